What follows belongs to an exercise in optimizing a design on an open flow for small area, a short achievable clock period and few clock cycles per item; a production flow would make more cautious choices. RTL that was checked went through simulation tests only; none was proved equivalent to the original. Order is by start time. A run may have started before the one above it ended, and the first run may already hold edits. Not every run is shown, and edits may drop behaviour that the tests do not exercise. The RTL of run 2 was laid out without a check of its function. Power figures rest on the tool's default switching activity, not on a simulated workload.

==> flow/run.sh <==
#!/bin/bash
# synth_recipe.tcl (not shown) runs the flow's synth.tcl, then flattens the netlist and writes it again
# the make line also repeats each setting of config.mk as NAME=value (left out here)
make -C /OpenROAD-flow-scripts/flow DESIGN_CONFIG=/design/flow/config.mk WORK_HOME=/design/flow/orfs CLKGATE_MAP_FILE= SYNTH_SCRIPT=/design/flow/synth_recipe.tcl finish
==> flow/config.mk <==
export PLATFORM = sky130hd
export DESIGN_NAME = sort_pipe
export DESIGN_NICKNAME = sort_pipe
export VERILOG_FILES = /design/flow/design.v
export SDC_FILE = /design/flow/constraint.sdc
export NUM_CORES = 4
export LEC_CHECK = 0
export CAP_MARGIN = 20
export CORE_MARGIN = 2
export CORE_UTILIZATION = 40
export PLACE_DENSITY = 0.6
export SLEW_MARGIN = 20
==> flow/constraint.sdc <==
create_clock -name core_clock -period 4.5 [get_ports {clk}]
set_input_delay 0.9000 -clock core_clock [delete_from_list [all_inputs] [get_ports {clk}]]
set_output_delay 0.9000 -clock core_clock [all_outputs]
set_load 0.01 [all_outputs]
==> flow/design.v <==
module sort_pipe #(
  parameter int DATA_W   = 8,
  parameter int LOG_SIZE = 4,
  parameter int SIZE     = 2**LOG_SIZE,
  parameter int SIGNED   = 0
) (
  input  logic                       clk,
  input  logic                       rst,
  input  logic                       i_valid,
  output logic                       o_ready,
  input  logic                       i_desc,
  input  logic [DATA_W*SIZE-1:0]     i_din,
  output logic                       o_valid,
  input  logic                       i_ready,
  output logic                       o_desc,
  output logic [DATA_W*SIZE-1:0]     o_dout,
  output logic [LOG_SIZE*SIZE-1:0]   o_idx
);
  localparam int L  = LOG_SIZE*(LOG_SIZE+1)/2;
  localparam int KW = DATA_W*SIZE;
  localparam int IW = LOG_SIZE*SIZE;
  logic [L*KW-1:0] r_key;
  logic [L*IW-1:0] r_idx;
  logic [L-1:0]    r_desc;
  logic [L-1:0]    r_vld;
  logic [L*KW-1:0] w_kin;
  logic [L*IW-1:0] w_iin;
  logic [L*KW-1:0] w_knx;
  logic [L*IW-1:0] w_inx;
  logic [L-1:0]    w_dnx;
  logic [L-1:0]    w_vnx;
  logic [KW-1:0]   w_din_g;
  logic [IW-1:0]   w_idx_entry;
  logic            w_ce;
  logic            w_in_xfer;
  assign w_ce      = ~r_vld[L-1] | i_ready;
  assign o_ready   = w_ce;
  assign w_in_xfer = i_valid & w_ce;
  assign w_din_g   = w_in_xfer ? i_din : '0;
  function automatic logic prec(input logic [DATA_W-1:0] ka, input logic [LOG_SIZE-1:0] ia,
                                input logic [DATA_W-1:0] kb, input logic [LOG_SIZE-1:0] ib,
                                input logic desc);
    logic lt, gt;
    if (SIGNED != 0) begin
      lt = $signed(ka) < $signed(kb);
      gt = $signed(ka) > $signed(kb);
    end else begin
      lt = ka < kb;
      gt = ka > kb;
    end
    prec = (desc ? gt : lt) | ((ka == kb) & (ia < ib));
  endfunction
  for (genvar k = 0; k < SIZE; k++) begin : g_entry
    assign w_idx_entry[k*LOG_SIZE +: LOG_SIZE] = LOG_SIZE'(k);
  end
  for (genvar p = 0; p < LOG_SIZE; p++) begin : g_p
    for (genvar qq = 0; qq <= p; qq++) begin : g_q
      localparam int S = p*(p+1)/2 + qq;
      localparam int Q = p - qq;
      if (S == 0) begin : g_first
        assign w_kin[0 +: KW] = w_din_g;
        assign w_iin[0 +: IW] = w_idx_entry;
        assign w_dnx[0]       = w_in_xfer & i_desc;
        assign w_vnx[0]       = w_in_xfer;
      end else begin : g_next
        assign w_kin[S*KW +: KW] = r_key[(S-1)*KW +: KW];
        assign w_iin[S*IW +: IW] = r_idx[(S-1)*IW +: IW];
        assign w_dnx[S]          = r_desc[S-1];
        assign w_vnx[S]          = r_vld[S-1];
      end
      for (genvar j = 0; j < SIZE; j++) begin : g_j
        if (((j >> Q) & 1) == 0) begin : g_cmp
          localparam int PJ = j ^ (1 << Q);
          localparam bit RV = ((j >> (p+1)) & 1) != 0;
          logic [DATA_W-1:0]   w_kl, w_kh;
          logic [LOG_SIZE-1:0] w_il, w_ih;
          logic                w_swap;
          assign w_kl = w_kin[S*KW + j*DATA_W  +: DATA_W];
          assign w_kh = w_kin[S*KW + PJ*DATA_W +: DATA_W];
          assign w_il = w_iin[S*IW + j*LOG_SIZE  +: LOG_SIZE];
          assign w_ih = w_iin[S*IW + PJ*LOG_SIZE +: LOG_SIZE];
          assign w_swap = RV ? prec(w_kl, w_il, w_kh, w_ih, w_dnx[S])
                             : prec(w_kh, w_ih, w_kl, w_il, w_dnx[S]);
          assign w_knx[S*KW + j*DATA_W  +: DATA_W]   = w_swap ? w_kh : w_kl;
          assign w_knx[S*KW + PJ*DATA_W +: DATA_W]   = w_swap ? w_kl : w_kh;
          assign w_inx[S*IW + j*LOG_SIZE  +: LOG_SIZE] = w_swap ? w_ih : w_il;
          assign w_inx[S*IW + PJ*LOG_SIZE +: LOG_SIZE] = w_swap ? w_il : w_ih;
        end
      end
    end
  end
  always_ff @(posedge clk) begin
    if (rst) begin
      r_key  <= '0;
      r_idx  <= '0;
      r_desc <= '0;
      r_vld  <= '0;
    end else if (w_ce) begin
      r_key  <= w_knx;
      r_idx  <= w_inx;
      r_desc <= w_dnx;
      r_vld  <= w_vnx;
    end
  end
  assign o_valid = r_vld[L-1];
  assign o_desc  = r_desc[L-1];
  assign o_dout  = r_key[(L-1)*KW +: KW];
  assign o_idx   = r_idx[(L-1)*IW +: IW];
endmodule
==> impl_metrics.yaml, run 1 <==
status:
  status: "complete, no violations"
timing:
  setup_ws_ps: 916
  fin_tns_setup_ps: 0
  fmax_mhz: 279
  skew_ps: 89.6
  fin_crit_ps: 3580
  maxSlewHeadroom_pct: 20.8
  hold_viol_final: 0
  fin_hold_ws_ps: 449
  max_slew.worst_pin.slew_ps: 1190
  setup_viol: 0
  rsz0062_at_grt: "no"
  maxSlewViolCount: 0
  fin_crit_sh_pct: 79.7
detailed_routing:
  routedWlPerCell_um: 24.6
  routed_via_density: 6.43
  drcViolationCount: 0
  via_count: 105359
  drtAntennaViolNets: 0
  firstDrtPassIters: 6
  wirelength_mm: 404
  drt_iter0_markers: 11582
cts:
  htreeDepth: 4
  worstSkewPairLatency_ps: 920
  cts_tree: "done"
  cts-buffers-inserted: 211
  post-cts-setup-buffers: 0
  cts_buffer_depth: 3
  cts_hold_buf: 0
  clk_pin_slew_ps: 60
  cts_resized: 0
  cts_sinks: 1823
  cts-root-buf: "clkbuf_16"
placed_design:
  pre_cts_ws_ps: 60.9
  dp_hpwl_mm: 294
  place_congestion: 0.988
  portBuffers: 327
setup_path:
  slowest_delay_ps: 500
  crit_path_cell_trace: "clkdlybuf4s50_1, nor2b_4, inv_8, and2_2, buf_12, nand2_1, ha_1, nor2b_1, o211ai_1, a21o_1, nand3_1, nand2_1, a2111oi_0"
  end_kind: "flip-flop"
  cp.required_ps: 5280
  critPathSlowestCell: "clkdlybuf4s50_1"
  cp_top_family: "simple AND/OR/NAND/NOR gates"
  cp.arrival_ps: 4360
  critPathBufInv: 3
  rr_worst_depth: 11
  crit_cells: 13
  crit_type: "input port to flip-flop"
  critPathMaxFanout: 32
  worstSetupStartpointType: "input port"
  crit_top_cell: "nand2_1"
  r2r_setup_slack_ps: 1030
synthesis:
  syn_inst: 13131
  syn-num-nets: 14051
  ys.flop_type: "dfxtp_1"
  syn_avg_cell_area_um2: 8.00
  synthAdderAreaFrac_pct: 9.38
  synth.distinct_cells: 63
  synth_area_leaders: "dfxtp_1, ha_1, nor2_1"
  synth-compound-area-share_pct: 28.6
  synth_warnings: 1
  synth_xor_xnor_area_share_pct: 0
  synth_top_area_share_pct: 34.8
  ys_seq_elements: 1823
  synth-seq-area-share_pct: 34.8
  syn_area_um2: 105000
  synthMuxAreaShare_pct: 0
  synth-simple-area-share_pct: 19.8
  synth_largest_area_cell: "dfxtp_1"
  ys_async_sr_fraction_pct: 0
  synth_edf_count: 0
  synth_comb_area_leader: "compound AO/OA/AOI/OAI gates"
cells_and_area:
  nFillCells: 25741
  nets: 13623
  area_growth_pct: 12.4
  layout-drive-gt1-share_pct: 6.32
floorplanning:
  start_util_pct: 40.1
  rows: 188
  die_area_um2: 267000
  die_h_um: 516
  core-area_um2: 262000
  num_io_pins: 328
  fp.dieW_um: 516
grt:
  grt_pass1_wl_mm: 608
  grt_usage_pct: 29.0
  grt_pass1_vias: 97336
  grt_max_degree: 267
  globalRoute.totalOverflow: 0
  grt_antenna_before_repair: 4
worst_hold_path:
  whs_path_depth: 2
  hold_path.class: "flip-flop to flip-flop"
power_and_ir_drop:
  pwr_density_cell_nw_per_um2: 751
  irDropWorstVdd_mv: 0.521
  power_uw: 88600
  leakage_uw: 0.0434
job:
  max_cap_viol_count: 0
[tightest hold or removal path: stages, from the launching register on]
cell	delay, ps
dfxtp_1	310
nand2_1	50
a21oi_1	50
[synthesized netlist by cell type (8+ instances only)]
| library cell | number |
|---|---|
| clkbuf_1 | 1236 |
| and2_1 | 13 |
| inv_1 | 781 |
| or2_2 | 63 |
| o211a_1 | 28 |
| a21boi_0 | 162 |
| o31a_1 | 26 |
| nor2b_1 | 90 |
| a31oi_1 | 190 |
| buf_1 | 33 |
| o21ai_0 | 594 |
| nor3_1 | 43 |
| o21a_1 | 16 |
| o21bai_1 | 34 |
| and3_1 | 72 |
| o31ai_1 | 291 |
| a211oi_1 | 144 |
| nand3_1 | 256 |
| a221oi_1 | 302 |
| nand2b_1 | 32 |
| a32oi_1 | 8 |
| o21ai_1 | 9 |
| nand4_1 | 275 |
| o211ai_1 | 127 |
| a21o_1 | 43 |
| a21oi_1 | 401 |
| o32ai_2 | 32 |
| dfxtp_1 | 1823 |
| a2111oi_0 | 935 |
| o311a_1 | 36 |
| a2111oi_1 | 25 |
| nor2_1 | 2414 |
| a41oi_1 | 167 |
| nor4_1 | 808 |
| buf_2 | 31 |
| or3_1 | 47 |
| nand2_1 | 287 |
| ha_1 | 787 |
| a311oi_1 | 378 |
| a211o_1 | 17 |
| or2_0 | 34 |
[cell type report]
class	count	area (um2)	share of cell area [%]
Sequential cell	1823	36500	30.9
Multi-Input combinational cell	9222	60800	51.5
Antenna cell	1	2.50	0.00212
Clock buffer	318	6290	5.33
Clock inverter	63	852	0.722
Inverter	782	2940	2.49
Timing Repair Buffer	663	6270	5.31
Tap cell	3515	4400	3.72
[flip-flops by register name, summed over array words and instances (netlist names)]
signal,count
r_key,1280
r_desc,10
r_idx,523
r_vld,10
[logic make-up after synthesis]
kind of cell    after synthesis
compound gates             3982
fa+ha+maj                   787
buf+inv                    2086
flops                      1823
simple gates               4453
[through the flow]
stage	cells	area, um2	util, %
2_1_floorplan	13131	105000	-
3_3_place_gp	16003	111000	42.3
3_5_place_dp	16004	111000	42.3
4_1_cts	16385	118000	45.1
5_1_grt	16387	118000	45.1
6_report	16387	118000	45.1
[final timing paths]
check,start,endpoint
max,i_ready,r_key[97]
min,r_vld[1],r_vld[1]
max reg2reg,r_vld[9],r_key[97]
min reg2reg,r_vld[1],r_vld[1]
[report_power, final]
part	internal, uW	total (uW)	switching [uW]	leakage (uW)
sequential	20600	27200	6630	0.0149
combinational	16800	43800	26900	0.0250
clock	10200	17700	7490	0.00351
total	47600	88600	41000	0.0434
[routing by layer]
layer	up-vias	GRT usage (%)	share of wire [%]
met3	871	3.93	6.7
met2	4287	45.3	44
met5	-	0	0.0035
li1	49295	-	-
met1	50904	38.3	42
met4	2	17.0	6.6
[placed cells by master (no fill, tap or decap), types with 36 or more instances in the layout]
cell,netlist,final
nor2b_1,90,90
a2111oi_0,935,932
ha_1,787,787
or2_2,63,63
nand2_1,287,287
o21ai_0,594,586
nand3_1,256,256
a311oi_1,378,378
a21oi_1,401,401
clkbuf_16,0,211
buf_4,4,299
dfxtp_1,1823,1821
inv_1,781,781
o31ai_1,291,286
and3_1,72,72
a221oi_1,302,302
a41oi_1,167,167
nor4_1,808,808
buf_12,0,36
a21o_1,43,43
or3_1,47,47
clkbuf_8,0,61
a21boi_0,162,161
clkbuf_1,1236,46
o311a_1,36,36
a31oi_1,190,190
a211oi_1,144,144
clkdlybuf4s50_1,0,325
o211ai_1,127,127
nor2_1,2414,2414
nand4_1,275,275
Testbench counts, summed over its fixed seeds: cycles 3,280, items 3,200.
==> inputs of run 2 (changes only) <==
==> flow/design.v (replaced) <==
module sort_pipe #(
  parameter int DATA_W   = 8,
  parameter int LOG_SIZE = 4,
  parameter int SIZE     = 2**LOG_SIZE,
  parameter int SIGNED   = 0
) (
  input  logic                       clk,
  input  logic                       rst,
  input  logic                       i_valid,
  output logic                       o_ready,
  input  logic                       i_desc,
  input  logic [DATA_W*SIZE-1:0]     i_din,
  output logic                       o_valid,
  input  logic                       i_ready,
  output logic                       o_desc,
  output logic [DATA_W*SIZE-1:0]     o_dout,
  output logic [LOG_SIZE*SIZE-1:0]   o_idx
);
  localparam int KW = DATA_W*SIZE;
  localparam int IW = LOG_SIZE*SIZE;
  localparam int NP = SIZE*(SIZE-1)/2;
  function automatic int pidx(input int i, input int j);
    pidx = i*SIZE - i*(i+1)/2 + (j - i - 1);
  endfunction
  function automatic logic key_le(input logic [DATA_W-1:0] a, input logic [DATA_W-1:0] b);
    logic [DATA_W-1:0] g, p;
    for (int i = 0; i < DATA_W; i++) begin
      g[i] = ~a[i] & b[i];
      p[i] = ~a[i] | b[i];
    end
    for (int s = 1; s < DATA_W; s = s * 2) begin
      for (int i = 0; i + s < DATA_W; i = i + 2 * s) begin
        g[i] = g[i + s] | (p[i + s] & g[i]);
        p[i] = p[i + s] & p[i];
      end
    end
    key_le = g[0] | p[0];
  endfunction
  logic              w_ce;
  logic              r1_vld, r1_desc, r2_vld, r2_desc;
  assign w_ce    = ~r2_vld | i_ready;
  assign o_ready = w_ce;
  logic [KW-1:0]     r1_key;
  logic [NP-1:0]     r1_c;         
  logic [NP-1:0]     w_c;
  logic [DATA_W-1:0] w_kx [SIZE];
  for (genvar i = 0; i < SIZE; i++) begin : g_kx
    logic [DATA_W-1:0] k;
    assign k = i_din[i*DATA_W +: DATA_W];
    assign w_kx[i] = (SIGNED != 0) ? {~k[DATA_W-1] ^ i_desc, k[DATA_W-2:0] ^ {(DATA_W-1){i_desc}}}
                                   : k ^ {DATA_W{i_desc}};
  end
  for (genvar i = 0; i < SIZE; i++) begin : g_ci
    for (genvar j = i + 1; j < SIZE; j++) begin : g_cj
      assign w_c[pidx(i, j)] = key_le(w_kx[i], w_kx[j]);
    end
  end
  logic [KW-1:0]     r2_key;
  logic [IW-1:0]     r2_rank;
  logic [IW-1:0]     w_rank;
  for (genvar j = 0; j < SIZE; j++) begin : g_rank
    logic [SIZE-2:0] pre;
    for (genvar i = 0; i < SIZE; i++) begin : g_pre
      if (i < j) begin : g_lo
        assign pre[i] = r1_c[pidx(i, j)];
      end else if (i > j) begin : g_hi
        assign pre[i-1] = ~r1_c[pidx(j, i)];
      end
    end
    assign w_rank[j*LOG_SIZE +: LOG_SIZE] = popcount(pre);
  end
  function automatic logic [1:0] fadd(input logic a, input logic b, input logic c);
    fadd = {(a & b) | (a & c) | (b & c), a ^ b ^ c};
  endfunction
  function automatic logic [LOG_SIZE-1:0] popcount(input logic [SIZE-2:0] v);
    if (SIZE == 16) begin
      logic [1:0] f [5];
      logic [1:0] s2, s3, a, d, e, h;
      for (int i = 0; i < 5; i++) f[i] = fadd(v[3*i], v[3*i+1], v[3*i+2]);
      s2 = fadd(f[0][0], f[1][0], f[2][0]);            
      s3 = fadd(f[3][0], f[4][0], s2[0]);
      a  = fadd(f[0][1], f[1][1], f[2][1]);            
      d  = fadd(f[3][1], f[4][1], s2[1]);
      e  = fadd(a[0], d[0], s3[1]);
      h  = fadd(a[1], d[1], e[1]);                     
      popcount = LOG_SIZE'({h, e[0], s3[0]});
    end else begin
      popcount = '0;
      for (int i = 0; i < SIZE - 1; i++) popcount = popcount + LOG_SIZE'(v[i]);
    end
  endfunction
  for (genvar r = 0; r < SIZE; r++) begin : g_out
    logic [DATA_W-1:0]   k;
    logic [LOG_SIZE-1:0] x;
    always_comb begin
      k = '0;
      x = '0;
      for (int j = 0; j < SIZE; j++) begin
        if (r2_rank[j*LOG_SIZE +: LOG_SIZE] == LOG_SIZE'(r)) begin
          k = k | r2_key[j*DATA_W +: DATA_W];
          x = x | LOG_SIZE'(j);
        end
      end
    end
    assign o_dout[r*DATA_W +: DATA_W]   = k;
    assign o_idx[r*LOG_SIZE +: LOG_SIZE] = x;
  end
  always_ff @(posedge clk) begin
    if (rst) begin
      r1_vld <= 1'b0;
      r2_vld <= 1'b0;
    end else if (w_ce) begin
      r1_vld <= i_valid;
      r2_vld <= r1_vld;
    end
  end
  always_ff @(posedge clk) begin
    if (w_ce) begin
      r1_desc <= i_desc;
      r1_key  <= i_din;
      r1_c    <= w_c;
      r2_desc <= r1_desc;
      r2_key  <= r1_key;
      r2_rank <= w_rank;
    end
  end
  assign o_valid = r2_vld;
  assign o_desc  = r2_desc;
endmodule
--- a/flow/config.mk
+++ b/flow/config.mk
@@ -6,7 +6,9 @@
 export NUM_CORES = 4
 export LEC_CHECK = 0
+export ABC_AREA = 1
 export CAP_MARGIN = 20
 export CORE_MARGIN = 2
 export CORE_UTILIZATION = 40
 export PLACE_DENSITY = 0.6
+export SETUP_SLACK_MARGIN = 1.5
 export SLEW_MARGIN = 20
==> impl_metrics.yaml, run 2 <==
placed_design:
  dp_hpwl_mm: 300
  place_congestion: 1.22
  portBuffers: 327
floorplanning:
  die_h_um: 368
  start_util_pct: 40.3
  fp.dieW_um: 368
  rows: 133
  num_io_pins: 328
grt:
  globalRoute.totalOverflow: 6
  grt_usage_pct: 69.1
  grt_max_degree: 167
synthesis:
  synth-seq-area-share_pct: 25.2
  synthAdderAreaFrac_pct: 6.66
  synth-simple-area-share_pct: 52.4
  synth_top_area_share_pct: 33.1
  syn_avg_cell_area_um2: 5.81
  yosys.cell_count.top_type: "nand2_1"
  syn_inst: 9103
  syn_area_um2: 52900
  synthMuxAreaShare_pct: 0
  synth_area_leaders: "nand2_1, edfxtp_1, nor2_1"
  synth_edf_count: 442
  synth-compound-area-share_pct: 3.06
  ys.flop_type: "edfxtp_1"
  synth_largest_area_cell: "nand2_1"
  synth_comb_area_leader: "simple AND/OR/NAND/NOR gates"
  ys_top_cells_by_count: "nand2_1, nor2_1, inv_1"
  synth.distinct_cells: 34
  ys_async_sr_fraction_pct: 0
  synth_warnings: 18
  ys_seq_elements: 444
  syn-num-nets: 9412
  synth_xor_xnor_area_share_pct: 3.45
status:
  failed_stage: "global routing (5_1_grt)"
  status: "aborted with a tool error"
  error: "[ERROR GRT-0232] Routing congestion too high. Check the congestion heatmap in the GUI."
cts:
  htreeDepth: 2
  cts-root-buf: "clkbuf_16"
  cts_sinks: 444
  cts_buffer_depth: 3
  cts-buffers-inserted: 45
==> run 2: cell count changes after synthesis, moves of 396 or more <==
cell       previous run  this run
nand2_1             287      4666
dfxtp_1            1823         2
nor2_1             2414      1132
clkbuf_1           1236       230
a2111oi_0           935         0
ha_1                787         0
nor4_1              808        47
edfxtp_1              0       442
a21oi_1             401         5
==> run 2: metal layers <==
metal  overflow  GRT usage [%]
met2          3           87.5
met3          2           49.5
met5          0           16.7
met1          0           70.3
met4          1           70.1
==> run 2: cells by family after synthesis <==
| group | count (synthesis) |
|---|---|
| XOR/XNOR | 124 |
| AO/OA/AOI/OAI | 296 |
| adder cells (fa/ha/maj) | 176 |
| AND/OR/NAND/NOR | 6871 |
| flip-flops | 444 |
| buffers and inverters | 1192 |
==> run 2: power groups by stage <==
stage / Sequential [uW] / Combinational (uW) / Clock [uW]
after detailed placement: 7590 / 30300 / 0
after floorplan: 6690 / 13700 / 0
after CTS: 7290 / 36300 / 4280
after global placement: 7580 / 29800 / 0
==> run 2: metrics by stage <==
stage,instance area (um2),power (uW),instances,hold slack [ps],setup WS (ps)
floorplan,52900,20400,9103,400,-3580
global placement,60800,37400,11267,401,872
detailed placement,60800,37900,11269,405,827
CTS,71800,47900,11892,406,1040
==> run 2: worst min-delay path by stage <==
stage                 from     endpoint  slack [ps]  cells after the start
4_1_cts         r1_key[16]   r2_key[16]         410                      0
2_1_floorplan      r1_desc      r2_desc         400                      0
3_5_place_dp   r1_key[111]  r2_key[111]         400                      0
3_3_place_gp   r1_key[116]  r2_key[116]         400                      0
==> run 2: repair_timing <==
action / CTS
setup buffers: 522
hold buffers: 0
resized for setup: 1988
gates cloned: 19
setup endpoints to repair: 227
pin swaps: 359
==> inputs of run 3 (changes only) <==
==> flow/design.v (replaced) <==
module sort_pipe #(
  parameter int DATA_W   = 8,
  parameter int LOG_SIZE = 4,
  parameter int SIZE     = 2**LOG_SIZE,
  parameter int SIGNED   = 0
) (
  input  logic                       clk,
  input  logic                       rst,
  input  logic                       i_valid,
  output logic                       o_ready,
  input  logic                       i_desc,
  input  logic [DATA_W*SIZE-1:0]     i_din,
  output logic                       o_valid,
  input  logic                       i_ready,
  output logic                       o_desc,
  output logic [DATA_W*SIZE-1:0]     o_dout,
  output logic [LOG_SIZE*SIZE-1:0]   o_idx
);
  localparam int KW = DATA_W*SIZE;
  localparam int IW = LOG_SIZE*SIZE;
  function automatic logic key_le(input logic [DATA_W-1:0] a, input logic [DATA_W-1:0] b);
    logic [DATA_W-1:0] g, p;
    for (int i = 0; i < DATA_W; i++) begin
      g[i] = ~a[i] & b[i];
      p[i] = ~a[i] | b[i];
    end
    for (int s = 1; s < DATA_W; s = s * 2) begin
      for (int i = 0; i + s < DATA_W; i = i + 2 * s) begin
        g[i] = g[i + s] | (p[i + s] & g[i]);
        p[i] = p[i + s] & p[i];
      end
    end
    key_le = g[0] | p[0];
  endfunction
  function automatic logic [1:0] fadd(input logic a, input logic b, input logic c);
    fadd = {(a & b) | (a & c) | (b & c), a ^ b ^ c};
  endfunction
  localparam int NG = (SIZE - 1 + 2) / 3;    
  function automatic logic [2*NG-1:0] pc_first(input logic [SIZE-2:0] v);
    logic [3*NG-1:0] w;
    logic [NG-1:0] s, c;
    w = (3*NG)'(v);
    for (int i = 0; i < NG; i++) {c[i], s[i]} = fadd(w[3*i], w[3*i+1], w[3*i+2]);
    pc_first = {c, s};
  endfunction
  function automatic logic [LOG_SIZE-1:0] pc_rest(input logic [2*NG-1:0] f);
    logic [NG-1:0] s, c;
    {c, s} = f;
    if (SIZE == 16) begin
      logic [1:0] s2, s3, a, d, e, h;
      s2 = fadd(s[0], s[1], s[2]);                     
      s3 = fadd(s[3], s[4], s2[0]);
      a  = fadd(c[0], c[1], c[2]);                     
      d  = fadd(c[3], c[4], s2[1]);
      e  = fadd(a[0], d[0], s3[1]);
      h  = fadd(a[1], d[1], e[1]);                     
      pc_rest = LOG_SIZE'({h, e[0], s3[0]});
    end else begin
      pc_rest = '0;
      for (int i = 0; i < NG; i++) pc_rest = pc_rest + LOG_SIZE'(s[i]) + (LOG_SIZE'(c[i]) << 1);
    end
  endfunction
  logic              w_ce;
  logic              r1_vld, r1_desc, r2_vld, r2_desc, r3_vld, r3_desc;
  logic [KW-1:0]     r1_key, r2_key, r3_key;
  logic [2*NG*SIZE-1:0] r1_part;
  logic [IW-1:0]     r2_rank, r3_idx;
  assign w_ce    = ~r3_vld | i_ready;
  assign o_ready = w_ce;
  logic [DATA_W-1:0] w_kx [SIZE];
  logic              w_c  [SIZE][SIZE];    
  logic [2*NG*SIZE-1:0] w_part;
  logic [IW-1:0]     w_rank;
  for (genvar i = 0; i < SIZE; i++) begin : g_kx
    logic [DATA_W-1:0] k;
    assign k = i_din[i*DATA_W +: DATA_W];
    assign w_kx[i] = (SIGNED != 0) ? {~k[DATA_W-1] ^ i_desc, k[DATA_W-2:0] ^ {(DATA_W-1){i_desc}}}
                                   : k ^ {DATA_W{i_desc}};
  end
  for (genvar i = 0; i < SIZE; i++) begin : g_ci
    for (genvar j = 0; j < SIZE; j++) begin : g_cj
      if (i < j) begin : g_lt
        assign w_c[i][j] = key_le(w_kx[i], w_kx[j]);
      end else begin : g_ge
        assign w_c[i][j] = 1'b0;
      end
    end
  end
  for (genvar j = 0; j < SIZE; j++) begin : g_rank
    logic [SIZE-2:0] pre;
    for (genvar i = 0; i < SIZE; i++) begin : g_pre
      if (i < j) begin : g_lo
        assign pre[i] = w_c[i][j];
      end else if (i > j) begin : g_hi
        assign pre[i-1] = ~w_c[j][i];
      end
    end
    assign w_part[j*2*NG +: 2*NG] = pc_first(pre);
  end
  for (genvar j = 0; j < SIZE; j++) begin : g_rank2
    assign w_rank[j*LOG_SIZE +: LOG_SIZE] = pc_rest(r1_part[j*2*NG +: 2*NG]);
  end
  logic [KW-1:0] w_dout;
  logic [IW-1:0] w_idx;
  for (genvar r = 0; r < SIZE; r++) begin : g_out
    logic [DATA_W-1:0]   k;
    logic [LOG_SIZE-1:0] x;
    always_comb begin
      k = '0;
      x = '0;
      for (int j = 0; j < SIZE; j++) begin
        if (r2_rank[j*LOG_SIZE +: LOG_SIZE] == LOG_SIZE'(r)) begin
          k = k | r2_key[j*DATA_W +: DATA_W];
          x = x | LOG_SIZE'(j);
        end
      end
    end
    assign w_dout[r*DATA_W +: DATA_W]  = k;
    assign w_idx[r*LOG_SIZE +: LOG_SIZE] = x;
  end
  always_ff @(posedge clk) begin
    if (rst) begin
      r1_vld <= 1'b0;
      r2_vld <= 1'b0;
      r3_vld <= 1'b0;
    end else if (w_ce) begin
      r1_vld <= i_valid;
      r2_vld <= r1_vld;
      r3_vld <= r2_vld;
    end
  end
  always_ff @(posedge clk) begin
    if (w_ce) begin
      r1_desc <= i_desc;
      r1_key  <= i_din;
      r1_part <= w_part;
      r2_desc <= r1_desc;
      r2_key  <= r1_key;
      r2_rank <= w_rank;
      r3_desc <= r2_desc;
      r3_key  <= w_dout;
      r3_idx  <= w_idx;
    end
  end
  assign o_valid = r3_vld;
  assign o_desc  = r3_desc;
  assign o_dout  = r3_key;
  assign o_idx   = r3_idx;
endmodule
--- a/flow/config.mk
+++ b/flow/config.mk
@@ -11,4 +11,4 @@
 export CORE_UTILIZATION = 40
 export PLACE_DENSITY = 0.6
-export SETUP_SLACK_MARGIN = 1.5
+export SETUP_SLACK_MARGIN = 2.0
 export SLEW_MARGIN = 20
==> impl_metrics.yaml, run 3 <==
floorplanning:
  fp.dieW_um: 393
  die_h_um: 393
  num_io_pins: 328
  start_util_pct: 40.3
  rows: 142
status:
  failed_stage: "global routing (5_1_grt)"
  status: "aborted with a tool error"
  error: "[ERROR GRT-0116] Global routing finished with congestion. Check the congestion regions in the DRC Viewer."
grt:
  grt_max_degree: 141
  globalRoute.totalOverflow: 397
  grt_pass1_wl_mm: 821
  grt_usage_pct: 76.0
  grt_pass1_vias: 88128
cts:
  htreeDepth: 3
  cts-buffers-inserted: 76
  cts_sinks: 678
  cts_buffer_depth: 3
  cts-root-buf: "clkbuf_16"
synthesis:
  synth_top_area_share_pct: 33.5
  synth_largest_area_cell: "edfxtp_1"
  ys.flop_type: "edfxtp_1"
  syn_area_um2: 60500
  synth.distinct_cells: 32
  ys_seq_elements: 678
  synth_warnings: 3
  synth-seq-area-share_pct: 33.6
  synth_area_leaders: "edfxtp_1, nand2_1, nor2_1"
  ys_top_cells_by_count: "nand2_1, nor2_1, inv_1"
  syn_avg_cell_area_um2: 6.20
  syn-num-nets: 10062
  yosys.cell_count.top_type: "nand2_1"
  syn_inst: 9753
  ys_async_sr_fraction_pct: 0
  synth_edf_count: 675
placed_design:
  place_congestion: 1.19
  dp_hpwl_mm: 339
  placed_cells: 12022
  portBuffers: 327
run 3: cell types whose count changed after synthesis, moves of 32 or more:
| cell | delta |
|---|---|
| nand3_1 | -272 |
| edfxtp_1 | +233 |
| nand2_2 | +38 |
| nand4_1 | +76 |
| xnor2_2 | -37 |
| a21oi_1 | +130 |
| nor2_1 | -32 |
| xor2_2 | -36 |
| nand2_1 | +554 |
run 3: metrics by stage:
step	util (%)	hold WS [ps]	setup WS, ps	setup TNS [ps]	area (um2)
after floorplan	-	400	-7120	-4820610	61600
after global placement	45.4	400	-6.56	-6.56	68100
after detailed placement	45.4	405	5.07	0	68100
after CTS	54.8	416	1760	0	82100
run 3: kinds of logic after synthesis:
family / after synthesis / share of synthesized area [%]
buf+inv: 1237 / 8.68
xor+xnor: 17 / 0.346
flops: 678 / 33.6
simple gates: 7233 / 48.0
compound gates: 412 / 3.52
fa+ha+maj: 176 / 5.83
run 3: timing repair:
item / 4_1_cts
pin swaps: 357
gates cloned: 75
setup buffers: 357
gates resized for setup: 1984
endpoints found under the setup margin: 505
hold buffers: 0
run 3: layer usage:
metal,GRT usage (%),overflow
met1,77.5,1
met2,89.5,195
met3,63.8,11
met4,71.2,190
met5,36.0,0
run 3: worst max-delay path by stage:
stage | to | start
after floorplan | r1_desc | i_ready
after global placement | r1_part[71] | i_desc
after detailed placement | r1_part[71] | i_desc
after CTS | r2_rank[18] | r1_part[40]
run 3: power groups by stage:
stage	logic, uW	registers, uW	clock network, uW
3_3_place_gp	23500	12000	0
4_1_cts	25700	11900	6650
2_1_floorplan	11000	11700	0
3_5_place_dp	23800	12100	0
Testbench counts for the RTL of run 3, summed over its fixed seeds: cycles 3,224, items 3,200.
==> inputs of run 4 (changes only) <==
--- a/flow/config.mk
+++ b/flow/config.mk
@@ -9,6 +9,6 @@
 export CAP_MARGIN = 20
 export CORE_MARGIN = 2
-export CORE_UTILIZATION = 40
-export PLACE_DENSITY = 0.6
-export SETUP_SLACK_MARGIN = 2.0
+export CORE_UTILIZATION = 25
+export PLACE_DENSITY = 0.4
+export SETUP_SLACK_MARGIN = 1.7
 export SLEW_MARGIN = 20
==> impl_metrics.yaml, run 4 <==
status:
  status: "complete, no violations"
timing:
  max_slew.worst_pin.slew_ps: 1300
  setup_viol: 0
  rsz0062_at_grt: "yes"
  maxSlewHeadroom_pct: 12.7
  fin_crit_ps: 2890
  fmax_mhz: 346
  fin_hold_ws_ps: 399
  skew_ps: 77.5
  fin_crit_sh_pct: 64.3
  hold_viol_final: 0
  maxSlewViolCount: 0
setup_path:
  cp.arrival_ps: 3350
  cp.required_ps: 4960
  slowest_delay_ps: 560
  crit_path_cell_trace: "clkbuf_16, buf_4, clkbuf_16, nand2_1, nand2_1, buf_12, nand2_1, nand2_2, buf_12, nand2_1, nor2_1, a21oi_1, fa_1, inv_1"
  worstSetupStartpointType: "input port"
  crit_type: "input port to flip-flop"
  critPathSlowestCell: "fa_1"
  critPathMaxFanout: 17
  crit_top_cell: "nand2_1"
  end_kind: "flip-flop"
power_and_ir_drop:
  power_uw: 46300
  pwr_density_cell_nw_per_um2: 609
  leakage_uw: 0.0352
  irDropWorstVdd_mv: 0.478
cts:
  cts-buffers-inserted: 84
  clk_pin_slew_ps: 70
  cts-root-buf: "clkbuf_16"
  cts_hold_buf: 0
  cts_tree: "done"
  cts_sinks: 678
  htreeDepth: 3
  cts_buffer_depth: 3
  worstSkewPairLatency_ps: 760
detailed_routing:
  wirelength_mm: 500
  routedWlPerCell_um: 36.8
  drt_iter0_markers: 11171
  firstDrtPassIters: 7
  via_count: 75687
  drtAntennaViolNets: 0
  drcViolationCount: 0
  routed_via_density: 5.57
synthesis:
  syn_avg_cell_area_um2: 6.20
  synth-compound-area-share_pct: 3.52
  syn_area_um2: 60500
  synth_area_leaders: "edfxtp_1, nand2_1, nor2_1"
  synth_comb_area_leader: "simple AND/OR/NAND/NOR gates"
  synth_largest_area_cell: "edfxtp_1"
  yosys.cell_count.top_type: "nand2_1"
  ys_top_cells_by_count: "nand2_1, nor2_1, inv_1"
  synth.distinct_cells: 32
  synth-seq-area-share_pct: 33.6
  synth_top_area_share_pct: 33.5
  ys_async_sr_fraction_pct: 0
  synth_xor_xnor_area_share_pct: 0.346
  synth_edf_count: 675
  synthAdderAreaFrac_pct: 5.83
  synthMuxAreaShare_pct: 0
  synth_warnings: 3
  synth-simple-area-share_pct: 48.0
  ys.flop_type: "edfxtp_1"
  syn_inst: 9753
  syn-num-nets: 10062
  ys_seq_elements: 678
cells_and_area:
  nets: 10629
  post-route-cell-area_um2: 76000
  layout-drive-gt1-share_pct: 11.6
  layout_commonest_cell: "nand2_1"
  top_register: "r1_part"
  area_growth_pct: 25.8
  layout_common_cells: "nand2_1, nor2_1, inv_1"
  largest_reg_flops: 160
  final_cells: 13590
job:
  max_cap_viol_count: 0
floorplanning:
  num_io_pins: 328
  rows: 180
  core-area_um2: 241000
  fp.dieW_um: 496
  die_h_um: 496
  start_util_pct: 25.1
  die_area_um2: 246000
grt:
  grtUsageMet3_pct: 10.1
  grt_antenna_before_repair: 41
  grt.busiest_layer: "met2"
  grt_pass1_wl_mm: 646
  globalRoute.totalOverflow: 0
  grt_use_met2_pct: 61.0
  grt_pass1_vias: 69614
  grt_util_met1_pct: 44.2
  grt_max_degree: 113
  grt_usage_pct: 39.3
placed_design:
  placed_area_um2: 70600
  dp_hpwl_mm: 365
  portBuffers: 327
  placed_cells: 13355
  place_congestion: 1.09
worst_hold_path:
  hold_path.class: "flip-flop to flip-flop"
==> run 4: final timing paths <==
| path | startpoint | end | slack [ps] | cells after the start |
|---|---|---|---|---|
| hold / removal | r1_key[101] | r2_key[101] | 400 | 0 |
| setup / recovery | i_desc | r1_part[130] | 1610 | 14 |
| hold reg to reg | r1_key[101] | r2_key[101] | 400 | 0 |
| setup reg to reg | r2_rank[23] | r3_key[49] | 1640 | 7 |
==> run 4: logic make-up (layout without fill, tap and decap cells) <==
group	Yosys count	count (layout)
simple gates	7233	7233
fa+ha+maj	176	176
compound gates	412	412
xor+xnor	17	17
flops	678	678
other cells	0	18
buf+inv	1237	1871
==> run 4: where the power goes <==
group / total, uW / internal, uW / switching, uW
Combinational: 27500 / 7950 / 19600
Clock: 6970 / 3830 / 3140
Sequential: 11800 / 10300 / 1510
==> run 4: worst max-delay path, delay by kind of cell <==
| kind | cells | cell delay (ps) |
|---|---|---|
| and+or+nand+nor | 6 | 730 |
| adders and majority gates | 1 | 560 |
| buffers and inverters | 6 | 980 |
| AOI/OAI and AO/OA | 1 | 160 |
==> run 4: layout make-up <==
cell class / count / area, um2
fillers: 26200 / 164000
inverters: 706 / 2690
diodes: 18 / 45.0
well taps: 3185 / 3990
repair buffers: 1011 / 9650
clock inverters: 56 / 602
multi-input cells: 7838 / 36600
repair inverters: 1 / 8.76
flip-flops and latches: 678 / 20300
clock buffers: 97 / 2150
==> run 4: layer usage <==
metal  vias up  share of wire [%]
li1      31895                  -
met1     36039                 35
met3      1914                9.8
met4        20                 12
met5         -              0.051
met2      5819                 43
==> run 4: repair_timing <==
item	4_1_cts	5_1_grt
setup endpoints to repair	165	130
cloned	4	5
pin swaps	10	32
setup buffers	7	44
resized for setup	330	291
==> run 4: through the flow <==
step | utilization (%) | setup WS (ps) | setup TNS, ps
floorplan | - | -7120 | -4820610
global placement | 29.3 | 63.9 | 0
detailed placement | 29.4 | 47.5 | 0
CTS | 30.9 | 1640 | 0
global route | 31.6 | 1640 | 0
finish | 31.6 | 1610 | 0
==> inputs of run 5 (changes only) <==
--- a/flow/design.v
+++ b/flow/design.v
@@ -19,4 +19,8 @@
   localparam int KW = DATA_W*SIZE;
   localparam int IW = LOG_SIZE*SIZE;
+  localparam int NP = SIZE*(SIZE-1)/2;
+  function automatic int pidx(input int i, input int j);
+    pidx = i*SIZE - i*(i+1)/2 + (j - i - 1);
+  endfunction
   function automatic logic key_le(input logic [DATA_W-1:0] a, input logic [DATA_W-1:0] b);
     logic [DATA_W-1:0] g, p;
@@ -36,40 +40,31 @@
     fadd = {(a & b) | (a & c) | (b & c), a ^ b ^ c};
   endfunction
-  localparam int NG = (SIZE - 1 + 2) / 3;    
-  function automatic logic [2*NG-1:0] pc_first(input logic [SIZE-2:0] v);
-    logic [3*NG-1:0] w;
-    logic [NG-1:0] s, c;
-    w = (3*NG)'(v);
-    for (int i = 0; i < NG; i++) {c[i], s[i]} = fadd(w[3*i], w[3*i+1], w[3*i+2]);
+  function automatic logic [9:0] pc_first(input logic [14:0] v);
+    logic [4:0] s, c;
+    for (int i = 0; i < 5; i++) {c[i], s[i]} = fadd(v[3*i], v[3*i+1], v[3*i+2]);
     pc_first = {c, s};
   endfunction
-  function automatic logic [LOG_SIZE-1:0] pc_rest(input logic [2*NG-1:0] f);
-    logic [NG-1:0] s, c;
+  function automatic logic [4:0] pc_rest(input logic [9:0] f);
+    logic [4:0] s, c;
+    logic [1:0] s2, s3, a, d, e;
     {c, s} = f;
-    if (SIZE == 16) begin
-      logic [1:0] s2, s3, a, d, e, h;
-      s2 = fadd(s[0], s[1], s[2]);                     
-      s3 = fadd(s[3], s[4], s2[0]);
-      a  = fadd(c[0], c[1], c[2]);                     
-      d  = fadd(c[3], c[4], s2[1]);
-      e  = fadd(a[0], d[0], s3[1]);
-      h  = fadd(a[1], d[1], e[1]);                     
-      pc_rest = LOG_SIZE'({h, e[0], s3[0]});
-    end else begin
-      pc_rest = '0;
-      for (int i = 0; i < NG; i++) pc_rest = pc_rest + LOG_SIZE'(s[i]) + (LOG_SIZE'(c[i]) << 1);
-    end
+    s2 = fadd(s[0], s[1], s[2]);                       
+    s3 = fadd(s[3], s[4], s2[0]);
+    a  = fadd(c[0], c[1], c[2]);                       
+    d  = fadd(c[3], c[4], s2[1]);
+    e  = fadd(a[0], d[0], s3[1]);
+    pc_rest = {a[1], d[1], e[1], e[0], s3[0]};
   endfunction
   logic              w_ce;
   logic              r1_vld, r1_desc, r2_vld, r2_desc, r3_vld, r3_desc;
   logic [KW-1:0]     r1_key, r2_key, r3_key;
-  logic [2*NG*SIZE-1:0] r1_part;
-  logic [IW-1:0]     r2_rank, r3_idx;
+  logic [NP-1:0]     r1_c;                 
+  logic [5*SIZE-1:0] r2_rank;
+  logic [IW-1:0]     r3_idx;
   assign w_ce    = ~r3_vld | i_ready;
   assign o_ready = w_ce;
   logic [DATA_W-1:0] w_kx [SIZE];
-  logic              w_c  [SIZE][SIZE];    
-  logic [2*NG*SIZE-1:0] w_part;
-  logic [IW-1:0]     w_rank;
+  logic [NP-1:0]     w_c;
+  logic [5*SIZE-1:0] w_rank;
   for (genvar i = 0; i < SIZE; i++) begin : g_kx
     logic [DATA_W-1:0] k;
@@ -79,10 +74,6 @@
   end
   for (genvar i = 0; i < SIZE; i++) begin : g_ci
-    for (genvar j = 0; j < SIZE; j++) begin : g_cj
-      if (i < j) begin : g_lt
-        assign w_c[i][j] = key_le(w_kx[i], w_kx[j]);
-      end else begin : g_ge
-        assign w_c[i][j] = 1'b0;
-      end
+    for (genvar j = i + 1; j < SIZE; j++) begin : g_cj
+      assign w_c[pidx(i, j)] = key_le(w_kx[i], w_kx[j]);
     end
   end
@@ -91,16 +82,30 @@
     for (genvar i = 0; i < SIZE; i++) begin : g_pre
       if (i < j) begin : g_lo
-        assign pre[i] = w_c[i][j];
+        assign pre[i] = r1_c[pidx(i, j)];
       end else if (i > j) begin : g_hi
-        assign pre[i-1] = ~w_c[j][i];
+        assign pre[i-1] = ~r1_c[pidx(j, i)];
       end
     end
-    assign w_part[j*2*NG +: 2*NG] = pc_first(pre);
+    assign w_rank[j*5 +: 5] = pc_rest(pc_first(pre));
   end
-  for (genvar j = 0; j < SIZE; j++) begin : g_rank2
-    assign w_rank[j*LOG_SIZE +: LOG_SIZE] = pc_rest(r1_part[j*2*NG +: 2*NG]);
+  logic [SIZE-1:0] w_sel [SIZE];           
+  logic [KW-1:0]   w_dout;
+  logic [IW-1:0]   w_idx;
+  for (genvar j = 0; j < SIZE; j++) begin : g_dec
+    logic [2:0] w4;
+    logic [1:0] lo2;
+    logic [3:0] hi, lo;
+    assign {w4, lo2} = r2_rank[j*5 +: 5];
+    assign hi[0] = ~w4[0] & ~w4[1] & ~w4[2];
+    assign hi[1] = (w4 == 3'b001) | (w4 == 3'b010) | (w4 == 3'b100);
+    assign hi[2] = (w4 == 3'b011) | (w4 == 3'b101) | (w4 == 3'b110);
+    assign hi[3] = w4[0] & w4[1] & w4[2];
+    for (genvar v = 0; v < 4; v++) begin : g_lo
+      assign lo[v] = lo2 == 2'(v);
+    end
+    for (genvar r = 0; r < SIZE; r++) begin : g_r
+      assign w_sel[j][r] = hi[r / 4] & lo[r % 4];
+    end
   end
-  logic [KW-1:0] w_dout;
-  logic [IW-1:0] w_idx;
   for (genvar r = 0; r < SIZE; r++) begin : g_out
     logic [DATA_W-1:0]   k;
@@ -110,5 +115,5 @@
       x = '0;
       for (int j = 0; j < SIZE; j++) begin
-        if (r2_rank[j*LOG_SIZE +: LOG_SIZE] == LOG_SIZE'(r)) begin
+        if (w_sel[j][r]) begin
           k = k | r2_key[j*DATA_W +: DATA_W];
           x = x | LOG_SIZE'(j);
@@ -134,5 +139,5 @@
       r1_desc <= i_desc;
       r1_key  <= i_din;
-      r1_part <= w_part;
+      r1_c    <= w_c;
       r2_desc <= r1_desc;
       r2_key  <= r1_key;
==> impl_metrics.yaml, run 5 <==
setup_path:
  cp.arrival_ps: 3460
  crit_top_cell: "nand3_1"
  crit_type: "flip-flop to flip-flop"
  critPathMaxFanout: 20
  slowest_delay_ps: 620
  worstSetupStartpointType: "flip-flop"
  crit_path_cell_trace: "nand3_1, inv_1, nor2_4, nand3_1, nand4_1, nor2_1, nand2_1"
  cp.required_ps: 4980
  critPathSlowestCell: "nor2_4"
  end_kind: "flip-flop"
detailed_routing:
  via_count: 75214
  firstDrtPassIters: 9
  routedWlPerCell_um: 40.7
  routed_via_density: 6.02
  drcViolationCount: 0
  drt_iter0_markers: 12769
  wirelength_mm: 508
  drtAntennaViolNets: 0
synthesis:
  synth_largest_area_cell: "edfxtp_1"
  syn_inst: 8814
  syn_area_um2: 58500
  synth_warnings: 3
  synth_area_leaders: "edfxtp_1, nand2_1, nand4_1"
  syn_avg_cell_area_um2: 6.64
  synth_top_area_share_pct: 33.4
  ys_async_sr_fraction_pct: 0
  synth_edf_count: 651
  ys_top_cells_by_count: "nand2_1, nor2_1, nand4_1"
  yosys.cell_count.top_type: "nand2_1"
  ys_seq_elements: 654
  synth.distinct_cells: 31
  syn-num-nets: 9107
  ys.flop_type: "edfxtp_1"
  synth-seq-area-share_pct: 33.5
cts:
  cts-buffers-inserted: 85
  cts_sinks: 654
  cts_hold_buf: 0
  worstSkewPairLatency_ps: 780
  clk_pin_slew_ps: 60
  cts_tree: "done"
  htreeDepth: 3
  cts_buffer_depth: 3
  cts-root-buf: "clkbuf_16"
floorplanning:
  die_area_um2: 238000
  start_util_pct: 25.1
  rows: 177
  fp.dieW_um: 488
  num_io_pins: 328
  die_h_um: 488
  core-area_um2: 233000
cells_and_area:
  layout_common_cells: "nand2_1, nor2_1, nand4_1"
  post-route-cell-area_um2: 71800
  top_regs: "r1_key (128), r2_key (128), r3_key (128)"
  nFillCells: 25299
  area_growth_pct: 22.7
  layout_commonest_cell: "nand2_1"
  layout-drive-gt1-share_pct: 10.4
  nets: 9536
power_and_ir_drop:
  clkPwrFrac_pct: 13.0
  irDropWorstVdd_mv: 0.400
  p_comb_share_pct: 66.0
  power_uw: 54000
  p_seq_share_pct: 21.0
  p_sw_uw: 30800
  internal_power_uw: 23200
  switching_share_pct: 57.1
  pwr_density_cell_nw_per_um2: 752
  leakage_uw: 0.0307
timing:
  max_slew.worst_pin.slew_ps: 1310
  fin_tns_setup_ps: 0
  skew_ps: 50.5
  fin_crit_ps: 2980
  fin_crit_sh_pct: 66.2
  setup_viol: 0
  hold_viol_final: 0
  maxSlewViolCount: 0
  rsz0062_at_grt: "yes"
  fmax_mhz: 335
  maxSlewHeadroom_pct: 12.4
status:
  status: "complete, no violations"
placed_design:
  place_congestion: 1.11
  placed_area_um2: 67900
  dp_hpwl_mm: 367
  portBuffers: 327
grt:
  grt_usage_pct: 41.3
  globalRoute.totalOverflow: 0
  grt_pass1_wl_mm: 657
  grt_pass1_vias: 67598
  grt_max_degree: 148
  grt_antenna_before_repair: 46
job:
  max_cap_viol_count: 0
worst_hold_path:
  hold_path.class: "flip-flop to flip-flop"
[run 5: routing by layer]
layer / track usage, % / vias up / part of all wire (%) / wire length [um]
met2: 60.7 / 6514 / 41 / 210000
met4: 36.8 / 32 / 11 / 57400
met1: 48.5 / 36336 / 36 / 183000
met5: 0 / - / 0.047 / 237
met3: 12.4 / 2006 / 11 / 56900
li1: - / 30326 / - / -
[run 5: power by group through the flow]
stage                     sequential (uW)  clock (uW)  combinational (uW)
after CTS                           11300        7180               33400
final                               11300        7020               35600
after floorplan                     11100           0               14800
after global placement              11500           0               32600
after global routing                11400        7370               36400
after detailed placement            11500           0               32600
[run 5: kinds of logic (layout without fill, tap and decap cells)]
kind of cell | count (synthesis) | count (layout) | share of synthesized area [%]
buf+inv | 1382 | 1881 | 9.30
simple gates | 5763 | 5763 | 42.7
compound gates | 688 | 688 | 6.21
flops | 654 | 654 | 33.5
xor+xnor | 167 | 167 | 2.81
fa+ha+maj | 160 | 160 | 5.47
other cells | 0 | 40 | 0
[run 5: critical path: cells and delay by family (launching register included)]
kind | cells | cell delay, ps
simple gates | 6 | 1850
flops | 1 | 500
buf+inv | 1 | 310
[run 5: layout make-up]
class                      instances  area (um2)  share of cell area [%]
multi-input combinational       6778       34400                    47.9
antenna                           40         100                   0.139
timing repair inverter             1        5.00                 0.00697
timing repair buffer             899        7820                    10.9
inverter                         824        3150                    4.39
clock inverter                    56         579                   0.807
sequential                       654       19600                    27.3
tap                             3132        3920                    5.46
clock buffer                     101        2210                    3.07
[run 5: worst paths after layout]
kind	start	endpoint	slack (ps)	depth (start not counted)
max	r2_rank[74]	r3_key[83]	1520	7
min	r1_key[59]	r2_key[59]	410	0
max reg2reg	r2_rank[74]	r3_key[83]	1520	7
min reg2reg	r1_key[59]	r2_key[59]	410	0
[run 5: per-stage QoR]
step	setup slack (ps)	utilization (%)	hold WS (ps)	instances
final	1520	30.8	413	12485
after floorplan	-6760	-	400	8814
after CTS	1590	30.7	412	12429
after detailed placement	740	29.2	405	12232
after global routing	1540	30.8	419	12453
after global placement	487	29.1	401	12230
[run 5: repair_timing]
item,in CTS,in global routing
setup endpoints to repair,143,135
cloned,0,1
pin swaps,28,28
gates resized for setup,129,78
hold endpoints to repair,0,0
setup buffers,40,13
Testbench counts for the RTL of run 5, summed over its fixed seeds: cycles 3,224, items 3,200.
==> inputs of run 6 (changes only) <==
--- a/flow/design.v
+++ b/flow/design.v
@@ -24,16 +24,8 @@
   endfunction
   function automatic logic key_le(input logic [DATA_W-1:0] a, input logic [DATA_W-1:0] b);
-    logic [DATA_W-1:0] g, p;
-    for (int i = 0; i < DATA_W; i++) begin
-      g[i] = ~a[i] & b[i];
-      p[i] = ~a[i] | b[i];
-    end
-    for (int s = 1; s < DATA_W; s = s * 2) begin
-      for (int i = 0; i + s < DATA_W; i = i + 2 * s) begin
-        g[i] = g[i + s] | (p[i + s] & g[i]);
-        p[i] = p[i + s] & p[i];
-      end
-    end
-    key_le = g[0] | p[0];
+    logic c;
+    c = 1'b1;
+    for (int i = 0; i < DATA_W; i++) c = (~a[i] & b[i]) | ((~a[i] | b[i]) & c);
+    key_le = c;
   endfunction
   function automatic logic [1:0] fadd(input logic a, input logic b, input logic c);
--- a/flow/config.mk
+++ b/flow/config.mk
@@ -11,4 +11,4 @@
 export CORE_UTILIZATION = 25
 export PLACE_DENSITY = 0.4
-export SETUP_SLACK_MARGIN = 1.7
+export SETUP_SLACK_MARGIN = 2.0
 export SLEW_MARGIN = 20
==> impl_metrics.yaml, run 6 <==
grt:
  grt_pass1_wl_mm: 668
  globalRoute.totalOverflow: 0
  grt_usage_pct: 43.1
  grt_max_degree: 134
  grt_antenna_before_repair: 65
  grt_pass1_vias: 65293
placed_design:
  pre_cts_ws_ps: 656
  placed_area_um2: 66900
  portBuffers: 327
  dp_hpwl_mm: 377
  place_congestion: 1.11
setup_path:
  r2r_start: "r1_c[55]"
  end_kind: "flip-flop"
  cp.arrival_ps: 3420
  worstSetupStartpointType: "flip-flop"
  cp-startpoint: "r1_c[55]"
  crit_type: "flip-flop to flip-flop"
  cp.required_ps: 5000
  critPathMaxFanout: 2
power_and_ir_drop:
  p_comb_share_pct: 63.5
  power_uw: 48500
  p_sw_uw: 26500
  p_seq_share_pct: 22.4
  irDropWorstVdd_mv: 0.360
  leakage_uw: 0.0350
  internal_power_uw: 22100
  switching_share_pct: 54.6
  pwr_density_cell_nw_per_um2: 662
  clkPwrFrac_pct: 14.1
job:
  max_cap_viol_count: 0
cells_and_area:
  layout_common_cells: "nand2_1, inv_1, edfxtp_1"
  multi_input_comb_area_um2: 32800
  nFillCells: 25185
  post-route-cell-area_um2: 73300
  nets: 9844
  top_regs: "r1_key (128), r2_key (128), r3_key (128)"
  area_growth_pct: 26.9
  layout-drive-gt1-share_pct: 13.2
  layout_commonest_cell: "nand2_1"
  regArea_um2: 19600
synthesis:
  synth_largest_area_cell: "edfxtp_1"
  syn-num-nets: 9248
  synth_area_leaders: "edfxtp_1, nand2_1, inv_1"
  ys.flop_type: "edfxtp_1"
  synth_edf_count: 651
  syn_inst: 8955
  synth_top_area_share_pct: 33.8
  synth-seq-area-share_pct: 33.9
  ys_seq_elements: 654
  synth.distinct_cells: 35
  yosys.cell_count.top_type: "nand2_1"
  ys_async_sr_fraction_pct: 0
  syn_avg_cell_area_um2: 6.45
  synth_warnings: 3
  ys_top_cells_by_count: "nand2_1, inv_1, nor2_1"
  syn_area_um2: 57800
detailed_routing:
  routed_via_density: 5.71
  drtAntennaViolNets: 0
  firstDrtPassIters: 9
  routedWlPerCell_um: 41.5
  wirelength_mm: 526
  via_count: 72407
  drcViolationCount: 0
  drt_iter0_markers: 11913
cts:
  cts_sinks: 654
  cts_buffer_depth: 3
  clk_pin_slew_ps: 70
  cts_tree: "done"
  cts-buffers-inserted: 80
  worstSkewPairLatency_ps: 800
  cts_hold_buf: 0
  cts-root-buf: "clkbuf_16"
  htreeDepth: 3
timing:
  setup_ws_ps: 1570
  fin_crit_ps: 2930
  maxSlewViolCount: 0
  hold_viol_final: 0
  fin_tns_setup_ps: 0
  fin_hold_ws_ps: 409
  rsz0062_at_grt: "yes"
  setup_viol: 0
  fin_crit_sh_pct: 65.0
  maxSlewHeadroom_pct: 21.3
  skew_ps: 81.7
  fmax_mhz: 342
  max_slew.worst_pin.slew_ps: 1180
floorplanning:
  start_util_pct: 25.1
  die_h_um: 485
  die_area_um2: 235000
  num_io_pins: 328
  rows: 176
  fp.dieW_um: 485
  core-area_um2: 230000
status:
  status: "complete, no violations"
worst_hold_path:
  hold_path.class: "flip-flop to flip-flop"
  hp-start: "r1_key[81]"
## run 6: changes by cell type after synthesis, moves of 19 or more
cell / change
inv_1: +715
nand4_1: -569
o22ai_1: +460
nand3_1: -598
clkbuf_1: -198
o21ai_0: -196
nand2_1: +1017
xor2_1: -26
clkinv_1: -36
nor3_1: -19
xnor2_1: -80
xnor2_2: +28
buf_2: +49
nor2_1: -425
## run 6: path summary, 6_finish.rpt
| path | depth (start not counted) | slack (ps) | end |
|---|---|---|---|
| worst max-delay path | 8 | 1570 | r2_rank[21] |
| worst min register to register | 0 | 410 | r2_key[81] |
| worst max register to register | 8 | 1570 | r2_rank[21] |
| worst min-delay path | 0 | 410 | r2_key[81] |
## run 6: cell type report
class / instances / area share, %
multi-input cells: 6388 / 44.7
clock inverters: 51 / 0.904
repair buffers: 927 / 11.7
inverters: 1500 / 7.88
clock buffers: 91 / 2.79
diodes: 45 / 0.154
flip-flops and latches: 654 / 26.7
well taps: 3026 / 5.16
## run 6: through the flow
| step | utilization (%) | cells |
|---|---|---|
| global route | 31.9 | 12638 |
| global placement | 29.1 | 12335 |
| floorplan | - | 8955 |
| finish | 31.9 | 12682 |
| detailed placement | 29.1 | 12338 |
| CTS | 31.1 | 12564 |
## run 6: what timing repair did
item                                    in CTS  in global routing
cloned                                       3                 10
pin swaps                                   47                 58
endpoints found under the setup margin     643                511
gates resized for setup                    566                243
setup buffers                               81                 62
## run 6: worst max-delay path: stages, from the launching register on
cell      delay (ps)
edfxtp_1         470
buf_6            130
inv_2             30
fa_1             550
inv_2             50
fa_2             400
fa_1             520
inv_2             40
fa_2             420
## run 6: cell families (layout without fill, tap and decap cells)
logic type,after synthesis,in the layout,share of synthesized area (%)
flip-flops,654,654,33.9
AND/OR/NAND/NOR,5177,5179,35.7
adder cells (fa/ha/maj),160,160,5.54
XOR/XNOR,94,94,2.24
AO/OA/AOI/OAI,955,955,9.66
buffers and inverters,1915,2569,12.9
other,0,45,0
## run 6: power groups by stage
stage | registers, uW | clock network [uW] | logic [uW]
3_5_place_dp | 11100 | 0 | 28200
2_1_floorplan | 10900 | 0 | 12800
4_1_cts | 10900 | 6980 | 28900
5_1_grt | 11000 | 7200 | 32000
6_report | 10900 | 6830 | 30800
3_3_place_gp | 11000 | 0 | 28200
## run 6: per-layer routing
metal,part of all wire (%),GRT usage [%]
met5,0.052,0
met1,37,51.4
met4,9.8,34.4
met2,43,65.9
met3,9.6,11.1
Testbench counts for the RTL of run 6, summed over its fixed seeds: cycles 3,224, items 3,200.
==> inputs of run 7 (changes only) <==
--- a/flow/config.mk
+++ b/flow/config.mk
@@ -7,8 +7,9 @@
 export LEC_CHECK = 0
 export ABC_AREA = 1
-export CAP_MARGIN = 20
+export CAP_MARGIN = 10
 export CORE_MARGIN = 2
 export CORE_UTILIZATION = 25
 export PLACE_DENSITY = 0.4
 export SETUP_SLACK_MARGIN = 2.0
-export SLEW_MARGIN = 20
+export SLEW_MARGIN = 10
+export TNS_END_PERCENT = 5
==> impl_metrics.yaml, run 7 <==
timing:
  setup_ws_ps: 1420
  fin_crit_sh_pct: 68.4
  rsz0062_at_grt: "yes"
  setup_viol: 0
  max_slew.worst_pin.slew_ps: 1290
  fin_hold_ws_ps: 386
  fmax_mhz: 325
  maxSlewHeadroom_pct: 13.9
  maxSlewViolCount: 0
  fin_crit_ps: 3080
  hold_viol_final: 0
  skew_ps: 98.5
power_and_ir_drop:
  switching_share_pct: 53.9
  p_comb_share_pct: 63.2
  p_sw_uw: 26000
  pwr_density_cell_nw_per_um2: 674
  leakage_uw: 0.0339
  irDropWorstVdd_mv: 0.347
  internal_power_uw: 22200
  p_seq_share_pct: 22.5
  clkPwrFrac_pct: 14.3
cts:
  cts_buffer_depth: 3
  clk_pin_slew_ps: 60
  cts-root-buf: "clkbuf_16"
  cts_sinks: 654
  cts-buffers-inserted: 79
  htreeDepth: 3
  cts_tree: "done"
  cts_hold_buf: 0
  worstSkewPairLatency_ps: 790
grt:
  grt_usage_pct: 42.2
  grt_pass1_vias: 64840
  globalRoute.totalOverflow: 0
  grt_max_degree: 129
  grt_antenna_before_repair: 46
  grt_pass1_wl_mm: 655
detailed_routing:
  drt_iter0_markers: 10501
  routed_via_density: 5.67
  wirelength_mm: 513
  routedWlPerCell_um: 40.7
  drtAntennaViolNets: 0
  via_count: 71516
  drcViolationCount: 0
  firstDrtPassIters: 6
cells_and_area:
  top_regs: "r1_key (128), r2_key (128), r3_key (128)"
  layout_commonest_cell: "nand2_1"
  nFillCells: 25273
  layout-drive-gt1-share_pct: 10.1
  area_growth_pct: 23.6
  layout_common_cells: "nand2_1, inv_1, edfxtp_1"
  nets: 9764
synthesis:
  synth-seq-area-share_pct: 33.9
  synth_top_area_share_pct: 33.8
  syn_inst: 8955
  syn-num-nets: 9248
  ys_top_cells_by_count: "nand2_1, inv_1, nor2_1"
  ys.flop_type: "edfxtp_1"
  synth_largest_area_cell: "edfxtp_1"
  ys_seq_elements: 654
  syn_avg_cell_area_um2: 6.45
  yosys.cell_count.top_type: "nand2_1"
  ys_async_sr_fraction_pct: 0
  syn_area_um2: 57800
  synth_edf_count: 651
  synth.distinct_cells: 35
  synth_warnings: 3
  synth_area_leaders: "edfxtp_1, nand2_1, inv_1"
placed_design:
  portBuffers: 327
  dp_hpwl_mm: 376
  place_congestion: 1.11
  pre_cts_ws_ps: 535
status:
  status: "complete, no violations"
setup_path:
  critPathMaxFanout: 8
  crit_type: "flip-flop to flip-flop"
  end_kind: "flip-flop"
  worstSetupStartpointType: "flip-flop"
  critPathBufInv: 4
  cp_top_family: "simple AND/OR/NAND/NOR gates"
  crit_path_cell_trace: "inv_1, nor2_2, inv_1, nor2_1, buf_4, inv_1, o22ai_1, nor3_1, nand2_1"
  crit_top_cell: "inv_1"
  cp.arrival_ps: 3570
  slowest_delay_ps: 610
  cp.required_ps: 4990
  critPathSlowestCell: "edfxtp_1"
floorplanning:
  start_util_pct: 25.1
  die_h_um: 485
  core-area_um2: 230000
  num_io_pins: 328
  die_area_um2: 235000
  fp.dieW_um: 485
  rows: 176
job:
  max_cap_viol_count: 0
worst_hold_path:
  hold_path.class: "flip-flop to flip-flop"
run 7: worst reg2reg max path: stages, from the launching register on:
cell      delay [ps]
edfxtp_1         610
inv_1            140
nor2_2           260
inv_1            220
nor2_1           370
buf_4            260
inv_1            240
o22ai_1          300
nor3_1            80
nand2_1          300
run 7: cell type report:
cell class                 instances  area, um2  share of cell area [%]
tap                             3026       3790                    5.30
clock inverter                    51        718                    1.01
timing repair buffer             850       7650                    10.7
multi-input combinational       6386      31800                    44.5
clock buffer                      93       2030                    2.84
antenna                           48        120                   0.168
sequential                       654      19600                    27.4
inverter                        1500       5700                    7.98
run 7: power groups by stage:
| stage | clock, uW | combinational, uW | sequential, uW |
|---|---|---|---|
| CTS | 7050 | 28600 | 10900 |
| global placement | 0 | 28000 | 11000 |
| detailed placement | 0 | 28000 | 11000 |
| finish | 6900 | 30400 | 10800 |
| floorplan | 0 | 12600 | 10900 |
| global route | 7260 | 31400 | 11000 |
run 7: logic make-up (layout without fill, tap and decap cells):
| kind of cell | Yosys count | after routing | synth area share, % |
|---|---|---|---|
| AOI/OAI and AO/OA | 955 | 955 | 9.66 |
| other | 0 | 48 | 0 |
| xor gates and xnor gates | 94 | 94 | 2.24 |
| buffers and inverters | 1915 | 2494 | 12.9 |
| adders and majority gates | 160 | 160 | 5.54 |
| DFF | 654 | 654 | 33.9 |
| and+or+nand+nor | 5177 | 5177 | 35.7 |
run 7: layer usage:
layer	GRT usage, %	up-vias	wire (um)
met3	9.82	1669	44700
met1	50.1	34982	193000
met2	65.2	5463	225000
met4	33.8	16	50200
met5	0	-	119
li1	-	29386	-
run 7: worst paths after layout:
check / startpoint / to / slack (ps) / depth (start not counted)
worst max-delay path: r2_rank[35] / r3_key[110] / 1420 / 9
worst min-delay path: r1_key[121] / r2_key[121] / 390 / 0
worst max register to register: r2_rank[35] / r3_key[110] / 1420 / 9
worst min register to register: r1_key[121] / r2_key[121] / 390 / 0
run 7: metrics by stage:
step | utilization [%] | total power (uW) | TNS, ps | std cells | area [um2]
after CTS | 30.6 | 46500 | 0 | 12538 | 70500
after floorplan | - | 23500 | -4413300 | 8955 | 57800
after global routing | 31.0 | 49700 | 0 | 12565 | 71300
final | 31.1 | 48200 | 0 | 12608 | 71400
after detailed placement | 29.0 | 39000 | 0 | 12346 | 66700
after global placement | 29.0 | 39000 | 0 | 12346 | 66700
run 7: repair_timing:
item                       CTS  global route
cloned                       1             2
pin swaps                   25             9
hold endpoints to repair     0             0
setup buffers               47            20
setup endpoints to repair  530           528
gates resized for setup    174           182
==> inputs of run 8 (changes only) <==
--- a/flow/design.v
+++ b/flow/design.v
@@ -19,8 +19,4 @@
   localparam int KW = DATA_W*SIZE;
   localparam int IW = LOG_SIZE*SIZE;
-  localparam int NP = SIZE*(SIZE-1)/2;
-  function automatic int pidx(input int i, input int j);
-    pidx = i*SIZE - i*(i+1)/2 + (j - i - 1);
-  endfunction
   function automatic logic key_le(input logic [DATA_W-1:0] a, input logic [DATA_W-1:0] b);
     logic c;
@@ -51,5 +47,5 @@
   logic              r1_vld, r1_desc, r2_vld, r2_desc, r3_vld, r3_desc;
   logic [KW-1:0]     r1_key, r2_key, r3_key;
-  logic [NP-1:0]     r1_c;                 
+  logic [10*SIZE-1:0] r1_part;
   logic [5*SIZE-1:0] r2_rank;
   logic [IW-1:0]     r3_idx;
@@ -57,5 +53,6 @@
   assign o_ready = w_ce;
   logic [DATA_W-1:0] w_kx [SIZE];
-  logic [NP-1:0]     w_c;
+  logic              w_c  [SIZE][SIZE];    
+  logic [10*SIZE-1:0] w_part;
   logic [5*SIZE-1:0] w_rank;
   for (genvar i = 0; i < SIZE; i++) begin : g_kx
@@ -66,6 +63,10 @@
   end
   for (genvar i = 0; i < SIZE; i++) begin : g_ci
-    for (genvar j = i + 1; j < SIZE; j++) begin : g_cj
-      assign w_c[pidx(i, j)] = key_le(w_kx[i], w_kx[j]);
+    for (genvar j = 0; j < SIZE; j++) begin : g_cj
+      if (i < j) begin : g_lt
+        assign w_c[i][j] = key_le(w_kx[i], w_kx[j]);
+      end else begin : g_ge
+        assign w_c[i][j] = 1'b0;
+      end
     end
   end
@@ -74,10 +75,13 @@
     for (genvar i = 0; i < SIZE; i++) begin : g_pre
       if (i < j) begin : g_lo
-        assign pre[i] = r1_c[pidx(i, j)];
+        assign pre[i] = w_c[i][j];
       end else if (i > j) begin : g_hi
-        assign pre[i-1] = ~r1_c[pidx(j, i)];
+        assign pre[i-1] = ~w_c[j][i];
       end
     end
-    assign w_rank[j*5 +: 5] = pc_rest(pc_first(pre));
+    assign w_part[j*10 +: 10] = pc_first(pre);
+  end
+  for (genvar j = 0; j < SIZE; j++) begin : g_rank2
+    assign w_rank[j*5 +: 5] = pc_rest(r1_part[j*10 +: 10]);
   end
   logic [SIZE-1:0] w_sel [SIZE];           
@@ -131,5 +135,5 @@
       r1_desc <= i_desc;
       r1_key  <= i_din;
-      r1_c    <= w_c;
+      r1_part <= w_part;
       r2_desc <= r1_desc;
       r2_key  <= r1_key;
==> flow/flow/run.sh (new file) <==
#!/bin/bash
# Layout flow: the standard flow (standard.sh), except that the buffers placed on the input
# and output ports are plain buffers (buf_1) rather than the placer's default choice. Every port
# still gets its own buffer. Each tool's output is kept in the ORFS logs under orfs/logs.
set -euo pipefail
bash standard.sh "BUFFER_PORTS_ARGS=-buffer_cell sky130_fd_sc_hd__buf_1" finish > flow_standard.log 2>&1
==> flow/standard.sh (new file) <==
#!/bin/bash
# synth_recipe.tcl (not shown) runs the flow's synth.tcl, then flattens the netlist and writes it again
# the make line also repeats each setting of config.mk as NAME=value (left out here)
make -C /OpenROAD-flow-scripts/flow DESIGN_CONFIG=/design/flow/config.mk WORK_HOME=/design/flow/orfs CLKGATE_MAP_FILE= SYNTH_SCRIPT=/design/flow/synth_recipe.tcl "${@:-finish}"
--- a/flow/config.mk
+++ b/flow/config.mk
@@ -7,9 +7,8 @@
 export LEC_CHECK = 0
 export ABC_AREA = 1
-export CAP_MARGIN = 10
+export CAP_MARGIN = 20
 export CORE_MARGIN = 2
 export CORE_UTILIZATION = 25
 export PLACE_DENSITY = 0.4
 export SETUP_SLACK_MARGIN = 2.0
-export SLEW_MARGIN = 10
-export TNS_END_PERCENT = 5
+export SLEW_MARGIN = 20
removed: flow/run.sh
==> impl_metrics.yaml, run 8 <==
status:
  status: "complete, no violations"
setup_path:
  cp.arrival_ps: 3540
  r2r_start: "r2_rank[11]"
  rr_worst_depth: 10
  r2r_setup_slack_ps: 1740
  critPathMaxFanout: 6
  crit_end: "r1_part[152]"
  cp-startpoint: "i_desc"
  crit_type: "input port to flip-flop"
  end_kind: "flip-flop"
  cp.required_ps: 5020
  worstSetupStartpointType: "input port"
  rr_endpoint: "r3_key[17]"
timing:
  fin_crit_sh_pct: 67.0
  fin_crit_ps: 3020
  max_slew.worst_pin.slew_ps: 1300
  maxSlewViolCount: 0
  rsz0062_at_grt: "yes"
  fin_hold_ws_ps: 385
  hold_viol_final: 0
  skew_ps: 46.9
  fmax_mhz: 331
  setup_viol: 0
  maxSlewHeadroom_pct: 13.6
  fin_tns_setup_ps: 0
power_and_ir_drop:
  p_comb_share_pct: 63.7
  irDropWorstVdd_mv: 0.531
  pwr_density_cell_nw_per_um2: 629
  leakage_uw: 0.0367
  p_sw_uw: 28100
  switching_share_pct: 54.8
  clkPwrFrac_pct: 13.0
  p_seq_share_pct: 23.3
  internal_power_uw: 23200
  power_uw: 51300
synthesis:
  syn-num-nets: 9195
  synth-seq-area-share_pct: 35.2
  syn_avg_cell_area_um2: 6.64
  synth_area_leaders: "edfxtp_1, nand2_1, inv_1"
  synth_largest_area_cell: "edfxtp_1"
  syn_inst: 8902
  synth_edf_count: 691
  syn_area_um2: 59100
  ys_top_cells_by_count: "nand2_1, inv_1, edfxtp_1"
  yosys.cell_count.top_type: "nand2_1"
  synth_warnings: 4
  ys.flop_type: "edfxtp_1"
  synth.distinct_cells: 38
  synth_top_area_share_pct: 35.1
  ys_async_sr_fraction_pct: 0
  ys_seq_elements: 694
floorplanning:
  fp.dieW_um: 490
  rows: 178
  die_area_um2: 240000
  num_io_pins: 328
  core-area_um2: 235000
  die_h_um: 490
  start_util_pct: 25.1
cts:
  htreeDepth: 3
  worstSkewPairLatency_ps: 760
  cts_sinks: 694
  cts-buffers-inserted: 83
  clk_pin_slew_ps: 70
  cts-root-buf: "clkbuf_16"
  cts_buffer_depth: 3
  cts_tree: "done"
detailed_routing:
  routedWlPerCell_um: 41.4
  drt_iter0_markers: 11514
  drtAntennaViolNets: 0
  via_count: 75230
  drcViolationCount: 0
  wirelength_mm: 540
  met1_length_mm: 197
  firstDrtPassIters: 11
  dr_wl_met3_mm: 54.8
  highest_layer: "met5"
  wl_met2_mm: 231
  routed_via_density: 5.77
cells_and_area:
  layout-drive-gt1-share_pct: 24.6
  post-route-cell-area_um2: 81600
  layout_commonest_cell: "nand2_1"
  layout_common_cells: "nand2_1, inv_1, edfxtp_1"
  top_register: "r1_part"
  nets: 10069
  largest_reg_flops: 160
  final_cells: 13038
  nFillCells: 25182
  area_growth_pct: 38.1
job:
  max_cap_viol_count: 0
grt:
  grt_pass1_wl_mm: 686
  globalRoute.totalOverflow: 0
  grt_max_degree: 106
  grt_antenna_before_repair: 57
  grt_pass1_vias: 67890
  grt_usage_pct: 43.1
placed_design:
  placed_area_um2: 66600
  place_congestion: 1.13
  dp_hpwl_mm: 383
  placed_cells: 12397
  portBuffers: 327
worst_hold_path:
  hold_path.class: "flip-flop to flip-flop"
==> run 8: cell types whose count changed after synthesis, moves of 25 or more <==
cell / delta
nand2_1: -84
clkbuf_1: -58
o21ai_0: +34
inv_1: -96
a21oi_1: -35
nand4_1: -79
o22ai_1: +30
o221ai_1: +25
edfxtp_1: +40
nand3_1: +92
==> run 8: cells by family after synthesis <==
logic type / after synthesis / share of synthesized area [%]
adder cells (fa/ha/maj): 160 / 5.42
buffers and inverters: 1826 / 12.3
AND/OR/NAND/NOR: 5099 / 34.2
AO/OA/AOI/OAI: 1029 / 10.4
XOR/XNOR: 94 / 2.45
flip-flops: 694 / 35.2
==> run 8: power groups by stage <==
| stage | logic, uW | registers (uW) | clock network, uW |
|---|---|---|---|
| after floorplan | 12300 | 11900 | 0 |
| after global placement | 27100 | 12100 | 0 |
| after detailed placement | 27100 | 12100 | 0 |
| after CTS | 29800 | 12000 | 6850 |
| after global routing | 33400 | 12100 | 7070 |
| final | 32700 | 12000 | 6680 |
==> run 8: repair_timing <==
item / 4_1_cts / 5_1_grt
gates resized for setup: 1287 / 784
setup buffers: 307 / 91
endpoints found under the hold margin: 0 / 0
hold buffers: 0 / 0
gates cloned: 34 / 12
pin swaps: 211 / 265
endpoints found under the setup margin: 339 / 422
==> run 8: area by class of cell <==
class / instances / area [um2] / area share, %
multi-input cells: 6390 / 37600 / 46.1
repair buffers: 1189 / 10900 / 13.3
clock inverters: 46 / 478 / 0.585
flip-flops and latches: 694 / 20800 / 25.5
clock buffers: 103 / 2150 / 2.64
well taps: 3150 / 3940 / 4.83
diodes: 48 / 120 / 0.147
inverters: 1418 / 5600 / 6.86
==> run 8: worst min path at each step <==
stage | start | end | slack [ps] | depth (start not counted)
floorplan | r1_desc | r2_desc | 400 | 0
global placement | r1_key[16] | r2_key[16] | 400 | 0
detailed placement | r1_key[114] | r2_key[114] | 400 | 0
CTS | rst | r3_vld | 340 | 2
global route | r1_key[85] | r2_key[85] | 390 | 0
finish | r1_key[85] | r2_key[85] | 390 | 0
==> run 8: metal layers <==
layer,global-route usage [%],up-vias
li1,-,30248
met1,50.2,36934
met2,65.2,6027
met3,12.1,1997
met5,0.278,-
met4,36.5,24
==> run 8: critical path: stages <==
cell and delay (ps):
clkbuf_16 170, buf_16 190, buf_12 160, buf_8 120
xnor2_4 170, buf_12 150, buf_6 110, clkinvlp_4 140
buf_8 180, nand2_2 50, o21ai_1 50, inv_1 60
nand2_2 60, nand2_2 90, nand2_4 150, nand2_2 110
nand2_2 60, fa_2 550, inv_1 40
==> run 8: metrics by stage <==
stage	setup WS (ps)	utilization, %
6_report	1480	34.7
5_1_grt	1460	34.7
4_1_cts	1600	33.1
3_5_place_dp	78.5	28.3
3_3_place_gp	119	28.3
2_1_floorplan	-7360	-
Testbench counts for the RTL of run 8, summed over its fixed seeds: cycles 3,224, items 3,200.
==> inputs of run 9 (changes only) <==
--- a/flow/design.v
+++ b/flow/design.v
@@ -19,4 +19,8 @@
   localparam int KW = DATA_W*SIZE;
   localparam int IW = LOG_SIZE*SIZE;
+  localparam int NP = SIZE*(SIZE-1)/2;
+  function automatic int pidx(input int i, input int j);
+    pidx = i*SIZE - i*(i+1)/2 + (j - i - 1);
+  endfunction
   function automatic logic key_le(input logic [DATA_W-1:0] a, input logic [DATA_W-1:0] b);
     logic c;
@@ -47,5 +51,5 @@
   logic              r1_vld, r1_desc, r2_vld, r2_desc, r3_vld, r3_desc;
   logic [KW-1:0]     r1_key, r2_key, r3_key;
-  logic [10*SIZE-1:0] r1_part;
+  logic [NP-1:0]     r1_c;                 
   logic [5*SIZE-1:0] r2_rank;
   logic [IW-1:0]     r3_idx;
@@ -53,6 +57,5 @@
   assign o_ready = w_ce;
   logic [DATA_W-1:0] w_kx [SIZE];
-  logic              w_c  [SIZE][SIZE];    
-  logic [10*SIZE-1:0] w_part;
+  logic [NP-1:0]     w_c;
   logic [5*SIZE-1:0] w_rank;
   for (genvar i = 0; i < SIZE; i++) begin : g_kx
@@ -63,10 +66,6 @@
   end
   for (genvar i = 0; i < SIZE; i++) begin : g_ci
-    for (genvar j = 0; j < SIZE; j++) begin : g_cj
-      if (i < j) begin : g_lt
-        assign w_c[i][j] = key_le(w_kx[i], w_kx[j]);
-      end else begin : g_ge
-        assign w_c[i][j] = 1'b0;
-      end
+    for (genvar j = i + 1; j < SIZE; j++) begin : g_cj
+      assign w_c[pidx(i, j)] = key_le(w_kx[i], w_kx[j]);
     end
   end
@@ -75,13 +74,10 @@
     for (genvar i = 0; i < SIZE; i++) begin : g_pre
       if (i < j) begin : g_lo
-        assign pre[i] = w_c[i][j];
+        assign pre[i] = r1_c[pidx(i, j)];
       end else if (i > j) begin : g_hi
-        assign pre[i-1] = ~w_c[j][i];
+        assign pre[i-1] = ~r1_c[pidx(j, i)];
       end
     end
-    assign w_part[j*10 +: 10] = pc_first(pre);
-  end
-  for (genvar j = 0; j < SIZE; j++) begin : g_rank2
-    assign w_rank[j*5 +: 5] = pc_rest(r1_part[j*10 +: 10]);
+    assign w_rank[j*5 +: 5] = pc_rest(pc_first(pre));
   end
   logic [SIZE-1:0] w_sel [SIZE];           
@@ -135,5 +131,5 @@
       r1_desc <= i_desc;
       r1_key  <= i_din;
-      r1_part <= w_part;
+      r1_c    <= w_c;
       r2_desc <= r1_desc;
       r2_key  <= r1_key;
==> impl_metrics.yaml, run 9 <==
cts:
  cts-buffers-inserted: 79
  cts_hold_buf: 0
  worstSkewPairLatency_ps: 790
  cts_buffer_depth: 3
  cts-root-buf: "clkbuf_16"
  cts_tree: "done"
  clk_pin_slew_ps: 70
  htreeDepth: 3
  cts_sinks: 654
synthesis:
  synth_comb_area_leader: "simple AND/OR/NAND/NOR gates"
  syn-num-nets: 9248
  synth_largest_area_cell: "edfxtp_1"
  syn_inst: 8955
  synth-compound-area-share_pct: 9.66
  synth_top_area_share_pct: 33.8
  synthAdderAreaFrac_pct: 5.54
  synthMuxAreaShare_pct: 0
  synth-simple-area-share_pct: 35.7
  ys_top_cells_by_count: "nand2_1, inv_1, nor2_1"
  synth_area_leaders: "edfxtp_1, nand2_1, inv_1"
  ys_async_sr_fraction_pct: 0
  synth_warnings: 3
  synth.distinct_cells: 35
  syn_area_um2: 57800
  ys.flop_type: "edfxtp_1"
  synth-seq-area-share_pct: 33.9
  synth_edf_count: 651
  yosys.cell_count.top_type: "nand2_1"
  syn_avg_cell_area_um2: 6.45
  synth_xor_xnor_area_share_pct: 2.24
  ys_seq_elements: 654
floorplanning:
  rows: 176
  num_io_pins: 328
  die_h_um: 485
  start_util_pct: 25.1
  core-area_um2: 230000
  die_area_um2: 235000
  fp.dieW_um: 485
timing:
  maxSlewViolCount: 0
  rsz0062_at_grt: "yes"
  hold_viol_final: 0
  fin_crit_ps: 2920
  setup_ws_ps: 1580
  max_slew.worst_pin.slew_ps: 1280
  maxSlewHeadroom_pct: 14.7
  setup_viol: 0
  fmax_mhz: 343
  fin_crit_sh_pct: 64.8
  skew_ps: 85.7
grt:
  grt_pass1_vias: 66323
  grt_pass1_wl_mm: 684
  globalRoute.totalOverflow: 0
  grt_antenna_before_repair: 67
  grt_usage_pct: 44.2
  grt_max_degree: 175
detailed_routing:
  drtAntennaViolNets: 0
  wirelength_mm: 535
  routedWlPerCell_um: 41.9
  drt_iter0_markers: 10876
  drcViolationCount: 0
  firstDrtPassIters: 7
  via_count: 72830
  routed_via_density: 5.71
cells_and_area:
  final_cells: 12751
  layout_common_cells: "nand2_1, inv_1, edfxtp_1"
  layout-drive-gt1-share_pct: 14.2
  utilization_pct: 31.3
  layout_commonest_cell: "nand2_1"
  top_regs: "r1_key (128), r2_key (128), r3_key (128)"
  area_growth_pct: 24.3
  nets: 9907
  nFillCells: 25246
  post-route-cell-area_um2: 71800
setup_path:
  crit_type: "flip-flop to flip-flop"
  crit_path_cell_trace: "fa_1, inv_1, fa_2, inv_1, fa_2, fa_1"
  cp.arrival_ps: 3410
  critPathMaxFanout: 2
  worstSetupStartpointType: "flip-flop"
  slowest_delay_ps: 570
  cp.required_ps: 5000
  critPathSlowestCell: "fa_1"
  end_kind: "flip-flop"
placed_design:
  placed_area_um2: 65300
  placed_cells: 12394
  pre_cts_ws_ps: 638
  place_congestion: 1.12
  portBuffers: 327
  dp_hpwl_mm: 390
job:
  max_cap_viol_count: 0
power_and_ir_drop:
  irDropWorstVdd_mv: 0.316
  pwr_density_cell_nw_per_um2: 673
  leakage_uw: 0.0337
  power_uw: 48300
worst_hold_path:
  hold_path.class: "input port to flip-flop"
status:
  status: "complete, no violations"
==> run 9: final timing paths <==
path | startpoint | end | slack (ps) | cells past startpoint
worst max-delay path | r1_c[47] | r2_rank[46] | 1580 | 6
worst min-delay path | rst | r3_vld | 320 | 2
worst min register to register | r1_key[81] | r2_key[81] | 380 | 0
worst max register to register | r1_c[47] | r2_rank[46] | 1580 | 6
==> run 9: logic make-up (layout without fill, tap and decap cells) <==
kind of cell	after synthesis	after routing
adder cells (fa/ha/maj)	160	160
AND/OR/NAND/NOR	5177	5177
other	0	49
flip-flops	654	654
AO/OA/AOI/OAI	955	955
buffers and inverters	1915	2636
XOR/XNOR	94	94
==> run 9: worst max-delay path: cells and delay by family, from the launching register on <==
family / cells / cell delay [ps]
buffers and inverters: 2 / 220
adders and majority gates: 4 / 1940
DFF: 1 / 470
==> run 9: report_power, final <==
| group | leakage (uW) | internal [uW] | switching, uW |
|---|---|---|---|
| Clock | 0.00126 | 3630 | 2990 |
| Sequential | 0.00694 | 9690 | 1230 |
| Combinational | 0.0255 | 8190 | 22600 |
==> run 9: timing repair <==
item / CTS / global route
gates resized for setup: 411 / 210
gates cloned: 3 / 4
endpoints found under the setup margin: 343 / 265
setup buffers: 98 / 60
pin swaps: 36 / 34
==> run 9: final cells by class <==
class                      instances  area (um2)  share of cell area, %
multi-input combinational       6386       32800                   45.6
sequential                       654       19600                   27.3
timing repair buffer             991        7070                   9.84
inverter                        1500        5840                   8.12
tap                             3026        3790                   5.27
clock buffer                      91        2020                   2.81
clock inverter                    52         604                  0.841
antenna                           49         123                  0.171
timing repair inverter             2        16.3                 0.0226
==> run 9: per-layer routing <==
metal	share of wire (%)	vias to the layer above	GRT usage, %	routed length [um]
met4	10	34	35.7	53700
met5	0.041	-	0.184	218
met1	37	35580	51.3	195000
met3	9.5	1831	11.6	50600
met2	44	5723	68.7	235000
li1	-	29662	-	-
==> run 9: through the flow <==
step                      hold WS [ps]  setup TNS (ps)
after CTS                          293               0
after detailed placement           405               0
after floorplan                    400        -4413470
after global routing               337               0
final                              323               0
after global placement             400               0
Testbench counts for the RTL of run 9, summed over its fixed seeds: cycles 3,224, items 3,200.
==> inputs of run 10 (changes only) <==
--- a/flow/design.v
+++ b/flow/design.v
@@ -37,14 +37,13 @@
     pc_first = {c, s};
   endfunction
-  function automatic logic [4:0] pc_rest(input logic [9:0] f);
+  function automatic logic [5:0] pc_rest(input logic [9:0] f);
     logic [4:0] s, c;
-    logic [1:0] s2, s3, a, d, e;
+    logic [1:0] x, u, b0, m;
     {c, s} = f;
-    s2 = fadd(s[0], s[1], s[2]);                       
-    s3 = fadd(s[3], s[4], s2[0]);
-    a  = fadd(c[0], c[1], c[2]);                       
-    d  = fadd(c[3], c[4], s2[1]);
-    e  = fadd(a[0], d[0], s3[1]);
-    pc_rest = {a[1], d[1], e[1], e[0], s3[0]};
+    x  = fadd(s[0], s[1], s[2]);                       
+    u  = fadd(c[0], c[1], c[2]);
+    b0 = fadd(x[0], s[3], s[4]);                       
+    m  = fadd(u[0], c[3], c[4]);
+    pc_rest = {u[1], m[1], x[1], b0[1], m[0], b0[0]};
   endfunction
   logic              w_ce;
@@ -52,5 +51,5 @@
   logic [KW-1:0]     r1_key, r2_key, r3_key;
   logic [NP-1:0]     r1_c;                 
-  logic [5*SIZE-1:0] r2_rank;
+  logic [6*SIZE-1:0] r2_rank;
   logic [IW-1:0]     r3_idx;
   assign w_ce    = ~r3_vld | i_ready;
@@ -58,5 +57,5 @@
   logic [DATA_W-1:0] w_kx [SIZE];
   logic [NP-1:0]     w_c;
-  logic [5*SIZE-1:0] w_rank;
+  logic [6*SIZE-1:0] w_rank;
   for (genvar i = 0; i < SIZE; i++) begin : g_kx
     logic [DATA_W-1:0] k;
@@ -79,5 +78,5 @@
       end
     end
-    assign w_rank[j*5 +: 5] = pc_rest(pc_first(pre));
+    assign w_rank[j*6 +: 6] = pc_rest(pc_first(pre));
   end
   logic [SIZE-1:0] w_sel [SIZE];           
@@ -85,17 +84,28 @@
   logic [IW-1:0]   w_idx;
   for (genvar j = 0; j < SIZE; j++) begin : g_dec
-    logic [2:0] w4;
-    logic [1:0] lo2;
-    logic [3:0] hi, lo;
-    assign {w4, lo2} = r2_rank[j*5 +: 5];
-    assign hi[0] = ~w4[0] & ~w4[1] & ~w4[2];
-    assign hi[1] = (w4 == 3'b001) | (w4 == 3'b010) | (w4 == 3'b100);
-    assign hi[2] = (w4 == 3'b011) | (w4 == 3'b101) | (w4 == 3'b110);
-    assign hi[3] = w4[0] & w4[1] & w4[2];
-    for (genvar v = 0; v < 4; v++) begin : g_lo
-      assign lo[v] = lo2 == 2'(v);
-    end
+    logic [1:0] w4;
+    logic [2:0] w2;
+    logic       b0;
+    logic [3:0] t;                         
+    logic [2:0] f;                         
+    logic [7:0] h;                         
+    assign {w4, w2, b0} = r2_rank[j*6 +: 6];
+    assign t[0] = ~w2[0] & ~w2[1] & ~w2[2];
+    assign t[1] = (w2 == 3'b001) | (w2 == 3'b010) | (w2 == 3'b100);
+    assign t[2] = (w2 == 3'b011) | (w2 == 3'b101) | (w2 == 3'b110);
+    assign t[3] = w2[0] & w2[1] & w2[2];
+    assign f[0] = ~w4[0] & ~w4[1];
+    assign f[1] = w4[0] ^ w4[1];
+    assign f[2] = w4[0] & w4[1];
+    assign h[0] = t[0] & f[0];
+    assign h[1] = t[1] & f[0];
+    assign h[2] = (t[2] & f[0]) | (t[0] & f[1]);
+    assign h[3] = (t[3] & f[0]) | (t[1] & f[1]);
+    assign h[4] = (t[2] & f[1]) | (t[0] & f[2]);
+    assign h[5] = (t[3] & f[1]) | (t[1] & f[2]);
+    assign h[6] = t[2] & f[2];
+    assign h[7] = t[3] & f[2];
     for (genvar r = 0; r < SIZE; r++) begin : g_r
-      assign w_sel[j][r] = hi[r / 4] & lo[r % 4];
+      assign w_sel[j][r] = h[r / 2] & (b0 == 1'(r % 2));
     end
   end
==> impl_metrics.yaml, run 10 <==
timing:
  setup_viol: 0
  hold_viol_final: 0
  maxSlewHeadroom_pct: 13.2
  fin_crit_ps: 2620
  rsz0062_at_grt: "yes"
  fmax_mhz: 381
  fin_crit_sh_pct: 58.3
  skew_ps: 75.9
  fin_hold_ws_ps: 353
  max_slew.worst_pin.slew_ps: 1300
  maxSlewViolCount: 0
worst_hold_path:
  hold_end: "r1_vld"
  hold_path.class: "input port to flip-flop"
  hp-start: "i_valid"
  whs_path_depth: 3
cells_and_area:
  layout_common_cells: "nand2_1, inv_1, nand3_1"
  layout_commonest_cell: "nand2_1"
  layout-drive-gt1-share_pct: 10.9
  final_cells: 13901
  nets: 10754
  nFillCells: 28022
  top_regs: "r1_key (128), r2_key (128), r3_key (128)"
  area_growth_pct: 20.6
  utilization_pct: 30.4
synthesis:
  synth.distinct_cells: 35
  ys_seq_elements: 670
  syn_area_um2: 63400
  synth_largest_area_cell: "edfxtp_1"
  synth_area_leaders: "edfxtp_1, nand2_1, nand3_1"
  synth-seq-area-share_pct: 31.7
  syn_inst: 10084
  synth_warnings: 3
  synth_edf_count: 667
  ys.flop_type: "edfxtp_1"
  yosys.cell_count.top_type: "nand2_1"
  ys_async_sr_fraction_pct: 0
  syn-num-nets: 10393
  synth_top_area_share_pct: 31.6
  syn_avg_cell_area_um2: 6.29
  ys_top_cells_by_count: "nand2_1, inv_1, nand3_1"
grt:
  grt_antenna_before_repair: 58
  grt_max_degree: 126
  grt_usage_pct: 41.2
  globalRoute.totalOverflow: 0
  grt_pass1_wl_mm: 709
  grt_pass1_vias: 72423
setup_path:
  cp.arrival_ps: 3240
  r2r_setup_slack_ps: 1880
  critPathMaxFanout: 56
  rr_endpoint: "r3_key[14]"
  rr_worst_depth: 5
  cp.required_ps: 5120
  r2r_start: "r2_rank[48]"
  crit_type: "flip-flop to flip-flop"
  worstSetupStartpointType: "flip-flop"
  end_kind: "flip-flop"
cts:
  cts_hold_buf: 0
  cts-root-buf: "clkbuf_16"
  clk_pin_slew_ps: 60
  cts_buffer_depth: 3
  cts_tree: "done"
  htreeDepth: 3
  worstSkewPairLatency_ps: 780
  cts_sinks: 670
  cts-buffers-inserted: 83
power_and_ir_drop:
  switching_share_pct: 60.2
  p_sw_uw: 35300
  irDropWorstVdd_mv: 0.447
  p_seq_share_pct: 19.4
  internal_power_uw: 23400
  p_comb_share_pct: 68.6
  pwr_density_cell_nw_per_um2: 767
  clkPwrFrac_pct: 12.1
  leakage_uw: 0.0369
placed_design:
  portBuffers: 327
  placed_cells: 13571
  dp_hpwl_mm: 390
  place_congestion: 1.08
floorplanning:
  start_util_pct: 25.2
  fp.dieW_um: 508
  rows: 184
  num_io_pins: 328
  die_area_um2: 258000
  die_h_um: 508
  core-area_um2: 252000
detailed_routing:
  drcViolationCount: 0
  drt_iter0_markers: 13393
  firstDrtPassIters: 10
  via_count: 80448
  wirelength_mm: 553
  drtAntennaViolNets: 0
  routedWlPerCell_um: 39.8
  routed_via_density: 5.79
job:
  max_cap_viol_count: 0
status:
  status: "complete, no violations"
==> run 10: cells by family after synthesis <==
logic type	share of synthesized area [%]
compound gates	7.47
xor+xnor	2.04
fa+ha+maj	5.18
buf+inv	13.9
flops	31.7
simple gates	39.7
==> run 10: worst max path at each step <==
| stage | from | endpoint | slack [ps] | depth (start not counted) |
|---|---|---|---|---|
| floorplan | i_ready | r1_c[0] | -7000 | 2 |
| global placement | i_desc | r1_c[54] | 770 | 10 |
| detailed placement | i_desc | r1_c[43] | 760 | 10 |
| CTS | r3_vld | o_ready | 1810 | 5 |
| global route | r3_vld | o_ready | 1830 | 5 |
| finish | r2_rank[48] | r3_key[14] | 1880 | 5 |
==> run 10: power groups by stage <==
stage,registers (uW),clock network (uW),logic (uW)
after floorplan,11200,0,17000
after global placement,11700,0,35800
after detailed placement,11700,0,35900
after CTS,11400,7200,37200
after global routing,11500,7420,40700
final,11400,7080,40300
==> run 10: final cells by class <==
class / instances / area (um2) / share of cell area (%)
timing repair buffer: 917 / 6550 / 8.56
inverter: 1628 / 6230 / 8.14
sequential: 670 / 20100 / 26.3
clock inverter: 59 / 689 / 0.901
tap: 3348 / 4190 / 5.47
clock buffer: 90 / 2100 / 2.75
multi-input combinational: 7145 / 36600 / 47.8
antenna: 44 / 110 / 0.144
==> run 10: timing repair <==
action / CTS / global route
setup buffers: 81 / 51
hold endpoints to repair: 0 / 0
cloned: 0 / 5
setup endpoints to repair: 368 / 251
pin swaps: 22 / 21
gates resized for setup: 279 / 173
==> run 10: stage by stage <==
step           setup WS (ps)  power [uW]  instance area (um2)  TNS [ps]
6_report                1880       58700                76500         0
5_1_grt                 1830       59600                76400         0
4_1_cts                 1810       55800                75000         0
3_5_place_dp             761       47600                70300         0
3_3_place_gp             770       47500                70200         0
2_1_floorplan          -7000       28200                63700  -4682970
==> run 10: per-layer routing <==
layer  vias up  global-route usage, %  part of all wire (%)
met5         -                 0.0556                 0.047
met4        22                   33.6                    10
met3      1988                   12.6                    11
met2      6549                   61.0                    42
met1     39017                   49.1                    37
li1      32872                      -                     -
==> run 10: worst max-delay path: stages, from the launching register on <==
cell and delay (ps):
edfxtp_1 690, buf_12 410, nand3_1 530, o2111ai_1 470, nor2_1 120, nand2_1 170
Testbench counts for the RTL of run 10, summed over its fixed seeds: cycles 3,224, items 3,200.
==> inputs of run 11 (changes only) <==
==> flow/design.v: back to that of run 6 <==
==> flow/flow/run.sh (replaced) <==
#!/bin/bash
# Layout flow:
#  1. the standard synthesis (standard.sh synth);
#  2. the combinational logic between the registers is mapped to the cell library again by ABC
#     (flow/abc_remap.script: area-oriented mapping with a delay target, then ABC's buffering
#     and gate sizing; the largest and-or cells, whose many pins are hard to reach when routing,
#     are left out). Every register keeps the name and cell type the standard synthesis gave
#     it; the yosys log is remap.log;
#  3. the rest of the standard flow, with plain buffers (buf_1) on the ports. Every port
#     still gets its own buffer. Each tool's output is kept in the ORFS logs under orfs/logs.
set -euo pipefail
RES=$PWD/orfs/results/$FLOW_PLATFORM/sort_pipe/base
LIB=$FLOW_HOME/platforms/$FLOW_PLATFORM/lib/sky130_fd_sc_hd__tt_025C_1v80.lib

bash standard.sh synth > flow_synth.log 2>&1
cp $RES/1_2_yosys.v standard_synth.v

DONT_USE="sky130_fd_sc_hd__a222oi_1 sky130_fd_sc_hd__a2111oi_0 sky130_fd_sc_hd__a2111oi_1 sky130_fd_sc_hd__o2111ai_1 sky130_fd_sc_hd__a2111o_1 sky130_fd_sc_hd__o2111a_1 sky130_fd_sc_hd__probe_p_8 sky130_fd_sc_hd__probec_p_8 sky130_fd_sc_hd__lpflow_bleeder_1 sky130_fd_sc_hd__lpflow_clkbufkapwr_1 sky130_fd_sc_hd__lpflow_clkbufkapwr_16 sky130_fd_sc_hd__lpflow_clkbufkapwr_2 sky130_fd_sc_hd__lpflow_clkbufkapwr_4 sky130_fd_sc_hd__lpflow_clkbufkapwr_8 sky130_fd_sc_hd__lpflow_clkinvkapwr_1 sky130_fd_sc_hd__lpflow_clkinvkapwr_16 sky130_fd_sc_hd__lpflow_clkinvkapwr_2 sky130_fd_sc_hd__lpflow_clkinvkapwr_4 sky130_fd_sc_hd__lpflow_clkinvkapwr_8 sky130_fd_sc_hd__lpflow_decapkapwr_12 sky130_fd_sc_hd__lpflow_decapkapwr_3 sky130_fd_sc_hd__lpflow_decapkapwr_4 sky130_fd_sc_hd__lpflow_decapkapwr_6 sky130_fd_sc_hd__lpflow_decapkapwr_8 sky130_fd_sc_hd__lpflow_inputiso0n_1 sky130_fd_sc_hd__lpflow_inputiso0p_1 sky130_fd_sc_hd__lpflow_inputiso1n_1 sky130_fd_sc_hd__lpflow_inputiso1p_1 sky130_fd_sc_hd__lpflow_inputisolatch_1 sky130_fd_sc_hd__lpflow_isobufsrc_1 sky130_fd_sc_hd__lpflow_isobufsrc_16 sky130_fd_sc_hd__lpflow_isobufsrc_2 sky130_fd_sc_hd__lpflow_isobufsrc_4 sky130_fd_sc_hd__lpflow_isobufsrc_8 sky130_fd_sc_hd__lpflow_isobufsrckapwr_16 sky130_fd_sc_hd__lpflow_lsbuf_lh_hl_isowell_tap_1 sky130_fd_sc_hd__lpflow_lsbuf_lh_hl_isowell_tap_2 sky130_fd_sc_hd__lpflow_lsbuf_lh_hl_isowell_tap_4 sky130_fd_sc_hd__lpflow_lsbuf_lh_isowell_4 sky130_fd_sc_hd__lpflow_lsbuf_lh_isowell_tap_1 sky130_fd_sc_hd__lpflow_lsbuf_lh_isowell_tap_2 sky130_fd_sc_hd__lpflow_lsbuf_lh_isowell_tap_4"
DU_ARGS=""
for c in $DONT_USE; do DU_ARGS="$DU_ARGS -dont_use $c"; done
printf 'set_driving_cell sky130_fd_sc_hd__buf_1\nset_load 5\n' > abc_remap.constr

cat > remap.ys <<EOS
read_liberty -ignore_miss_func $LIB
read_verilog standard_synth.v
hierarchy -top $FLOW_TOP
setattr -mod -set blackbox 1 sky130_fd_sc_hd__*df*
flatten
opt
abc -script $PWD/flow/abc_remap.script -liberty $LIB $DU_ARGS -constr $PWD/abc_remap.constr -D 2500
opt_clean -purge
hilomap -singleton -hicell sky130_fd_sc_hd__conb_1 HI -locell sky130_fd_sc_hd__conb_1 LO
splitnets
opt_clean -purge
insbuf -buf sky130_fd_sc_hd__buf_4 A X
check
stat -liberty $LIB
write_verilog -noattr -nohex -nodec remapped.v
EOS
yosys -l remap.log remap.ys > /dev/null 2>&1
cp remapped.v $RES/1_2_yosys.v
rm -f $RES/1_synth.odb
bash standard.sh "BUFFER_PORTS_ARGS=-buffer_cell sky130_fd_sc_hd__buf_1" finish > flow_standard.log 2>&1
==> flow/flow/abc_remap.script (new file) <==
strash
&get -n
&fraig -x
&put
scorr
dc2
strash
&get -n
&dch -f
&nf -D 2500
&put
buffer -c
topo
stime -c
upsize -c
dnsize -c
--- a/flow/config.mk
+++ b/flow/config.mk
@@ -10,5 +10,5 @@
 export CORE_MARGIN = 2
 export CORE_UTILIZATION = 25
-export PLACE_DENSITY = 0.4
+export PLACE_DENSITY = 0.35
 export SETUP_SLACK_MARGIN = 2.0
 export SLEW_MARGIN = 20
==> impl_metrics.yaml, run 11 <==
cells_and_area:
  top_regs: "r1_key (128), r2_key (128), r3_key (128)"
  layout_commonest_cell: "buf_4"
  layout_common_cells: "buf_4, a22oi_1, edfxtp_1"
  nFillCells: 20507
  nets: 6375
  area_growth_pct: 39.4
  layout-drive-gt1-share_pct: 31.9
  final_cells: 8998
  post-route-cell-area_um2: 70600
  regArea_um2: 19600
  multi_input_comb_area_um2: 33800
grt:
  grt_antenna_before_repair: 36
  grt_pass1_wl_mm: 537
  globalRoute.totalOverflow: 0
  grt_pass1_vias: 55256
  grt_usage_pct: 38.5
  grt_max_degree: 161
cts:
  cts-root-buf: "clkbuf_16"
  cts_hold_buf: 0
  worstSkewPairLatency_ps: 780
  cts_tree: "done"
  cts-buffers-inserted: 82
  cts_buffer_depth: 3
  cts_sinks: 654
  htreeDepth: 3
  clk_pin_slew_ps: 70
detailed_routing:
  drt_iter0_markers: 9584
  via_count: 60694
  drtAntennaViolNets: 1
  wirelength_mm: 416
  routed_via_density: 6.75
  routedWlPerCell_um: 46.3
  drcViolationCount: 0
  firstDrtPassIters: 8
status:
  status: "failed layout checks"
  violations: "antenna violations"
setup_path:
  cp.arrival_ps: 3030
  critPathSlowestCell: "nand4_1"
  critPathMaxFanout: 10
  worstSetupStartpointType: "flip-flop"
  critPathBufInv: 3
  crit_type: "flip-flop to flip-flop"
  slowest_delay_ps: 450
  rr_worst_depth: 8
  crit_top_cell: "buf_6"
  crit_path_cell_trace: "or3_4, nand2b_4, buf_4, buf_6, nor2_1, buf_6, a22oi_1, nand4_1"
  r2r_start: "r2_rank[34]"
  end_kind: "flip-flop"
  cp-startpoint: "r2_rank[34]"
  crit_cells: 8
  cp.required_ps: 4830
  cp_top_family: "simple AND/OR/NAND/NOR gates"
timing:
  setup_viol: 0
  fin_crit_ps: 2700
  hold_viol_final: 0
  fin_tns_setup_ps: 0
  skew_ps: 65.0
  fmax_mhz: 370
  setup_ws_ps: 1800
  rsz0062_at_grt: "yes"
  fin_crit_sh_pct: 60.1
  maxSlewHeadroom_pct: 24.8
  max_slew.worst_pin.slew_ps: 1130
  maxSlewViolCount: 0
placed_design:
  placed_area_um2: 58800
  portBuffers: 327
  pre_cts_ws_ps: 311
  placed_cells: 8330
  place_congestion: 1.07
  dp_hpwl_mm: 287
synthesis:
  syn_avg_cell_area_um2: 9.42
  syn-num-nets: 5511
  synth_warnings: 3
  syn_area_um2: 50700
  syn_inst: 5378
worst_hold_path:
  whs_path_depth: 3
  hold_path.class: "input port to flip-flop"
  hp-start: "i_valid"
power_and_ir_drop:
  irDropWorstVdd_mv: 0.354
  leakage_uw: 0.0248
  pwr_density_cell_nw_per_um2: 731
floorplanning:
  die_h_um: 454
  fp.dieW_um: 454
  core-area_um2: 202000
  die_area_um2: 206000
  num_io_pins: 328
  start_util_pct: 25.1
  rows: 165
job:
  max_cap_viol_count: 0
==> run 11: area by class of cell <==
cell class                      count  share of cell area [%]
Multi-Input combinational cell   4070                    47.8
Antenna cell                       20                  0.0709
Timing Repair Buffer             1408                    15.7
Clock inverter                     51                   0.746
Inverter                           26                   0.144
Clock buffer                       97                    2.99
Tap cell                         2672                    4.74
Sequential cell                   654                    27.8
==> run 11: per-layer routing <==
metal,up-vias,global-route usage (%),share of wire [%]
met5,-,0,0.014
met4,10,30.2,10
met3,1657,11.4,10
met2,4884,58.4,43
met1,30551,45.5,36
li1,23592,-,-
==> run 11: final timing paths <==
kind | endpoint | slack, ps
worst max-delay path | r3_key[47] | 1800
worst min-delay path | r1_vld | 360
worst max register to register | r3_key[47] | 1800
worst min register to register | r2_key[83] | 400
==> run 11: stage by stage <==
stage               util [%]  hold WS (ps)  total power [uW]
global route            35.0           340             52700
detailed placement      29.2           405             37800
floorplan                  -           400             24800
finish                  35.0           356             51600
CTS                     32.5           293             47500
global placement        29.2           401             37800
==> run 11: power by group <==
| part | total, uW | switching (uW) | internal (uW) |
|---|---|---|---|
| registers | 11100 | 1550 | 9590 |
| clock network | 6720 | 2950 | 3770 |
| logic | 33700 | 21500 | 12200 |
==> run 11: tightest hold or removal path, cell delays in order <==
cell and delay, ps:
buf_1 70, nand2_1 40, a21oi_1 60
==> run 11: timing repair <==
action / 4_1_cts / 5_1_grt
setup buffers: 199 / 281
resized for setup: 471 / 456
endpoints found under the setup margin: 299 / 212
cloned: 2 / 18
pin swaps: 69 / 179
Testbench counts for the RTL of run 11, summed over its fixed seeds: cycles 3,224, items 3,200.
==> inputs of run 12 (changes only) <==
--- a/flow/design.v
+++ b/flow/design.v
@@ -37,26 +37,26 @@
     pc_first = {c, s};
   endfunction
-  function automatic logic [4:0] pc_rest(input logic [9:0] f);
+  function automatic logic [5:0] pc_rest(input logic [9:0] f);
     logic [4:0] s, c;
-    logic [1:0] s2, s3, a, d, e;
+    logic [1:0] x, u, b0, m;
     {c, s} = f;
-    s2 = fadd(s[0], s[1], s[2]);                       
-    s3 = fadd(s[3], s[4], s2[0]);
-    a  = fadd(c[0], c[1], c[2]);                       
-    d  = fadd(c[3], c[4], s2[1]);
-    e  = fadd(a[0], d[0], s3[1]);
-    pc_rest = {a[1], d[1], e[1], e[0], s3[0]};
+    x  = fadd(s[0], s[1], s[2]);                       
+    u  = fadd(c[0], c[1], c[2]);
+    b0 = fadd(x[0], s[3], s[4]);                       
+    m  = fadd(u[0], c[3], c[4]);
+    pc_rest = {u[1], m[1], x[1], b0[1], m[0], b0[0]};
   endfunction
   logic              w_ce;
   logic              r1_vld, r1_desc, r2_vld, r2_desc, r3_vld, r3_desc;
+  logic              r3_vld_port;        
   logic [KW-1:0]     r1_key, r2_key, r3_key;
   logic [NP-1:0]     r1_c;                 
-  logic [5*SIZE-1:0] r2_rank;
+  logic [6*SIZE-1:0] r2_rank;
   logic [IW-1:0]     r3_idx;
   assign w_ce    = ~r3_vld | i_ready;
-  assign o_ready = w_ce;
+  assign o_ready = ~r3_vld_port | i_ready;
   logic [DATA_W-1:0] w_kx [SIZE];
   logic [NP-1:0]     w_c;
-  logic [5*SIZE-1:0] w_rank;
+  logic [6*SIZE-1:0] w_rank;
   for (genvar i = 0; i < SIZE; i++) begin : g_kx
     logic [DATA_W-1:0] k;
@@ -79,5 +79,5 @@
       end
     end
-    assign w_rank[j*5 +: 5] = pc_rest(pc_first(pre));
+    assign w_rank[j*6 +: 6] = pc_rest(pc_first(pre));
   end
   logic [SIZE-1:0] w_sel [SIZE];           
@@ -85,17 +85,28 @@
   logic [IW-1:0]   w_idx;
   for (genvar j = 0; j < SIZE; j++) begin : g_dec
-    logic [2:0] w4;
-    logic [1:0] lo2;
-    logic [3:0] hi, lo;
-    assign {w4, lo2} = r2_rank[j*5 +: 5];
-    assign hi[0] = ~w4[0] & ~w4[1] & ~w4[2];
-    assign hi[1] = (w4 == 3'b001) | (w4 == 3'b010) | (w4 == 3'b100);
-    assign hi[2] = (w4 == 3'b011) | (w4 == 3'b101) | (w4 == 3'b110);
-    assign hi[3] = w4[0] & w4[1] & w4[2];
-    for (genvar v = 0; v < 4; v++) begin : g_lo
-      assign lo[v] = lo2 == 2'(v);
-    end
+    logic [1:0] w4;
+    logic [2:0] w2;
+    logic       b0;
+    logic [3:0] t;                         
+    logic [2:0] f;                         
+    logic [7:0] h;                         
+    assign {w4, w2, b0} = r2_rank[j*6 +: 6];
+    assign t[0] = ~w2[0] & ~w2[1] & ~w2[2];
+    assign t[1] = (w2 == 3'b001) | (w2 == 3'b010) | (w2 == 3'b100);
+    assign t[2] = (w2 == 3'b011) | (w2 == 3'b101) | (w2 == 3'b110);
+    assign t[3] = w2[0] & w2[1] & w2[2];
+    assign f[0] = ~w4[0] & ~w4[1];
+    assign f[1] = w4[0] ^ w4[1];
+    assign f[2] = w4[0] & w4[1];
+    assign h[0] = t[0] & f[0];
+    assign h[1] = t[1] & f[0];
+    assign h[2] = (t[2] & f[0]) | (t[0] & f[1]);
+    assign h[3] = (t[3] & f[0]) | (t[1] & f[1]);
+    assign h[4] = (t[2] & f[1]) | (t[0] & f[2]);
+    assign h[5] = (t[3] & f[1]) | (t[1] & f[2]);
+    assign h[6] = t[2] & f[2];
+    assign h[7] = t[3] & f[2];
     for (genvar r = 0; r < SIZE; r++) begin : g_r
-      assign w_sel[j][r] = hi[r / 4] & lo[r % 4];
+      assign w_sel[j][r] = h[r / 2] & (b0 == 1'(r % 2));
     end
   end
@@ -115,4 +126,7 @@
     assign w_dout[r*DATA_W +: DATA_W]  = k;
     assign w_idx[r*LOG_SIZE +: LOG_SIZE] = x;
+  end
+  always_ff @(posedge clk) begin
+    r3_vld_port <= ~rst & ((r2_vld & w_ce) | (r3_vld_port & ~i_ready));
   end
   always_ff @(posedge clk) begin
@@ -140,5 +154,5 @@
     end
   end
-  assign o_valid = r3_vld;
+  assign o_valid = r3_vld_port;
   assign o_desc  = r3_desc;
   assign o_dout  = r3_key;
==> flow/flow/run.sh (replaced) <==
#!/bin/bash
# Layout flow: the standard flow (standard.sh), except that the buffers placed on the input
# and output ports are plain buffers (buf_1) rather than the placer's default choice. Every port
# still gets its own buffer. Each tool's output is kept in the ORFS logs under orfs/logs.
set -euo pipefail
bash standard.sh "BUFFER_PORTS_ARGS=-buffer_cell sky130_fd_sc_hd__buf_1" finish > flow_standard.log 2>&1
--- a/flow/config.mk
+++ b/flow/config.mk
@@ -10,5 +10,5 @@
 export CORE_MARGIN = 2
 export CORE_UTILIZATION = 25
-export PLACE_DENSITY = 0.35
+export PLACE_DENSITY = 0.4
 export SETUP_SLACK_MARGIN = 2.0
 export SLEW_MARGIN = 20
removed: flow/flow/abc_remap.script
==> impl_metrics.yaml, run 12 <==
cells_and_area:
  layout-drive-gt1-share_pct: 11.4
  multi_input_comb_area_um2: 36200
  nets: 10730
  layout_commonest_cell: "nand2_1"
  nFillCells: 27716
  layout_common_cells: "nand2_1, inv_1, nand3_1"
  top_regs: "r1_key (128), r2_key (128), r3_key (128)"
  regArea_um2: 20100
  area_growth_pct: 21.0
synthesis:
  syn-num-nets: 10306
  ys_seq_elements: 671
  ys.flop_type: "edfxtp_1"
  synth-seq-area-share_pct: 31.8
  yosys.cell_count.top_type: "nand2_1"
  ys_top_cells_by_count: "nand2_1, inv_1, nand3_1"
  synth_warnings: 3
  syn_inst: 9997
  synth.distinct_cells: 37
  synth_top_area_share_pct: 31.7
  synth_edf_count: 667
  synth_largest_area_cell: "edfxtp_1"
  synth_area_leaders: "edfxtp_1, nand2_1, nand3_1"
  syn_area_um2: 63300
  ys_async_sr_fraction_pct: 0
  syn_avg_cell_area_um2: 6.33
power_and_ir_drop:
  clkPwrFrac_pct: 12.0
  p_seq_share_pct: 19.5
  pwr_density_cell_nw_per_um2: 760
  p_sw_uw: 35000
  internal_power_uw: 23200
  irDropWorstVdd_mv: 0.509
  leakage_uw: 0.0365
  p_comb_share_pct: 68.5
  switching_share_pct: 60.2
timing:
  fmax_mhz: 369
  maxSlewHeadroom_pct: 14.5
  fin_hold_ws_ps: 377
  fin_tns_setup_ps: 0
  maxSlewViolCount: 0
  skew_ps: 70.0
  fin_crit_ps: 2710
  setup_viol: 0
  max_slew.worst_pin.slew_ps: 1280
  rsz0062_at_grt: "yes"
  hold_viol_final: 0
  fin_crit_sh_pct: 60.2
floorplanning:
  die_area_um2: 257000
  num_io_pins: 328
  start_util_pct: 25.1
  fp.dieW_um: 507
  core-area_um2: 252000
  die_h_um: 507
  rows: 184
detailed_routing:
  routedWlPerCell_um: 37.7
  routed_via_density: 5.80
  via_count: 80431
  drcViolationCount: 0
  drt_iter0_markers: 13872
  wirelength_mm: 523
  firstDrtPassIters: 22
  drtAntennaViolNets: 0
placed_design:
  dp_hpwl_mm: 363
  portBuffers: 327
  place_congestion: 1.14
cts:
  cts_hold_buf: 0
  cts_sinks: 671
  cts-root-buf: "clkbuf_16"
  clk_pin_slew_ps: 60
  htreeDepth: 3
  cts_buffer_depth: 3
  cts_tree: "done"
  cts-buffers-inserted: 81
  worstSkewPairLatency_ps: 770
grt:
  grt_pass1_wl_mm: 679
  globalRoute.totalOverflow: 0
  grt_pass1_vias: 71911
  grt_usage_pct: 39.0
  grt_antenna_before_repair: 62
  grt_max_degree: 97
setup_path:
  critPathMaxFanout: 10
  cp.arrival_ps: 3330
  crit_type: "flip-flop to flip-flop"
  worstSetupStartpointType: "flip-flop"
  end_kind: "flip-flop"
  cp.required_ps: 5120
worst_hold_path:
  hold_path.class: "input port to flip-flop"
status:
  status: "complete, no violations"
job:
  max_cap_viol_count: 0
run 12: worst paths after layout:
kind / start / end / slack [ps] / depth (start not counted)
setup reg to reg: r2_rank[77] / r3_key[106] / 1790 / 9
hold reg to reg: r1_key[67] / r2_key[67] / 390 / 0
setup / recovery: r2_rank[77] / r3_key[106] / 1790 / 9
hold / removal: i_valid / r1_vld / 380 / 3
run 12: cells by family (layout without fill, tap and decap cells):
group,count (synthesis),count (layout),synth area share [%]
xor+xnor,94,94,2.10
buf+inv,2212,2701,13.6
flops,671,671,31.8
simple gates,6035,6035,39.8
compound gates,809,809,7.47
other cells,0,32,0
fa+ha+maj,176,176,5.19
run 12: area by class of cell:
cell class / count / share of cell area, %
Clock buffer: 96 / 2.76
Sequential cell: 671 / 26.3
Antenna cell: 32 / 0.105
Multi-Input combinational cell: 7114 / 47.3
Clock inverter: 52 / 0.855
Timing Repair inverter: 2 / 0.0163
Inverter: 1567 / 7.93
Tap cell: 3348 / 5.47
Timing Repair Buffer: 984 / 9.26
run 12: critical path, stage by stage, from the launching register on:
cell and delay [ps]:
edfxtp_1 400, ha_1 420, nand4_1 600, nor2_2 670, nand2_1 90, o21ai_0 110, inv_1 70, nand2_1 80
nor2_1 40, nand2_1 60
run 12: stage by stage:
step                util (%)  instance area, um2  std cells  setup WS, ps  total power [uW]
floorplan                  -               63300       9997           417             28200
global placement        27.9               70100      13518           719             46900
detailed placement      27.9               70200      13519           700             47000
CTS                     29.7               74800      13752          1920             54900
global route            30.4               76500      13839          1860             59000
finish                  30.4               76600      13866          1790             58200
run 12: layer usage:
layer	wire length, um	vias to the layer above	global-route usage [%]
met5	389	-	0.278
met4	50400	38	29.4
met3	66000	2190	14.2
met2	211000	6960	56.2
met1	195000	38387	47.3
li1	-	32856	-
run 12: power groups by stage:
stage | Clock, uW | Sequential, uW | Combinational, uW
after CTS | 7130 | 11400 | 36400
after detailed placement | 0 | 11600 | 35400
final | 6970 | 11300 | 39800
after global placement | 0 | 11500 | 35400
after floorplan | 0 | 11200 | 17000
after global routing | 7330 | 11500 | 40200
run 12: repair_timing:
| item | CTS | global route |
|---|---|---|
| gates cloned | 4 | 3 |
| setup endpoints to repair | 312 | 230 |
| setup buffers | 81 | 79 |
| resized for setup | 261 | 209 |
| pin swaps | 4 | 28 |
Testbench counts for the RTL of run 12, summed over its fixed seeds: cycles 3,224, items 3,200.
==> inputs of run 13 (changes only) <==
==> flow/flow/run.sh: back to that of run 11 <==
==> flow/flow/abc_remap.script (new file) <==
strash
&get -n
&fraig -x
&put
scorr
dc2
strash
&get -n
&dch -f
&nf -D 2500
&put
buffer -c
topo
stime -c
upsize -c
dnsize -c
--- a/flow/config.mk
+++ b/flow/config.mk
@@ -10,5 +10,5 @@
 export CORE_MARGIN = 2
 export CORE_UTILIZATION = 25
-export PLACE_DENSITY = 0.4
+export PLACE_DENSITY = 0.35
 export SETUP_SLACK_MARGIN = 2.0
 export SLEW_MARGIN = 20
==> impl_metrics.yaml, run 13 <==
detailed_routing:
  routed_via_density: 6.75
  wirelength_mm: 431
  drt_iter0_markers: 10667
  firstDrtPassIters: 14
  via_count: 63665
  drcViolationCount: 0
  routedWlPerCell_um: 45.6
  drtAntennaViolNets: 0
power_and_ir_drop:
  irDropWorstVdd_mv: 0.356
  power_uw: 58200
  pwr_density_cell_nw_per_um2: 775
  leakage_uw: 0.0262
grt:
  grt_antenna_before_repair: 48
  grt_pass1_vias: 58198
  grt_usage_pct: 38.0
  grt_max_degree: 126
  globalRoute.totalOverflow: 0
  grt_pass1_wl_mm: 558
timing:
  maxSlewHeadroom_pct: 15.9
  skew_ps: 55.1
  fmax_mhz: 369
  hold_viol_final: 0
  fin_crit_sh_pct: 60.2
  setup_viol: 0
  max_slew.worst_pin.slew_ps: 1250
  fin_hold_ws_ps: 374
  rsz0062_at_grt: "yes"
  fin_crit_ps: 2710
  maxSlewViolCount: 0
placed_design:
  portBuffers: 327
  dp_hpwl_mm: 301
  place_congestion: 1.06
synthesis:
  syn_area_um2: 53300
  syn-num-nets: 5856
  synth_warnings: 3
  syn_inst: 5723
  syn_avg_cell_area_um2: 9.31
status:
  status: "complete, no violations"
cts:
  cts-buffers-inserted: 80
  cts_sinks: 671
  clk_pin_slew_ps: 70
  worstSkewPairLatency_ps: 770
  cts_tree: "done"
  cts_buffer_depth: 3
  htreeDepth: 3
  cts_hold_buf: 0
  cts-root-buf: "clkbuf_16"
setup_path:
  crit_type: "flip-flop to flip-flop"
  critPathMaxFanout: 8
  cp.arrival_ps: 3180
  cp.required_ps: 4970
  worstSetupStartpointType: "flip-flop"
  end_kind: "flip-flop"
cells_and_area:
  nets: 6673
  layout_common_cells: "buf_4, a22oi_1, edfxtp_1"
  layout_commonest_cell: "buf_4"
  multi_input_comb_area_um2: 36600
  layout-drive-gt1-share_pct: 33.0
  nFillCells: 21602
  regArea_um2: 20100
  area_growth_pct: 41.0
  utilization_pct: 35.5
  top_regs: "r1_key (128), r2_key (128), r3_key (128)"
floorplanning:
  fp.dieW_um: 466
  die_h_um: 466
  core-area_um2: 212000
  start_util_pct: 25.1
  num_io_pins: 328
  die_area_um2: 217000
  rows: 169
worst_hold_path:
  hold_path.class: "flip-flop to flip-flop"
job:
  max_cap_viol_count: 0
run 13: cell type report:
type	count	share of cell area [%]
Multi-Input combinational cell	4276	48.7
Antenna cell	16	0.0533
Clock buffer	95	2.77
Sequential cell	671	26.8
Tap cell	2821	4.70
Clock inverter	44	0.635
Inverter	27	0.135
Timing Repair Buffer	1484	16.2
run 13: power by group:
group / switching [uW] / internal [uW] / total (uW)
Combinational: 24500 / 15300 / 39700
Clock: 2940 / 3680 / 6620
Sequential: 1970 / 9870 / 11800
run 13: layer usage:
metal	track usage (%)	wire [um]	up-vias
met1	46.5	162000	31703
met4	29.3	42600	28
met2	55.4	178000	5524
met5	0.0220	317	-
met3	12.0	48400	1710
li1	-	-	24700
run 13: what timing repair did:
| item | 4_1_cts | 5_1_grt |
|---|---|---|
| endpoints found under the setup margin | 300 | 222 |
| endpoints found under the hold margin | 0 | 0 |
| setup buffers | 362 | 159 |
| gates resized for setup | 733 | 368 |
| pin swaps | 177 | 193 |
| cloned | 13 | 6 |
run 13: critical path, stage by stage (launching register included):
cell	delay, ps
edfxtp_1	500
maj3_2	450
a32o_4	450
and3_4	230
a221oi_2	160
nand4_1	130
or3_4	450
run 13: stage by stage:
| step | setup WS, ps | instance area (um2) | TNS [ps] | std cells |
|---|---|---|---|---|
| floorplan | 1350 | 55400 | 0 | 5723 |
| global placement | -470 | 62000 | -911 | 8738 |
| detailed placement | -489 | 62000 | -530 | 8739 |
| CTS | 1790 | 71700 | 0 | 9253 |
| global route | 1730 | 75100 | 0 | 9422 |
| finish | 1790 | 75100 | 0 | 9434 |
run 13: worst paths after layout:
check              start          to  slack (ps)  depth (start not counted)
min reg2reg   r1_key[59]  r2_key[59]         370                          0
min           r1_key[59]  r2_key[59]         370                          0
max          r2_rank[14]  r3_key[79]        1790                          6
max reg2reg  r2_rank[14]  r3_key[79]        1790                          6
==> inputs of run 14 (changes only) <==
--- a/flow/design.v
+++ b/flow/design.v
@@ -49,5 +49,4 @@
   logic              w_ce;
   logic              r1_vld, r1_desc, r2_vld, r2_desc, r3_vld, r3_desc;
-  logic              r3_vld_port;        
   logic [KW-1:0]     r1_key, r2_key, r3_key;
   logic [NP-1:0]     r1_c;                 
@@ -55,5 +54,5 @@
   logic [IW-1:0]     r3_idx;
   assign w_ce    = ~r3_vld | i_ready;
-  assign o_ready = ~r3_vld_port | i_ready;
+  assign o_ready = w_ce;
   logic [DATA_W-1:0] w_kx [SIZE];
   logic [NP-1:0]     w_c;
@@ -128,7 +127,4 @@
   end
   always_ff @(posedge clk) begin
-    r3_vld_port <= ~rst & ((r2_vld & w_ce) | (r3_vld_port & ~i_ready));
-  end
-  always_ff @(posedge clk) begin
     if (rst) begin
       r1_vld <= 1'b0;
@@ -154,5 +150,5 @@
     end
   end
-  assign o_valid = r3_vld_port;
+  assign o_valid = r3_vld;
   assign o_desc  = r3_desc;
   assign o_dout  = r3_key;
==> flow/flow/run.sh (replaced) <==
#!/bin/bash
# Layout flow: the standard flow (standard.sh), except that the buffers placed on the input
# and output ports are plain buffers (buf_1) rather than the placer's default choice. Every port
# still gets its own buffer. Each tool's output is kept in the ORFS logs under orfs/logs.
set -euo pipefail
bash standard.sh "BUFFER_PORTS_ARGS=-buffer_cell sky130_fd_sc_hd__buf_1" finish > flow_standard.log 2>&1
--- a/flow/config.mk
+++ b/flow/config.mk
@@ -10,5 +10,5 @@
 export CORE_MARGIN = 2
 export CORE_UTILIZATION = 25
-export PLACE_DENSITY = 0.35
+export PLACE_DENSITY = 0.5
 export SETUP_SLACK_MARGIN = 2.0
 export SLEW_MARGIN = 20
removed: flow/flow/abc_remap.script
==> impl_metrics.yaml, run 14 <==
synthesis:
  syn_inst: 10084
  synth_xor_xnor_area_share_pct: 2.04
  synthMuxAreaShare_pct: 0
  synth_warnings: 3
  ys_async_sr_fraction_pct: 0
  synth_area_leaders: "edfxtp_1, nand2_1, nand3_1"
  syn-num-nets: 10393
  synthAdderAreaFrac_pct: 5.18
  synth_edf_count: 667
  synth-simple-area-share_pct: 39.7
  synth-seq-area-share_pct: 31.7
  synth_comb_area_leader: "simple AND/OR/NAND/NOR gates"
  synth.distinct_cells: 35
  yosys.cell_count.top_type: "nand2_1"
  syn_avg_cell_area_um2: 6.29
  synth_top_area_share_pct: 31.6
  ys_top_cells_by_count: "nand2_1, inv_1, nand3_1"
  synth-compound-area-share_pct: 7.47
  syn_area_um2: 63400
  ys_seq_elements: 670
  synth_largest_area_cell: "edfxtp_1"
  ys.flop_type: "edfxtp_1"
detailed_routing:
  met1_length_mm: 180
  dr_wl_met3_mm: 70.3
  drt_iter0_markers: 15521
  drcViolationCount: 0
  routed_via_density: 5.78
  wirelength_mm: 491
  via_count: 80065
  drtAntennaViolNets: 0
  firstDrtPassIters: 17
  wl_met2_mm: 193
  routedWlPerCell_um: 35.5
  highest_layer: "met5"
placed_design:
  placed_area_um2: 70000
  portBuffers: 327
  place_congestion: 1.09
  dp_hpwl_mm: 341
power_and_ir_drop:
  p_seq_share_pct: 20.7
  p_comb_share_pct: 67.3
  p_sw_uw: 33000
  leakage_uw: 0.0364
  switching_share_pct: 59.6
  irDropWorstVdd_mv: 0.485
  pwr_density_cell_nw_per_um2: 736
  internal_power_uw: 22400
  clkPwrFrac_pct: 12.1
setup_path:
  end_kind: "flip-flop"
  critPathMaxFanout: 7
  cp.required_ps: 5110
  cp.arrival_ps: 3380
  worstSetupStartpointType: "flip-flop"
  crit_type: "flip-flop to flip-flop"
grt:
  globalRoute.totalOverflow: 0
  grt_pass1_wl_mm: 644
  grt_pass1_vias: 70160
  grt_max_degree: 108
  grt_antenna_before_repair: 48
  grt_usage_pct: 36.7
timing:
  hold_viol_final: 0
  fin_hold_ws_ps: 350
  maxSlewHeadroom_pct: 22.6
  maxSlewViolCount: 0
  setup_viol: 0
  fin_tns_setup_ps: 0
  fin_crit_ps: 2770
  max_slew.worst_pin.slew_ps: 1160
  fin_crit_sh_pct: 61.6
  fmax_mhz: 361
  rsz0062_at_grt: "yes"
  skew_ps: 45.0
cells_and_area:
  layout_common_cells: "nand2_1, inv_1, nand3_1"
  top_regs: "r1_key (128), r2_key (128), r3_key (128)"
  nFillCells: 28287
  regArea_um2: 20100
  post-route-cell-area_um2: 75200
  layout_commonest_cell: "nand2_1"
  layout-drive-gt1-share_pct: 9.72
  area_growth_pct: 18.6
  multi_input_comb_area_um2: 36200
  nets: 10705
cts:
  cts_sinks: 670
  cts_hold_buf: 0
  cts-buffers-inserted: 80
  worstSkewPairLatency_ps: 780
  htreeDepth: 3
  clk_pin_slew_ps: 60
  cts_tree: "done"
  cts-root-buf: "clkbuf_16"
  cts_buffer_depth: 3
floorplanning:
  rows: 184
  die_h_um: 508
  die_area_um2: 258000
  num_io_pins: 328
  start_util_pct: 25.2
  fp.dieW_um: 508
  core-area_um2: 252000
job:
  max_cap_viol_count: 0
status:
  status: "complete, no violations"
worst_hold_path:
  hold_path.class: "input port to flip-flop"
-- run 14: cells by family after synthesis --
group | Yosys count
AND/OR/NAND/NOR | 6056
buffers and inverters | 2269
XOR/XNOR | 94
adder cells (fa/ha/maj) | 176
flip-flops | 670
AO/OA/AOI/OAI | 819
-- run 14: through the flow --
stage	total power (uW)	utilization, %	setup slack [ps]	cells
3_5_place_dp	44600	27.8	797	13558
6_report	55400	29.9	1730	13843
3_3_place_gp	44700	27.8	814	13557
5_1_grt	56300	29.8	1830	13812
4_1_cts	51900	29.3	1820	13747
2_1_floorplan	28200	-	-7000	10084
-- run 14: timing repair --
action                     4_1_cts  5_1_grt
setup buffers                   42       56
resized for setup              197      180
pin swaps                        3       14
setup endpoints to repair      307      260
gates cloned                     3        2
-- run 14: cell type report --
class                           count  share of cell area, %
Clock inverter                     50                  0.725
Inverter                         1628                   8.28
Multi-Input combinational cell   7146                   48.1
Antenna cell                       37                  0.123
Tap cell                         3348                   5.57
Timing Repair Buffer              869                   7.78
Clock buffer                       94                   2.73
Timing Repair inverter              1                0.00832
Sequential cell                   670                   26.7
-- run 14: final timing paths --
path,slack (ps),to,cells past startpoint,from
min,350,r1_vld,3,i_valid
min reg2reg,390,r2_key[20],0,r1_key[20]
max reg2reg,1730,r3_key[14],8,r2_rank[17]
max,1730,r3_key[14],8,r2_rank[17]
-- run 14: power groups by stage --
stage | sequential [uW] | combinational, uW | clock (uW)
after floorplan | 11200 | 17000 | 0
after global placement | 11700 | 33000 | 0
after detailed placement | 11700 | 32900 | 0
after CTS | 11500 | 33700 | 6760
after global routing | 11500 | 37700 | 6990
final | 11500 | 37200 | 6680
-- run 14: worst max-delay path, cell delays in order, from the launching register on --
cell	delay (ps)
edfxtp_1	470
inv_1	100
ha_1	330
inv_1	210
nor3_2	860
nand2_1	100
o2111ai_1	230
nor2_1	180
nand2_1	130
-- run 14: layer usage --
metal | up-vias | global-route usage (%)
met5 | - | 0.741
met4 | 40 | 27.5
met3 | 2192 | 15.4
met2 | 7480 | 51.0
met1 | 37571 | 44.7
li1 | 32782 | -
Testbench counts for the RTL of run 14, summed over its fixed seeds: cycles 3,224, items 3,200.
==> inputs of run 15 (changes only) <==
--- a/flow/design.v
+++ b/flow/design.v
@@ -49,4 +49,5 @@
   logic              w_ce;
   logic              r1_vld, r1_desc, r2_vld, r2_desc, r3_vld, r3_desc;
+  logic              r3_vld_port;        
   logic [KW-1:0]     r1_key, r2_key, r3_key;
   logic [NP-1:0]     r1_c;                 
@@ -54,5 +55,5 @@
   logic [IW-1:0]     r3_idx;
   assign w_ce    = ~r3_vld | i_ready;
-  assign o_ready = w_ce;
+  assign o_ready = ~r3_vld_port | i_ready;
   logic [DATA_W-1:0] w_kx [SIZE];
   logic [NP-1:0]     w_c;
@@ -127,4 +128,7 @@
   end
   always_ff @(posedge clk) begin
+    r3_vld_port <= ~rst & ((r2_vld & w_ce) | (r3_vld_port & ~i_ready));
+  end
+  always_ff @(posedge clk) begin
     if (rst) begin
       r1_vld <= 1'b0;
@@ -150,5 +154,5 @@
     end
   end
-  assign o_valid = r3_vld;
+  assign o_valid = r3_vld_port;
   assign o_desc  = r3_desc;
   assign o_dout  = r3_key;
--- a/flow/config.mk
+++ b/flow/config.mk
@@ -10,5 +10,5 @@
 export CORE_MARGIN = 2
 export CORE_UTILIZATION = 25
-export PLACE_DENSITY = 0.5
+export PLACE_DENSITY = 0.35
 export SETUP_SLACK_MARGIN = 2.0
 export SLEW_MARGIN = 20
==> impl_metrics.yaml, run 15 <==
setup_path:
  r2r_setup_slack_ps: 1860
  critPathMaxFanout: 49
  cp_top_family: "buffers and inverters"
  critPathBufInv: 2
  cp.required_ps: 5040
  crit_path_cell_trace: "buf_8, nand3_1, inv_1, nand2_1, o2111ai_1, nor2_1, nand2_1"
  critPathSlowestCell: "buf_8"
  cp.arrival_ps: 3180
  crit_top_cell: "nand2_1"
  slowest_delay_ps: 510
  end_kind: "flip-flop"
  crit_type: "flip-flop to flip-flop"
  worstSetupStartpointType: "flip-flop"
cells_and_area:
  layout_commonest_cell: "nand2_1"
  top_regs: "r1_key (128), r2_key (128), r3_key (128)"
  layout_common_cells: "nand2_1, inv_1, nand3_1"
  nets: 10680
  area_growth_pct: 19.7
  nFillCells: 27862
  layout-drive-gt1-share_pct: 10.4
detailed_routing:
  wirelength_mm: 532
  routed_via_density: 5.79
  routedWlPerCell_um: 38.4
  via_count: 80133
  drt_iter0_markers: 13868
  drtAntennaViolNets: 0
  firstDrtPassIters: 9
  drcViolationCount: 0
cts:
  htreeDepth: 3
  cts_sinks: 671
  cts-root-buf: "clkbuf_16"
  cts_tree: "done"
  cts-buffers-inserted: 83
  clk_pin_slew_ps: 60
  worstSkewPairLatency_ps: 770
  cts_buffer_depth: 3
  cts_hold_buf: 0
timing:
  setup_ws_ps: 1860
  fin_crit_ps: 2640
  rsz0062_at_grt: "yes"
  hold_viol_final: 0
  fmax_mhz: 379
  fin_hold_ws_ps: 385
  maxSlewHeadroom_pct: 21.1
  max_slew.worst_pin.slew_ps: 1180
  skew_ps: 96.1
  fin_crit_sh_pct: 58.7
  fin_tns_setup_ps: 0
  maxSlewViolCount: 0
  setup_viol: 0
synthesis:
  synth_area_leaders: "edfxtp_1, nand2_1, nand3_1"
  syn_avg_cell_area_um2: 6.33
  syn_inst: 9997
  synth_top_area_share_pct: 31.7
  synth_largest_area_cell: "edfxtp_1"
  synth_edf_count: 667
  ys_seq_elements: 671
  ys_async_sr_fraction_pct: 0
  syn-num-nets: 10306
  synth.distinct_cells: 37
  synth_warnings: 3
  synth-seq-area-share_pct: 31.8
  syn_area_um2: 63300
  yosys.cell_count.top_type: "nand2_1"
  ys_top_cells_by_count: "nand2_1, inv_1, nand3_1"
  ys.flop_type: "edfxtp_1"
floorplanning:
  fp.dieW_um: 507
  die_h_um: 507
  rows: 184
  start_util_pct: 25.1
  die_area_um2: 257000
  core-area_um2: 252000
  num_io_pins: 328
grt:
  grt_usage_pct: 39.8
  grt_max_degree: 81
  grt_antenna_before_repair: 62
  globalRoute.totalOverflow: 0
  grt_pass1_wl_mm: 691
  grt_pass1_vias: 71799
status:
  status: "complete, no violations"
power_and_ir_drop:
  irDropWorstVdd_mv: 0.444
  leakage_uw: 0.0362
  pwr_density_cell_nw_per_um2: 762
worst_hold_path:
  hold_path.class: "input port to flip-flop"
placed_design:
  dp_hpwl_mm: 369
  place_congestion: 1.09
  pre_cts_ws_ps: 697
  portBuffers: 327
job:
  max_cap_viol_count: 0
## run 15: changes by cell type after synthesis, sizes merged, moves of 7 or more
cell	change
o22ai	-14
o2111ai	+9
buf	-8
clkbuf	+12
nand2	-48
inv	-64
nor2	-7
o21ai	-15
nand3	-11
nor3	+8
nand4	+36
## run 15: repair_timing
action / 4_1_cts / 5_1_grt
gates resized for setup: 231 / 188
pin swaps: 7 / 19
setup endpoints to repair: 307 / 212
setup buffers: 64 / 35
gates cloned: 3 / 2
## run 15: cell families (layout without fill, tap and decap cells)
| family | Yosys count | in the layout | synth area share (%) |
|---|---|---|---|
| AND/OR/NAND/NOR | 6035 | 6035 | 39.8 |
| buffers and inverters | 2212 | 2647 | 13.6 |
| AO/OA/AOI/OAI | 809 | 809 | 7.47 |
| flip-flops | 671 | 671 | 31.8 |
| adder cells (fa/ha/maj) | 176 | 176 | 5.19 |
| XOR/XNOR | 94 | 94 | 2.10 |
| other | 0 | 60 | 0 |
## run 15: cell type report
cell class / count / area [um2] / share of cell area (%)
repair buffers: 934 / 6570 / 8.67
clock buffers: 98 / 2130 / 2.82
multi-input cells: 7114 / 36100 / 47.6
diodes: 60 / 150 / 0.198
flip-flops and latches: 671 / 20100 / 26.5
well taps: 3348 / 4190 / 5.53
inverters: 1567 / 6030 / 7.95
clock inverters: 48 / 504 / 0.666
## run 15: worst paths after layout
kind	depth (start not counted)	to	from
setup reg to reg	7	r3_key[12]	r2_rank[48]
hold reg to reg	0	r2_key[71]	r1_key[71]
hold / removal	3	r1_vld	i_valid
setup / recovery	7	r3_key[12]	r2_rank[48]
## run 15: power breakdown
group          total, uW  switching, uW  internal [uW]
Clock               6700           2990           3710
Combinational      39600          30400           9160
Sequential         11500           1520           9950
## run 15: layer usage
layer	share of wire [%]	GRT usage, %
met5	0.053	0.0185
met4	8.9	28.3
met3	12	12.4
met2	41	58.3
met1	38	49.5
## run 15: stage by stage
| step | power [uW] | std cells | instance area (um2) | util (%) |
|---|---|---|---|---|
| 2_1_floorplan | 28200 | 9997 | 63300 | - |
| 3_3_place_gp | 47300 | 13529 | 70100 | 27.9 |
| 3_5_place_dp | 47400 | 13530 | 70200 | 27.9 |
| 4_1_cts | 54900 | 13743 | 74400 | 29.6 |
| 5_1_grt | 58700 | 13796 | 75700 | 30.1 |
| 6_report | 57700 | 13840 | 75800 | 30.1 |
## run 15: worst reg2reg max path, cell delays in order (launching register included)
cell and delay [ps]:
edfxtp_1 500, buf_8 510, nand3_1 410, inv_1 430, nand2_1 110, o2111ai_1 120, nor2_1 70, nand2_1 250
Testbench counts for the RTL of run 15, summed over its fixed seeds: cycles 3,224, items 3,200.
==> inputs of run 16 (changes only) <==
--- a/flow/design.v
+++ b/flow/design.v
@@ -49,5 +49,4 @@
   logic              w_ce;
   logic              r1_vld, r1_desc, r2_vld, r2_desc, r3_vld, r3_desc;
-  logic              r3_vld_port;        
   logic [KW-1:0]     r1_key, r2_key, r3_key;
   logic [NP-1:0]     r1_c;                 
@@ -55,5 +54,5 @@
   logic [IW-1:0]     r3_idx;
   assign w_ce    = ~r3_vld | i_ready;
-  assign o_ready = ~r3_vld_port | i_ready;
+  assign o_ready = w_ce;
   logic [DATA_W-1:0] w_kx [SIZE];
   logic [NP-1:0]     w_c;
@@ -128,7 +127,4 @@
   end
   always_ff @(posedge clk) begin
-    r3_vld_port <= ~rst & ((r2_vld & w_ce) | (r3_vld_port & ~i_ready));
-  end
-  always_ff @(posedge clk) begin
     if (rst) begin
       r1_vld <= 1'b0;
@@ -154,5 +150,5 @@
     end
   end
-  assign o_valid = r3_vld_port;
+  assign o_valid = r3_vld;
   assign o_desc  = r3_desc;
   assign o_dout  = r3_key;
==> impl_metrics.yaml, run 16 <==
placed_design:
  place_congestion: 1.06
  placed_cells: 13597
  portBuffers: 327
  dp_hpwl_mm: 390
cells_and_area:
  utilization_pct: 30.6
  area_growth_pct: 21.7
  layout_common_cells: "nand2_1, inv_1, nand3_1"
  final_cells: 13935
  top_regs: "r1_key (128), r2_key (128), r3_key (128)"
  nets: 10800
  layout_commonest_cell: "nand2_1"
  layout-drive-gt1-share_pct: 11.7
synthesis:
  syn-num-nets: 10393
  syn_area_um2: 63400
  synth_edf_count: 667
  ys_top_cells_by_count: "nand2_1, inv_1, nand3_1"
  syn_inst: 10084
  yosys.cell_count.top_type: "nand2_1"
  ys_seq_elements: 670
  ys.flop_type: "edfxtp_1"
  synth_warnings: 3
  synth.distinct_cells: 35
  ys_async_sr_fraction_pct: 0
  syn_avg_cell_area_um2: 6.29
  synth_top_area_share_pct: 31.6
  synth_area_leaders: "edfxtp_1, nand2_1, nand3_1"
  synth_largest_area_cell: "edfxtp_1"
  synth-seq-area-share_pct: 31.7
setup_path:
  worstSetupStartpointType: "flip-flop"
  cp.arrival_ps: 3190
  critPathMaxFanout: 5
  critPathSlowestCell: "edfxtp_1"
  crit_path_cell_trace: "inv_1, buf_4, o21ai_0, inv_1, nand2_1, nor2_1, nand2_1"
  crit_type: "flip-flop to flip-flop"
  cp.required_ps: 5020
  end_kind: "flip-flop"
  slowest_delay_ps: 620
power_and_ir_drop:
  pwr_density_cell_nw_per_um2: 775
  irDropWorstVdd_mv: 0.483
  p_comb_share_pct: 68.7
  internal_power_uw: 24100
  leakage_uw: 0.0372
  p_seq_share_pct: 18.9
  p_sw_uw: 35700
  clkPwrFrac_pct: 12.4
  switching_share_pct: 59.7
cts:
  cts_hold_buf: 0
  cts_sinks: 670
  worstSkewPairLatency_ps: 800
  cts_buffer_depth: 3
  cts-root-buf: "clkbuf_16"
  htreeDepth: 3
  cts-buffers-inserted: 84
  clk_pin_slew_ps: 60
  cts_tree: "done"
detailed_routing:
  routedWlPerCell_um: 38.9
  routed_via_density: 5.69
  drtAntennaViolNets: 0
  via_count: 79327
  drcViolationCount: 0
  wirelength_mm: 542
  drt_iter0_markers: 12696
  firstDrtPassIters: 7
timing:
  max_slew.worst_pin.slew_ps: 1180
  skew_ps: 95.5
  maxSlewHeadroom_pct: 21.1
  setup_viol: 0
  hold_viol_final: 0
  maxSlewViolCount: 0
  rsz0062_at_grt: "yes"
  fmax_mhz: 375
  fin_hold_ws_ps: 348
  fin_tns_setup_ps: 0
  fin_crit_sh_pct: 59.3
  fin_crit_ps: 2670
floorplanning:
  die_area_um2: 258000
  fp.dieW_um: 508
  die_h_um: 508
  core-area_um2: 252000
  start_util_pct: 25.2
  num_io_pins: 328
  rows: 184
grt:
  grt_pass1_wl_mm: 699
  grt_max_degree: 123
  grt_util_met1_pct: 49.9
  grt_pass1_vias: 71096
  globalRoute.totalOverflow: 0
  grt.busiest_layer: "met2"
  grt_usage_pct: 40.5
  grt_antenna_before_repair: 40
  grt_use_met2_pct: 60.7
  grtUsageMet3_pct: 10.7
worst_hold_path:
  hold_path.class: "input port to flip-flop"
status:
  status: "complete, no violations"
job:
  max_cap_viol_count: 0
-- run 16: logic make-up after synthesis --
family / after synthesis / synth area share (%)
flip-flops: 670 / 31.7
AO/OA/AOI/OAI: 819 / 7.47
adder cells (fa/ha/maj): 176 / 5.18
buffers and inverters: 2269 / 13.9
XOR/XNOR: 94 / 2.04
AND/OR/NAND/NOR: 6056 / 39.7
-- run 16: power by group through the flow --
stage / combinational [uW] / clock [uW] / sequential (uW)
2_1_floorplan: 17000 / 0 / 11200
5_1_grt: 41800 / 7780 / 11400
3_3_place_gp: 36100 / 0 / 11800
6_report: 41100 / 7410 / 11300
4_1_cts: 38100 / 7560 / 11300
3_5_place_dp: 36200 / 0 / 11800
-- run 16: critical path: cells and delay by family, from the launching register on --
kind            cells  cell delay (ps)
flops               1              620
simple gates        3              390
buf+inv             3             1210
compound gates      1              160
-- run 16: worst paths after layout --
check	startpoint	to	slack, ps	cells past startpoint
max	r2_key[94]	r3_key[102]	1830	7
max reg2reg	r2_key[94]	r3_key[102]	1830	7
min reg2reg	r1_key[76]	r2_key[76]	360	0
min	i_valid	r1_vld	350	3
-- run 16: repair_timing --
action / 4_1_cts / 5_1_grt
setup endpoints to repair: 335 / 359
setup buffers: 97 / 54
gates cloned: 3 / 2
resized for setup: 313 / 225
pin swaps: 31 / 28
-- run 16: area by class of cell --
class	count	area (um2)
diodes	26	65.1
clock buffers	99	2160
clock inverters	57	803
fillers	27988	175000
inverters	1628	6270
multi-input cells	7145	36700
flip-flops and latches	670	20100
well taps	3348	4190
repair buffers	962	6870
-- run 16: per-stage QoR --
stage	area [um2]	setup slack, ps	total power, uW
after floorplan	63700	-7000	28200
after global placement	70300	598	47900
after detailed placement	70400	606	48000
after CTS	75600	1840	57000
after global routing	77100	1840	61000
final	77200	1830	59800
-- run 16: per-layer routing --
metal | routed length (um) | share of wire, %
met1 | 205000 | 38
met2 | 229000 | 42
met3 | 57200 | 11
met4 | 50300 | 9.3
met5 | 116 | 0.021
Testbench counts for the RTL of run 16, summed over its fixed seeds: cycles 3,224, items 3,200.
==> inputs of run 17 (changes only) <==
--- a/flow/design.v
+++ b/flow/design.v
@@ -49,4 +49,5 @@
   logic              w_ce;
   logic              r1_vld, r1_desc, r2_vld, r2_desc, r3_vld, r3_desc;
+  logic              r3_vld_port;        
   logic [KW-1:0]     r1_key, r2_key, r3_key;
   logic [NP-1:0]     r1_c;                 
@@ -54,5 +55,5 @@
   logic [IW-1:0]     r3_idx;
   assign w_ce    = ~r3_vld | i_ready;
-  assign o_ready = w_ce;
+  assign o_ready = ~r3_vld_port | i_ready;
   logic [DATA_W-1:0] w_kx [SIZE];
   logic [NP-1:0]     w_c;
@@ -127,4 +128,7 @@
   end
   always_ff @(posedge clk) begin
+    r3_vld_port <= ~rst & ((r2_vld & w_ce) | (r3_vld_port & ~i_ready));
+  end
+  always_ff @(posedge clk) begin
     if (rst) begin
       r1_vld <= 1'b0;
@@ -150,5 +154,5 @@
     end
   end
-  assign o_valid = r3_vld;
+  assign o_valid = r3_vld_port;
   assign o_desc  = r3_desc;
   assign o_dout  = r3_key;
--- a/flow/config.mk
+++ b/flow/config.mk
@@ -11,4 +11,4 @@
 export CORE_UTILIZATION = 25
 export PLACE_DENSITY = 0.35
-export SETUP_SLACK_MARGIN = 2.0
+export SETUP_SLACK_MARGIN = 2.2
 export SLEW_MARGIN = 20
==> impl_metrics.yaml, run 17 <==
timing:
  maxSlewViolCount: 0
  fin_crit_sh_pct: 56.8
  fin_crit_ps: 2560
  maxSlewHeadroom_pct: 20.9
  max_slew.worst_pin.slew_ps: 1190
  skew_ps: 96.4
  fin_tns_setup_ps: 0
  rsz0062_at_grt: "yes"
  setup_ws_ps: 1940
  setup_viol: 0
  hold_viol_final: 0
  fmax_mhz: 391
  fin_hold_ws_ps: 381
detailed_routing:
  routedWlPerCell_um: 38.6
  via_count: 82183
  drt_iter0_markers: 14080
  firstDrtPassIters: 12
  routed_via_density: 5.84
  drtAntennaViolNets: 0
  drcViolationCount: 0
  wirelength_mm: 543
setup_path:
  critPathSlowestCell: "fa_2"
  crit_type: "flip-flop to flip-flop"
  critPathBufInv: 1
  cp.required_ps: 4940
  critPathMaxFanout: 2
  cp.arrival_ps: 3000
  slowest_delay_ps: 620
  crit_path_cell_trace: "buf_4, fa_2, fa_2, fa_2"
  worstSetupStartpointType: "flip-flop"
  end_kind: "flip-flop"
  crit_top_cell: "fa_2"
  cp_top_family: "adder cells"
cts:
  cts_buffer_depth: 3
  cts-root-buf: "clkbuf_16"
  clk_pin_slew_ps: 60
  htreeDepth: 3
  cts_sinks: 671
  worstSkewPairLatency_ps: 770
  cts_hold_buf: 0
  cts_tree: "done"
  cts-buffers-inserted: 83
floorplanning:
  rows: 184
  num_io_pins: 328
  die_area_um2: 257000
  core-area_um2: 252000
  die_h_um: 507
  start_util_pct: 25.1
  fp.dieW_um: 507
cells_and_area:
  final_cells: 14069
  layout_commonest_cell: "nand2_1"
  top_regs: "r1_key (128), r2_key (128), r3_key (128)"
  layout_common_cells: "nand2_1, inv_1, nand3_1"
  area_growth_pct: 27.3
  layout-drive-gt1-share_pct: 15.9
  nets: 10920
job:
  max_cap_viol_count: 0
synthesis:
  synth_edf_count: 667
  synth_area_leaders: "edfxtp_1, nand2_1, nand3_1"
  synth-simple-area-share_pct: 39.8
  ys_top_cells_by_count: "nand2_1, inv_1, nand3_1"
  synth_top_area_share_pct: 31.7
  ys_seq_elements: 671
  syn_inst: 9997
  ys_async_sr_fraction_pct: 0
  ys.flop_type: "edfxtp_1"
  synth-compound-area-share_pct: 7.47
  syn_area_um2: 63300
  synth_comb_area_leader: "simple AND/OR/NAND/NOR gates"
  synth.distinct_cells: 37
  synth-seq-area-share_pct: 31.8
  synthAdderAreaFrac_pct: 5.19
  synth_warnings: 3
  synth_largest_area_cell: "edfxtp_1"
  syn-num-nets: 10306
  synthMuxAreaShare_pct: 0
  synth_xor_xnor_area_share_pct: 2.10
  syn_avg_cell_area_um2: 6.33
  yosys.cell_count.top_type: "nand2_1"
power_and_ir_drop:
  pwr_density_cell_nw_per_um2: 772
  leakage_uw: 0.0379
  irDropWorstVdd_mv: 0.399
grt:
  grt_usage_pct: 40.0
  globalRoute.totalOverflow: 0
  grt_use_met2_pct: 58.2
  grt_pass1_wl_mm: 694
  grt_pass1_vias: 72723
  grt_util_met1_pct: 49.6
  grt.busiest_layer: "met2"
  grtUsageMet3_pct: 12.7
  grt_max_degree: 81
  grt_antenna_before_repair: 56
worst_hold_path:
  hold_path.class: "input port to flip-flop"
placed_design:
  placed_cells: 13530
  portBuffers: 327
  dp_hpwl_mm: 369
  place_congestion: 1.09
  pre_cts_ws_ps: 697
status:
  status: "complete, no violations"
run 17: changes by cell type after synthesis, sizes merged, moves of 3 or more:
cell     change
nand3       -11
inv         -64
nand2       -48
clkinv       +3
clkbuf      +12
o22ai       -14
buf          -8
o21ai       -15
o21a         +3
nor3         +8
nor2         -7
nand4       +36
o2111ai      +9
o221ai       +3
run 17: worst reg2reg max path: cells and delay by family, from the launching register on:
family / cells / cell delay [ps]
buffers and inverters: 1 / 190
adder cells (fa/ha/maj): 3 / 1600
flip-flops: 1 / 490
run 17: per-stage QoR:
stage | instance area [um2] | power (uW) | util [%]
floorplan | 63300 | 28200 | -
global placement | 70100 | 47300 | 27.9
detailed placement | 70200 | 47400 | 27.9
CTS | 76900 | 56700 | 30.6
global route | 80400 | 63000 | 32.0
finish | 80500 | 62200 | 32.0
run 17: final cells by class:
cell class / instances / area, um2
fill: 27596 / 171000
multi-input combinational: 7125 / 38100
sequential: 671 / 20100
timing repair buffer: 1161 / 9220
inverter: 1567 / 6150
tap: 3348 / 4190
clock buffer: 98 / 2130
clock inverter: 48 / 504
antenna: 49 / 123
timing repair inverter: 2 / 12.5
run 17: metal layers:
| layer | share of wire [%] | vias to the layer above |
|---|---|---|
| met3 | 12 | 2128 |
| met2 | 41 | 7069 |
| met4 | 9.5 | 30 |
| met1 | 38 | 39652 |
| met5 | 0.064 | - |
| li1 | - | 33304 |
run 17: cells by family after synthesis:
| logic type | Yosys count |
|---|---|
| flip-flops | 671 |
| AND/OR/NAND/NOR | 6035 |
| XOR/XNOR | 94 |
| adder cells (fa/ha/maj) | 176 |
| AO/OA/AOI/OAI | 809 |
| buffers and inverters | 2212 |
run 17: repair_timing:
action / in CTS / in global routing
setup endpoints to repair: 369 / 307
gates cloned: 5 / 17
gates resized for setup: 578 / 481
pin swaps: 73 / 113
setup buffers: 185 / 137
run 17: power breakdown:
part	internal, uW	switching, uW	total (uW)
clock	3710	3020	6720
combinational	11500	32500	44000
sequential	9950	1520	11500
total	25200	37000	62200
run 17: final timing paths:
| check | start | endpoint | slack, ps | depth (start not counted) |
|---|---|---|---|---|
| worst max-delay path | r1_c[19] | r2_rank[36] | 1940 | 4 |
| worst max register to register | r1_c[19] | r2_rank[36] | 1940 | 4 |
| worst min register to register | r1_key[71] | r2_key[71] | 400 | 0 |
| worst min-delay path | i_valid | r1_vld | 380 | 3 |
Testbench counts for the RTL of run 17, summed over its fixed seeds: cycles 3,224, items 3,200.

[separate check: timing with driven ports]
The results above use ideal ports. As a check the final layouts listed here were re-extracted and re-timed, cells and wires unchanged.
Step 1: set_driving_cell puts a clkbuf_16 on clk and a buf_2 on each other input, an assumption about the parent block.
Step 2, shift: input delay + t, output delay - t, t = (earliest + latest rising clock arrival at the registers) / 2. This alone moves slack from input paths to output paths.
Three values: ideal, step 1, step 2; two values: the first two.
run	shift t [ns]	setup slack, ns	worst register clock-pin slew, ns	cell pins on the clock port's net
run 1	0.978	0.916 / 0.941 / 0.015	0.07 / 0.07	1
run 4	0.843	1.606 / 1.475 / 0.633	0.07 / 0.07	1
run 5	0.850	1.519 / 1.519 / 0.892	0.06 / 0.06	1
run 6	0.845	1.574 / 1.569 / 1.145	0.08 / 0.08	1
run 7	0.839	1.422 / 1.422 / 0.878	0.07 / 0.07	1
run 8	0.826	1.483 / 1.520 / 0.694	0.07 / 0.07	1
run 9	0.851	1.584 / 1.584 / 1.139	0.07 / 0.07	1
run 10	0.847	1.878 / 1.796 / 1.185	0.06 / 0.06	1
run 11	0.841	1.797 / 1.797 / 1.020	0.07 / 0.07	1
run 12	0.824	1.793 / 1.793 / 1.243	0.08 / 0.08	1
run 13	0.838	1.789 / 1.789 / 1.014	0.07 / 0.07	1
run 14	0.865	1.727 / 1.727 / 1.205	0.10 / 0.10	1
run 15	0.828	1.860 / 1.860 / 1.181	0.07 / 0.07	1
run 16	0.853	1.832 / 1.804 / 1.197	0.07 / 0.07	1
run 17	0.824	1.942 / 1.942 / 1.312	0.07 / 0.07	1
For run 4, which loses most, drivers alone change the setup slack by -0.131 ns; drivers and shift together by -0.973 ns.
